This design comes from an exercise in tuning for small area and a short achievable clock period on the open sky130 flow, not from production work.
At most, simulation tests tie the RTL to the original design; equivalence was not proved.
Runs are listed by start time; runs that overlapped did not see each other's results, and the first one shown may already differ from the original design.
Not every run is shown, and edits may drop behaviour that the tests do not exercise.
The RTL of runs 3, 4, 8, 10, 11 and 21 to 26 was laid out without a check of its function.
Power and IR drop assume default switching activity.

`flow/run.sh`:
```
#!/bin/bash
# synth_recipe.tcl (not shown) runs the flow's synth.tcl, then flattens the netlist and writes it again
# the make line also repeats each setting of config.mk as NAME=value (left out here)
make -C /OpenROAD-flow-scripts/flow DESIGN_CONFIG=/design/flow/config.mk WORK_HOME=/design/flow/orfs CLKGATE_MAP_FILE= SYNTH_SCRIPT=/design/flow/synth_recipe.tcl finish
```
`flow/config.mk`:
```
export PLATFORM = sky130hd
export DESIGN_NAME = bbox_top
export DESIGN_NICKNAME = bbox_top
export VERILOG_FILES = /design/flow/design.v
export SDC_FILE = /design/flow/constraint.sdc
export NUM_CORES = 4
export LEC_CHECK = 0
export CAP_MARGIN = 20
export CORE_MARGIN = 2
export CORE_UTILIZATION = 40
export SETUP_SLACK_MARGIN = 0.4
export SLEW_MARGIN = 20
```
`flow/constraint.sdc`:
```
create_clock -name core_clock -period 6.0 [get_ports {clk}]
set_input_delay 1.2000 -clock core_clock [delete_from_list [all_inputs] [get_ports {clk}]]
set_output_delay 1.2000 -clock core_clock [all_outputs]
set_load 0.01 [all_outputs]
```
`flow/design.v`:
```
module bbox_extent (
    input  logic [143:0] triangle,
    output logic [95:0]  box
);
    localparam integer SIGFIG = 24;
    localparam integer RADIX = 10;
    localparam integer INT_BITS = SIGFIG - RADIX;
    localparam integer PIPE_DEPTH = 3;
    localparam integer VERTEX_W = 2 * SIGFIG;
    localparam integer TRI_W    = 3 * VERTEX_W;
    localparam integer BOX_W    = 2 * VERTEX_W;
    localparam integer ITEM_W   = 1 + TRI_W + BOX_W;
    localparam [3:0] MSAA_1  = 4'b1000;
    localparam [3:0] MSAA_4  = 4'b0100;
    localparam [3:0] MSAA_16 = 4'b0010;
    localparam [3:0] MSAA_64 = 4'b0001;
    function automatic logic [2:0] min_sel(input logic signed [SIGFIG-1:0] a,
                                           input logic signed [SIGFIG-1:0] b,
                                           input logic signed [SIGFIG-1:0] c);
        min_sel[0] = (a <= b) && (a <= c);
        min_sel[1] = (a > b) && (b <= c);
        min_sel[2] = (a > c) && (b > c);
    endfunction
    function automatic logic [2:0] max_sel(input logic signed [SIGFIG-1:0] a,
                                           input logic signed [SIGFIG-1:0] b,
                                           input logic signed [SIGFIG-1:0] c);
        max_sel[0] = (a >= b) && (a >= c);
        max_sel[1] = (a < b) && (b >= c);
        max_sel[2] = (a < c) && (b < c);
    endfunction
    function automatic logic [SIGFIG-1:0] pick(input logic [2:0] sel,
                                               input logic [SIGFIG-1:0] a,
                                               input logic [SIGFIG-1:0] b,
                                               input logic [SIGFIG-1:0] c);
        pick = ({SIGFIG{sel[0]}} & a)
             | ({SIGFIG{sel[1]}} & b)
             | ({SIGFIG{sel[2]}} & c);
    endfunction
    logic signed [SIGFIG-1:0] x0, x1, x2;
    logic signed [SIGFIG-1:0] y0, y1, y2;
    logic [2:0] min_sel_x;
    logic [2:0] max_sel_x;
    logic [2:0] min_sel_y;
    logic [2:0] max_sel_y;
    assign x0 = triangle[143:120];
    assign y0 = triangle[119:96];
    assign x1 = triangle[95:72];
    assign y1 = triangle[71:48];
    assign x2 = triangle[47:24];
    assign y2 = triangle[23:0];
    always_comb begin
        min_sel_x = min_sel(x0, x1, x2);
        max_sel_x = max_sel(x0, x1, x2);
        min_sel_y = min_sel(y0, y1, y2);
        max_sel_y = max_sel(y0, y1, y2);
        box[95:72] = pick(min_sel_x, x0, x1, x2);
        box[71:48] = pick(min_sel_y, y0, y1, y2);
        box[47:24] = pick(max_sel_x, x0, x1, x2);
        box[23:0]  = pick(max_sel_y, y0, y1, y2);
    end
endmodule
module bbox_snap_clip (
    input  logic [95:0] box,
    input  logic        tri_valid,
    input  logic [47:0] screen,
    input  logic [3:0]  msaa,
    output logic [95:0] clipped,
    output logic        valid
);
    localparam integer SIGFIG = 24;
    localparam integer RADIX = 10;
    localparam integer INT_BITS = SIGFIG - RADIX;
    localparam integer PIPE_DEPTH = 3;
    localparam integer VERTEX_W = 2 * SIGFIG;
    localparam integer TRI_W    = 3 * VERTEX_W;
    localparam integer BOX_W    = 2 * VERTEX_W;
    localparam integer ITEM_W   = 1 + TRI_W + BOX_W;
    localparam [3:0] MSAA_1  = 4'b1000;
    localparam [3:0] MSAA_4  = 4'b0100;
    localparam [3:0] MSAA_16 = 4'b0010;
    localparam [3:0] MSAA_64 = 4'b0001;
    logic [RADIX-1:0] frac_mask;
    logic [SIGFIG-1:0] grid_mask;
    logic signed [SIGFIG-1:0] snap_ll_x;
    logic signed [SIGFIG-1:0] snap_ll_y;
    logic signed [SIGFIG-1:0] snap_ur_x;
    logic signed [SIGFIG-1:0] snap_ur_y;
    logic signed [SIGFIG-1:0] scr_x;
    logic signed [SIGFIG-1:0] scr_y;
    logic right_of_left;
    logic above_bottom;
    logic left_of_right;
    logic below_top;
    assign scr_x = screen[47:24];
    assign scr_y = screen[23:0];
    always_comb begin
        case (msaa)
            MSAA_1: begin
                frac_mask = '0;
            end
            MSAA_4: begin
                frac_mask = {1'b1, {(RADIX-1){1'b0}}};
            end
            MSAA_16: begin
                frac_mask = {2'b11, {(RADIX-2){1'b0}}};
            end
            MSAA_64: begin
                frac_mask = {3'b111, {(RADIX-3){1'b0}}};
            end
            default: begin
                frac_mask = '0;
            end
        endcase
    end
    assign grid_mask = {{INT_BITS{1'b1}}, frac_mask};
    always_comb begin
        snap_ll_x = box[95:72] & grid_mask;
        snap_ll_y = box[71:48] & grid_mask;
        snap_ur_x = box[47:24] & grid_mask;
        snap_ur_y = box[23:0]  & grid_mask;
    end
    always_comb begin
        if (snap_ll_x < 0) begin
            clipped[95:72] = '0;
        end else begin
            clipped[95:72] = snap_ll_x;
        end
        if (snap_ll_y < 0) begin
            clipped[71:48] = '0;
        end else begin
            clipped[71:48] = snap_ll_y;
        end
        if (snap_ur_x > scr_x) begin
            clipped[47:24] = scr_x;
        end else begin
            clipped[47:24] = snap_ur_x;
        end
        if (snap_ur_y > scr_y) begin
            clipped[23:0] = scr_y;
        end else begin
            clipped[23:0] = snap_ur_y;
        end
    end
    assign right_of_left = (snap_ur_x >= 0);
    assign above_bottom  = (snap_ur_y >= 0);
    assign left_of_right = (snap_ll_x <= scr_x);
    assign below_top     = (snap_ll_y <= scr_y);
    assign valid = tri_valid
                && right_of_left
                && above_bottom
                && left_of_right
                && below_top;
endmodule
module bbox_pipe (
    input  logic         clk,
    input  logic         reset,
    input  logic         halt,
    input  logic [240:0] in,
    output logic [240:0] out
);
    localparam integer SIGFIG = 24;
    localparam integer RADIX = 10;
    localparam integer INT_BITS = SIGFIG - RADIX;
    localparam integer PIPE_DEPTH = 3;
    localparam integer VERTEX_W = 2 * SIGFIG;
    localparam integer TRI_W    = 3 * VERTEX_W;
    localparam integer BOX_W    = 2 * VERTEX_W;
    localparam integer ITEM_W   = 1 + TRI_W + BOX_W;
    localparam [3:0] MSAA_1  = 4'b1000;
    localparam [3:0] MSAA_4  = 4'b0100;
    localparam [3:0] MSAA_16 = 4'b0010;
    localparam [3:0] MSAA_64 = 4'b0001;
    logic [ITEM_W-1:0] stage [PIPE_DEPTH];
    always_ff @(posedge clk) begin
        if (reset) begin
            for (int i = 0; i < PIPE_DEPTH; i++) begin
                stage[i][ITEM_W-1] <= 1'b0;
            end
        end else if (!halt) begin
            stage[0] <= in;
            for (int i = 1; i < PIPE_DEPTH; i++) begin
                stage[i] <= stage[i-1];
            end
        end
    end
    assign out = stage[PIPE_DEPTH-1];
endmodule
module bbox_top (
    input  logic         clk,
    input  logic         reset,
    input  logic [143:0] triangle,
    input  logic         tri_valid,
    input  logic [47:0]  screen,
    input  logic [3:0]   msaa,
    input  logic         halt,
    output logic         out_valid,
    output logic [143:0] out_triangle,
    output logic [95:0]  out_box
);
    logic [95:0] raw_box;
    logic [95:0] clipped_box;
    logic box_valid;
    logic [240:0] pipe_in;
    logic [240:0] pipe_out;
    bbox_extent u_extent (
        .triangle (triangle),
        .box      (raw_box)
    );
    bbox_snap_clip u_snap_clip (
        .box       (raw_box),
        .tri_valid (tri_valid),
        .screen    (screen),
        .msaa      (msaa),
        .clipped   (clipped_box),
        .valid     (box_valid)
    );
    assign pipe_in = {box_valid, triangle, clipped_box};
    bbox_pipe u_pipe (
        .clk   (clk),
        .reset (reset),
        .halt  (halt),
        .in    (pipe_in),
        .out   (pipe_out)
    );
    assign out_valid    = pipe_out[240];
    assign out_triangle = pipe_out[239:96];
    assign out_box      = pipe_out[95:0];
endmodule
```
==> results of run 1 <==
[path summary, 6_finish.rpt]
kind | slack, ns | depth (start not counted) | endpoint
min | 0.40 | 0 | u_pipe.stage[2][106]$_DFFE_PP_
min reg2reg | 0.40 | 0 | u_pipe.stage[2][106]$_DFFE_PP_
max | 0.34 | 24 | u_pipe.stage[0][17]$_DFFE_PP_
max reg2reg | 5.30 | 0 | u_pipe.stage[1][33]$_DFFE_PP_
[logic make-up after synthesis]
group,synth area share [%]
and+or+nand+nor,4.33
xor gates and xnor gates,0.126
DFF,73.6
muxes,1.43
other,0.0135
AOI/OAI and AO/OA,7.61
buffers and inverters,3.32
adders and majority gates,9.56
[through the flow]
step,setup slack (ns),utilization (%),TNS [ns]
finish,0.338,58.3,0
global route,0.209,58.3,0
CTS,0.308,56.9,0
detailed placement,-0.849,52.8,-30.51
global placement,-0.782,52.8,-28.67
floorplan,-6.21,-,-3823.35
[layer usage]
layer,vias up,wire [microns]
li1,8399,-
met1,8833,31100
met2,590,36500
met3,159,5640
met4,22,2400
met5,-,150
[layout by cell type (no fill, tap or decap), types with 19 or more instances in the layout]
cell | netlist | final
a21oi_2 | 0 | 22
nand4_1 | 42 | 42
ha_1 | 212 | 180
a222oi_1 | 46 | 46
nand3_1 | 23 | 21
dlygate4sd2_1 | 0 | 25
a21o_1 | 51 | 51
dlymetal6s2s_1 | 0 | 54
clkbuf_2 | 0 | 19
ha_4 | 0 | 31
edfxtp_1 | 678 | 678
nor2_1 | 54 | 46
a21oi_1 | 74 | 49
nand2_1 | 35 | 29
inv_1 | 192 | 173
clkbuf_16 | 0 | 73
buf_4 | 15 | 430
clkdlybuf4s50_1 | 0 | 304
[layout make-up]
cell class | count | area (sq um)
Antenna cell | 9 | 22.5
Clock buffer | 89 | 1890
Clock inverter | 38 | 335
Fill cell | 5364 | 28600
Inverter | 192 | 727
Multi-Input combinational cell | 781 | 7510
Sequential cell | 681 | 20400
Tap cell | 931 | 1160
Timing Repair Buffer | 883 | 7900
[worst max-delay path, delay by kind of cell]
family / cells / cell delay [ns]
AOI/OAI and AO/OA: 12 / 2.34
and+or+nand+nor: 3 / 0.86
buffers and inverters: 5 / 0.67
adders and majority gates: 2 / 0.52
muxes: 1 / 0.29
xor gates and xnor gates: 1 / 0.09
[repair_timing]
action,4_1_cts,5_1_grt
gates resized for setup,209,205
hold buffers,0,0
setup endpoints to repair,49,48
pin swaps,59,112
gates cloned,0,1
setup buffers,30,41
[where the power goes]
group | switching [mW] | leakage (nW) | total (mW) | internal (mW)
combinational | 1.07 | 8.93 | 2.26 | 1.20
sequential | 0.0680 | 6.30 | 5.64 | 5.57
clock | 1.77 | 1.08 | 4.22 | 2.45
total | 2.91 | 16.3 | 12.1 | 9.22
==> reports/qor.yml, run 1 <==
antenna_found_initial: 20
start_util_pct: 40.4
die_h_microns: 267
power_leakage_nw: 16.3
cts_tree: "built"
die_w_microns: 267
syn-cell-area_sq_um: 27700
drc: 0
grt_pass1_vias: 18200
irDropWorstVdd_v: 0.000222
tightest_slew_ns: 0.824
largest_reg_flops: 681
nNetsFinal: 3021
hold_slack_ns: 0.403
gp_congestion: 0.867
core_area_sq_um: 68600
status: "no timing/DRC/antenna violations"
end_kind: "flop"
clockBufferDepth: 3
drive_above_1_share_pct: 28.6
ys_seq_elements: 681
dpl_cell_area_sq_um: 36200
fin_cells: 3604
grt_util_met1_pct: 25.9
final_max_slew_viol_count: 0
viasPerCell: 5.00
fin_area_sq_um: 40000
root_buffer: "clkbuf_16"
finalCritPeriodShare_pct: 94.4
syn-mean-instance-area_sq_um: 16.6
fp-row-count: 96
cts_made_buffers: 70
area_growth_pct: 44.1
hold_violations: 0
grt_use_met3_pct: 5.77
clk_latency_ns: 0.60
min_from: "u_pipe.stage[1][106]$_DFFE_PP_"
final-setup-viol-count: 0
ys.flop_type: "edfxtp_1"
fmax_mhz: 177
startpoint: "triangle[115]"
drtAntennaViolNets: 0
io_buffers: 426
synth_top_area_cell: "edfxtp_1"
r2r_start: "u_pipe.stage[0][33]$_DFFE_PP_"
first_pass_iters: 6
drt-total-wl_microns: 75700
overflow: 0
vias: 18000
dieArea_sq_um: 71500
syn_inst: 1675
critPathMaxFanout: 6
synth_most_common_cell: "edfxtp_1"
critPathSlowestCell: "nor4_4"
clock_skew_ns: 0.0246
grt_max_degree: 109
crit_path_start_kind: "primary input"
power_mw: 12.1
synth_commonest_cells: "edfxtp_1, ha_1, inv_1"
ys_seq_area_share_pct: 73.6
reg_top3: "u_pipe.stage (681)"
top_register: "u_pipe.stage"
wl_per_cell_microns: 21.0
placed_cells: 3396
yosys_warnings: 4
num_io_pins: 441
path_class: "primary input to flop"
cp_common_cell: "a21o_1"
grt_use_met2_pct: 33.7
ys_top_cells_by_area: "edfxtp_1, ha_1, inv_1"
rsz0062_at_grt: "yes"
htree_levels: 3
grt_busiest_layer: "met2"
synth_edf_count: 678
synth_top_area_share_pct: 73.4
async_flop_share_pct: 0
path_clk_slew_ns: 0.06
grt_usage_pct: 20.6
power.density_nw_per_um2: 303
hpwl_microns: 56700
min_period_ns: 5.66
relSlewSlack_pct: 45.0
grt_pass1_wl_microns: 109000
crit_chain: "buf_8 > buf_6 > ha_4 > nand4_1 > nor4_4 > buf_4 > and4_4 > o31ai_4 > a31o_2 > a211oi_4 > a22oi_2 > a21oi_2 > ha_1 > a21o_1 > a21o_1 > a21o_1 > a21o_1 > a221o_1 > a21oi_2 > xnor2_2 > a41o_1 > buf_12 > buf_8 > mux2_4"
max-cap-violations: 0
required_ns: 6.34
initialDrtViolationCount: 1545
clock_sinks: 681
synth.distinct_cells: 66
critPathMaxStageDelay_ns: 0.40
hold_class: "flop to flop"
worstPathArrival_ns: 6.00
==> run 2, diff against run 1 <==
==> flow/design.v (replaced) <==
module bbox_extent (
    input  logic [143:0] triangle,
    input  logic [47:0]  screen,
    input  logic [2:0]   grid,
    output logic [2:0]   lsel_x,
    output logic [2:0]   lsel_y,
    output logic [2:0]   usel_x,
    output logic [2:0]   usel_y,
    output logic         uclip_x,
    output logic         uclip_y,
    output logic         on_screen
);
    localparam integer SIGFIG = 24;
    localparam integer RADIX  = 10;
    function automatic logic signed [SIGFIG-1:0] floor_g(input logic [SIGFIG-1:0] v,
                                                  input logic [2:0] g);
        floor_g = {v[SIGFIG-1:RADIX], v[RADIX-1:RADIX-3] & g, {(RADIX-3){1'b0}}};
    endfunction
    function automatic logic [8:0] axis(input logic signed [SIGFIG-1:0] a,
                                        input logic signed [SIGFIG-1:0] b,
                                        input logic signed [SIGFIG-1:0] c,
                                        input logic signed [SIGFIG-1:0] s,
                                        input logic [2:0] g);
        logic le_ab, le_ac, le_bc;
        logic gt_a, gt_b, gt_c;
        logic neg;
        le_ab = a <= b;
        le_ac = a <= c;
        le_bc = b <= c;
        gt_a = floor_g(a, g) > s;
        gt_b = floor_g(b, g) > s;
        gt_c = floor_g(c, g) > s;
        neg = a[SIGFIG-1] | b[SIGFIG-1] | c[SIGFIG-1];
        axis[0] = !neg & le_ab & le_ac;
        axis[1] = !neg & !le_ab & le_bc;
        axis[2] = !neg & !le_ac & !le_bc;
        axis[3] = !le_ab & !le_ac;
        axis[4] = le_ab & !le_bc;
        axis[5] = le_ac & le_bc;
        axis[6] = gt_a | gt_b | gt_c;
        axis[7] = !(a[SIGFIG-1] & b[SIGFIG-1] & c[SIGFIG-1]);
        axis[8] = !(gt_a & gt_b & gt_c);
    endfunction
    logic [8:0] ax, ay;
    assign ax = axis(triangle[143:120], triangle[95:72], triangle[47:24], screen[47:24], grid);
    assign ay = axis(triangle[119:96],  triangle[71:48], triangle[23:0],  screen[23:0],  grid);
    assign lsel_x    = ax[2:0];
    assign usel_x    = ax[5:3];
    assign uclip_x   = ax[6];
    assign lsel_y    = ay[2:0];
    assign usel_y    = ay[5:3];
    assign uclip_y   = ay[6];
    assign on_screen = ax[7] & ax[8] & ay[7] & ay[8];
endmodule
module bbox_snap_clip (
    input  logic [143:0] triangle,
    input  logic [47:0]  screen,
    input  logic [2:0]   grid,
    input  logic [2:0]   lsel_x,
    input  logic [2:0]   lsel_y,
    input  logic [2:0]   usel_x,
    input  logic [2:0]   usel_y,
    input  logic         uclip_x,
    input  logic         uclip_y,
    output logic [95:0]  box
);
    localparam integer SIGFIG = 24;
    localparam integer RADIX  = 10;
    function automatic logic [SIGFIG-1:0] pick(input logic [2:0] sel,
                                               input logic [SIGFIG-1:0] a,
                                               input logic [SIGFIG-1:0] b,
                                               input logic [SIGFIG-1:0] c);
        pick = ({SIGFIG{sel[0]}} & a)
             | ({SIGFIG{sel[1]}} & b)
             | ({SIGFIG{sel[2]}} & c);
    endfunction
    function automatic logic [SIGFIG-1:0] floor_g(input logic [SIGFIG-1:0] v,
                                                  input logic [2:0] g);
        floor_g = {v[SIGFIG-1:RADIX], v[RADIX-1:RADIX-3] & g, {(RADIX-3){1'b0}}};
    endfunction
    logic [SIGFIG-1:0] lx, ly, ux, uy;
    assign lx = floor_g(pick(lsel_x, triangle[143:120], triangle[95:72], triangle[47:24]), grid);
    assign ly = floor_g(pick(lsel_y, triangle[119:96],  triangle[71:48], triangle[23:0]),  grid);
    assign ux = floor_g(pick(usel_x, triangle[143:120], triangle[95:72], triangle[47:24]), grid);
    assign uy = floor_g(pick(usel_y, triangle[119:96],  triangle[71:48], triangle[23:0]),  grid);
    assign box[95:72] = lx;
    assign box[71:48] = ly;
    assign box[47:24] = uclip_x ? screen[47:24] : ux;
    assign box[23:0]  = uclip_y ? screen[23:0]  : uy;
endmodule
module bbox_pipe #(
    parameter integer W = 144
) (
    input  logic         clk,
    input  logic         reset,
    input  logic         halt,
    input  logic [W-1:0] in_data,
    input  logic         in_valid,
    output logic [W-1:0] d0,
    output logic [W-1:0] d1,
    output logic [W-1:0] d2,
    output logic         v0
);
    always_ff @(posedge clk) begin
        if (!halt) begin
            d0 <= in_data;
            d1 <= d0;
            d2 <= d1;
        end
    end
    always_ff @(posedge clk) begin
        if (reset) begin
            v0 <= 1'b0;
        end else if (!halt) begin
            v0 <= in_valid;
        end
    end
endmodule
module bbox_top (
    input  logic         clk,
    input  logic         reset,
    input  logic [143:0] triangle,
    input  logic         tri_valid,
    input  logic [47:0]  screen,
    input  logic [3:0]   msaa,
    input  logic         halt,
    output logic         out_valid,
    output logic [143:0] out_triangle,
    output logic [95:0]  out_box
);
    logic [143:0] tri_s0, tri_s1, tri_s2;
    logic         v0, v1, v2;
    logic [47:0]  scr;
    logic [2:0]   grid;
    logic [2:0]   grid_in;
    always_comb begin
        case (msaa)
            4'b0100: grid_in = 3'b100;
            4'b0010: grid_in = 3'b110;
            4'b0001: grid_in = 3'b111;
            default: grid_in = 3'b000;
        endcase
    end
    always_ff @(posedge clk) begin
        scr  <= screen;
        grid <= grid_in;
    end
    bbox_pipe #(.W(144)) u_pipe (
        .clk      (clk),
        .reset    (reset),
        .halt     (halt),
        .in_data  (triangle),
        .in_valid (tri_valid),
        .d0       (tri_s0),
        .d1       (tri_s1),
        .d2       (tri_s2),
        .v0       (v0)
    );
    logic [2:0] lsel_x_c, lsel_y_c, usel_x_c, usel_y_c;
    logic       uclip_x_c, uclip_y_c, on_screen_c;
    bbox_extent u_extent (
        .triangle  (tri_s0),
        .screen    (scr),
        .grid      (grid),
        .lsel_x    (lsel_x_c),
        .lsel_y    (lsel_y_c),
        .usel_x    (usel_x_c),
        .usel_y    (usel_y_c),
        .uclip_x   (uclip_x_c),
        .uclip_y   (uclip_y_c),
        .on_screen (on_screen_c)
    );
    logic [2:0] lsel_x, lsel_y, usel_x, usel_y;
    logic       uclip_x, uclip_y;
    always_ff @(posedge clk) begin
        if (!halt) begin
            lsel_x  <= lsel_x_c;
            lsel_y  <= lsel_y_c;
            usel_x  <= usel_x_c;
            usel_y  <= usel_y_c;
            uclip_x <= uclip_x_c;
            uclip_y <= uclip_y_c;
        end
    end
    logic [95:0] box_c;
    logic [95:0] box;
    bbox_snap_clip u_snap_clip (
        .triangle (tri_s1),
        .screen   (scr),
        .grid     (grid),
        .lsel_x   (lsel_x),
        .lsel_y   (lsel_y),
        .usel_x   (usel_x),
        .usel_y   (usel_y),
        .uclip_x  (uclip_x),
        .uclip_y  (uclip_y),
        .box      (box_c)
    );
    always_ff @(posedge clk) begin
        if (!halt) begin
            box <= box_c;
        end
    end
    always_ff @(posedge clk) begin
        if (reset) begin
            v1 <= 1'b0;
            v2 <= 1'b0;
        end else if (!halt) begin
            v1 <= v0 & on_screen_c;
            v2 <= v1;
        end
    end
    assign out_valid    = v2;
    assign out_triangle = tri_s2;
    assign out_box      = box;
endmodule
==> reports/qor.yml, run 2 <==
status: "no timing/DRC/antenna violations"
antenna_found_initial: 3  # -85%
synth.distinct_cells: 62  # -6.1%
final_max_slew_viol_count: 0  # unchanged
final-setup-viol-count: 0  # unchanged
holdBufCountCts: 0  # unchanged
crit_path_start_kind: "primary input"
nNetsFinal: 2544  # -16%
synth_top_area_cell: "edfxtp_1"
fp-row-count: 91  # -5.2%
clockPowerShare_pct: 39.4  # +4.6 points
area_growth_pct: 29.7
syn-cell-area_sq_um: 24800  # -11%
drc: 0  # unchanged
worstPathArrival_ns: 3.48  # -2.52 ns
clockBufferDepth: 3  # unchanged
rsz0062_at_grt: "no"
grt_max_degree: 168  # +54%
synth_most_common_cell: "edfxtp_1"
ys_top_cells_by_area: "edfxtp_1, ha_1, dfxtp_1"
fillers: 5125  # -4.5%
multi_input_area_sq_um: 7030  # -6.4%
path_clk_slew_ns: 0.06  # about the same
initialDrtViolationCount: 1508  # -2.4%
dpl_cell_area_sq_um: 30000  # -17%
clock_skew_ns: 0.0300  # +0.00537 ns
syn_inst: 1625  # -3.0%
power.density_nw_per_um2: 318  # +4.9%
io_buffers: 426  # unchanged
reg_top3: "u_pipe.d0 (144), u_pipe.d1 (144), u_pipe.d2 (144)"
relSlewSlack_pct: 19.7  # -25 points
clk_latency_ns: 0.60  # about the same
tightest_slew_ns: 1.19  # +0.369 ns
hpwl_microns: 50600  # -11%
cts_resized: 0  # -100%
syn-mean-instance-area_sq_um: 15.2  # -7.9%
path_class: "primary input to flop"
ys_seq_elements: 582  # -15%
p_comb_share_pct: 11.4  # -7.3 points
viasPerCell: 5.36  # +7.3%
dieArea_sq_um: 64000  # -11%
max-cap-violations: 0  # unchanged
fmax_mhz: 300  # +70%
drt-total-wl_microns: 68200  # -10%
grt_pass1_vias: 16000  # -12%
finalCritPeriodShare_pct: 55.6  # -39 points
swShare_pct: 24.1  # +0.14 points
gp_congestion: 0.867  # about the same
start_util_pct: 40.3  # -0.14 points
root_buffer: "clkbuf_16"
first_pass_iters: 10  # +4
ys.flop_type: "edfxtp_1"
yosys_warnings: 4  # unchanged
fin_tns_setup_ns: 0  # unchanged
core_area_sq_um: 61500  # -10%
seqPwrFrac_pct: 49.3  # +2.8 points
power_leakage_nw: 12.8  # -22%
layout_commonest_cell: "edfxtp_1"
fin_area_sq_um: 32100  # -20%
synth_edf_count: 528  # -22%
drtAntennaViolNets: 0  # unchanged
p_sw_mw: 2.47  # -15%
required_ns: 6.14  # -0.20 ns
clock_sinks: 582  # -15%
irDropWorstVdd_v: 0.000263  # +18%
cts_made_buffers: 66  # -5.7%
htree_levels: 3  # unchanged
grt_pass1_wl_microns: 98700  # -9.7%
end_kind: "flop"
wl_per_cell_microns: 23.2  # +10%
ff_latch_area_sq_um: 16900  # -17%
ys_seq_area_share_pct: 68.3  # -5.3 points
cts_tree: "built"
num_io_pins: 441  # unchanged
critPathMaxFanout: 167  # +161
vias: 15700  # -13%
die_w_microns: 253  # -5.4%
synth_top_area_share_pct: 64.0  # -9.4 points
synth_commonest_cells: "edfxtp_1, ha_1, inv_1"
hold_violations: 0  # unchanged
overflow: 0  # unchanged
utilization_pct: 52.3  # -6.0 points
hold_class: "flop to flop"
hold_slack_ns: 0.415  # +0.0118 ns
p_int_mw: 7.76  # -16%
post-cts-setup-buffers: 0  # -100%
grt_usage_pct: 21.0  # +0.45 points
min_period_ns: 3.34  # -2.32 ns
die_h_microns: 253  # -5.4%
final_cell_mix: "edfxtp_1, clkdlybuf4s50_1, ha_1, inv_1"
power_mw: 10.2  # -16%
drive_above_1_share_pct: 5.59  # -23 points
async_flop_share_pct: 0  # unchanged
==> run 2: routing by layer <==
| layer | up-vias | global-route usage, % | wire length [microns] |
|---|---|---|---|
| li1 | 7247 | - | - |
| met1 | 7770 | 28.5 | 29200 |
| met2 | 624 | 34.2 | 32600 |
| met3 | 104 | 4.22 | 4580 |
| met4 | 4 | 6.41 | 1730 |
| met5 | - | 0 | 23 |
==> run 2: power groups by stage <==
stage               Combinational [mW]  Clock, mW  Sequential (mW)
finish                            1.16       4.03             5.04
global placement                  1.14          0             5.12
CTS                               1.17       4.13             5.04
global route                      1.29       4.28             5.07
floorplan                        0.603          0             5.06
detailed placement                1.16          0             5.13
==> run 2: cells by family after synthesis <==
kind of cell | count (synthesis) | synth area share (%)
buf+inv | 216 | 3.48
compound gates | 274 | 8.31
xor+xnor | 1 | 0.0354
fa+ha+maj | 250 | 12.6
simple gates | 271 | 5.98
flops | 582 | 68.3
mux | 30 | 1.21
other cells | 1 | 0.0151
==> run 2: worst max-delay path, cell delays in order <==
cell and delay, ns:
clkdlybuf4s50_1 0.64, clkinvlp_4 0.79, buf_12 0.53
==> run 2: metrics by stage <==
| stage | worst slack (ns) | std cells |
|---|---|---|
| after global routing | 2.64 | 2938 |
| final | 2.66 | 2938 |
| after CTS | 2.85 | 2937 |
| after floorplan | -3.41 | 1638 |
| after detailed placement | 2.24 | 2816 |
| after global placement | 2.30 | 2816 |
==> run 2: path summary, 6_finish.rpt <==
path,endpoint,cells after the start,from,slack (ns)
setup / recovery,usel_y[1]$_DFFE_PN_,3,halt,2.66
hold / removal,u_pipe.d2[122]$_DFFE_PN_,0,u_pipe.d1[122]$_DFFE_PN_,0.41
setup reg to reg,lsel_x[1]$_DFFE_PN_,9,u_pipe.d0[47]$_DFFE_PN_,2.87
hold reg to reg,u_pipe.d2[122]$_DFFE_PN_,0,u_pipe.d1[122]$_DFFE_PN_,0.41
==> run 2: final cells by class <==
cell class,count,share of cell area (%)
diodes,1,0.00778
clock buffers,92,5.79
clock inverters,29,1.03
inverters,172,2.02
multi-input cells,840,21.9
flip-flops and latches,582,52.7
well taps,790,3.08
repair buffers,432,13.5
==> run 3, diff against run 2 <==
==> flow/design.v (replaced) <==
module bbox_extent (
    input  logic [143:0] triangle,
    input  logic [47:0]  screen,
    input  logic [2:0]   grid,
    output logic [3:0]   ord_x,
    output logic [3:0]   ord_y,
    output logic         uclip_x,
    output logic         uclip_y,
    output logic         on_screen
);
    localparam integer SIGFIG = 24;
    localparam integer RADIX  = 10;
    function automatic logic gt_u(input logic [SIGFIG-1:0] a,
                                  input logic [SIGFIG-1:0] b);
        logic [31:0] g, l;
        g = {8'b0, a & ~b};
        l = {8'b0, ~a & b};
        for (int s = 1; s < 32; s = s * 2) begin
            for (int i = 0; i < 32; i = i + 2 * s) begin
                g[i] = g[i+s] | (~l[i+s] & g[i]);
                l[i] = l[i+s] | (~g[i+s] & l[i]);
            end
        end
        gt_u = g[0];
    endfunction
    function automatic logic gt_s(input logic [SIGFIG-1:0] a,
                                  input logic [SIGFIG-1:0] b);
        gt_s = gt_u({~a[SIGFIG-1], a[SIGFIG-2:0]}, {~b[SIGFIG-1], b[SIGFIG-2:0]});
    endfunction
    function automatic logic [SIGFIG-1:0] floor_g(input logic [SIGFIG-1:0] v,
                                                  input logic [2:0] g);
        floor_g = {v[SIGFIG-1:RADIX], v[RADIX-1:RADIX-3] & g, {(RADIX-3){1'b0}}};
    endfunction
    function automatic logic [6:0] axis(input logic [SIGFIG-1:0] a,
                                        input logic [SIGFIG-1:0] b,
                                        input logic [SIGFIG-1:0] c,
                                        input logic [SIGFIG-1:0] s,
                                        input logic [2:0] g);
        logic gt_a, gt_b, gt_c;
        axis[0] = !gt_s(a, b);
        axis[1] = !gt_s(a, c);
        axis[2] = !gt_s(b, c);
        axis[3] = a[SIGFIG-1] | b[SIGFIG-1] | c[SIGFIG-1];
        gt_a = gt_s(floor_g(a, g), s);
        gt_b = gt_s(floor_g(b, g), s);
        gt_c = gt_s(floor_g(c, g), s);
        axis[4] = gt_a | gt_b | gt_c;
        axis[5] = !(a[SIGFIG-1] & b[SIGFIG-1] & c[SIGFIG-1]);
        axis[6] = !(gt_a & gt_b & gt_c);
    endfunction
    logic [6:0] ax, ay;
    assign ax = axis(triangle[143:120], triangle[95:72], triangle[47:24], screen[47:24], grid);
    assign ay = axis(triangle[119:96],  triangle[71:48], triangle[23:0],  screen[23:0],  grid);
    assign ord_x     = ax[3:0];
    assign uclip_x   = ax[4];
    assign ord_y     = ay[3:0];
    assign uclip_y   = ay[4];
    assign on_screen = ax[5] & ax[6] & ay[5] & ay[6];
endmodule
module bbox_snap_clip (
    input  logic [143:0] triangle,
    input  logic [47:0]  screen,
    input  logic [2:0]   grid,
    input  logic [3:0]   ord_x,
    input  logic [3:0]   ord_y,
    input  logic         uclip_x,
    input  logic         uclip_y,
    output logic [95:0]  box
);
    localparam integer SIGFIG = 24;
    localparam integer RADIX  = 10;
    function automatic logic [SIGFIG-1:0] pick(input logic [2:0] sel,
                                               input logic [SIGFIG-1:0] a,
                                               input logic [SIGFIG-1:0] b,
                                               input logic [SIGFIG-1:0] c);
        pick = ({SIGFIG{sel[0]}} & a)
             | ({SIGFIG{sel[1]}} & b)
             | ({SIGFIG{sel[2]}} & c);
    endfunction
    function automatic logic [SIGFIG-1:0] floor_g(input logic [SIGFIG-1:0] v,
                                                  input logic [2:0] g);
        floor_g = {v[SIGFIG-1:RADIX], v[RADIX-1:RADIX-3] & g, {(RADIX-3){1'b0}}};
    endfunction
    function automatic logic [2:0] min_sel(input logic [3:0] o);
        min_sel[0] = !o[3] &  o[0] &  o[1];
        min_sel[1] = !o[3] & !o[0] &  o[2];
        min_sel[2] = !o[3] & !o[1] & !o[2];
    endfunction
    function automatic logic [2:0] max_sel(input logic [3:0] o);
        max_sel[0] = !o[0] & !o[1];
        max_sel[1] =  o[0] & !o[2];
        max_sel[2] =  o[1] &  o[2];
    endfunction
    logic [SIGFIG-1:0] lx, ly, ux, uy;
    assign lx = floor_g(pick(min_sel(ord_x), triangle[143:120], triangle[95:72], triangle[47:24]), grid);
    assign ly = floor_g(pick(min_sel(ord_y), triangle[119:96],  triangle[71:48], triangle[23:0]),  grid);
    assign ux = floor_g(pick(max_sel(ord_x), triangle[143:120], triangle[95:72], triangle[47:24]), grid);
    assign uy = floor_g(pick(max_sel(ord_y), triangle[119:96],  triangle[71:48], triangle[23:0]),  grid);
    assign box[95:72] = {1'b0, lx[SIGFIG-2:0]};
    assign box[71:48] = {1'b0, ly[SIGFIG-2:0]};
    assign box[47:24] = uclip_x ? screen[47:24] : ux;
    assign box[23:0]  = uclip_y ? screen[23:0]  : uy;
endmodule
module bbox_pipe #(
    parameter integer W = 144
) (
    input  logic         clk,
    input  logic         reset,
    input  logic         halt,
    input  logic [W-1:0] in_data,
    input  logic         in_valid,
    output logic [W-1:0] d0,
    output logic [W-1:0] d1,
    output logic [W-1:0] d2,
    output logic         v0
);
    always_ff @(posedge clk) begin
        if (!halt) begin
            d0 <= in_data;
            d1 <= d0;
            d2 <= d1;
        end
    end
    always_ff @(posedge clk) begin
        if (reset) begin
            v0 <= 1'b0;
        end else if (!halt) begin
            v0 <= in_valid;
        end
    end
endmodule
module bbox_top (
    input  logic         clk,
    input  logic         reset,
    input  logic [143:0] triangle,
    input  logic         tri_valid,
    input  logic [47:0]  screen,
    input  logic [3:0]   msaa,
    input  logic         halt,
    output logic         out_valid,
    output logic [143:0] out_triangle,
    output logic [95:0]  out_box
);
    logic [143:0] tri_s0, tri_s1, tri_s2;
    logic         v0, v1, v2;
    logic [2:0]   grid;
    always_comb begin
        case (msaa)
            4'b0100: grid = 3'b100;
            4'b0010: grid = 3'b110;
            4'b0001: grid = 3'b111;
            default: grid = 3'b000;
        endcase
    end
    bbox_pipe #(.W(144)) u_pipe (
        .clk      (clk),
        .reset    (reset),
        .halt     (halt),
        .in_data  (triangle),
        .in_valid (tri_valid),
        .d0       (tri_s0),
        .d1       (tri_s1),
        .d2       (tri_s2),
        .v0       (v0)
    );
    logic [3:0] ord_x_c, ord_y_c;
    logic       uclip_x_c, uclip_y_c, on_screen_c;
    bbox_extent u_extent (
        .triangle  (tri_s0),
        .screen    (screen),
        .grid      (grid),
        .ord_x     (ord_x_c),
        .ord_y     (ord_y_c),
        .uclip_x   (uclip_x_c),
        .uclip_y   (uclip_y_c),
        .on_screen (on_screen_c)
    );
    logic [3:0] ord_x, ord_y;
    logic       uclip_x, uclip_y;
    always_ff @(posedge clk) begin
        if (!halt) begin
            ord_x   <= ord_x_c;
            ord_y   <= ord_y_c;
            uclip_x <= uclip_x_c;
            uclip_y <= uclip_y_c;
        end
    end
    logic [95:0] box_c;
    logic [95:0] box;
    bbox_snap_clip u_snap_clip (
        .triangle (tri_s1),
        .screen   (screen),
        .grid     (grid),
        .ord_x    (ord_x),
        .ord_y    (ord_y),
        .uclip_x  (uclip_x),
        .uclip_y  (uclip_y),
        .box      (box_c)
    );
    always_ff @(posedge clk) begin
        if (!halt) begin
            box <= box_c;
        end
    end
    always_ff @(posedge clk) begin
        if (reset) begin
            v1 <= 1'b0;
            v2 <= 1'b0;
        end else if (!halt) begin
            v1 <= v0 & on_screen_c;
            v2 <= v1;
        end
    end
    assign out_valid    = v2;
    assign out_triangle = tri_s2;
    assign out_box      = box;
endmodule
--- a/flow/config.mk
+++ b/flow/config.mk
@@ -8,5 +8,5 @@
 export CAP_MARGIN = 20
 export CORE_MARGIN = 2
 export CORE_UTILIZATION = 40
-export SETUP_SLACK_MARGIN = 0.4
+export SETUP_SLACK_MARGIN = 3.7
 export SLEW_MARGIN = 20
==> reports/qor.yml, run 3 <==
drtAntennaViolNets: 0  # unchanged
crit_family: "compound AO/OA/AOI/OAI gates"
power_leakage_nw: 10.7  # -16%
fmax_mhz: 301  # +0.49%
clock_skew_ns: 0.0117  # -0.0183 ns
wl_per_cell_microns: 23.2  # -0.18%
hold_class: "flop to flop"
synth.distinct_cells: 56  # -9.7%
tightest_slew_ns: 1.03  # -0.163 ns
critPathSlowestCell: "maj3_2"
synth_comb_area_leader: "compound AO/OA/AOI/OAI gates"
syn-mean-instance-area_sq_um: 14.8  # -3.2%
die_h_microns: 237  # -6.2%
initialDrtViolationCount: 1500  # -0.53%
clk_latency_ns: 0.60  # about the same
worstPathBufferInverterCount: 2  # -1
viasPerCell: 5.48  # +2.1%
ff2ff_setup_slack_ns: 2.79  # -0.08 ns
htree_levels: 2  # -1
min_period_ns: 3.32  # -0.0162 ns
fin_ws_ns: 2.68  # +0.0162 ns
endpoint: "v1$_SDFFE_PP0N_"
dieArea_sq_um: 56200  # -12%
synthMuxAreaShare_pct: 0.737  # -0.48 points
synth_most_common_cell: "edfxtp_1"
hold_slack_ns: 0.413  # -0.00148 ns
drive_above_1_share_pct: 24.1  # +19 points
startpoint: "msaa[1]"
antenna_found_initial: 17  # +14
vias: 14800  # -5.7%
synth_xor_area_share_pct: 0.150  # +0.11 points
drc: 0  # unchanged
clockBufferDepth: 3  # unchanged
path_class: "primary input to flop"
pre_cts_slack_ns: 1.17  # -1.08 ns
synth_adder_area_share_pct: 5.39  # -7.2 points
critPathMaxStageDelay_ns: 0.35  # -0.44 ns
ys_top_cells_by_area: "edfxtp_1, maj3_1, a222oi_1"
final_max_slew_viol_count: 0  # unchanged
synth-compound-area-share_pct: 12.3  # +4.0 points
cp_common_cell: "maj3_2"
utilization_pct: 53.0  # +0.71 points
cts_made_buffers: 54  # -18%
synth_commonest_cells: "edfxtp_1, inv_1, maj3_1"
cts_tree: "built"
relSlewSlack_pct: 31.3  # +12 points
first_pass_iters: 8  # -2
core_area_sq_um: 53800  # -12%
rr_worst_depth: 10  # +1
end_kind: "flop"
finalCritPeriodShare_pct: 55.3  # -0.27 points
fp-row-count: 85  # -6.6%
crit_path_start_kind: "primary input"
reg_top3: "u_pipe.d0 (144), u_pipe.d1 (144), u_pipe.d2 (144)"
layout_commonest_cell: "edfxtp_1"
fin_tns_setup_ns: 0  # unchanged
power_mw: 9.17  # -10%
clock_sinks: 525  # -9.8%
start_util_pct: 40.4  # +0.10 points
synth_edf_count: 522  # -1.1%
grt_pass1_wl_microns: 91600  # -7.2%
syn_inst: 1473  # -9.4%
drt-total-wl_microns: 62800  # -7.9%
die_w_microns: 237  # -6.2%
ys.flop_type: "edfxtp_1"
multi_input_area_sq_um: 5710  # -19%
required_ns: 6.49  # +0.35 ns
final_cell_mix: "edfxtp_1, buf_2, clkdlybuf4s50_1, inv_1, maj3_1"
rsz0062_at_grt: "yes"
hold_violations: 0  # unchanged
path_clk_slew_ns: 0.06  # about the same
area_growth_pct: 31.1
final-setup-viol-count: 0  # unchanged
num_io_pins: 441  # unchanged
crit_chain: "buf_12 > nor4b_4 > buf_4 > a32o_1 > a32oi_1 > maj3_2 > maj3_2 > a311o_1 > maj3_2 > o31ai_4 > a31oi_2 > o21ba_1"
syn-cell-area_sq_um: 21700  # -12%
fin_area_sq_um: 28500  # -11%
dpl_cell_area_sq_um: 26900  # -10%
max-cap-violations: 0  # unchanged
critPathMaxFanout: 5  # -97%
placed_cells: 2574  # -8.6%
worstPathArrival_ns: 3.81  # +0.33 ns
async_flop_share_pct: 0  # unchanged
synthSimpleGateAreaFrac_pct: 5.39  # -0.59 points
ff_latch_area_sq_um: 15700  # -7.1%
gp_congestion: 0.891  # +2.7%
ys_seq_area_share_pct: 72.4  # +4.0 points
r2r_start: "u_pipe.d0[120]$_DFFE_PN_"
ys_seq_elements: 525  # -9.8%
holdBufCountCts: 0  # unchanged
nNetsFinal: 2171  # -15%
root_buffer: "clkbuf_16"
yosys_warnings: 4  # unchanged
grt_pass1_vias: 14600  # -8.7%
path_depth: 12  # +9
status: "no timing/DRC/antenna violations"
fillers: 4610  # -10%
irDropWorstVdd_v: 0.000225  # -14%
reg2reg_to: "ord_x[0]$_DFFE_PN_"
hpwl_microns: 44100  # -13%
overflow: 0  # unchanged
grt_usage_pct: 21.7  # +0.67 points
synth_top_area_cell: "edfxtp_1"
io_buffers: 424  # -0.47%
fin_cells: 2711  # -7.7%
power.density_nw_per_um2: 322  # +1.0%
synth_top_area_share_pct: 72.1  # +8.1 points
grt_max_degree: 176  # +4.8%
## run 3: worst register-to-register path, delay by kind of cell (launching register included)
family	cells	cell delay, ns
adder cells (fa/ha/maj)	6	1.87
AO/OA/AOI/OAI	2	0.45
flip-flops	1	0.38
AND/OR/NAND/NOR	2	0.36
## run 3: area by class of cell
cell class / count / share of cell area, %
antenna: 2 / 0.0176
clock buffer: 63 / 5.08
clock inverter: 35 / 1.39
inverter: 151 / 2.02
multi-input combinational: 765 / 20.0
sequential: 525 / 55.2
tap: 696 / 3.05
timing repair buffer: 473 / 13.2
timing repair inverter: 1 / 0.0176
## run 3: power breakdown
part / internal [mW] / switching, mW
Clock: 2.07 / 1.40
Combinational: 0.503 / 0.608
Sequential: 4.36 / 0.228
Total: 6.93 / 2.24
## run 3: worst min path at each step
stage,start,to,depth (start not counted)
after CTS,u_pipe.d1[99]$_DFFE_PN_,u_pipe.d2[99]$_DFFE_PN_,0
final,u_pipe.d1[99]$_DFFE_PN_,u_pipe.d2[99]$_DFFE_PN_,0
after global placement,u_pipe.d1[51]$_DFFE_PN_,u_pipe.d2[51]$_DFFE_PN_,0
after floorplan,u_pipe.d1[0]$_DFFE_PN_,u_pipe.d2[0]$_DFFE_PN_,0
after detailed placement,u_pipe.d1[26]$_DFFE_PN_,u_pipe.d2[26]$_DFFE_PN_,0
after global routing,u_pipe.d1[50]$_DFFE_PN_,u_pipe.d2[50]$_DFFE_PN_,0
## run 3: logic make-up after synthesis
group / count (synthesis)
xor+xnor: 2
simple gates: 238
mux: 16
fa+ha+maj: 116
flops: 525
compound gates: 377
buf+inv: 198
other cells: 1
## run 3: what timing repair did
action,in CTS,in global routing
setup buffers,26,6
setup endpoints to repair,747,549
resized for setup,1061,50
cloned,2,2
pin swaps,52,21
## run 3: per-layer routing
metal	vias to the layer above	GRT usage [%]	routed length [microns]
met5	-	0	126
met4	18	7.51	1730
met3	122	6.13	5940
met2	641	34.5	29100
met1	7289	28.8	25900
li1	6774	-	-
==> run 4, diff against run 3 <==
==> flow/flow/run.sh (new file) <==
#!/bin/bash
set -o pipefail
export BUFFER_PORTS_ARGS="-buffer_cell sky130_fd_sc_hd__buf_2"
bash standard.sh > standard.log 2>&1
==> flow/standard.sh (new file) <==
#!/bin/bash
# synth_recipe.tcl (not shown) runs the flow's synth.tcl, then flattens the netlist and writes it again
# the make line also repeats each setting of config.mk as NAME=value (left out here)
make -C /OpenROAD-flow-scripts/flow DESIGN_CONFIG=/design/flow/config.mk WORK_HOME=/design/flow/orfs CLKGATE_MAP_FILE= SYNTH_SCRIPT=/design/flow/synth_recipe.tcl "${@:-finish}"
removed: flow/run.sh
==> reports/qor.yml, run 4 <==
async_flop_share_pct: 0  # unchanged
synth.distinct_cells: 56  # unchanged
die_h_microns: 237  # unchanged
worstPathArrival_ns: 3.78  # -0.03 ns
syn_inst: 1473  # unchanged
reg_top3: "u_pipe.d0 (144), u_pipe.d1 (144), u_pipe.d2 (144)"
min_period_ns: 3.29  # -0.0329 ns
grt_usage_pct: 21.4  # -0.36 points
fillers: 4655  # +0.98%
p_comb_share_pct: 11.3  # -0.8 points
nNetsFinal: 2159  # -0.55%
cts_tree: "built"
critPathMaxFanout: 4  # -1
fin_area_sq_um: 27400  # -3.9%
drive_above_1_share_pct: 32.3  # +8.2 points
core_area_sq_um: 53800  # unchanged
antenna_found_initial: 18  # +1
grt_pass1_vias: 14300  # -1.9%
die_w_microns: 237  # unchanged
vias: 14900  # +0.13%
clock_sinks: 525  # unchanged
path_class: "primary input to flop"
relSlewSlack_pct: 25.0  # -6.2 points
swShare_pct: 24.8  # +0.39 points
path_clk_slew_ns: 0.06  # about the same
overflow: 0  # unchanged
root_buffer: "clkbuf_16"
gp_congestion: 0.910  # +2.1%
final_cell_mix: "edfxtp_1, buf_2, inv_1, a21oi_1, maj3_1"
viasPerCell: 5.48  # +0.16%
synth_top_area_share_pct: 72.1  # unchanged
p_sw_mw: 2.27  # +1.3%
placed_cells: 2574  # unchanged
seqPwrFrac_pct: 50.2  # +0.2 points
rsz0062_at_grt: "yes"
synth_xor_area_share_pct: 0.150  # unchanged
drt-total-wl_microns: 61900  # -1.5%
first_pass_iters: 7  # -1
initialDrtViolationCount: 1589  # +5.9%
wl_per_cell_microns: 22.8  # -1.5%
io_buffers: 424  # unchanged
clockBufferDepth: 3  # unchanged
max-cap-violations: 0  # unchanged
num_io_pins: 441  # unchanged
dieArea_sq_um: 56200  # unchanged
synth_comb_area_leader: "compound AO/OA/AOI/OAI gates"
ys_top_cells_by_area: "edfxtp_1, maj3_1, a222oi_1"
cts_made_buffers: 55  # +1.9%
syn-mean-instance-area_sq_um: 14.8  # unchanged
crit_path_start_kind: "primary input"
grt_pass1_wl_microns: 89700  # -2.1%
grt_max_degree: 175  # -0.57%
synthMuxAreaShare_pct: 0.737  # unchanged
ys.flop_type: "edfxtp_1"
power_leakage_nw: 10.6  # -1.3%
hpwl_microns: 44100  # about the same
fin_cells: 2710  # -0.037%
irDropWorstVdd_v: 0.000220  # -2.3%
dpl_cell_area_sq_um: 24800  # -7.9%
hold_violations: 0  # unchanged
drc: 0  # unchanged
synth_top_area_cell: "edfxtp_1"
final_max_slew_viol_count: 0  # unchanged
area_growth_pct: 26.1
ys_seq_area_share_pct: 72.4  # unchanged
htree_levels: 2  # unchanged
yosys_warnings: 4  # unchanged
drtAntennaViolNets: 0  # unchanged
finalCritPeriodShare_pct: 54.8  # -0.55 points
hold_class: "flop to flop"
power.density_nw_per_um2: 333  # +3.7%
final-setup-viol-count: 0  # unchanged
holdBufCountCts: 0  # unchanged
hold_slack_ns: 0.409  # -0.00469 ns
synth_adder_area_share_pct: 5.39  # unchanged
end_kind: "flop"
synthSimpleGateAreaFrac_pct: 5.39  # unchanged
clockPowerShare_pct: 38.5  # +0.7 points
required_ns: 6.50  # about the same
clock_skew_ns: 0.0242  # +0.0125 ns
clk_latency_ns: 0.62  # +0.02 ns
ys_seq_elements: 525  # unchanged
syn-cell-area_sq_um: 21700  # unchanged
synth_edf_count: 522  # unchanged
fp-row-count: 85  # unchanged
synth_most_common_cell: "edfxtp_1"
ff_latch_area_sq_um: 15700  # unchanged
power_mw: 9.14  # -0.32%
tightest_slew_ns: 1.12  # +0.0933 ns
fmax_mhz: 304  # +1.0%
multi_input_area_sq_um: 5690  # -0.42%
synth_commonest_cells: "edfxtp_1, inv_1, maj3_1"
layout_commonest_cell: "edfxtp_1"
start_util_pct: 40.4  # unchanged
status: "no timing/DRC/antenna violations"
p_int_mw: 6.88  # -0.83%
synth-compound-area-share_pct: 12.3  # unchanged
-- run 4: cells by family (layout without fill, tap and decap cells) --
group                      after synthesis  after routing
other                                    1             24
AOI/OAI and AO/OA                      377            377
buffers and inverters                  198            716
adders and majority gates              116            116
xor gates and xnor gates                 2              2
DFF                                    525            525
and+or+nand+nor                        238            238
muxes                                   16             16
-- run 4: worst paths after layout --
check                                start                      to  slack, ns  depth (start not counted)
setup / recovery                   msaa[2]         v1$_SDFFE_PP0N_       2.71                         12
hold / removal      u_pipe.d1[0]$_DFFE_PN_  u_pipe.d2[0]$_DFFE_PN_       0.41                          0
setup reg to reg  u_pipe.d0[120]$_DFFE_PN_      ord_x[0]$_DFFE_PN_       2.77                         10
hold reg to reg     u_pipe.d1[0]$_DFFE_PN_  u_pipe.d2[0]$_DFFE_PN_       0.41                          0
-- run 4: layer usage --
metal / up-vias / GRT usage [%] / wire [microns]
li1: 6758 / - / -
met1: 7267 / 29.3 / 25900
met2: 698 / 33.3 / 28400
met5: - / 0 / 112
met3: 122 / 6.00 / 6080
met4: 18 / 6.16 / 1420
-- run 4: area by class of cell --
cell class / instances / area share, %
clock inverter: 32 / 1.50
timing repair buffer: 460 / 9.73
sequential: 525 / 57.4
timing repair inverter: 1 / 0.0183
clock buffer: 72 / 5.25
antenna: 8 / 0.0730
tap: 696 / 3.18
inverter: 151 / 2.09
multi-input combinational: 765 / 20.8
-- run 4: critical path, stage by stage --
cell and delay [ns]:
buf_12 0.11, nor4b_4 0.31, buf_4 0.16, a32oi_1 0.09
maj3_2 0.36, buf_6 0.12, o211a_1 0.20, a311o_1 0.31
maj3_2 0.36, o31ai_4 0.25, a31oi_4 0.13, o21ba_1 0.18
-- run 4: what timing repair did --
item / CTS / global route
pin swaps: 49 / 29
cloned: 0 / 1
setup buffers: 16 / 5
setup endpoints to repair: 407 / 573
gates resized for setup: 89 / 49
endpoints found under the hold margin: 0 / 0
-- run 4: power groups by stage --
stage / logic, mW / registers (mW) / clock network [mW]
4_1_cts: 1.00 / 4.59 / 3.60
5_1_grt: 1.12 / 4.62 / 3.73
6_report: 1.04 / 4.59 / 3.52
2_1_floorplan: 0.523 / 4.67 / 0
3_5_place_dp: 0.947 / 4.66 / 0
3_3_place_gp: 0.939 / 4.65 / 0
-- run 4: stage by stage --
stage	util, %	worst slack [ns]	setup TNS (ns)
6_report	50.9	2.71	0
5_1_grt	50.9	2.64	0
4_1_cts	50.3	2.65	0
3_5_place_dp	46.1	1.82	0
3_3_place_gp	46.1	1.89	0
2_1_floorplan	-	-3.34	-1744.01
==> run 5, diff against run 4 <==
--- a/flow/design.v
+++ b/flow/design.v
@@ -143,14 +143,20 @@
 );
     logic [143:0] tri_s0, tri_s1, tri_s2;
     logic         v0, v1, v2;
+    logic [47:0]  scr;
     logic [2:0]   grid;
+    logic [2:0]   grid_in;
     always_comb begin
         case (msaa)
-            4'b0100: grid = 3'b100;
-            4'b0010: grid = 3'b110;
-            4'b0001: grid = 3'b111;
-            default: grid = 3'b000;
+            4'b0100: grid_in = 3'b100;
+            4'b0010: grid_in = 3'b110;
+            4'b0001: grid_in = 3'b111;
+            default: grid_in = 3'b000;
         endcase
+    end
+    always_ff @(posedge clk) begin
+        scr  <= screen;
+        grid <= grid_in;
     end
     bbox_pipe #(.W(144)) u_pipe (
         .clk      (clk),
@@ -167,7 +173,7 @@
     logic       uclip_x_c, uclip_y_c, on_screen_c;
     bbox_extent u_extent (
         .triangle  (tri_s0),
-        .screen    (screen),
+        .screen    (scr),
         .grid      (grid),
         .ord_x     (ord_x_c),
         .ord_y     (ord_y_c),
@@ -189,7 +195,7 @@
     logic [95:0] box;
     bbox_snap_clip u_snap_clip (
         .triangle (tri_s1),
-        .screen   (screen),
+        .screen   (scr),
         .grid     (grid),
         .ord_x    (ord_x),
         .ord_y    (ord_y),
==> reports/qor.yml, run 5 <==
cts_made_buffers: 59  # +7.3%
r2r_start: "u_pipe.d0[136]$_DFFE_PN_"
dieArea_sq_um: 59200  # +5.3%
vias: 15300  # +2.8%
hold_class: "flop to flop"
final-setup-viol-count: 0  # unchanged
tightest_slew_ns: 1.11  # -0.0130 ns
hpwl_microns: 44900  # +1.8%
rsz0062_at_grt: "yes"
ys_seq_elements: 576  # +9.7%
grt_busiest_layer: "met2"
synth_most_common_cell: "edfxtp_1"
drt-total-wl_microns: 63500  # +2.7%
htree_levels: 2  # unchanged
hold_violations: 0  # unchanged
end_kind: "flop"
gp_congestion: 0.927  # +1.9%
worstPathArrival_ns: 3.16  # -0.62 ns
fp-row-count: 87  # +2.4%
crit_chain: "nand2b_4 > maj3_2 > maj3_2 > maj3_2 > maj3_2 > maj3_2 > o22ai_2 > a211o_1 > or3_1"
rr_worst_depth: 9  # -1
min_period_ns: 2.67  # -0.621 ns
synth_top_area_cell: "edfxtp_1"
grt_pass1_vias: 15000  # +4.8%
first_pass_iters: 7  # unchanged
worstPathBufferInverterCount: 0  # -3
num_io_pins: 441  # unchanged
status: "no timing/DRC/antenna violations"
grt_use_met2_pct: 34.6  # +1.3 points
path_class: "flop to flop"
grt_use_met3_pct: 4.79  # -1.2 points
wl_per_cell_microns: 22.2  # -2.6%
grt_util_met1_pct: 26.3  # -3.0 points
reg_top3: "u_pipe.d0 (144), u_pipe.d1 (144), u_pipe.d2 (144)"
utilization_pct: 50.9  # -0.077 points
synth_top_area_share_pct: 68.4  # -3.7 points
synth_edf_count: 522  # unchanged
clockBufferDepth: 3  # unchanged
layout_commonest_cell: "edfxtp_1"
drive_above_1_share_pct: 32.0  # -0.30 points
synth.distinct_cells: 67  # +20%
clock_skew_ns: 0.0228  # -0.00137 ns
critPathMaxFanout: 4  # unchanged
cts_tree: "built"
ys_top_cells_by_area: "edfxtp_1, maj3_1, dfxtp_1"
final_max_slew_viol_count: 0  # unchanged
syn-cell-area_sq_um: 22900  # +5.4%
die_h_microns: 243  # +2.6%
hold_slack_ns: 0.417  # +0.00802 ns
grt_usage_pct: 20.6  # -0.71 points
fin_ws_ns: 3.33  # +0.621 ns
die_w_microns: 243  # +2.6%
relSlewSlack_pct: 25.9  # +0.86 points
syn-mean-instance-area_sq_um: 14.8  # about the same
ys.flop_type: "edfxtp_1"
final_cell_mix: "edfxtp_1, buf_2, inv_1, maj3_1, nand2_1"
antenna_found_initial: 3  # -15
critPathMaxStageDelay_ns: 0.44  # +0.08 ns
drc: 0  # unchanged
crit_family: "adder cells"
dpl_cell_area_sq_um: 26000  # +4.7%
ff2ff_setup_slack_ns: 3.33  # +0.56 ns
path_clk_slew_ns: 0.06  # about the same
path_depth: 9  # -3
nNetsFinal: 2248  # +4.1%
pre_cts_slack_ns: 2.01  # +0.190 ns
grt_pass1_wl_microns: 92200  # +2.8%
ys_seq_area_share_pct: 73.1  # +0.73 points
power_leakage_nw: 11.1  # +5.5%
synth_commonest_cells: "edfxtp_1, inv_1, maj3_1"
drtAntennaViolNets: 0  # unchanged
root_buffer: "clkbuf_16"
grt_max_degree: 199  # +14%
irDropWorstVdd_v: 0.000230  # +4.6%
finalCritPeriodShare_pct: 44.4  # -10 points
clock_sinks: 576  # +9.7%
viasPerCell: 5.35  # -2.4%
holdBufCountCts: 0  # unchanged
required_ns: 6.49  # about the same
core_area_sq_um: 56500  # +5.0%
overflow: 0  # unchanged
power.density_nw_per_um2: 335  # +0.33%
fin_area_sq_um: 28700  # +4.8%
syn_inst: 1554  # +5.5%
yosys_warnings: 4  # unchanged
critPathSlowestCell: "edfxtp_1"
async_flop_share_pct: 0  # unchanged
crit_path_start_kind: "flop"
area_growth_pct: 25.4
io_buffers: 424  # unchanged
fmax_mhz: 375  # +23%
min_from: "u_pipe.d1[98]$_DFFE_PN_"
clk_latency_ns: 0.62  # about the same
cp_common_cell: "maj3_2"
start_util_pct: 40.6  # +0.17 points
endpoint: "ord_x[0]$_DFFE_PN_"
startpoint: "u_pipe.d0[136]$_DFFE_PN_"
initialDrtViolationCount: 1374  # -14%
fin_tns_setup_ns: 0  # unchanged
max-cap-violations: 0  # unchanged
reg2reg_to: "ord_x[0]$_DFFE_PN_"
## run 5: logic make-up (layout without fill, tap and decap cells)
logic type / Yosys count / in the layout / synth area share, %
flops: 576 / 576 / 73.1
compound gates: 351 / 351 / 10.8
simple gates: 290 / 290 / 6.38
buf+inv: 194 / 722 / 3.45
fa+ha+maj: 124 / 124 / 5.47
mux: 16 / 16 / 0.699
xor+xnor: 2 / 2 / 0.0764
other cells: 1 / 19 / 0.0164
## run 5: routing by layer
layer  wire length, microns  vias to the layer above
li1                       -                     6964
met1                  24800                     7534
met2                  31400                      669
met3                   5290                      118
met4                   2010                        0
met5                      0                        -
## run 5: layout make-up
cell class / instances / area (sq um)
inverters: 144 / 544
repair buffers: 467 / 2670
clock inverters: 29 / 249
well taps: 756 / 946
fillers: 4822 / 27800
clock buffers: 81 / 1680
diodes: 3 / 7.51
multi-input cells: 799 / 5870
flip-flops and latches: 576 / 16800
repair inverters: 1 / 5.00
## run 5: how the worst min path moves through the flow
stage                          endpoint  slack (ns)  depth (start not counted)
6_report        u_pipe.d2[98]$_DFFE_PN_        0.42                          0
5_1_grt         u_pipe.d2[53]$_DFFE_PN_        0.42                          0
4_1_cts         u_pipe.d2[53]$_DFFE_PN_        0.42                          0
3_5_place_dp   u_pipe.d2[121]$_DFFE_PN_        0.40                          0
3_3_place_gp   u_pipe.d2[120]$_DFFE_PN_        0.40                          0
2_1_floorplan    u_pipe.d2[0]$_DFFE_PN_        0.40                          0
## run 5: through the flow
| step | cells | power (mW) |
|---|---|---|
| 5_1_grt | 2855 | 9.98 |
| 3_5_place_dp | 2712 | 5.98 |
| 3_3_place_gp | 2712 | 5.96 |
| 4_1_cts | 2845 | 9.67 |
| 6_report | 2856 | 9.62 |
| 2_1_floorplan | 1569 | 5.57 |
## run 5: repair_timing
action                                  CTS  global route
cloned                                    1             1
endpoints found under the setup margin  734           497
setup buffers                            22             6
resized for setup                       113            43
pin swaps                                39            30
## run 5: power breakdown
part,internal [mW],total [mW],switching (mW)
clock,2.09,3.60,1.51
combinational,0.440,1.05,0.611
sequential,4.72,4.96,0.242
==> run 6, diff against run 5 <==
--- a/flow/config.mk
+++ b/flow/config.mk
@@ -8,5 +8,7 @@
 export CAP_MARGIN = 20
 export CORE_MARGIN = 2
 export CORE_UTILIZATION = 40
+export CTS_CLUSTER_DIAMETER = 100
+export CTS_CLUSTER_SIZE = 30
 export SETUP_SLACK_MARGIN = 3.7
 export SLEW_MARGIN = 20
==> reports/qor.yml, run 6 <==
status: "no timing/DRC/antenna violations"
final_cell_mix: "edfxtp_1, buf_2, inv_1, maj3_1, nand2_1"
layout_commonest_cell: "edfxtp_1"
die_h_microns: 243  # unchanged
holdBufCountCts: 0  # unchanged
drtAntennaViolNets: 0  # unchanged
core_area_sq_um: 56500  # unchanged
crit_path_start_kind: "flop"
io_buffers: 424  # unchanged
fin_tns_setup_ns: 0  # unchanged
final_max_slew_viol_count: 0  # unchanged
power_leakage_nw: 10.6  # -5.0%
first_pass_iters: 6  # -1
clk_latency_ns: 0.59  # -0.03 ns
htree_levels: 1  # -1
ys.flop_type: "edfxtp_1"
tightest_slew_ns: 1.09  # -0.0252 ns
synth_top_area_cell: "edfxtp_1"
hold_class: "flop to flop"
power.density_nw_per_um2: 292  # -13%
ys_top_cells_by_area: "edfxtp_1, maj3_1, dfxtp_1"
ys_seq_elements: 576  # unchanged
synth.distinct_cells: 67  # unchanged
grt_max_degree: 199  # unchanged
overflow: 0  # unchanged
path_class: "flop to flop"
dieArea_sq_um: 59200  # unchanged
placed_cells: 2712  # unchanged
end_kind: "flop"
synth_edf_count: 522  # unchanged
clock_sinks: 576  # unchanged
vias: 15000  # -1.6%
rsz0062_at_grt: "yes"
required_ns: 6.46  # -0.03 ns
nNetsFinal: 2222  # -1.2%
async_flop_share_pct: 0  # unchanged
crit_family: "adder cells"
die_w_microns: 243  # unchanged
syn_inst: 1554  # unchanged
synth_most_common_cell: "edfxtp_1"
dpl_cell_area_sq_um: 26000  # unchanged
drt-total-wl_microns: 62500  # -1.6%
gp_congestion: 0.927  # unchanged
syn-mean-instance-area_sq_um: 14.8  # unchanged
yosys_warnings: 4  # unchanged
area_growth_pct: 20.5
fp-row-count: 87  # unchanged
viasPerCell: 5.38  # +0.43%
critPathMaxStageDelay_ns: 0.46  # +0.02 ns
worstPathBufferInverterCount: 1  # +1
wl_per_cell_microns: 22.3  # +0.45%
reg_top3: "u_pipe.d0 (144), u_pipe.d1 (144), u_pipe.d2 (144)"
syn-cell-area_sq_um: 22900  # unchanged
critPathMaxFanout: 4  # unchanged
synth_top_area_share_pct: 68.4  # unchanged
path_clk_slew_ns: 0.11  # +0.05 ns
finalCritPeriodShare_pct: 45.0  # +0.54 points
grt_usage_pct: 20.1  # -0.50 points
grt_pass1_wl_microns: 90300  # -2.1%
antenna_found_initial: 3  # unchanged
min_period_ns: 2.70  # +0.0327 ns
initialDrtViolationCount: 1376  # +0.15%
clockBufferDepth: 3  # unchanged
hold_violations: 0  # unchanged
final-setup-viol-count: 0  # unchanged
synth_commonest_cells: "edfxtp_1, inv_1, maj3_1"
clock_skew_ns: 0.0184  # -0.00437 ns
max-cap-violations: 0  # unchanged
root_buffer: "clkbuf_16"
fin_cells: 2799  # -2.0%
cts_made_buffers: 25  # -58%
ys_seq_area_share_pct: 73.1  # unchanged
cts_tree: "built"
num_io_pins: 441  # unchanged
relSlewSlack_pct: 27.6  # +1.7 points
worstPathArrival_ns: 3.16  # about the same
grt_pass1_vias: 14600  # -2.8%
fmax_mhz: 370  # -1.2%
fin_area_sq_um: 27600  # -3.9%
critPathSlowestCell: "edfxtp_1"
drive_above_1_share_pct: 30.2  # -1.8 points
hpwl_microns: 44900  # unchanged
drc: 0  # unchanged
cp_common_cell: "maj3_1"
irDropWorstVdd_v: 0.000214  # -7.0%
crit_chain: "inv_2 > nor2_1 > maj3_1 > maj3_2 > maj3_1 > or3_4 > a2111oi_1 > or3_1"
start_util_pct: 40.6  # unchanged
[run 6: cell count changes in the layout (fill, tap and decap cells not counted), sizes merged]
| cell | previous run | this run |
|---|---|---|
| bufinv | 3 | 0 |
| buf | 466 | 474 |
| clkinvlp | 4 | 2 |
| clkbuf | 82 | 38 |
| clkinv | 20 | 6 |
| inv | 147 | 145 |
[run 6: worst paths after layout]
check	end	cells after the start	from	slack, ns
worst max-delay path	ord_x[0]$_DFFE_PN_	8	u_pipe.d0[136]$_DFFE_PN_	3.30
worst min register to register	u_pipe.d2[125]$_DFFE_PN_	0	u_pipe.d1[125]$_DFFE_PN_	0.43
worst min-delay path	u_pipe.d2[125]$_DFFE_PN_	0	u_pipe.d1[125]$_DFFE_PN_	0.43
worst max register to register	ord_x[0]$_DFFE_PN_	8	u_pipe.d0[136]$_DFFE_PN_	3.30
[run 6: logic make-up (layout without fill, tap and decap cells)]
family,after synthesis,in the layout,share of synthesized area [%]
DFF,576,576,73.1
AOI/OAI and AO/OA,351,351,10.8
and+or+nand+nor,290,290,6.38
buffers and inverters,194,665,3.45
adders and majority gates,124,124,5.47
muxes,16,16,0.699
xor gates and xnor gates,2,2,0.0764
other,1,19,0.0164
[run 6: routing by layer]
metal,track usage (%),part of all wire [%],vias up
met3,3.49,7.5,94
met2,34.3,50,631
met1,26.3,40,7443
met5,0,0,-
met4,6.17,2.9,0
li1,-,-,6877
[run 6: what timing repair did]
action | CTS | global route
gates cloned | 1 | 1
pin swaps | 42 | 27
endpoints found under the setup margin | 734 | 493
setup buffers | 20 | 16
gates resized for setup | 112 | 42
[run 6: through the flow]
| step | hold WS (ns) | power, mW | setup slack (ns) | utilization, % |
|---|---|---|---|---|
| global placement | 0.402 | 5.96 | 2.09 | 46.0 |
| CTS | 0.428 | 8.11 | 3.27 | 48.3 |
| detailed placement | 0.405 | 5.98 | 2.01 | 46.0 |
| finish | 0.430 | 8.08 | 3.30 | 48.9 |
| global route | 0.439 | 8.40 | 3.21 | 48.9 |
| floorplan | 0.400 | 5.57 | -3.32 | - |
[run 6: area by class of cell]
type,count,area [sq um]
antenna,3,7.51
inverter,144,544
timing repair buffer,475,2730
sequential,576,16800
tap,756,946
timing repair inverter,1,5.00
clock buffer,37,671
multi-input combinational,799,5850
fill,4937,28900
clock inverter,8,104
[run 6: power breakdown]
part / switching (mW) / internal [mW]
clock: 1.25 / 0.821
combinational: 0.611 / 0.446
sequential: 0.240 / 4.71
total: 2.10 / 5.98
[run 6: worst register-to-register path: stages (launching register included)]
cell and delay, ns:
edfxtp_1 0.46, inv_2 0.11, nor2_1 0.05, maj3_1 0.36, maj3_2 0.32, maj3_1 0.40, or3_4 0.42, a2111oi_1 0.29
or3_1 0.16
==> run 7, diff against run 6 <==
--- a/flow/config.mk
+++ b/flow/config.mk
@@ -5,10 +5,11 @@
 export SDC_FILE = /design/flow/constraint.sdc
 export NUM_CORES = 4
 export LEC_CHECK = 0
+export ABC_AREA = 1
 export CAP_MARGIN = 20
 export CORE_MARGIN = 2
 export CORE_UTILIZATION = 40
 export CTS_CLUSTER_DIAMETER = 100
-export CTS_CLUSTER_SIZE = 30
+export CTS_CLUSTER_SIZE = 24
 export SETUP_SLACK_MARGIN = 3.7
 export SLEW_MARGIN = 20
==> reports/qor.yml, run 7 <==
status: "no timing/DRC/antenna violations"
core_area_sq_um: 58800  # +4.1%
drt-total-wl_microns: 66300  # +6.0%
clock_sinks: 576  # unchanged
viasPerCell: 5.12  # -4.7%
async_flop_share_pct: 0  # unchanged
area_growth_pct: 17.7
root_buffer: "clkbuf_16"
num_io_pins: 441  # unchanged
placed_cells: 3257  # +20%
drtAntennaViolNets: 0  # unchanged
whs_path_depth: 0  # unchanged
fin_cells: 3318  # +19%
start_util_pct: 40.3  # -0.26 points
irDropWorstVdd_v: 0.000237  # +11%
drc: 0  # unchanged
min_period_ns: 2.53  # -0.166 ns
syn-cell-area_sq_um: 23700  # +3.4%
startpoint: "u_pipe.d2[105]$_DFFE_PN_"
final_max_slew_viol_count: 0  # unchanged
crit_chain: "buf_2"
clockBufferDepth: 3  # unchanged
synth_commonest_cells: "edfxtp_1, nand2_1, inv_1"
tightest_slew_ns: 1.13  # +0.0490 ns
reg2reg_to: "ord_y[2]$_DFFE_PN_"
max-cap-violations: 0  # unchanged
grt_pass1_vias: 16200  # +11%
syn-mean-instance-area_sq_um: 11.4  # -23%
initialDrtViolationCount: 1314  # -4.5%
required_ns: 4.80  # -1.66 ns
final_cell_mix: "edfxtp_1, buf_2, nand2_1, inv_1, nor2_1"
critPathMaxStageDelay_ns: 0.50  # +0.04 ns
synth_edf_count: 522  # unchanged
ys_seq_elements: 576  # unchanged
rr_worst_depth: 9  # +1
path_class: "flop to output port"
dieArea_sq_um: 61200  # +3.3%
drive_above_1_share_pct: 19.9  # -10 points
worstHoldEndpoint: "u_pipe.d2[51]$_DFFE_PN_"
end_kind: "output port"
nNetsFinal: 2720  # +22%
fmax_mhz: 395  # +6.6%
grt_usage_pct: 20.9  # +0.74 points
die_w_microns: 247  # +1.7%
die_h_microns: 247  # +1.7%
clk_latency_ns: 0.64  # +0.05 ns
crit_path_start_kind: "flop"
htree_levels: 1  # unchanged
wl_per_cell_microns: 20.0  # -11%
power.density_nw_per_um2: 294  # +0.48%
synth_most_common_cell: "edfxtp_1"
ys_seq_area_share_pct: 70.7  # -2.4 points
final-setup-viol-count: 0  # unchanged
hold_violations: 0  # unchanged
synth.distinct_cells: 49  # -27%
grt_pass1_wl_microns: 96200  # +6.6%
layout_commonest_cell: "edfxtp_1"
worstPathArrival_ns: 1.33  # -1.83 ns
io_buffers: 424  # unchanged
r2r_start: "u_pipe.d0[59]$_DFFE_PN_"
overflow: 0  # unchanged
worstPathBufferInverterCount: 1  # unchanged
power_mw: 8.20  # +1.5%
holdBufCountCts: 0  # unchanged
grt_max_degree: 118  # -41%
cts_tree: "built"
first_pass_iters: 6  # unchanged
antenna_found_initial: 7  # +4
critPathSlowestCell: "edfxtp_1"
hpwl_microns: 48600  # +8.3%
ys_top_cells_by_area: "edfxtp_1, nand2_1, inv_1"
finalCritPeriodShare_pct: 42.2  # -2.8 points
synth_top_area_cell: "edfxtp_1"
vias: 17000  # +13%
fp-row-count: 89  # +2.3%
reg_top3: "u_pipe.d0 (144), u_pipe.d1 (144), u_pipe.d2 (144)"
syn_inst: 2075  # +34%
power_leakage_nw: 11.6  # +9.7%
clock_skew_ns: 0.0477  # +0.0293 ns
hold_class: "flop to flop"
yosys_warnings: 4  # unchanged
ys.flop_type: "edfxtp_1"
crit_family: "flip-flops"
path_clk_slew_ns: 0.11  # about the same
min_from: "u_pipe.d1[51]$_DFFE_PN_"
relSlewSlack_pct: 24.3  # -3.3 points
critPathMaxFanout: 1  # -3
gp_congestion: 0.869  # -6.2%
rsz0062_at_grt: "yes"
synth_top_area_share_pct: 66.1  # -2.2 points
utilization_pct: 47.5  # -1.4 points
cts_made_buffers: 29  # +16%
ff2ff_setup_slack_ns: 3.76  # +0.46 ns
==> run 7: changes by cell type after synthesis, sizes merged, moves of 37 or more <==
cell / delta
nor2: +158
nand2: +292
o21ai: +49
inv: +166
a222oi: -51
nand3: +72
a31oi: +37
maj3: -123
nor2b: -45
==> run 7: worst max path at each step <==
stage / endpoint / cells after the start
after CTS: out_box[10] / 1
after detailed placement: u_pipe.d2[123]$_DFFE_PN_ / 4
final: out_triangle[105] / 1
after floorplan: ord_x[0]$_DFFE_PN_ / 1
after global routing: out_box[56] / 1
after global placement: u_pipe.d2[29]$_DFFE_PN_ / 4
==> run 7: area by class of cell <==
| class | instances | area (sq um) |
|---|---|---|
| Timing Repair Buffer | 439 | 2500 |
| Tap cell | 773 | 967 |
| Clock inverter | 5 | 66.3 |
| Antenna cell | 2 | 5.00 |
| Timing Repair inverter | 1 | 5.00 |
| Clock buffer | 49 | 801 |
| Multi-Input combinational cell | 1162 | 5630 |
| Inverter | 311 | 1170 |
| Sequential cell | 576 | 16800 |
| Fill cell | 5411 | 30900 |
==> run 7: metrics by stage <==
| stage | hold WS (ns) | TNS, ns | instance area [sq um] | setup slack (ns) |
|---|---|---|---|---|
| floorplan | 0.400 | -1758.66 | 23800 | -3.36 |
| global placement | 0.403 | 0 | 26700 | 2.58 |
| detailed placement | 0.405 | 0 | 26700 | 2.51 |
| CTS | 0.413 | 0 | 27700 | 3.42 |
| global route | 0.424 | 0 | 27900 | 3.43 |
| finish | 0.408 | 0 | 27900 | 3.47 |
==> run 7: kinds of logic after synthesis <==
| group | count (synthesis) | synth area share (%) |
|---|---|---|
| other | 1 | 0.0158 |
| AO/OA/AOI/OAI | 402 | 10.6 |
| AND/OR/NAND/NOR | 743 | 12.7 |
| adder cells (fa/ha/maj) | 1 | 0.0422 |
| buffers and inverters | 352 | 5.91 |
| flip-flops | 576 | 70.7 |
==> run 7: worst register-to-register path, delay by kind of cell, from the launching register on <==
family,cells,cell delay (ns)
AND/OR/NAND/NOR,4,0.44
flip-flops,1,0.49
AO/OA/AOI/OAI,4,0.95
buffers and inverters,1,0.14
==> run 7: report_power, final <==
| part | leakage, nW | internal [mW] | switching (mW) |
|---|---|---|---|
| clock network | 0.411 | 0.936 | 1.27 |
| registers | 5.58 | 4.71 | 0.235 |
| logic | 5.62 | 0.370 | 0.683 |
| total | 11.6 | 6.01 | 2.19 |
==> run 7: timing repair <==
| action | in CTS | in global routing |
|---|---|---|
| setup buffers | 0 | 1 |
| cloned | 2 | 2 |
| resized for setup | 25 | 34 |
| setup endpoints to repair | 567 | 437 |
==> run 7: per-layer routing <==
layer / global-route usage (%) / wire length [microns] / share of wire (%)
met2: 36.8 / 33200 / 50
met1: 26.6 / 26700 / 40
met4: 4.95 / 1370 / 2.1
met3: 3.96 / 4900 / 7.4
met5: 0 / 59 / 0.089
==> run 8, diff against run 7 <==
--- a/flow/design.v
+++ b/flow/design.v
@@ -143,20 +143,14 @@
 );
     logic [143:0] tri_s0, tri_s1, tri_s2;
     logic         v0, v1, v2;
-    logic [47:0]  scr;
     logic [2:0]   grid;
-    logic [2:0]   grid_in;
     always_comb begin
         case (msaa)
-            4'b0100: grid_in = 3'b100;
-            4'b0010: grid_in = 3'b110;
-            4'b0001: grid_in = 3'b111;
-            default: grid_in = 3'b000;
+            4'b0100: grid = 3'b100;
+            4'b0010: grid = 3'b110;
+            4'b0001: grid = 3'b111;
+            default: grid = 3'b000;
         endcase
-    end
-    always_ff @(posedge clk) begin
-        scr  <= screen;
-        grid <= grid_in;
     end
     bbox_pipe #(.W(144)) u_pipe (
         .clk      (clk),
@@ -173,7 +167,7 @@
     logic       uclip_x_c, uclip_y_c, on_screen_c;
     bbox_extent u_extent (
         .triangle  (tri_s0),
-        .screen    (scr),
+        .screen    (screen),
         .grid      (grid),
         .ord_x     (ord_x_c),
         .ord_y     (ord_y_c),
@@ -195,7 +189,7 @@
     logic [95:0] box;
     bbox_snap_clip u_snap_clip (
         .triangle (tri_s1),
-        .screen   (scr),
+        .screen   (screen),
         .grid     (grid),
         .ord_x    (ord_x),
         .ord_y    (ord_y),
==> reports/qor.yml, run 8 <==
ys_seq_elements: 525  # -8.9%
initialDrtViolationCount: 1238  # -5.8%
power_leakage_nw: 11.0  # -5.4%
irDropWorstVdd_v: 0.000224  # -5.6%
fin_cells: 3168  # -4.5%
finalCritPeriodShare_pct: 41.2  # -0.97 points
power.density_nw_per_um2: 286  # -2.7%
clock_skew_ns: 0.0334  # -0.0143 ns
core_area_sq_um: 55300  # -5.9%
critPathMaxFanout: 1  # unchanged
first_pass_iters: 6  # unchanged
hold_class: "flop to flop"
drc: 0  # unchanged
antenna_found_initial: 13  # +6
crit_path_start_kind: "flop"
clock_sinks: 525  # -8.9%
clk_latency_ns: 0.61  # -0.03 ns
final_max_slew_viol_count: 0  # unchanged
tightest_slew_ns: 0.901  # -0.234 ns
critPathMaxStageDelay_ns: 0.50  # about the same
die_h_microns: 241  # -2.7%
worstPathArrival_ns: 1.27  # -0.06 ns
clockBufferDepth: 3  # unchanged
ff2ff_setup_slack_ns: 3.75  # about the same
required_ns: 4.80  # about the same
worstPathBufferInverterCount: 1  # unchanged
overflow: 0  # unchanged
drtAntennaViolNets: 0  # unchanged
hold_violations: 0  # unchanged
critPathSlowestCell: "edfxtp_1"
ys_top_cells_by_area: "edfxtp_1, inv_1, nand2_1"
synth_edf_count: 522  # unchanged
vias: 16500  # -3.1%
synth.distinct_cells: 41  # -16%
area_growth_pct: 20.0
fp-row-count: 86  # -3.4%
syn_inst: 1944  # -6.3%
io_buffers: 424  # unchanged
layout_commonest_cell: "edfxtp_1"
final-setup-viol-count: 0  # unchanged
dieArea_sq_um: 58000  # -5.3%
synth_most_common_cell: "edfxtp_1"
htree_levels: 1  # unchanged
relSlewSlack_pct: 39.8  # +16 points
holdBufCountCts: 0  # unchanged
grt_pass1_vias: 15800  # -2.7%
path_class: "flop to output port"
start_util_pct: 40.6  # +0.24 points
synth_top_area_share_pct: 69.9  # +3.8 points
synth_top_area_cell: "edfxtp_1"
power_mw: 7.69  # -6.2%
yosys_warnings: 4  # unchanged
status: "no timing/DRC/antenna violations"
viasPerCell: 5.20  # +1.4%
num_io_pins: 441  # unchanged
nNetsFinal: 2593  # -4.7%
synth_commonest_cells: "edfxtp_1, inv_1, nand2_1"
ys.flop_type: "edfxtp_1"
async_flop_share_pct: 0  # unchanged
grt_max_degree: 206  # +75%
placed_cells: 3100  # -4.8%
reg_top3: "u_pipe.d0 (144), u_pipe.d1 (144), u_pipe.d2 (144)"
fin_tns_setup_ns: 0  # unchanged
wl_per_cell_microns: 20.7  # +3.6%
ys_seq_area_share_pct: 70.1  # -0.54 points
cts_tree: "built"
syn-mean-instance-area_sq_um: 11.5  # +1.0%
die_w_microns: 241  # -2.7%
syn-cell-area_sq_um: 22400  # -5.4%
gp_congestion: 0.879  # +1.1%
crit_family: "flip-flops"
drt-total-wl_microns: 65600  # -1.0%
grt_pass1_wl_microns: 93700  # -2.6%
max-cap-violations: 0  # unchanged
cts_made_buffers: 27  # -6.9%
min_period_ns: 2.47  # -0.0585 ns
final_cell_mix: "edfxtp_1, buf_2, inv_1, nand2_1, nor2_1"
end_kind: "output port"
rsz0062_at_grt: "yes"
path_clk_slew_ns: 0.10  # about the same
drive_above_1_share_pct: 22.1  # +2.2 points
grt_usage_pct: 21.6  # +0.74 points
root_buffer: "clkbuf_16"
hpwl_microns: 48200  # -0.85%
fmax_mhz: 404  # +2.4%
crit_chain: "buf_6"
run 8: cell count changes after synthesis, moves of 7 or more:
cell	change
nor3_1	+10
nor2_1	-11
dfxtp_1	-51
o21ai_0	+40
a21boi_0	-8
nand2_1	-111
a31oi_1	+18
o21a_1	-7
o211ai_1	+14
nand3_1	-22
a31o_2	-7
run 8: routing by layer:
metal / vias up / track usage [%] / share of wire, % / wire length, microns
li1: 7792 / - / - / -
met1: 7980 / 27.2 / 40 / 26400
met2: 575 / 37.7 / 50 / 32600
met3: 100 / 4.76 / 7.2 / 4740
met4: 12 / 5.97 / 2.7 / 1780
met5: - / 0 / 0.13 / 86
run 8: area by class of cell:
cell class / count / area [sq um]
repair buffers: 448 / 2670
flip-flops and latches: 525 / 15700
well taps: 748 / 936
multi-input cells: 1076 / 5520
fillers: 5085 / 28400
clock inverters: 4 / 53.8
clock buffers: 45 / 753
diodes: 7 / 17.5
inverters: 315 / 1220
run 8: final timing paths:
path | startpoint | depth (start not counted) | end
setup / recovery | out_box[34]$_DFFE_PN_ | 1 | out_box[34]
hold / removal | u_pipe.d1[74]$_DFFE_PN_ | 0 | u_pipe.d2[74]$_DFFE_PN_
setup reg to reg | ord_y[2]$_DFFE_PN_ | 5 | out_box[15]$_DFFE_PN_
hold reg to reg | u_pipe.d1[74]$_DFFE_PN_ | 0 | u_pipe.d2[74]$_DFFE_PN_
run 8: kinds of logic (layout without fill, tap and decap cells):
family	after synthesis	count (layout)	synth area share [%]
AO/OA/AOI/OAI	448	448	12.2
buffers and inverters	358	812	6.30
AND/OR/NAND/NOR	612	612	11.3
other	1	23	0.0167
flip-flops	525	525	70.1
run 8: power breakdown:
part,leakage [nW],internal [mW],switching [mW]
Combinational,5.44,0.380,0.713
Sequential,5.15,4.35,0.201
Clock,0.386,0.882,1.17
run 8: timing repair:
action | 4_1_cts | 5_1_grt
gates resized for setup | 54 | 73
setup buffers | 7 | 3
endpoints found under the setup margin | 442 | 541
endpoints found under the hold margin | 0 | 0
gates cloned | 1 | 1
pin swaps | 6 | 19
run 8: per-stage QoR:
step / setup WS (ns) / hold slack [ns] / instance area [sq um] / utilization (%)
2_1_floorplan: -3.36 / 0.400 / 22500 / -
3_3_place_gp: 2.98 / 0.401 / 25500 / 46.1
3_5_place_dp: 2.95 / 0.405 / 25500 / 46.1
4_1_cts: 3.47 / 0.418 / 26600 / 48.1
5_1_grt: 3.51 / 0.417 / 26900 / 48.6
6_report: 3.53 / 0.414 / 26900 / 48.7
==> run 9, diff against run 8 <==
--- a/flow/design.v
+++ b/flow/design.v
@@ -143,14 +143,20 @@
 );
     logic [143:0] tri_s0, tri_s1, tri_s2;
     logic         v0, v1, v2;
+    logic [47:0]  scr;
     logic [2:0]   grid;
+    logic [2:0]   grid_in;
     always_comb begin
         case (msaa)
-            4'b0100: grid = 3'b100;
-            4'b0010: grid = 3'b110;
-            4'b0001: grid = 3'b111;
-            default: grid = 3'b000;
+            4'b0100: grid_in = 3'b100;
+            4'b0010: grid_in = 3'b110;
+            4'b0001: grid_in = 3'b111;
+            default: grid_in = 3'b000;
         endcase
+    end
+    always_ff @(posedge clk) begin
+        scr  <= screen;
+        grid <= grid_in;
     end
     bbox_pipe #(.W(144)) u_pipe (
         .clk      (clk),
@@ -167,7 +173,7 @@
     logic       uclip_x_c, uclip_y_c, on_screen_c;
     bbox_extent u_extent (
         .triangle  (tri_s0),
-        .screen    (screen),
+        .screen    (scr),
         .grid      (grid),
         .ord_x     (ord_x_c),
         .ord_y     (ord_y_c),
@@ -189,7 +195,7 @@
     logic [95:0] box;
     bbox_snap_clip u_snap_clip (
         .triangle (tri_s1),
-        .screen   (screen),
+        .screen   (scr),
         .grid     (grid),
         .ord_x    (ord_x),
         .ord_y    (ord_y),
--- a/flow/config.mk
+++ b/flow/config.mk
@@ -8,7 +8,7 @@
 export ABC_AREA = 1
 export CAP_MARGIN = 20
 export CORE_MARGIN = 2
-export CORE_UTILIZATION = 40
+export CORE_UTILIZATION = 60
 export CTS_CLUSTER_DIAMETER = 100
 export CTS_CLUSTER_SIZE = 24
 export SETUP_SLACK_MARGIN = 3.7
==> reports/qor.yml, run 9 <==
p_int_mw: 5.92  # +5.6%
seqPwrFrac_pct: 61.8  # +2.6 points
crit_path_start_kind: "flop"
final_max_slew_viol_count: 0  # unchanged
critPathMaxStageDelay_ns: 0.48  # -0.02 ns
fin_ws_ns: 3.53  # +0.00487 ns
drtAntennaViolNets: 0  # unchanged
end_kind: "output port"
num_io_pins: 441  # unchanged
ys_seq_elements: 576  # +9.7%
ys_top_cells_by_area: "edfxtp_1, nand2_1, inv_1"
hold_slack_ns: 0.425  # +0.0114 ns
worstPathArrival_ns: 1.27  # about the same
synth_commonest_cells: "edfxtp_1, nand2_1, inv_1"
viasPerCell: 5.58  # +7.4%
root_buffer: "clkbuf_16"
pre_cts_slack_ns: 2.80  # -0.150 ns
power.density_nw_per_um2: 292  # +2.2%
antenna_found_initial: 8  # -5
nNetsFinal: 2715  # +4.7%
worstPathBufferInverterCount: 1  # unchanged
start_util_pct: 61.1  # +20 points
synth_top_area_share_pct: 66.1  # -3.8 points
post-cts-setup-buffers: 0  # -7
clock_sinks: 576  # +9.7%
fillers: 2864  # -44%
area_growth_pct: 15.3
max-cap-violations: 0  # unchanged
htree_levels: 1  # unchanged
synth_top_area_cell: "edfxtp_1"
drt-total-wl_microns: 59100  # -9.9%
status: "no timing/DRC/antenna violations"
synth_most_common_cell: "edfxtp_1"
synth.distinct_cells: 49  # +20%
path_class: "flop to output port"
power_mw: 7.98  # +3.8%
syn-mean-instance-area_sq_um: 11.4  # -1.0%
final_cell_mix: "edfxtp_1, buf_2, nand2_1, inv_1, nor2_1"
clock_skew_ns: 0.0175  # -0.0159 ns
crit_chain: "buf_2"
hold_violations: 0  # unchanged
async_flop_share_pct: 0  # unchanged
finalCritPeriodShare_pct: 41.2  # -0.081 points
clk_latency_ns: 0.59  # -0.02 ns
initialDrtViolationCount: 1579  # +28%
fin_tns_setup_ns: 0  # unchanged
fp-row-count: 72  # -16%
overflow: 0  # unchanged
hpwl_microns: 43300  # -10%
yosys_warnings: 4  # unchanged
grt_max_degree: 119  # -42%
hold_class: "flop to flop"
vias: 17100  # +3.6%
io_buffers: 424  # unchanged
grt_usage_pct: 28.1  # +6.5 points
cts_tree: "built"
clockPowerShare_pct: 25.4  # -1.2 points
die_h_microns: 203  # -16%
grt_pass1_vias: 16000  # +1.6%
drc: 0  # unchanged
ff2ff_setup_slack_ns: 3.83  # +0.08 ns
tightest_slew_ns: 0.972  # +0.0712 ns
fin_area_sq_um: 27300  # +1.5%
first_pass_iters: 5  # -1
required_ns: 4.80  # about the same
clockBufferDepth: 3  # unchanged
reg_top3: "u_pipe.d0 (144), u_pipe.d1 (144), u_pipe.d2 (144)"
swShare_pct: 25.8  # -1.3 points
wl_per_cell_microns: 19.3  # -6.7%
cts_made_buffers: 27  # unchanged
holdBufCountCts: 0  # unchanged
ys.flop_type: "edfxtp_1"
syn_inst: 2075  # +6.7%
die_w_microns: 203  # -16%
relSlewSlack_pct: 34.9  # -5.0 points
fin_cells: 3058  # -3.5%
dieArea_sq_um: 41100  # -29%
critPathSlowestCell: "edfxtp_1"
placed_cells: 3002  # -3.2%
min_period_ns: 2.47  # -0.00487 ns
p_comb_share_pct: 12.8  # -1.4 points
ys_seq_area_share_pct: 70.7  # +0.54 points
layout_commonest_cell: "edfxtp_1"
drive_above_1_share_pct: 19.4  # -2.6 points
critPathMaxFanout: 1  # unchanged
crit_family: "flip-flops"
synth_edf_count: 522  # unchanged
grt_pass1_wl_microns: 88200  # -5.9%
power_leakage_nw: 11.5  # +4.7%
final-setup-viol-count: 0  # unchanged
utilization_pct: 70.4  # +22 points
gp_congestion: 0.920  # +4.6%
syn-cell-area_sq_um: 23700  # +5.7%
rsz0062_at_grt: "yes"
p_sw_mw: 2.06  # -1.1%
path_clk_slew_ns: 0.10  # about the same
dpl_cell_area_sq_um: 26400  # +3.7%
core_area_sq_um: 38800  # -30%
fmax_mhz: 405  # +0.20%
irDropWorstVdd_v: 0.000245  # +9.6%
## run 9: path summary, 6_finish.rpt
check	from	to	depth (start not counted)
setup / recovery	out_box[59]$_DFFE_PN_	out_box[59]	1
setup reg to reg	ord_y[0]$_DFFE_PN_	out_box[17]$_DFFE_PN_	5
hold reg to reg	u_pipe.d1[76]$_DFFE_PN_	u_pipe.d2[76]$_DFFE_PN_	0
hold / removal	u_pipe.d1[76]$_DFFE_PN_	u_pipe.d2[76]$_DFFE_PN_	0
## run 9: cells by family after synthesis
family / Yosys count / synth area share [%]
AOI/OAI and AO/OA: 402 / 10.6
adders and majority gates: 1 / 0.0422
buffers and inverters: 352 / 5.91
DFF: 576 / 70.7
other: 1 / 0.0158
and+or+nand+nor: 743 / 12.7
## run 9: power groups by stage
stage	Combinational (mW)	Clock (mW)	Sequential (mW)
floorplan	0.582	0	5.03
global placement	0.969	0	5.01
detailed placement	0.995	0	5.01
CTS	1.00	2.06	4.93
global route	1.13	2.19	4.96
finish	1.02	2.03	4.93
## run 9: routing by layer
metal | track usage [%] | share of wire, % | up-vias
met5 | 0 | 0.051 | -
met4 | 8.73 | 2.9 | 4
met3 | 4.54 | 8.2 | 103
met2 | 47.6 | 49 | 810
met1 | 37.8 | 40 | 8041
li1 | - | - | 8099
## run 9: timing repair
action | CTS | global route
gates resized for setup | 13 | 17
setup endpoints to repair | 738 | 237
gates cloned | 1 | 0
## run 9: layout make-up
cell class | instances | area, sq um | area share [%]
multi-input combinational | 1162 | 5640 | 20.6
sequential | 576 | 16800 | 61.3
antenna | 5 | 12.5 | 0.0458
timing repair inverter | 1 | 5.00 | 0.0183
clock buffer | 49 | 758 | 2.77
timing repair buffer | 436 | 2340 | 8.55
inverter | 311 | 1170 | 4.29
tap | 518 | 648 | 2.37
==> run 10, diff against run 9 <==
--- a/flow/design.v
+++ b/flow/design.v
@@ -143,20 +143,14 @@
 );
     logic [143:0] tri_s0, tri_s1, tri_s2;
     logic         v0, v1, v2;
-    logic [47:0]  scr;
     logic [2:0]   grid;
-    logic [2:0]   grid_in;
     always_comb begin
         case (msaa)
-            4'b0100: grid_in = 3'b100;
-            4'b0010: grid_in = 3'b110;
-            4'b0001: grid_in = 3'b111;
-            default: grid_in = 3'b000;
+            4'b0100: grid = 3'b100;
+            4'b0010: grid = 3'b110;
+            4'b0001: grid = 3'b111;
+            default: grid = 3'b000;
         endcase
-    end
-    always_ff @(posedge clk) begin
-        scr  <= screen;
-        grid <= grid_in;
     end
     bbox_pipe #(.W(144)) u_pipe (
         .clk      (clk),
@@ -173,7 +167,7 @@
     logic       uclip_x_c, uclip_y_c, on_screen_c;
     bbox_extent u_extent (
         .triangle  (tri_s0),
-        .screen    (scr),
+        .screen    (screen),
         .grid      (grid),
         .ord_x     (ord_x_c),
         .ord_y     (ord_y_c),
@@ -195,7 +189,7 @@
     logic [95:0] box;
     bbox_snap_clip u_snap_clip (
         .triangle (tri_s1),
-        .screen   (scr),
+        .screen   (screen),
         .grid     (grid),
         .ord_x    (ord_x),
         .ord_y    (ord_y),
==> flow/flow/run.sh (replaced) <==
#!/bin/bash
set -o pipefail
HERE=$(pwd)
bash standard.sh DONT_BUFFER_PORTS=1 PRE_GLOBAL_PLACE_TCL=$HERE/flow/ports.tcl finish > standard.log 2>&1
==> flow/flow/ports.tcl (new file) <==
# Every input and output port gets a buffer, as buffer_ports does in the
# standard flow, with the cell chosen per direction.
puts "Perform port buffering (flow/ports.tcl)..."
buffer_ports -inputs -buffer_cell sky130_fd_sc_hd__buf_1
buffer_ports -outputs -buffer_cell sky130_fd_sc_hd__buf_2
==> reports/qor.yml, run 10 <==
status: "no timing/DRC/antenna violations"
syn_inst: 1944  # -6.3%
hold_violations: 0  # unchanged
drive_above_1_share_pct: 3.80  # -16 points
p_comb_share_pct: 10.9  # -1.9 points
dpl_cell_area_sq_um: 23000  # -13%
ff2ff_setup_slack_ns: 3.78  # -0.05 ns
fmax_mhz: 429  # +6.1%
clk_latency_ns: 0.60  # about the same
die_w_microns: 197  # -2.7%
htree_levels: 1  # unchanged
relSlewSlack_pct: 38.9  # +4.1 points
rsz0062_at_grt: "yes"
seqPwrFrac_pct: 63.8  # +2.0 points
fin_ws_ns: 3.67  # +0.141 ns
fin_area_sq_um: 23900  # -13%
min_from: "u_pipe.d1[73]$_DFFE_PN_"
wl_per_cell_microns: 22.8  # +18%
hpwl_microns: 41000  # -5.3%
root_buffer: "clkbuf_16"
syn-mean-instance-area_sq_um: 11.5  # +1.0%
grt_util_met1_pct: 35.8  # -2.0 points
gp_congestion: 0.944  # +2.6%
synth_top_area_share_pct: 69.9  # +3.8 points
clock_sinks: 525  # -8.9%
grt_max_degree: 164  # +38%
cts_tree: "built"
synthMuxAreaShare_pct: 0  # unchanged
core_area_sq_um: 36700  # -5.5%
nNetsFinal: 2165  # -20%
grt_busiest_layer: "met2"
power_mw: 7.24  # -9.3%
first_pass_iters: 8  # +3
worstPathArrival_ns: 1.13  # -0.14 ns
synthSimpleGateAreaFrac_pct: 11.3  # -1.4 points
yosys_warnings: 4  # unchanged
ys_seq_elements: 525  # -8.9%
ys.flop_type: "edfxtp_1"
syn-cell-area_sq_um: 22400  # -5.4%
ys_seq_area_share_pct: 70.1  # -0.54 points
fin_tns_setup_ns: 0  # unchanged
drc: 0  # unchanged
crit_path_start_kind: "flop"
min_period_ns: 2.33  # -0.141 ns
clockPowerShare_pct: 25.3  # about the same
max-cap-violations: 0  # unchanged
reg_top3: "u_pipe.d0 (144), u_pipe.d1 (144), u_pipe.d2 (144)"
final_cell_mix: "edfxtp_1, inv_1, nand2_1, nor2_1, o21ai_0"
synth_commonest_cells: "edfxtp_1, inv_1, nand2_1"
synth.distinct_cells: 41  # -16%
r2r_start: "ord_y[2]$_DFFE_PN_"
fp-row-count: 70  # -2.8%
num_io_pins: 441  # unchanged
synth_edf_count: 522  # unchanged
utilization_pct: 65.0  # -5.3 points
layout_commonest_cell: "edfxtp_1"
clock_skew_ns: 0.0335  # +0.0160 ns
hold_slack_ns: 0.416  # -0.00910 ns
required_ns: 4.80  # about the same
p_sw_mw: 1.87  # -9.1%
area_growth_pct: 6.39
die_h_microns: 197  # -2.7%
dieArea_sq_um: 39000  # -5.3%
async_flop_share_pct: 0  # unchanged
synth_adder_area_share_pct: 0  # -0.042 points
antenna_found_initial: 14  # +6
rr_worst_depth: 5  # unchanged
pre_cts_slack_ns: 2.99  # +0.192 ns
ys_top_cells_by_area: "edfxtp_1, inv_1, nand2_1"
irDropWorstVdd_v: 0.000368  # +50%
synth-compound-area-share_pct: 12.2  # +1.6 points
grt_use_met3_pct: 7.51  # +3.0 points
fin_cells: 2459  # -20%
drt-total-wl_microns: 56000  # -5.2%
whs_path_depth: 0  # unchanged
synth_comb_area_leader: "compound AO/OA/AOI/OAI gates"
final_max_slew_viol_count: 0  # unchanged
worstHoldEndpoint: "u_pipe.d2[73]$_DFFE_PN_"
clockBufferDepth: 3  # unchanged
placed_cells: 2398  # -20%
initialDrtViolationCount: 1273  # -19%
grt_use_met2_pct: 47.4  # -0.19 points
grt_pass1_vias: 13800  # -14%
finalCritPeriodShare_pct: 38.8  # -2.3 points
reg2reg_to: "out_box[9]$_DFFE_PN_"
hold_class: "flop to flop"
overflow: 0  # unchanged
viasPerCell: 6.04  # +8.3%
cts_made_buffers: 25  # -7.4%
synth_top_area_cell: "edfxtp_1"
power.density_nw_per_um2: 303  # +3.9%
synth_most_common_cell: "edfxtp_1"
final-setup-viol-count: 0  # unchanged
vias: 14800  # -13%
swShare_pct: 25.8  # +0.036 points
critPathMaxFanout: 1  # unchanged
power_leakage_nw: 9.09  # -21%
path_class: "flop to output port"
tightest_slew_ns: 0.916  # -0.0556 ns
grt_usage_pct: 28.2  # +0.036 points
grt_pass1_wl_microns: 82200  # -6.8%
start_util_pct: 61.1  # +0.075 points
drtAntennaViolNets: 0  # unchanged
holdBufCountCts: 0  # unchanged
path_clk_slew_ns: 0.10  # about the same
synth_xor_area_share_pct: 0  # unchanged
p_int_mw: 5.37  # -9.3%
io_buffers: 421  # -0.71%
end_kind: "output port"
## run 10: cell types whose count changed in the layout (fill, tap and decap cells not counted), sizes merged, moves of 10 or more
cell | before | now
buf | 436 | 22
nand2 | 372 | 262
dfxtp | 54 | 3
o21ai | 110 | 150
nand3 | 83 | 65
a31oi | 46 | 63
clkbuf | 49 | 35
o211ai | 14 | 28
diode | 5 | 16
nor2 | 222 | 211
nor3 | 44 | 54
## run 10: cell type report
| type | count | area (sq um) |
|---|---|---|
| Tap cell | 468 | 586 |
| Antenna cell | 16 | 40.0 |
| Fill cell | 2732 | 12800 |
| Sequential cell | 525 | 15700 |
| Timing Repair Buffer | 22 | 218 |
| Clock inverter | 2 | 13.8 |
| Multi-Input combinational cell | 1076 | 5400 |
| Clock buffer | 35 | 663 |
| Inverter | 315 | 1210 |
## run 10: what timing repair did
action / CTS / global route
gates resized for setup: 5 / 9
endpoints found under the setup margin: 90 / 147
pin swaps: 0 / 3
setup buffers: 0 / 8
## run 10: logic make-up (layout without fill, tap and decap cells)
kind of cell | Yosys count | after routing
buffers and inverters | 358 | 374
other | 1 | 32
AOI/OAI and AO/OA | 448 | 448
DFF | 525 | 525
and+or+nand+nor | 612 | 612
## run 10: power by group through the flow
stage / clock network (mW) / registers [mW] / logic [mW]
2_1_floorplan: 0 / 4.65 / 0.560
3_3_place_gp: 0 / 4.69 / 0.746
3_5_place_dp: 0 / 4.70 / 0.764
4_1_cts: 1.88 / 4.62 / 0.769
5_1_grt: 1.97 / 4.65 / 0.881
6_report: 1.83 / 4.62 / 0.787
## run 10: worst max path at each step
stage	endpoint	slack [ns]	depth (start not counted)	start
6_report	out_triangle[82]	3.67	0	u_pipe.d2[82]$_DFFE_PN_
5_1_grt	v1$_SDFFE_PP0N_	3.63	14	msaa[0]
4_1_cts	out_box[35]	3.64	0	out_box[35]$_DFFE_PN_
3_5_place_dp	v1$_SDFFE_PP0N_	2.99	16	msaa[2]
3_3_place_gp	u_pipe.d0[53]$_DFFE_PN_	3.05	3	halt
2_1_floorplan	ord_x[0]$_DFFE_PN_	-3.36	1	halt
## run 10: metal layers
| layer | wire length, microns | up-vias |
|---|---|---|
| met5 | 13 | - |
| met4 | 1870 | 2 |
| met3 | 5260 | 106 |
| met2 | 27400 | 688 |
| met1 | 21400 | 7108 |
| li1 | - | 6944 |
==> run 11, diff against run 10 <==
--- a/flow/config.mk
+++ b/flow/config.mk
@@ -8,7 +8,7 @@
 export ABC_AREA = 1
 export CAP_MARGIN = 20
 export CORE_MARGIN = 2
-export CORE_UTILIZATION = 60
+export CORE_UTILIZATION = 70
 export CTS_CLUSTER_DIAMETER = 100
 export CTS_CLUSTER_SIZE = 24
 export SETUP_SLACK_MARGIN = 3.7
==> reports/qor.yml, run 11 <==
status: "no timing/DRC/antenna violations"
gp_congestion: 0.988  # +4.7%
p_comb_share_pct: 10.8  # about the same
syn_inst: 1944  # unchanged
drt-total-wl_microns: 55000  # -1.9%
synth_top_area_share_pct: 69.9  # unchanged
ys_seq_elements: 525  # unchanged
critPathMaxFanout: 1  # unchanged
rr_worst_depth: 5  # unchanged
hold_class: "flop to flop"
drive_above_1_share_pct: 3.21  # -0.58 points
relSlewSlack_pct: 37.1  # -1.9 points
power.density_nw_per_um2: 305  # +0.50%
ys.flop_type: "edfxtp_1"
core_area_sq_um: 31600  # -14%
dieArea_sq_um: 33500  # -14%
fillers: 1999  # -27%
overflow: 0  # unchanged
fin_ws_ns: 3.69  # +0.0147 ns
grt_pass1_vias: 13900  # +0.89%
finalCritPeriodShare_pct: 38.6  # -0.24 points
whs_path_depth: 0  # unchanged
hpwl_microns: 40000  # -2.6%
cts_tree: "built"
synth.distinct_cells: 41  # unchanged
required_ns: 4.80  # about the same
power_leakage_nw: 9.03  # -0.70%
ys_top_cells_by_area: "edfxtp_1, inv_1, nand2_1"
swShare_pct: 25.7  # -0.16 points
antenna_found_initial: 12  # -2
hold_violations: 0  # unchanged
seqPwrFrac_pct: 64.1  # +0.3 points
multi_input_area_sq_um: 5390  # about the same
initialDrtViolationCount: 1770  # +39%
drc: 0  # unchanged
path_class: "flop to output port"
fmax_mhz: 432  # +0.63%
utilization_pct: 74.9  # +9.9 points
ff2ff_setup_slack_ns: 3.74  # -0.04 ns
yosys_warnings: 4  # unchanged
cts_made_buffers: 25  # unchanged
ys_seq_area_share_pct: 70.1  # unchanged
viasPerCell: 6.41  # +6.2%
layout_commonest_cell: "edfxtp_1"
grt_busiest_layer: "met2"
async_flop_share_pct: 0  # unchanged
end_kind: "output port"
htree_levels: 1  # unchanged
p_sw_mw: 1.85  # -1.0%
area_growth_pct: 5.42
vias: 15200  # +2.5%
clk_latency_ns: 0.58  # -0.02 ns
reg_top3: "u_pipe.d0 (144), u_pipe.d1 (144), u_pipe.d2 (144)"
grt_usage_pct: 31.8  # +3.7 points
root_buffer: "clkbuf_16"
crit_path_start_kind: "flop"
wl_per_cell_microns: 23.2  # +1.7%
irDropWorstVdd_v: 0.000251  # -32%
io_buffers: 421  # unchanged
max-cap-violations: 0  # unchanged
nNetsFinal: 2152  # -0.60%
post-cts-setup-buffers: 0  # unchanged
die_w_microns: 183  # -7.3%
drtAntennaViolNets: 0  # unchanged
tightest_slew_ns: 0.944  # +0.0279 ns
grt_use_met2_pct: 54.0  # +6.6 points
syn-mean-instance-area_sq_um: 11.5  # unchanged
first_pass_iters: 6  # -2
final_max_slew_viol_count: 0  # unchanged
num_io_pins: 441  # unchanged
clock_sinks: 525  # unchanged
path_clk_slew_ns: 0.10  # about the same
final-setup-viol-count: 0  # unchanged
min_from: "u_pipe.d1[6]$_DFFE_PN_"
clockBufferDepth: 3  # unchanged
p_int_mw: 5.36  # -0.19%
synth_most_common_cell: "edfxtp_1"
syn-cell-area_sq_um: 22400  # unchanged
fp-row-count: 65  # -7.1%
clockPowerShare_pct: 25.1  # -0.2 points
ff_latch_area_sq_um: 15700  # unchanged
start_util_pct: 71.1  # +10 points
synth_edf_count: 522  # unchanged
grt_use_met3_pct: 8.88  # +1.4 points
synth_commonest_cells: "edfxtp_1, inv_1, nand2_1"
grt_max_degree: 164  # unchanged
pre_cts_slack_ns: 3.13  # +0.136 ns
rsz0062_at_grt: "yes"
synth_top_area_cell: "edfxtp_1"
clock_skew_ns: 0.0229  # -0.0106 ns
grt_pass1_wl_microns: 80200  # -2.5%
r2r_start: "ord_y[2]$_DFFE_PN_"
worstHoldEndpoint: "u_pipe.d2[6]$_DFFE_PN_"
reg2reg_to: "out_box[10]$_DFFE_PN_"
worstPathArrival_ns: 1.11  # -0.02 ns
final_cell_mix: "edfxtp_1, inv_1, nand2_1, nor2_1, o21ai_0"
die_h_microns: 183  # -7.3%
min_period_ns: 2.31  # -0.0147 ns
grt_util_met1_pct: 39.5  # +3.6 points
-- run 11: cell types whose count changed in the layout (fill, tap and decap cells not counted), sizes merged --
| cell | previous run | this run |
|---|---|---|
| buf | 22 | 9 |
| clkbuf | 35 | 34 |
| clkinv | 2 | 3 |
| clkinvlp | 3 | 2 |
| diode | 16 | 9 |
-- run 11: worst max-delay path by stage --
stage                              end  depth (start not counted)  slack [ns]             startpoint
4_1_cts          out_box[10]$_DFFE_PN_                          5        3.61     ord_y[0]$_DFFE_PN_
2_1_floorplan       ord_x[0]$_DFFE_PN_                          1       -3.36                   halt
6_report                   out_box[83]                          0        3.69  out_box[83]$_DFFE_PN_
5_1_grt                v1$_SDFFE_PP0N_                         14        3.66                msaa[0]
3_3_place_gp   u_pipe.d1[99]$_DFFE_PN_                          2        3.14                   halt
3_5_place_dp   u_pipe.d2[48]$_DFFE_PN_                          2        3.13                   halt
-- run 11: layer usage --
layer | vias to the layer above | share of wire (%) | wire length (microns)
met5 | - | 0.076 | 42
li1 | 6894 | - | -
met1 | 7229 | 36 | 19600
met3 | 161 | 11 | 5880
met2 | 922 | 50 | 27300
met4 | 6 | 4.0 | 2180
-- run 11: cell type report --
class	count	area share, %
clock buffer	34	2.79
tap	402	2.13
antenna	9	0.0952
sequential	525	66.5
clock inverter	2	0.0582
timing repair buffer	9	0.460
inverter	315	5.12
multi-input combinational	1076	22.8
-- run 11: metrics by stage --
stage               total power [mW]  hold slack [ns]  std cells  area (sq um)  setup TNS (ns)
finish                          7.21            0.414       2372         23600               0
global route                    7.45            0.429       2369         23600               0
CTS                             7.21            0.423       2363         23600               0
detailed placement              5.45            0.405       2327         22900               0
global placement                5.42            0.400       2327         22900               0
floorplan                       5.21            0.400       1959         22500        -1758.66
-- run 11: power by group through the flow --
stage	combinational [mW]	clock (mW)	sequential, mW
floorplan	0.560	0	4.65
global placement	0.731	0	4.69
detailed placement	0.756	0	4.70
CTS	0.763	1.83	4.62
global route	0.858	1.94	4.65
finish	0.780	1.81	4.62
-- run 11: cells by family after synthesis --
| group | count (synthesis) | share of synthesized area [%] |
|---|---|---|
| flip-flops | 525 | 70.1 |
| AO/OA/AOI/OAI | 448 | 12.2 |
| other | 1 | 0.0167 |
| AND/OR/NAND/NOR | 612 | 11.3 |
| buffers and inverters | 358 | 6.30 |
-- run 11: repair_timing --
action,in CTS,in global routing
hold buffers,0,0
resized for setup,4,6
endpoints found under the setup margin,42,108
==> run 12, diff against run 11 <==
--- a/flow/design.v
+++ b/flow/design.v
@@ -36,14 +36,18 @@
                                         input logic [SIGFIG-1:0] c,
                                         input logic [SIGFIG-1:0] s,
                                         input logic [2:0] g);
+        logic [SIGFIG-1:0] fa, fb, fc;
         logic gt_a, gt_b, gt_c;
-        axis[0] = !gt_s(a, b);
-        axis[1] = !gt_s(a, c);
-        axis[2] = !gt_s(b, c);
+        fa = floor_g(a, g);
+        fb = floor_g(b, g);
+        fc = floor_g(c, g);
+        axis[0] = !gt_s(fa, fb);
+        axis[1] = !gt_s(fa, fc);
+        axis[2] = !gt_s(fb, fc);
         axis[3] = a[SIGFIG-1] | b[SIGFIG-1] | c[SIGFIG-1];
-        gt_a = gt_s(floor_g(a, g), s);
-        gt_b = gt_s(floor_g(b, g), s);
-        gt_c = gt_s(floor_g(c, g), s);
+        gt_a = gt_s(fa, s);
+        gt_b = gt_s(fb, s);
+        gt_c = gt_s(fc, s);
         axis[4] = gt_a | gt_b | gt_c;
         axis[5] = !(a[SIGFIG-1] & b[SIGFIG-1] & c[SIGFIG-1]);
         axis[6] = !(gt_a & gt_b & gt_c);
==> flow/flow/run.sh (replaced) <==
#!/bin/bash
set -o pipefail
HERE=$(pwd)
bash standard.sh "BUFFER_PORTS_ARGS=-buffer_cell sky130_fd_sc_hd__buf_1" \
    POST_GLOBAL_PLACE_TCL=$HERE/flow/outbuf.tcl finish > standard.log 2>&1
==> flow/flow/outbuf.tcl (new file) <==
# Output port buffers: buf_1 -> buf_2
set block [ord::get_db_block]
set buf2 [[ord::get_db] findMaster sky130_fd_sc_hd__buf_2]
set n 0
foreach bt [$block getBTerms] {
  if { [$bt getIoType] != "OUTPUT" } { continue }
  set net [$bt getNet]
  if { $net == "NULL" } { continue }
  foreach it [$net getITerms] {
    set inst [$it getInst]
    if { [$it isOutputSignal] && [[$inst getMaster] getName] == "sky130_fd_sc_hd__buf_1" } {
      $inst swapMaster $buf2
      incr n
    }
  }
}
puts "outbuf.tcl: $n output port buffers made buf_2"
estimate_parasitics -placement
removed: flow/flow/ports.tcl
==> reports/qor.yml, run 12 <==
worstPathBufferInverterCount: 1
clock_sinks: 525  # unchanged
area_growth_pct: 17.4
syn_inst: 1789  # -8.0%
power_mw: 7.46  # +3.5%
drive_above_1_share_pct: 16.1  # +13 points
end_kind: "output port"
synth_commonest_cells: "edfxtp_1, nand2_1, inv_1"
required_ns: 4.80  # about the same
power.density_nw_per_um2: 295  # -3.2%
crit_chain: "buf_2"
final_cell_mix: "edfxtp_1, nand2_1, buf_2, inv_1, buf_1"
critPathSlowestCell: "edfxtp_1"
rsz0062_at_grt: "yes"
holdBufCountCts: 0  # unchanged
syn-mean-instance-area_sq_um: 12.0  # +4.3%
grt_pass1_vias: 16000  # +15%
vias: 17300  # +14%
grt_usage_pct: 38.2  # +6.4 points
syn-cell-area_sq_um: 21500  # -4.0%
nNetsFinal: 2459  # +14%
tightest_slew_ns: 1.03  # +0.0862 ns
fmax_mhz: 399  # -7.6%
drtAntennaViolNets: 0  # unchanged
path_clk_slew_ns: 0.10  # about the same
ys_seq_area_share_pct: 73.1  # +2.9 points
final-setup-viol-count: 0  # unchanged
max-cap-violations: 0  # unchanged
critPathMaxStageDelay_ns: 0.52
relSlewSlack_pct: 31.2  # -5.8 points
reg_top3: "u_pipe.d0 (144), u_pipe.d1 (144), u_pipe.d2 (144)"
crit_path_start_kind: "flop"
utilization_pct: 83.1  # +8.1 points
layout_commonest_cell: "edfxtp_1"
wl_per_cell_microns: 24.6  # +6.1%
start_util_pct: 70.8  # -0.31 points
synth_edf_count: 522  # unchanged
fin_cells: 2668  # +12%
overflow: 0  # unchanged
critPathMaxFanout: 1  # unchanged
clock_skew_ns: 0.0334  # +0.0105 ns
io_buffers: 424  # +0.71%
grt_max_degree: 155  # -5.5%
path_class: "flop to output port"
ys_top_cells_by_area: "edfxtp_1, nand2_1, inv_1"
async_flop_share_pct: 0  # unchanged
cts_made_buffers: 25  # unchanged
synth_top_area_share_pct: 72.8  # +2.9 points
ys.flop_type: "edfxtp_1"
cts_tree: "built"
yosys_warnings: 4  # unchanged
viasPerCell: 6.50  # +1.3%
synth_top_area_cell: "edfxtp_1"
antenna_found_initial: 8  # -4
hold_slack_ns: 0.423  # +0.00903 ns
power_leakage_nw: 9.88  # +9.4%
hold_violations: 0  # unchanged
fp-row-count: 64  # -1.5%
ys_seq_elements: 525  # unchanged
htree_levels: 1  # unchanged
synth_most_common_cell: "edfxtp_1"
clk_latency_ns: 0.59  # about the same
dieArea_sq_um: 32200  # -3.9%
worstPathArrival_ns: 1.30  # +0.19 ns
clockBufferDepth: 3  # unchanged
placed_cells: 2598  # +12%
core_area_sq_um: 30400  # -3.6%
irDropWorstVdd_v: 0.000286  # +14%
num_io_pins: 441  # unchanged
min_period_ns: 2.50  # +0.190 ns
crit_family: "flip-flops"
die_w_microns: 179  # -2.0%
die_h_microns: 179  # -2.0%
initialDrtViolationCount: 2918  # +65%
status: "no timing/DRC/antenna violations"
root_buffer: "clkbuf_16"
hpwl_microns: 42000  # +5.2%
final_max_slew_viol_count: 0  # unchanged
finalCritPeriodShare_pct: 41.7  # +3.2 points
drt-total-wl_microns: 65600  # +19%
grt_pass1_wl_microns: 93500  # +17%
drc: 0  # unchanged
first_pass_iters: 9  # +3
hold_class: "flop to flop"
synth.distinct_cells: 41  # unchanged
## run 12: path summary, 6_finish.rpt
check / start / to / slack (ns) / cells past startpoint
worst max register to register: ord_y[1]$_DFFE_PN_ / out_box[55]$_DFFE_PN_ / 3.64 / 7
worst min register to register: u_pipe.d0[6]$_DFFE_PN_ / u_pipe.d1[6]$_DFFE_PN_ / 0.42 / 0
worst max-delay path: out_box[31]$_DFFE_PN_ / out_box[31] / 3.50 / 1
worst min-delay path: u_pipe.d0[6]$_DFFE_PN_ / u_pipe.d1[6]$_DFFE_PN_ / 0.42 / 0
## run 12: repair_timing
| action | 4_1_cts | 5_1_grt |
|---|---|---|
| gates cloned | 1 | 0 |
| gates resized for setup | 39 | 47 |
| endpoints found under the hold margin | 0 | 0 |
| endpoints found under the setup margin | 651 | 227 |
| setup buffers | 20 | 9 |
| pin swaps | 13 | 20 |
## run 12: cell families after synthesis
family,share of synthesized area (%)
buf+inv,4.72
compound gates,8.93
flops,73.1
simple gates,13.2
fa+ha+maj,0.0523
other cells,0.0174
## run 12: layout make-up
type / count / area [sq um]
tap: 396 / 495
clock inverter: 2 / 13.8
fill: 1573 / 5150
inverter: 212 / 833
multi-input combinational: 1026 / 5100
timing repair buffer: 468 / 2420
clock buffer: 33 / 656
sequential: 525 / 15700
antenna: 5 / 12.5
timing repair inverter: 1 / 7.51
## run 12: power breakdown
part | switching (mW) | internal (mW)
logic | 0.698 | 0.324
clock network | 1.11 | 0.771
registers | 0.210 | 4.35
total | 2.01 | 5.45
## run 12: layer usage
metal  track usage, %  up-vias  routed length, microns
met3             7.72      379                    8790
li1                 -     7267                       -
met1             50.6     7965                   21600
met5                0        -                      49
met2             62.3     1722                   31000
met4             17.2        6                    4200
## run 12: worst reg2reg max path: cells and delay by family, from the launching register on
| family | cells | cell delay, ns |
|---|---|---|
| buf+inv | 3 | 1.01 |
| simple gates | 3 | 0.47 |
| flops | 1 | 0.45 |
| compound gates | 1 | 0.19 |
## run 12: stage by stage
stage          area [sq um]  setup TNS (ns)  setup slack [ns]
2_1_floorplan         21700        -1758.66             -3.36
3_3_place_gp          23800               0              2.80
3_5_place_dp          24000               0              2.74
4_1_cts               25000               0              3.53
5_1_grt               25300               0              3.45
6_report              25300               0              3.50
==> run 13, diff against run 12 <==
--- a/flow/config.mk
+++ b/flow/config.mk
@@ -8,7 +8,7 @@
 export ABC_AREA = 1
 export CAP_MARGIN = 20
 export CORE_MARGIN = 2
-export CORE_UTILIZATION = 70
+export CORE_UTILIZATION = 60
 export CTS_CLUSTER_DIAMETER = 100
 export CTS_CLUSTER_SIZE = 24
 export SETUP_SLACK_MARGIN = 3.7
==> reports/qor.yml, run 13 <==
status: "no timing/DRC/antenna violations"
syn_inst: 1789  # unchanged
end_kind: "flop"
path_class: "primary input to flop"
nNetsFinal: 2451  # -0.33%
synth_edf_count: 522  # unchanged
core_area_sq_um: 35500  # +17%
final-setup-viol-count: 0  # unchanged
cts_made_buffers: 25  # unchanged
grt_pass1_vias: 15200  # -5.1%
dieArea_sq_um: 37400  # +16%
wl_met1_microns: 22300  # +3.1%
min_period_ns: 2.43  # -0.0794 ns
fillers: 2497  # +59%
antenna_found_initial: 7  # -1
wl_per_cell_microns: 21.0  # -14%
yosys_warnings: 4  # unchanged
synth.distinct_cells: 41  # unchanged
first_pass_iters: 6  # -3
grt_usage_pct: 29.8  # -8.5 points
hpwl_microns: 40800  # -3.0%
start_util_pct: 60.7  # -10 points
crit_family: "simple AND/OR/NAND/NOR gates"
area_growth_pct: 17.1
syn-cell-area_sq_um: 21500  # unchanged
required_ns: 6.33  # +1.53 ns
crit_chain: "buf_6 > nor2_1 > nand3_4 > nand2_8 > nand2_4 > o22ai_2 > a31oi_1 > o21ai_1 > nand3_1 > nand2_2 > a21oi_2"
root_buffer: "clkbuf_16"
p_comb_share_pct: 13.2  # -0.5 points
die_w_microns: 193  # +7.8%
reg_top3: "u_pipe.d0 (144), u_pipe.d1 (144), u_pipe.d2 (144)"
clockPowerShare_pct: 25.1  # about the same
pre_cts_slack_ns: 2.76  # +0.0227 ns
cts_tree: "built"
p_sw_mw: 1.91  # -5.0%
finalCritPeriodShare_pct: 40.4  # -1.3 points
synth_most_common_cell: "edfxtp_1"
ys_top_cells_by_area: "edfxtp_1, nand2_1, inv_1"
fmax_mhz: 412  # +3.3%
overflow: 0  # unchanged
critPathSlowestCell: "o21ai_1"
worstPathArrival_ns: 2.75  # +1.45 ns
worstPathBufferInverterCount: 1  # unchanged
grt_pass1_wl_microns: 86000  # -8.1%
viasPerCell: 5.86  # -9.9%
rr_worst_depth: 4  # -3
drive_above_1_share_pct: 16.4  # +0.37 points
final_max_slew_viol_count: 0  # unchanged
ys_seq_area_share_pct: 73.1  # unchanged
clock_sinks: 525  # unchanged
die_h_microns: 193  # +7.8%
fp-row-count: 69  # +7.8%
clk_latency_ns: 0.58  # about the same
relSlewSlack_pct: 45.9  # +15 points
io_buffers: 424  # unchanged
clockBufferDepth: 3  # unchanged
fin_ws_ns: 3.57  # +0.0794 ns
syn-mean-instance-area_sq_um: 12.0  # unchanged
p_int_mw: 5.44  # -0.14%
hold_violations: 0  # unchanged
rsz0062_at_grt: "yes"
synth_commonest_cells: "edfxtp_1, nand2_1, inv_1"
drc: 0  # unchanged
initialDrtViolationCount: 1767  # -39%
multi_input_area_sq_um: 5100  # about the same
crit_path_start_kind: "primary input"
drt-total-wl_microns: 57300  # -13%
clock_skew_ns: 0.0184  # -0.0151 ns
power.density_nw_per_um2: 292  # -1.2%
htree_levels: 1  # unchanged
path_depth: 11  # +10
grt_max_degree: 146  # -5.8%
vias: 16000  # -8.0%
hold_class: "flop to flop"
dr.max_layer_used: "met5"
power_leakage_nw: 9.83  # -0.49%
path_clk_slew_ns: 0.10  # about the same
ff_latch_area_sq_um: 15700  # about the same
swShare_pct: 26.0  # -0.98 points
ys_seq_elements: 525  # unchanged
max-cap-violations: 0  # unchanged
layout_commonest_cell: "edfxtp_1"
synth_top_area_share_pct: 72.8  # unchanged
ys.flop_type: "edfxtp_1"
async_flop_share_pct: 0  # unchanged
fin_tns_setup_ns: 0  # unchanged
drtAntennaViolNets: 0  # unchanged
whs_path_depth: 0  # unchanged
final_cell_mix: "edfxtp_1, nand2_1, buf_2, inv_1, buf_1"
synth_top_area_cell: "edfxtp_1"
tightest_slew_ns: 0.811  # -0.219 ns
holdBufCountCts: 0  # unchanged
seqPwrFrac_pct: 61.8  # +0.7 points
routed-wl-met2_microns: 28300  # -8.6%
critPathMaxStageDelay_ns: 0.25  # -0.27 ns
num_io_pins: 441  # unchanged
critPathMaxFanout: 7  # +6
irDropWorstVdd_v: 0.000398  # +39%
route.met3.wl_microns: 5270  # -40%
run 13: cell counts after synthesis:
No cell type changed its count.
run 13: power by group through the flow:
stage	sequential [mW]	combinational (mW)	clock [mW]
floorplan	4.64	0.483	0
global placement	4.61	0.856	0
detailed placement	4.61	0.899	0
CTS	4.53	0.919	1.85
global route	4.57	1.05	1.98
finish	4.54	0.968	1.84
run 13: path summary, 6_finish.rpt:
path / start / end / slack (ns)
worst min-delay path: u_pipe.d0[53]$_DFFE_PN_ / u_pipe.d1[53]$_DFFE_PN_ / 0.42
worst max-delay path: msaa[1] / ord_x[1]$_DFFE_PN_ / 3.57
worst max register to register: ord_y[2]$_DFFE_PN_ / out_box[60]$_DFFE_PN_ / 3.84
worst min register to register: u_pipe.d0[53]$_DFFE_PN_ / u_pipe.d1[53]$_DFFE_PN_ / 0.42
run 13: cells by family after synthesis:
group / synth area share, %
other: 0.0174
AO/OA/AOI/OAI: 8.93
buffers and inverters: 4.72
AND/OR/NAND/NOR: 13.2
adder cells (fa/ha/maj): 0.0523
flip-flops: 73.1
run 13: layout make-up:
class / count / share of cell area, %
Antenna cell: 4 / 0.0397
Clock buffer: 33 / 2.60
Clock inverter: 2 / 0.0546
Inverter: 212 / 3.32
Multi-Input combinational cell: 1027 / 20.2
Sequential cell: 525 / 62.4
Tap cell: 461 / 2.29
Timing Repair Buffer: 459 / 9.04
Timing Repair inverter: 1 / 0.0199
run 13: metrics by stage:
stage	hold WS (ns)	util [%]	std cells	power, mW	instance area [sq um]
2_1_floorplan	0.400	-	1804	5.13	21700
3_3_place_gp	0.400	67.2	2663	5.46	23800
3_5_place_dp	0.405	68.0	2663	5.51	24100
4_1_cts	0.422	70.3	2704	7.31	24900
5_1_grt	0.429	71.0	2723	7.60	25200
6_report	0.415	71.0	2724	7.35	25200
run 13: layer usage:
metal,global-route usage (%),vias up
li1,-,7263
met1,40.6,7622
met2,49.9,946
met3,5.49,117
met4,7.94,4
met5,0,-
run 13: what timing repair did:
item	in CTS	in global routing
setup buffers	5	15
gates cloned	1	1
endpoints found under the setup margin	204	671
pin swaps	6	16
resized for setup	30	45
==> run 14, diff against run 13 <==
--- a/flow/design.v
+++ b/flow/design.v
@@ -147,14 +147,18 @@
 );
     logic [143:0] tri_s0, tri_s1, tri_s2;
     logic         v0, v1, v2;
+    logic [2:0]   grid_in;
     logic [2:0]   grid;
     always_comb begin
         case (msaa)
-            4'b0100: grid = 3'b100;
-            4'b0010: grid = 3'b110;
-            4'b0001: grid = 3'b111;
-            default: grid = 3'b000;
+            4'b0100: grid_in = 3'b100;
+            4'b0010: grid_in = 3'b110;
+            4'b0001: grid_in = 3'b111;
+            default: grid_in = 3'b000;
         endcase
+    end
+    always_ff @(posedge clk) begin
+        grid <= grid_in;
     end
     bbox_pipe #(.W(144)) u_pipe (
         .clk      (clk),
--- a/flow/config.mk
+++ b/flow/config.mk
@@ -11,5 +11,5 @@
 export CORE_UTILIZATION = 60
 export CTS_CLUSTER_DIAMETER = 100
 export CTS_CLUSTER_SIZE = 24
-export SETUP_SLACK_MARGIN = 3.7
+export SETUP_SLACK_MARGIN = 4.0
 export SLEW_MARGIN = 20
==> reports/qor.yml, run 14 <==
fp-row-count: 69  # unchanged
clockPowerShare_pct: 25.0  # about the same
grt_max_degree: 164  # +12%
start_util_pct: 61.1  # +0.39 points
overflow: 0  # unchanged
critPathSlowestCell: "edfxtp_1"
clock_sinks: 528  # +0.57%
first_pass_iters: 6  # unchanged
ys_seq_area_share_pct: 72.5  # -0.55 points
final_cell_mix: "edfxtp_1, nand2_1, buf_2, inv_1, nor2_1"
syn_inst: 1846  # +3.2%
die_h_microns: 195  # +0.56%
wl_per_cell_microns: 20.4  # -2.9%
num_io_pins: 441  # unchanged
die_w_microns: 195  # +0.56%
core_area_sq_um: 35700  # +0.49%
fin_area_sq_um: 26300  # +4.4%
dieArea_sq_um: 37800  # +1.1%
status: "no timing/DRC/antenna violations"
hold_class: "flop to flop"
vias: 16000  # +0.23%
rsz0062_at_grt: "yes"
grt_pass1_wl_microns: 83900  # -2.4%
fin_cells: 2816  # +3.4%
hpwl_microns: 39800  # -2.4%
area_growth_pct: 20.9
nNetsFinal: 2527  # +3.1%
ff_latch_area_sq_um: 15800  # +0.45%
path_clk_slew_ns: 0.10  # about the same
initialDrtViolationCount: 1568  # -11%
p_comb_share_pct: 14.2  # +1.0 points
crit_family: "flip-flops"
hold_violations: 0  # unchanged
cts_made_buffers: 25  # unchanged
critPathMaxFanout: 1  # -6
cts_tree: "built"
ys_seq_elements: 528  # +0.57%
synth.distinct_cells: 44  # +7.3%
fmax_mhz: 411  # -0.29%
min_period_ns: 2.43  # +0.00714 ns
tightest_slew_ns: 0.800  # -0.0112 ns
placed_cells: 2716  # +2.0%
yosys_warnings: 4  # unchanged
dpl_cell_area_sq_um: 24200  # +0.40%
worstPathBufferInverterCount: 1  # unchanged
clockBufferDepth: 3  # unchanged
final-setup-viol-count: 0  # unchanged
swShare_pct: 26.0  # about the same
multi_input_area_sq_um: 5430  # +6.5%
p_int_mw: 5.55  # +2.1%
drive_above_1_share_pct: 21.7  # +5.2 points
grt_usage_pct: 29.3  # -0.47 points
root_buffer: "clkbuf_16"
syn-mean-instance-area_sq_um: 11.8  # -2.0%
crit_path_start_kind: "flop"
holdBufCountCts: 0  # unchanged
synth_top_area_cell: "edfxtp_1"
io_buffers: 424  # unchanged
hold_slack_ns: 0.424  # +0.00859 ns
required_ns: 4.80  # -1.53 ns
finalCritPeriodShare_pct: 40.5  # +0.12 points
irDropWorstVdd_v: 0.000252  # -37%
synth_most_common_cell: "edfxtp_1"
final_max_slew_viol_count: 0  # unchanged
r2r_start: "u_pipe.d0[35]$_DFFE_PN_"
synth_edf_count: 522  # unchanged
layout_commonest_cell: "edfxtp_1"
reg_top3: "u_pipe.d0 (144), u_pipe.d1 (144), u_pipe.d2 (144)"
ys_top_cells_by_area: "edfxtp_1, nand2_1, inv_1"
drt-total-wl_microns: 57500  # +0.33%
critPathMaxStageDelay_ns: 0.48  # +0.23 ns
end_kind: "output port"
clock_skew_ns: 0.0236  # +0.00517 ns
path_class: "flop to output port"
viasPerCell: 5.68  # -3.0%
min_from: "u_pipe.d0[76]$_DFFE_PN_"
syn-cell-area_sq_um: 21800  # +1.1%
startpoint: "u_pipe.d2[22]$_DFFE_PN_"
power_leakage_nw: 10.5  # +6.5%
antenna_found_initial: 12  # +5
htree_levels: 1  # unchanged
drtAntennaViolNets: 0  # unchanged
utilization_pct: 73.8  # +2.8 points
power.density_nw_per_um2: 285  # -2.2%
worstPathArrival_ns: 1.23  # -1.52 ns
seqPwrFrac_pct: 60.8  # -1.0 points
grt_pass1_vias: 14800  # -2.7%
power_mw: 7.51  # +2.1%
relSlewSlack_pct: 46.6  # +0.75 points
async_flop_share_pct: 0  # unchanged
synth_commonest_cells: "edfxtp_1, nand2_1, inv_1"
max-cap-violations: 0  # unchanged
ys.flop_type: "edfxtp_1"
fillers: 2442  # -2.2%
crit_chain: "buf_6"
clk_latency_ns: 0.59  # about the same
synth_top_area_share_pct: 72.0  # -0.82 points
drc: 0  # unchanged
p_sw_mw: 1.95  # +2.2%
-- run 14: worst paths after layout --
path	endpoint	slack, ns	cells past startpoint
worst max-delay path	out_triangle[22]	3.57	1
worst min register to register	u_pipe.d1[76]$_DFFE_PN_	0.42	0
worst max register to register	uclip_x$_DFFE_PN_	4.01	11
worst min-delay path	u_pipe.d1[76]$_DFFE_PN_	0.42	0
-- run 14: timing repair --
| action | CTS | global route |
|---|---|---|
| pin swaps | 14 | 76 |
| endpoints found under the setup margin | 634 | 572 |
| setup buffers | 15 | 26 |
| gates cloned | 1 | 3 |
| gates resized for setup | 110 | 215 |
-- run 14: area by class of cell --
| cell class | instances | area share [%] |
|---|---|---|
| Sequential cell | 528 | 60.0 |
| Multi-Input combinational cell | 1053 | 20.6 |
| Timing Repair Buffer | 480 | 10.5 |
| Inverter | 239 | 3.83 |
| Clock buffer | 45 | 2.66 |
| Tap cell | 461 | 2.19 |
| Antenna cell | 9 | 0.0855 |
| Clock inverter | 1 | 0.0333 |
-- run 14: power by group through the flow --
stage	Sequential, mW	Combinational, mW	Clock, mW
after global routing	4.59	1.16	2.01
after floorplan	4.67	0.492	0
after detailed placement	4.64	0.892	0
after CTS	4.56	0.947	1.90
final	4.57	1.07	1.87
after global placement	4.63	0.851	0
-- run 14: cell families after synthesis --
family	count (synthesis)	share of synthesized area (%)
simple gates	721	13.6
buf+inv	280	5.19
flops	528	72.5
other cells	1	0.0172
compound gates	316	8.64
-- run 14: through the flow --
| stage | worst slack, ns | TNS [ns] |
|---|---|---|
| floorplan | -3.36 | -1758.66 |
| global placement | 3.20 | 0 |
| detailed placement | 3.16 | 0 |
| CTS | 3.55 | 0 |
| global route | 3.54 | 0 |
| finish | 3.57 | 0 |
-- run 14: per-layer routing --
metal	GRT usage, %	part of all wire (%)	vias to the layer above
met2	46.1	47	856
met1	41.3	40	7597
met3	6.52	10	114
li1	-	-	7414
met4	9.20	3.4	8
met5	0	0.087	-
==> run 15, diff against run 14 <==
--- a/flow/config.mk
+++ b/flow/config.mk
@@ -11,5 +11,5 @@
 export CORE_UTILIZATION = 60
 export CTS_CLUSTER_DIAMETER = 100
 export CTS_CLUSTER_SIZE = 24
-export SETUP_SLACK_MARGIN = 4.0
+export SETUP_SLACK_MARGIN = 3.4
 export SLEW_MARGIN = 20
==> reports/qor.yml, run 15 <==
clockPowerShare_pct: 25.4  # +0.4 points
max-cap-violations: 0  # unchanged
critPathMaxFanout: 212  # +211
synth_top_area_share_pct: 72.0  # unchanged
rr_worst_depth: 4  # -7
placed_cells: 2718  # +0.074%
nNetsFinal: 2484  # -1.7%
status: "no timing/DRC/antenna violations"
syn-cell-area_sq_um: 21800  # unchanged
synth_most_common_cell: "edfxtp_1"
synth_edf_count: 522  # unchanged
layout_commonest_cell: "edfxtp_1"
syn_inst: 1846  # unchanged
power_leakage_nw: 9.97  # -4.8%
worstPathArrival_ns: 2.64  # +1.41 ns
r2r_start: "ord_x[2]$_DFFE_PN_"
ys.flop_type: "edfxtp_1"
fin_tns_setup_ns: 0  # unchanged
path_clk_slew_ns: 0.09  # about the same
syn-mean-instance-area_sq_um: 11.8  # unchanged
crit_path_start_kind: "primary input"
fin_cells: 2770  # -1.6%
vias: 15700  # -2.0%
ys_seq_area_share_pct: 72.5  # unchanged
synth_top_area_cell: "edfxtp_1"
ff2ff_setup_slack_ns: 3.56  # -0.45 ns
required_ns: 6.18  # +1.38 ns
final_cell_mix: "edfxtp_1, nand2_1, buf_2, inv_1, nor2_1"
drt-total-wl_microns: 55100  # -4.1%
antenna_found_initial: 8  # -4
fillers: 2582  # +5.7%
cts_made_buffers: 25  # unchanged
final_max_slew_viol_count: 0  # unchanged
grt_usage_pct: 28.6  # -0.70 points
path_class: "primary input to flop"
synth_commonest_cells: "edfxtp_1, nand2_1, inv_1"
fin_area_sq_um: 24900  # -5.4%
irDropWorstVdd_v: 0.000239  # -5.1%
clk_latency_ns: 0.57  # -0.02 ns
overflow: 0  # unchanged
grt_util_met1_pct: 40.4  # -0.92 points
wl_per_cell_microns: 19.9  # -2.5%
grt_pass1_wl_microns: 82700  # -1.4%
grt_busiest_layer: "met2"
p_int_mw: 5.45  # -1.8%
start_util_pct: 61.1  # unchanged
ys_top_cells_by_area: "edfxtp_1, nand2_1, inv_1"
root_buffer: "clkbuf_16"
grt_max_degree: 213  # +30%
num_io_pins: 441  # unchanged
dieArea_sq_um: 37800  # unchanged
cts_tree: "built"
async_flop_share_pct: 0  # unchanged
area_growth_pct: 14.3
initialDrtViolationCount: 1720  # +9.7%
relSlewSlack_pct: 27.4  # -19 points
fmax_mhz: 407  # -1.1%
end_kind: "flop"
hold_class: "flop to flop"
final-setup-viol-count: 0  # unchanged
fin_ws_ns: 3.54  # -0.0263 ns
rsz0062_at_grt: "no"
htree_levels: 1  # unchanged
min_from: "u_pipe.d0[98]$_DFFE_PN_"
hpwl_microns: 40500  # +1.7%
io_buffers: 424  # unchanged
clockBufferDepth: 3  # unchanged
swShare_pct: 25.4  # -0.61 points
grt_use_met2_pct: 46.3  # +0.12 points
reg2reg_to: "out_box[46]$_DFFE_PN_"
ff_latch_area_sq_um: 15800  # about the same
yosys_warnings: 4  # unchanged
ys_seq_elements: 528  # unchanged
pre_cts_slack_ns: 2.97  # -0.187 ns
drtAntennaViolNets: 0  # unchanged
fp-row-count: 69  # unchanged
grt_pass1_vias: 14600  # -0.91%
synth.distinct_cells: 44  # unchanged
die_w_microns: 195  # unchanged
die_h_microns: 195  # unchanged
dpl_cell_area_sq_um: 24200  # -0.12%
seqPwrFrac_pct: 62.4  # +1.6 points
tightest_slew_ns: 1.09  # +0.289 ns
viasPerCell: 5.65  # -0.41%
grt_use_met3_pct: 4.98  # -1.5 points
p_comb_share_pct: 12.3  # -1.9 points
drive_above_1_share_pct: 12.9  # -8.7 points
hold_violations: 0  # unchanged
worstHoldEndpoint: "u_pipe.d1[98]$_DFFE_PN_"
first_pass_iters: 5  # -1
p_sw_mw: 1.86  # -4.9%
whs_path_depth: 0  # unchanged
min_period_ns: 2.46  # +0.0263 ns
clock_sinks: 528  # unchanged
reg_top3: "u_pipe.d0 (144), u_pipe.d1 (144), u_pipe.d2 (144)"
post-cts-setup-buffers: 0  # -15
hold_slack_ns: 0.417  # -0.00727 ns
power.density_nw_per_um2: 294  # +2.9%
drc: 0  # unchanged
core_area_sq_um: 35700  # unchanged
finalCritPeriodShare_pct: 41.0  # +0.44 points
multi_input_area_sq_um: 4910  # -9.4%
clock_skew_ns: 0.0184  # -0.00520 ns
[run 15: area by class of cell]
type	instances	share of cell area [%]
inverters	239	3.63
clock buffers	45	2.81
repair buffers	437	8.01
diodes	7	0.0703
flip-flops and latches	528	63.4
multi-input cells	1053	19.7
well taps	461	2.32
[run 15: per-stage QoR]
stage,power [mW],utilization (%)
4_1_cts,7.34,69.8
6_report,7.31,69.8
3_5_place_dp,5.52,67.8
5_1_grt,7.59,69.8
3_3_place_gp,5.47,67.0
2_1_floorplan,5.16,-
[run 15: worst max-delay path by stage]
| stage | startpoint | endpoint | slack, ns |
|---|---|---|---|
| 2_1_floorplan | halt | ord_x[0]$_DFFE_PN_ | -3.36 |
| 3_3_place_gp | halt | u_pipe.d2[121]$_DFFE_PN_ | 3.03 |
| 3_5_place_dp | halt | u_pipe.d1[123]$_DFFE_PN_ | 2.97 |
| 4_1_cts | ord_y[1]$_DFFE_PN_ | out_box[68]$_DFFE_PN_ | 3.44 |
| 5_1_grt | ord_y[1]$_DFFE_PN_ | out_box[19]$_DFFE_PN_ | 3.41 |
| 6_report | halt | u_pipe.d1[8]$_DFFE_PN_ | 3.54 |
[run 15: timing repair]
item	4_1_cts	5_1_grt
endpoints found under the setup margin	10	7
hold buffers	0	0
resized for setup	1	1
hold endpoints to repair	0	0
cloned	0	0
[run 15: cells by family (layout without fill, tap and decap cells)]
family	after synthesis	count (layout)	share of synthesized area, %
and+or+nand+nor	721	721	13.6
DFF	528	528	72.5
AOI/OAI and AO/OA	316	316	8.64
other	1	23	0.0172
buffers and inverters	280	721	5.19
[run 15: power by group through the flow]
| stage | Sequential [mW] | Combinational [mW] | Clock [mW] |
|---|---|---|---|
| after floorplan | 4.66 | 0.491 | 0 |
| after global placement | 4.63 | 0.842 | 0 |
| after global routing | 4.59 | 0.988 | 2.01 |
| after detailed placement | 4.64 | 0.886 | 0 |
| after CTS | 4.56 | 0.891 | 1.89 |
| final | 4.56 | 0.897 | 1.86 |
[run 15: critical path: stages]
cell and delay, ns:
buf_1 0.14, clkinvlp_4 0.38, buf_12 0.75
[run 15: routing by layer]
| layer | wire length (microns) | vias to the layer above |
|---|---|---|
| li1 | - | 7314 |
| met1 | 21900 | 7405 |
| met2 | 25900 | 852 |
| met3 | 5690 | 89 |
| met4 | 1560 | 4 |
| met5 | 27 | - |
==> run 16, diff against run 15 <==
--- a/flow/config.mk
+++ b/flow/config.mk
@@ -11,5 +11,5 @@
 export CORE_UTILIZATION = 60
 export CTS_CLUSTER_DIAMETER = 100
 export CTS_CLUSTER_SIZE = 24
-export SETUP_SLACK_MARGIN = 3.4
+export SETUP_SLACK_MARGIN = 3.7
 export SLEW_MARGIN = 20
==> reports/qor.yml, run 16 <==
placed_cells: 2716  # -0.074%
start_util_pct: 61.1  # unchanged
grt_usage_pct: 28.9  # +0.32 points
io_buffers: 424  # unchanged
drt-total-wl_microns: 55700  # +1.0%
utilization_pct: 70.6  # +0.72 points
multi_input_area_sq_um: 4940  # +0.53%
first_pass_iters: 6  # +1
final_cell_mix: "edfxtp_1, nand2_1, inv_1, buf_2, nor2_1"
core_area_sq_um: 35700  # unchanged
final_max_slew_viol_count: 0  # unchanged
rr_worst_depth: 4  # unchanged
r2r_start: "ord_y[2]$_DFFE_PN_"
ys_seq_elements: 528  # unchanged
critPathMaxFanout: 1  # -99.5%
worstPathArrival_ns: 1.24  # -1.40 ns
dieArea_sq_um: 37800  # unchanged
area_growth_pct: 15.5
async_flop_share_pct: 0  # unchanged
die_w_microns: 195  # unchanged
wl_per_cell_microns: 20.1  # +0.78%
root_buffer: "clkbuf_16"
final-setup-viol-count: 0  # unchanged
cts_made_buffers: 25  # unchanged
synth_most_common_cell: "edfxtp_1"
reg2reg_to: "out_box[22]$_DFFE_PN_"
drc: 0  # unchanged
critPathSlowestCell: "edfxtp_1"
drtAntennaViolNets: 0  # unchanged
vias: 15600  # -0.34%
ys_top_cells_by_area: "edfxtp_1, nand2_1, inv_1"
fp-row-count: 69  # unchanged
syn-mean-instance-area_sq_um: 11.8  # unchanged
endpoint: "out_triangle[22]"
critPathMaxStageDelay_ns: 0.49  # -0.26 ns
rsz0062_at_grt: "yes"
hpwl_microns: 39800  # -1.7%
fmax_mhz: 409  # +0.60%
grt_max_degree: 192  # -9.9%
fillers: 2579  # -0.12%
end_kind: "output port"
path_clk_slew_ns: 0.09  # about the same
path_depth: 1  # -2
hold_slack_ns: 0.424  # +0.00708 ns
required_ns: 4.80  # -1.38 ns
ys_seq_area_share_pct: 72.5  # unchanged
ff2ff_setup_slack_ns: 3.72  # +0.16 ns
num_io_pins: 441  # unchanged
status: "no timing/DRC/antenna violations"
crit_chain: "buf_6"
synth.distinct_cells: 44  # unchanged
crit_path_start_kind: "flop"
finalCritPeriodShare_pct: 40.7  # -0.25 points
drive_above_1_share_pct: 14.1  # +1.2 points
hold_violations: 0  # unchanged
layout_commonest_cell: "edfxtp_1"
power_leakage_nw: 10.1  # +1.1%
reg_top3: "u_pipe.d0 (144), u_pipe.d1 (144), u_pipe.d2 (144)"
syn-cell-area_sq_um: 21800  # unchanged
htree_levels: 1  # unchanged
clock_skew_ns: 0.0222  # +0.00384 ns
startpoint: "u_pipe.d2[22]$_DFFE_PN_"
grt_pass1_wl_microns: 83100  # +0.41%
clock_sinks: 528  # unchanged
synth_edf_count: 522  # unchanged
yosys_warnings: 4  # unchanged
min_period_ns: 2.44  # -0.0147 ns
worstPathBufferInverterCount: 1  # -2
viasPerCell: 5.62  # -0.60%
grt_pass1_vias: 14600  # -0.29%
overflow: 0  # unchanged
syn_inst: 1846  # unchanged
hold_class: "flop to flop"
max-cap-violations: 0  # unchanged
ys.flop_type: "edfxtp_1"
synth_commonest_cells: "edfxtp_1, nand2_1, inv_1"
path_class: "flop to output port"
ff_latch_area_sq_um: 15800  # about the same
synth_top_area_share_pct: 72.0  # unchanged
clk_latency_ns: 0.59  # +0.02 ns
nNetsFinal: 2489  # +0.20%
initialDrtViolationCount: 1496  # -13%
irDropWorstVdd_v: 0.000251  # +5.1%
fin_cells: 2777  # +0.25%
crit_family: "flip-flops"
power.density_nw_per_um2: 293  # -0.34%
tightest_slew_ns: 1.09  # -0.00207 ns
cts_tree: "built"
clockBufferDepth: 3  # unchanged
relSlewSlack_pct: 27.5  # +0.14 points
synth_top_area_cell: "edfxtp_1"
die_h_microns: 195  # unchanged
antenna_found_initial: 11  # +3
run 16: cell counts after synthesis:
No cell type changed its count.
run 16: power by group:
part / total (mW) / leakage (nW) / switching [mW] / internal, mW
combinational: 0.923 / 4.56 / 0.622 / 0.302
sequential: 4.56 / 5.17 / 0.190 / 4.37
clock: 1.88 / 0.336 / 1.08 / 0.799
total: 7.36 / 10.1 / 1.89 / 5.47
run 16: metrics by stage:
step / instance area, sq um / total power, mW / setup TNS (ns) / setup WS, ns
2_1_floorplan: 21900 / 5.16 / -1758.66 / -3.36
3_3_place_gp: 23900 / 5.48 / 0 / 3.20
3_5_place_dp: 24200 / 5.53 / 0 / 3.16
4_1_cts: 25000 / 7.36 / 0 / 3.55
5_1_grt: 25200 / 7.62 / 0 / 3.54
6_report: 25200 / 7.36 / 0 / 3.56
run 16: layout make-up:
class                   count  area share [%]
diodes                      8          0.0796
clock buffers              45            2.78
clock inverters             1          0.0348
inverters                 239            3.67
multi-input cells        1053            19.6
flip-flops and latches    528            62.8
well taps                 461            2.29
repair buffers            442            8.71
run 16: worst min-delay path by stage:
stage,from,to,slack (ns),cells past startpoint
floorplan,u_pipe.d0[0]$_DFFE_PN_,u_pipe.d1[0]$_DFFE_PN_,0.40,0
global placement,u_pipe.d0[100]$_DFFE_PN_,u_pipe.d1[100]$_DFFE_PN_,0.40,0
detailed placement,u_pipe.d0[28]$_DFFE_PN_,u_pipe.d1[28]$_DFFE_PN_,0.40,0
CTS,u_pipe.d1[27]$_DFFE_PN_,u_pipe.d2[27]$_DFFE_PN_,0.43,0
global route,u_pipe.d0[28]$_DFFE_PN_,u_pipe.d1[28]$_DFFE_PN_,0.43,0
finish,u_pipe.d1[27]$_DFFE_PN_,u_pipe.d2[27]$_DFFE_PN_,0.42,0
run 16: kinds of logic (layout without fill, tap and decap cells):
logic type | Yosys count | count (layout) | share of synthesized area (%)
AOI/OAI and AO/OA | 316 | 316 | 8.64
buffers and inverters | 280 | 727 | 5.19
DFF | 528 | 528 | 72.5
other | 1 | 24 | 0.0172
and+or+nand+nor | 721 | 721 | 13.6
run 16: what timing repair did:
item                                    CTS  global route
gates cloned                              0             0
setup buffers                             0             7
gates resized for setup                  27            37
endpoints found under the setup margin  233           376
pin swaps                                 0             1
hold buffers                              0             0
run 16: per-layer routing:
metal | vias to the layer above | track usage, % | share of wire [%]
li1 | 7336 | - | -
met1 | 7401 | 40.7 | 41
met2 | 760 | 45.3 | 46
met3 | 107 | 6.63 | 9.8
met4 | 6 | 9.40 | 3.1
met5 | - | 0 | 0.081
==> run 17, diff against run 16 <==
--- a/flow/config.mk
+++ b/flow/config.mk
@@ -10,6 +10,6 @@
 export CORE_MARGIN = 2
 export CORE_UTILIZATION = 60
 export CTS_CLUSTER_DIAMETER = 100
-export CTS_CLUSTER_SIZE = 24
+export CTS_CLUSTER_SIZE = 30
 export SETUP_SLACK_MARGIN = 3.7
 export SLEW_MARGIN = 20
==> reports/qor.yml, run 17 <==
io_buffers: 424  # unchanged
path_class: "flop to output port"
wl_per_cell_microns: 20.0  # -0.22%
die_w_microns: 195  # unchanged
viasPerCell: 5.63  # about the same
end_kind: "output port"
drtAntennaViolNets: 0  # unchanged
irDropWorstVdd_v: 0.000330  # +31%
path_clk_slew_ns: 0.12  # +0.03 ns
ys_seq_elements: 528  # unchanged
final-setup-viol-count: 0  # unchanged
p_sw_mw: 1.86  # -1.6%
ys.flop_type: "edfxtp_1"
clock_skew_ns: 0.0198  # -0.00241 ns
root_buffer: "clkbuf_16"
max-cap-violations: 0  # unchanged
die_h_microns: 195  # unchanged
final_cell_mix: "edfxtp_1, nand2_1, inv_1, nor2_1, buf_2"
worstPathBufferInverterCount: 1  # unchanged
path_depth: 1  # unchanged
crit_path_start_kind: "flop"
startpoint: "u_pipe.d2[13]$_DFFE_PN_"
grt_usage_pct: 28.7  # -0.20 points
drt-total-wl_microns: 55400  # -0.51%
endpoint: "out_triangle[13]"
overflow: 0  # unchanged
yosys_warnings: 4  # unchanged
grt_max_degree: 192  # unchanged
synth.distinct_cells: 44  # unchanged
hold_slack_ns: 0.414  # -0.00930 ns
initialDrtViolationCount: 1605  # +7.3%
fillers: 2574  # -0.19%
ys_seq_area_share_pct: 72.5  # unchanged
required_ns: 4.80  # about the same
hpwl_microns: 39800  # unchanged
rr_worst_depth: 4  # unchanged
htree_levels: 1  # unchanged
synth_most_common_cell: "edfxtp_1"
critPathMaxStageDelay_ns: 0.47  # -0.02 ns
fp-row-count: 69  # unchanged
synthMuxAreaShare_pct: 0  # unchanged
tightest_slew_ns: 1.06  # -0.0221 ns
hold_class: "flop to flop"
nNetsFinal: 2485  # -0.16%
ys_top_cells_by_area: "edfxtp_1, nand2_1, inv_1"
relSlewSlack_pct: 29.0  # +1.5 points
synthSimpleGateAreaFrac_pct: 13.6  # unchanged
fmax_mhz: 415  # +1.4%
rsz0062_at_grt: "yes"
critPathMaxFanout: 1  # unchanged
power_leakage_nw: 10.0  # -0.42%
min_period_ns: 2.41  # -0.0349 ns
cts_tree: "built"
syn-mean-instance-area_sq_um: 11.8  # unchanged
swShare_pct: 25.8  # +0.11 points
area_growth_pct: 15.1
power.density_nw_per_um2: 288  # -1.7%
syn_inst: 1846  # unchanged
r2r_start: "ord_y[2]$_DFFE_PN_"
synth-compound-area-share_pct: 8.64  # unchanged
dieArea_sq_um: 37800  # unchanged
finalCritPeriodShare_pct: 40.2  # -0.58 points
start_util_pct: 61.1  # unchanged
drive_above_1_share_pct: 14.2  # +0.099 points
syn-cell-area_sq_um: 21800  # unchanged
synth_top_area_cell: "edfxtp_1"
clk_latency_ns: 0.57  # -0.02 ns
core_area_sq_um: 35700  # unchanged
synth_edf_count: 522  # unchanged
grt_pass1_wl_microns: 82600  # -0.55%
holdBufCountCts: 0  # unchanged
seqPwrFrac_pct: 63.3  # +1.3 points
crit_chain: "buf_2"
utilization_pct: 70.3  # -0.25 points
p_int_mw: 5.35  # -2.2%
first_pass_iters: 6  # unchanged
antenna_found_initial: 9  # -2
clock_sinks: 528  # unchanged
hold_violations: 0  # unchanged
vias: 15600  # -0.19%
ff2ff_setup_slack_ns: 3.71  # about the same
fin_tns_setup_ns: 0  # unchanged
cts_made_buffers: 21  # -16%
synth_comb_area_leader: "simple AND/OR/NAND/NOR gates"
drc: 0  # unchanged
layout_commonest_cell: "edfxtp_1"
synth_xor_area_share_pct: 0  # unchanged
num_io_pins: 441  # unchanged
synth_top_area_share_pct: 72.0  # unchanged
final_max_slew_viol_count: 0  # unchanged
status: "no timing/DRC/antenna violations"
reg_top3: "u_pipe.d0 (144), u_pipe.d1 (144), u_pipe.d2 (144)"
p_comb_share_pct: 12.8  # +0.3 points
clockPowerShare_pct: 23.9  # -1.6 points
critPathSlowestCell: "edfxtp_1"
worstPathArrival_ns: 1.21  # -0.03 ns
async_flop_share_pct: 0  # unchanged
synth_commonest_cells: "edfxtp_1, nand2_1, inv_1"
grt_pass1_vias: 14500  # -0.50%
power_mw: 7.21  # -2.1%
clockBufferDepth: 3  # unchanged
synth_adder_area_share_pct: 0  # unchanged
crit_family: "flip-flops"
reg2reg_to: "out_box[22]$_DFFE_PN_"
[run 17: cell type report]
cell class | instances | area [sq um] | area share [%]
timing repair buffer | 442 | 2200 | 8.78
clock inverter | 1 | 16.3 | 0.0649
sequential | 528 | 15800 | 63.0
multi-input combinational | 1053 | 4950 | 19.8
inverter | 239 | 923 | 3.68
clock buffer | 36 | 582 | 2.32
antenna | 9 | 22.5 | 0.0898
tap | 461 | 577 | 2.30
[run 17: metrics by stage]
stage	std cells	instance area, sq um	setup slack (ns)
after detailed placement	2716	24200	3.16
after CTS	2753	24900	3.57
after global placement	2716	23900	3.20
final	2769	25100	3.59
after global routing	2764	25100	3.55
after floorplan	1861	21900	-3.36
[run 17: worst register-to-register path, stage by stage, from the launching register on]
cell      delay, ns
edfxtp_1       0.62
nand2_1        0.25
inv_1          0.71
nand2_1        0.13
a32oi_1        0.36
[run 17: worst min path at each step]
| stage | cells after the start | start | end | slack (ns) |
|---|---|---|---|---|
| 5_1_grt | 0 | u_pipe.d1[6]$_DFFE_PN_ | u_pipe.d2[6]$_DFFE_PN_ | 0.43 |
| 3_5_place_dp | 0 | u_pipe.d0[28]$_DFFE_PN_ | u_pipe.d1[28]$_DFFE_PN_ | 0.40 |
| 2_1_floorplan | 0 | u_pipe.d0[0]$_DFFE_PN_ | u_pipe.d1[0]$_DFFE_PN_ | 0.40 |
| 6_report | 0 | u_pipe.d1[6]$_DFFE_PN_ | u_pipe.d2[6]$_DFFE_PN_ | 0.41 |
| 3_3_place_gp | 0 | u_pipe.d0[100]$_DFFE_PN_ | u_pipe.d1[100]$_DFFE_PN_ | 0.40 |
| 4_1_cts | 0 | u_pipe.d1[6]$_DFFE_PN_ | u_pipe.d2[6]$_DFFE_PN_ | 0.42 |
[run 17: metal layers]
layer	part of all wire, %	track usage (%)	vias to the layer above	wire (microns)
li1	-	-	7316	-
met1	41	40.9	7357	22600
met2	46	44.4	803	25300
met3	10	6.00	100	5700
met4	3.4	10.3	4	1870
met5	0.041	0	-	23
[run 17: kinds of logic after synthesis]
family	Yosys count
and+or+nand+nor	721
DFF	528
AOI/OAI and AO/OA	316
buffers and inverters	280
other	1
[run 17: power by group through the flow]
stage / clock, mW / sequential (mW) / combinational [mW]
2_1_floorplan: 0 / 4.67 / 0.492
3_3_place_gp: 0 / 4.63 / 0.851
3_5_place_dp: 0 / 4.64 / 0.892
4_1_cts: 1.75 / 4.56 / 0.902
5_1_grt: 1.87 / 4.59 / 1.02
6_report: 1.72 / 4.56 / 0.925
[run 17: repair_timing]
item | CTS | global route
pin swaps | 0 | 2
setup endpoints to repair | 178 | 374
resized for setup | 27 | 45
hold endpoints to repair | 0 | 0
setup buffers | 0 | 7
==> run 18, diff against run 17 <==
==> flow/flow/run.sh (replaced) <==
#!/bin/bash
set -o pipefail
HERE=$(pwd)
rm -rf "$HERE/scripts"
cp -r "$FLOW_HOME/scripts" "$HERE/scripts"
cp "$HERE/flow/abc_area.script" "$HERE/scripts/abc_area.script"
bash standard.sh SCRIPTS_DIR=$HERE/scripts \
    "BUFFER_PORTS_ARGS=-buffer_cell sky130_fd_sc_hd__buf_1" \
    POST_GLOBAL_PLACE_TCL=$HERE/flow/outbuf.tcl finish > standard.log 2>&1
==> flow/flow/abc_area.script (new file) <==
strash
dch
map -a
topo
stime -c
buffer -c
upsize -c
dnsize -c
--- a/flow/config.mk
+++ b/flow/config.mk
@@ -10,6 +10,6 @@
 export CORE_MARGIN = 2
 export CORE_UTILIZATION = 60
 export CTS_CLUSTER_DIAMETER = 100
-export CTS_CLUSTER_SIZE = 30
+export CTS_CLUSTER_SIZE = 24
 export SETUP_SLACK_MARGIN = 3.7
 export SLEW_MARGIN = 20
==> reports/qor.yml, run 18 <==
crit_family: "flip-flops"
grt_max_degree: 109  # -43%
startpoint: "out_box[1]$_SDFFCE_PN0N_"
tightest_slew_ns: 1.14  # +0.0759 ns
grt_pass1_vias: 13400  # -7.5%
dieArea_sq_um: 36300  # -4.1%
utilization_pct: 72.1  # +1.8 points
die_h_microns: 191  # -2.0%
final_cell_mix: "edfxtp_1, buf_2, buf_1, nand2_1, inv_1"
ff2ff_setup_slack_ns: 3.63  # -0.08 ns
p_int_mw: 5.48  # +2.4%
syn_inst: 1525  # -17%
min_period_ns: 2.49  # +0.0848 ns
initialDrtViolationCount: 1424  # -11%
hold_violations: 0  # unchanged
htree_levels: 1  # unchanged
yosys_warnings: 4  # unchanged
synth_top_area_share_pct: 75.1  # +3.1 points
synth_top_area_cell: "edfxtp_1"
first_pass_iters: 6  # unchanged
syn-cell-area_sq_um: 20900  # -4.1%
fp-row-count: 68  # -1.4%
seqPwrFrac_pct: 62.3  # -1.0 points
ys_seq_area_share_pct: 75.6  # +3.1 points
io_buffers: 424  # unchanged
nNetsFinal: 2181  # -12%
grt_usage_pct: 28.2  # -0.55 points
p_sw_mw: 1.83  # -1.4%
rr_worst_depth: 9  # +5
overflow: 0  # unchanged
clock_sinks: 528  # unchanged
antenna_found_initial: 8  # -1
max-cap-violations: 0  # unchanged
worstPathArrival_ns: 1.29  # +0.08 ns
critPathMaxFanout: 1  # unchanged
critPathMaxStageDelay_ns: 0.52  # +0.05 ns
swShare_pct: 25.0  # -0.73 points
drtAntennaViolNets: 0  # unchanged
path_class: "flop to output port"
syn-mean-instance-area_sq_um: 13.7  # +16%
hpwl_microns: 37000  # -7.0%
fin_tns_setup_ns: 0  # unchanged
r2r_start: "u_pipe.d0[80]$_DFFE_PN_"
area_growth_pct: 18.7
num_io_pins: 441  # unchanged
clockPowerShare_pct: 25.6  # +1.7 points
synth_commonest_cells: "edfxtp_1, nand2_1, inv_1"
clockBufferDepth: 3  # unchanged
p_comb_share_pct: 12.1  # -0.7 points
endpoint: "out_box[1]"
final-setup-viol-count: 0  # unchanged
fin_area_sq_um: 24800  # -1.2%
clk_latency_ns: 0.57  # about the same
final_max_slew_viol_count: 0  # unchanged
synth_most_common_cell: "edfxtp_1"
finalCritPeriodShare_pct: 41.6  # +1.4 points
worstPathBufferInverterCount: 1  # unchanged
power_leakage_nw: 9.33  # -7.0%
ys.flop_type: "edfxtp_1"
wl_per_cell_microns: 21.7  # +8.2%
layout_commonest_cell: "edfxtp_1"
power.density_nw_per_um2: 295  # +2.6%
drive_above_1_share_pct: 19.4  # +5.2 points
reg2reg_to: "ord_x[0]$_DFFE_PN_"
cts_tree: "built"
holdBufCountCts: 0  # unchanged
crit_path_start_kind: "flop"
grt_pass1_wl_microns: 76900  # -6.9%
ys_top_cells_by_area: "edfxtp_1, a22oi_1, nand2_1"
synth_edf_count: 522  # unchanged
path_clk_slew_ns: 0.11  # about the same
status: "no timing/DRC/antenna violations"
viasPerCell: 5.85  # +4.0%
end_kind: "output port"
core_area_sq_um: 34400  # -3.6%
root_buffer: "clkbuf_16"
start_util_pct: 60.7  # -0.34 points
dpl_cell_area_sq_um: 23400  # -3.5%
async_flop_share_pct: 0  # unchanged
required_ns: 4.80  # about the same
power_mw: 7.31  # +1.5%
vias: 14400  # -7.5%
clock_skew_ns: 0.0182  # -0.00154 ns
fmax_mhz: 401  # -3.4%
irDropWorstVdd_v: 0.000265  # -20%
cts_made_buffers: 25  # +19%
die_w_microns: 191  # -2.0%
reg_top3: "u_pipe.d0 (144), u_pipe.d1 (144), u_pipe.d2 (144)"
synth.distinct_cells: 48  # +9.1%
drt-total-wl_microns: 53300  # -3.8%
hold_slack_ns: 0.406  # -0.00804 ns
ys_seq_elements: 528  # unchanged
critPathSlowestCell: "edfxtp_1"
rsz0062_at_grt: "yes"
hold_class: "flop to flop"
relSlewSlack_pct: 23.9  # -5.1 points
path_depth: 1  # unchanged
crit_chain: "buf_2"
drc: 0  # unchanged
run 18: cell count changes after synthesis, moves of 26 or more:
| cell | change |
|---|---|
| nand2_1 | -179 |
| o21ai_0 | -26 |
| nand3_1 | -74 |
| a22oi_1 | +98 |
| nor2_1 | -71 |
| inv_1 | -60 |
| a21oi_1 | -35 |
run 18: cell families (layout without fill, tap and decap cells):
group / after synthesis / in the layout / share of synthesized area (%)
other cells: 1 / 26 / 0.0180
compound gates: 383 / 383 / 12.2
buf+inv: 215 / 673 / 4.29
simple gates: 398 / 398 / 7.81
flops: 528 / 528 / 75.6
run 18: worst min-delay path by stage:
| stage | startpoint | to | depth (start not counted) |
|---|---|---|---|
| floorplan | u_pipe.d0[0]$_DFFE_PN_ | u_pipe.d1[0]$_DFFE_PN_ | 0 |
| global placement | u_pipe.d1[48]$_DFFE_PN_ | u_pipe.d2[48]$_DFFE_PN_ | 0 |
| detailed placement | u_pipe.d0[24]$_DFFE_PN_ | u_pipe.d1[24]$_DFFE_PN_ | 0 |
| CTS | u_pipe.d1[99]$_DFFE_PN_ | u_pipe.d2[99]$_DFFE_PN_ | 0 |
| global route | u_pipe.d1[25]$_DFFE_PN_ | u_pipe.d2[25]$_DFFE_PN_ | 0 |
| finish | u_pipe.d0[24]$_DFFE_PN_ | u_pipe.d1[24]$_DFFE_PN_ | 0 |
run 18: cell type report:
| type | instances | area [sq um] |
|---|---|---|
| sequential | 528 | 15800 |
| fill | 2341 | 9590 |
| clock inverter | 1 | 8.76 |
| antenna | 10 | 25.0 |
| timing repair inverter | 2 | 12.5 |
| clock buffer | 43 | 693 |
| multi-input combinational | 797 | 4630 |
| timing repair buffer | 457 | 2370 |
| inverter | 170 | 672 |
| tap | 455 | 569 |
run 18: stage by stage:
step | setup WS (ns) | instances
detailed placement | 2.37 | 2387
global placement | 2.44 | 2387
CTS | 3.53 | 2445
global route | 3.45 | 2460
finish | 3.51 | 2463
floorplan | -3.33 | 1540
run 18: timing repair:
item,CTS,global route
gates resized for setup,69,54
setup buffers,12,5
setup endpoints to repair,689,403
gates cloned,2,2
pin swaps,21,37
run 18: power groups by stage:
stage | logic, mW | registers [mW] | clock network, mW
finish | 0.885 | 4.56 | 1.87
global route | 0.967 | 4.58 | 2.01
CTS | 0.843 | 4.55 | 1.88
detailed placement | 0.795 | 4.63 | 0
global placement | 0.754 | 4.62 | 0
floorplan | 0.427 | 4.66 | 0
run 18: layer usage:
layer / track usage [%] / share of wire (%)
met1: 38.3 / 39
met2: 45.4 / 48
met3: 4.86 / 8.8
met4: 12.3 / 4.4
met5: 0 / 0
==> run 19, diff against run 18 <==
==> flow/flow/abc_area.script (replaced) <==
strash
dch
map -a
topo
stime -c
upsize -c
dnsize -c
==> reports/qor.yml, run 19 <==
status: "no timing/DRC/antenna violations"
finalCritPeriodShare_pct: 42.0  # +0.43 points
clock_sinks: 528  # unchanged
root_buffer: "clkbuf_16"
min_from: "u_pipe.d1[121]$_DFFE_PN_"
critPathMaxFanout: 4  # +3
utilization_pct: 73.2  # +1.1 points
power_mw: 7.35  # +0.50%
fp-row-count: 68  # unchanged
ys_seq_area_share_pct: 76.2  # +0.59 points
grt_max_degree: 111  # +1.8%
clock_skew_ns: 0.0210  # +0.00271 ns
num_io_pins: 441  # unchanged
syn-cell-area_sq_um: 20700  # -0.78%
max-cap-violations: 0  # unchanged
power_leakage_nw: 8.90  # -4.6%
final-setup-viol-count: 0  # unchanged
io_buffers: 424  # unchanged
nNetsFinal: 2191  # +0.46%
start_util_pct: 60.4  # -0.32 points
area_growth_pct: 21.1
path_class: "primary input to flop"
first_pass_iters: 5  # -1
clk_latency_ns: 0.59  # +0.02 ns
die_w_microns: 190  # -0.38%
antenna_found_initial: 12  # +4
drt-total-wl_microns: 53200  # -0.20%
htree_levels: 1  # unchanged
synth_top_area_cell: "edfxtp_1"
synth_most_common_cell: "edfxtp_1"
crit_path_start_kind: "primary input"
synth.distinct_cells: 42  # -13%
syn-mean-instance-area_sq_um: 13.8  # +1.1%
relSlewSlack_pct: 38.3  # +14 points
holdBufCountCts: 0  # unchanged
worstPathArrival_ns: 2.98  # +1.69 ns
ys_seq_elements: 528  # unchanged
hold_violations: 0  # unchanged
viasPerCell: 5.86  # about the same
ys_top_cells_by_area: "edfxtp_1, a22oi_1, nand2_1"
power.density_nw_per_um2: 293  # -0.73%
synth_edf_count: 522  # unchanged
syn_inst: 1496  # -1.9%
hpwl_microns: 36900  # -0.48%
vias: 14500  # +0.75%
startpoint: "screen[31]"
hold_class: "flop to flop"
reg_top3: "u_pipe.d0 (144), u_pipe.d1 (144), u_pipe.d2 (144)"
grt_pass1_vias: 13500  # +0.55%
fin_tns_setup_ns: 0  # unchanged
final_max_slew_viol_count: 0  # unchanged
min_period_ns: 2.52  # +0.0257 ns
grt_pass1_wl_microns: 76900  # about the same
ys.flop_type: "edfxtp_1"
drtAntennaViolNets: 0  # unchanged
wl_per_cell_microns: 21.5  # -0.84%
grt_usage_pct: 28.5  # +0.28 points
initialDrtViolationCount: 1446  # +1.5%
irDropWorstVdd_v: 0.000297  # +12%
path_clk_slew_ns: 0.09  # -0.02 ns
yosys_warnings: 4  # unchanged
dieArea_sq_um: 36000  # -0.76%
overflow: 0  # unchanged
required_ns: 6.46  # +1.66 ns
end_kind: "flop"
cts_tree: "built"
fmax_mhz: 397  # -1.0%
synth_top_area_share_pct: 75.7  # +0.59 points
async_flop_share_pct: 0  # unchanged
r2r_start: "u_pipe.d0[56]$_DFFE_PN_"
rsz0062_at_grt: "yes"
layout_commonest_cell: "edfxtp_1"
final_cell_mix: "edfxtp_1, buf_2, buf_1, nand2_1, clkinv_1"
clockBufferDepth: 3  # unchanged
tightest_slew_ns: 0.925  # -0.216 ns
fillers: 2314  # -1.2%
cts_made_buffers: 25  # unchanged
synth_commonest_cells: "edfxtp_1, nand2_1, clkinv_1"
drc: 0  # unchanged
die_h_microns: 190  # -0.38%
core_area_sq_um: 34300  # -0.25%
drive_above_1_share_pct: 20.6  # +1.2 points
==> run 19: cell count changes in the layout (fill, tap and decap cells not counted), moves of 6 or more <==
cell      change
inv_1       -157
clkinv_1    +150
buf_4        +10
buf_6         +9
buf_2         -8
nor3_2        +6
==> run 19: layer usage <==
metal  global-route usage, %  routed length [microns]  part of all wire, %
met4                    11.4                     2140                  4.0
met2                    46.2                    25800                   48
met5                       0                        0                    0
met3                    5.92                     4910                  9.2
met1                    38.1                    20400                   38
==> run 19: worst max-delay path, stage by stage <==
cell,delay (ns)
buf_2,0.12
inv_4,0.07
nand2_2,0.06
o21ai_2,0.06
a22oi_2,0.08
o311ai_4,0.37
a31oi_4,0.14
o311ai_2,0.23
nor2_1,0.10
or3_4,0.36
o311ai_2,0.09
a21oi_1,0.09
==> run 19: worst paths after layout <==
path | end | slack [ns] | cells after the start
max reg2reg | uclip_y$_DFFE_PN_ | 3.55 | 11
max | v1$_SDFFE_PP0N_ | 3.48 | 12
min | u_pipe.d2[121]$_DFFE_PN_ | 0.42 | 0
min reg2reg | u_pipe.d2[121]$_DFFE_PN_ | 0.42 | 0
==> run 19: kinds of logic after synthesis <==
family,share of synthesized area [%]
flip-flops,76.2
AND/OR/NAND/NOR,7.80
other,0.0181
AO/OA/AOI/OAI,12.3
buffers and inverters,3.66
==> run 19: area by class of cell <==
type | count | area, sq um | area share (%)
Clock buffer | 45 | 701 | 2.79
Multi-Input combinational cell | 797 | 4720 | 18.8
Timing Repair inverter | 2 | 27.5 | 0.110
Clock inverter | 1 | 20.0 | 0.0798
Antenna cell | 14 | 35.0 | 0.140
Sequential cell | 528 | 15800 | 63.0
Tap cell | 455 | 569 | 2.27
Timing Repair Buffer | 467 | 2490 | 9.93
Inverter | 170 | 714 | 2.85
==> run 19: timing repair <==
action	4_1_cts	5_1_grt
pin swaps	30	48
endpoints found under the setup margin	543	527
setup buffers	17	9
cloned	2	3
gates resized for setup	82	80
hold endpoints to repair	0	0
==> run 19: power by group <==
| part | switching [mW] | internal (mW) |
|---|---|---|
| sequential | 0.190 | 4.37 |
| clock | 1.07 | 0.804 |
| combinational | 0.577 | 0.338 |
| total | 1.84 | 5.51 |
==> run 19: metrics by stage <==
step                instances  worst slack, ns  hold slack [ns]  area (sq um)
CTS                      2453             3.50            0.422         24600
global placement         2388             2.54            0.400         23100
detailed placement       2388             2.43            0.405         23300
finish                   2479             3.48            0.424         25100
global route             2476             3.41            0.432         25100
floorplan                1511             3.40            0.400         20900
==> run 20, diff against run 19 <==
==> flow/flow/run.sh (replaced) <==
#!/bin/bash
set -o pipefail
HERE=$(pwd)
bash standard.sh "BUFFER_PORTS_ARGS=-buffer_cell sky130_fd_sc_hd__buf_1" \
    POST_GLOBAL_PLACE_TCL=$HERE/flow/outbuf.tcl finish > standard.log 2>&1
--- a/flow/config.mk
+++ b/flow/config.mk
@@ -9,7 +9,7 @@
 export CAP_MARGIN = 20
 export CORE_MARGIN = 2
 export CORE_UTILIZATION = 60
-export CTS_CLUSTER_DIAMETER = 100
-export CTS_CLUSTER_SIZE = 24
+export CTS_CLUSTER_DIAMETER = 150
+export CTS_CLUSTER_SIZE = 30
 export SETUP_SLACK_MARGIN = 3.7
 export SLEW_MARGIN = 20
removed: flow/flow/abc_area.script
==> reports/qor.yml, run 20 <==
status: "no timing/DRC/antenna violations"
fin_ws_ns: 3.59  # +0.110 ns
vias: 15600  # +7.3%
critPathMaxStageDelay_ns: 0.47  # +0.10 ns
clockBufferDepth: 3  # unchanged
clock_sinks: 528  # unchanged
required_ns: 4.80  # -1.66 ns
endpoint: "out_triangle[13]"
reg_top3: "u_pipe.d0 (144), u_pipe.d1 (144), u_pipe.d2 (144)"
rr_worst_depth: 4  # -7
io_buffers: 424  # unchanged
async_flop_share_pct: 0  # unchanged
grt_pass1_vias: 14500  # +7.5%
antenna_found_initial: 9  # -3
core_area_sq_um: 35700  # +4.0%
drtAntennaViolNets: 0  # unchanged
ys_seq_area_share_pct: 72.5  # -3.7 points
die_h_microns: 195  # +2.5%
synth.distinct_cells: 44  # +4.8%
cts_tree: "built"
finalCritPeriodShare_pct: 40.2  # -1.8 points
pre_cts_slack_ns: 3.16  # +0.727 ns
rsz0062_at_grt: "yes"
drt-total-wl_microns: 55400  # +4.2%
final_cell_mix: "edfxtp_1, nand2_1, inv_1, nor2_1, buf_2"
drive_above_1_share_pct: 14.2  # -6.4 points
clk_latency_ns: 0.57  # -0.02 ns
grt_usage_pct: 28.7  # +0.27 points
crit_path_start_kind: "flop"
ys.flop_type: "edfxtp_1"
path_depth: 1  # -11
power.density_nw_per_um2: 288  # -1.9%
start_util_pct: 61.1  # +0.67 points
synth_top_area_cell: "edfxtp_1"
area_growth_pct: 15.1
syn_inst: 1846  # +23%
die_w_microns: 195  # +2.5%
grt_max_degree: 192  # +73%
synth_most_common_cell: "edfxtp_1"
synth_commonest_cells: "edfxtp_1, nand2_1, inv_1"
viasPerCell: 5.63  # -3.9%
yosys_warnings: 4  # unchanged
fillers: 2574  # +11%
hpwl_microns: 39800  # +8.0%
nNetsFinal: 2485  # +13%
grt_pass1_wl_microns: 82600  # +7.4%
synth_edf_count: 522  # unchanged
power_leakage_nw: 10.0  # +13%
max-cap-violations: 0  # unchanged
clock_skew_ns: 0.0198  # -0.00117 ns
final-setup-viol-count: 0  # unchanged
critPathSlowestCell: "edfxtp_1"
overflow: 0  # unchanged
drc: 0  # unchanged
holdBufCountCts: 0  # unchanged
relSlewSlack_pct: 29.0  # -9.3 points
irDropWorstVdd_v: 0.000330  # +11%
num_io_pins: 441  # unchanged
reg2reg_to: "out_box[22]$_DFFE_PN_"
fmax_mhz: 415  # +4.6%
crit_chain: "buf_2"
syn-cell-area_sq_um: 21800  # +5.1%
final_max_slew_viol_count: 0  # unchanged
syn-mean-instance-area_sq_um: 11.8  # -15%
worstPathArrival_ns: 1.21  # -1.77 ns
worstPathBufferInverterCount: 1  # -1
ys_top_cells_by_area: "edfxtp_1, nand2_1, inv_1"
crit_family: "flip-flops"
hold_class: "flop to flop"
path_clk_slew_ns: 0.12  # +0.03 ns
cts_made_buffers: 21  # -16%
r2r_start: "ord_y[2]$_DFFE_PN_"
wl_per_cell_microns: 20.0  # -6.8%
layout_commonest_cell: "edfxtp_1"
ff2ff_setup_slack_ns: 3.71  # +0.16 ns
startpoint: "u_pipe.d2[13]$_DFFE_PN_"
end_kind: "output port"
tightest_slew_ns: 1.06  # +0.140 ns
fin_tns_setup_ns: 0  # unchanged
fp-row-count: 69  # +1.5%
dieArea_sq_um: 37800  # +5.0%
first_pass_iters: 6  # +1
hold_violations: 0  # unchanged
htree_levels: 1  # unchanged
ys_seq_elements: 528  # unchanged
root_buffer: "clkbuf_16"
synth_top_area_share_pct: 72.0  # -3.7 points
initialDrtViolationCount: 1605  # +11%
path_class: "flop to output port"
critPathMaxFanout: 1  # -3
min_period_ns: 2.41  # -0.110 ns
==> run 20: cell types whose count changed after synthesis, sizes merged, moves of 70 or more <==
cell    before  now
nand3       24   98
nand2      182  371
a22oi      101    2
inv          6  237
nor2       141  211
clkinv     164    2
==> run 20: timing repair <==
action                                  in CTS  in global routing
setup buffers                                0                  7
resized for setup                           27                 45
pin swaps                                    0                  2
endpoints found under the setup margin     178                374
==> run 20: metrics by stage <==
stage / hold slack, ns / util, % / total power [mW] / area (sq um) / instances
after global placement: 0.400 / 67.1 / 5.48 / 23900 / 2716
after CTS: 0.422 / 69.8 / 7.21 / 24900 / 2753
after floorplan: 0.400 / - / 5.16 / 21900 / 1861
after global routing: 0.432 / 70.3 / 7.48 / 25100 / 2764
final: 0.414 / 70.3 / 7.21 / 25100 / 2769
after detailed placement: 0.405 / 67.9 / 5.53 / 24200 / 2716
==> run 20: where the power goes <==
| group | switching [mW] | internal [mW] | total [mW] |
|---|---|---|---|
| combinational | 0.622 | 0.303 | 0.925 |
| sequential | 0.190 | 4.37 | 4.56 |
| clock | 1.05 | 0.677 | 1.72 |
==> run 20: cell type report <==
type / instances / area, sq um / area share [%]
tap: 461 / 577 / 2.30
clock buffer: 36 / 582 / 2.32
clock inverter: 1 / 16.3 / 0.0649
timing repair buffer: 442 / 2200 / 8.78
antenna: 9 / 22.5 / 0.0898
sequential: 528 / 15800 / 63.0
multi-input combinational: 1053 / 4950 / 19.8
inverter: 239 / 923 / 3.68
==> run 20: worst register-to-register path, stage by stage, from the launching register on <==
cell	delay [ns]
edfxtp_1	0.62
nand2_1	0.25
inv_1	0.71
nand2_1	0.13
a32oi_1	0.36
==> run 20: worst min-delay path by stage <==
stage                                         from                       end  depth (start not counted)
after floorplan             u_pipe.d0[0]$_DFFE_PN_    u_pipe.d1[0]$_DFFE_PN_                          0
after global placement    u_pipe.d0[100]$_DFFE_PN_  u_pipe.d1[100]$_DFFE_PN_                          0
after detailed placement   u_pipe.d0[28]$_DFFE_PN_   u_pipe.d1[28]$_DFFE_PN_                          0
after CTS                   u_pipe.d1[6]$_DFFE_PN_    u_pipe.d2[6]$_DFFE_PN_                          0
after global routing        u_pipe.d1[6]$_DFFE_PN_    u_pipe.d2[6]$_DFFE_PN_                          0
final                       u_pipe.d1[6]$_DFFE_PN_    u_pipe.d2[6]$_DFFE_PN_                          0
==> run 20: cell families after synthesis <==
logic type	share of synthesized area (%)
other	0.0172
buffers and inverters	5.19
and+or+nand+nor	13.6
AOI/OAI and AO/OA	8.64
DFF	72.5
==> run 20: layer usage <==
metal	part of all wire, %	global-route usage, %	wire, microns
met5	0.041	0	23
met4	3.4	10.3	1870
met3	10	6.00	5700
met2	46	44.4	25300
met1	41	40.9	22600
==> run 21, diff against run 20 <==
--- a/flow/design.v
+++ b/flow/design.v
@@ -2,8 +2,8 @@
     input  logic [143:0] triangle,
     input  logic [47:0]  screen,
     input  logic [2:0]   grid,
-    output logic [3:0]   ord_x,
-    output logic [3:0]   ord_y,
+    output logic [2:0]   ord_x,
+    output logic [2:0]   ord_y,
     output logic         uclip_x,
     output logic         uclip_y,
     output logic         on_screen
@@ -31,7 +31,7 @@
                                                   input logic [2:0] g);
         floor_g = {v[SIGFIG-1:RADIX], v[RADIX-1:RADIX-3] & g, {(RADIX-3){1'b0}}};
     endfunction
-    function automatic logic [6:0] axis(input logic [SIGFIG-1:0] a,
+    function automatic logic [5:0] axis(input logic [SIGFIG-1:0] a,
                                         input logic [SIGFIG-1:0] b,
                                         input logic [SIGFIG-1:0] c,
                                         input logic [SIGFIG-1:0] s,
@@ -44,29 +44,28 @@
         axis[0] = !gt_s(fa, fb);
         axis[1] = !gt_s(fa, fc);
         axis[2] = !gt_s(fb, fc);
-        axis[3] = a[SIGFIG-1] | b[SIGFIG-1] | c[SIGFIG-1];
         gt_a = gt_s(fa, s);
         gt_b = gt_s(fb, s);
         gt_c = gt_s(fc, s);
-        axis[4] = gt_a | gt_b | gt_c;
-        axis[5] = !(a[SIGFIG-1] & b[SIGFIG-1] & c[SIGFIG-1]);
-        axis[6] = !(gt_a & gt_b & gt_c);
-    endfunction
-    logic [6:0] ax, ay;
+        axis[3] = gt_a | gt_b | gt_c;
+        axis[4] = !(a[SIGFIG-1] & b[SIGFIG-1] & c[SIGFIG-1]);
+        axis[5] = !(gt_a & gt_b & gt_c);
+    endfunction
+    logic [5:0] ax, ay;
     assign ax = axis(triangle[143:120], triangle[95:72], triangle[47:24], screen[47:24], grid);
     assign ay = axis(triangle[119:96],  triangle[71:48], triangle[23:0],  screen[23:0],  grid);
-    assign ord_x     = ax[3:0];
-    assign uclip_x   = ax[4];
-    assign ord_y     = ay[3:0];
-    assign uclip_y   = ay[4];
-    assign on_screen = ax[5] & ax[6] & ay[5] & ay[6];
+    assign ord_x     = ax[2:0];
+    assign uclip_x   = ax[3];
+    assign ord_y     = ay[2:0];
+    assign uclip_y   = ay[3];
+    assign on_screen = ax[4] & ax[5] & ay[4] & ay[5];
 endmodule
 module bbox_snap_clip (
     input  logic [143:0] triangle,
     input  logic [47:0]  screen,
     input  logic [2:0]   grid,
-    input  logic [3:0]   ord_x,
-    input  logic [3:0]   ord_y,
+    input  logic [2:0]   ord_x,
+    input  logic [2:0]   ord_y,
     input  logic         uclip_x,
     input  logic         uclip_y,
     output logic [95:0]  box
@@ -85,19 +84,23 @@
                                                   input logic [2:0] g);
         floor_g = {v[SIGFIG-1:RADIX], v[RADIX-1:RADIX-3] & g, {(RADIX-3){1'b0}}};
     endfunction
-    function automatic logic [2:0] min_sel(input logic [3:0] o);
-        min_sel[0] = !o[3] &  o[0] &  o[1];
-        min_sel[1] = !o[3] & !o[0] &  o[2];
-        min_sel[2] = !o[3] & !o[1] & !o[2];
-    endfunction
-    function automatic logic [2:0] max_sel(input logic [3:0] o);
+    function automatic logic [2:0] min_sel(input logic [2:0] o,
+                                           input logic neg);
+        min_sel[0] = !neg &  o[0] &  o[1];
+        min_sel[1] = !neg & !o[0] &  o[2];
+        min_sel[2] = !neg & !o[1] & !o[2];
+    endfunction
+    function automatic logic [2:0] max_sel(input logic [2:0] o);
         max_sel[0] = !o[0] & !o[1];
         max_sel[1] =  o[0] & !o[2];
         max_sel[2] =  o[1] &  o[2];
     endfunction
     logic [SIGFIG-1:0] lx, ly, ux, uy;
-    assign lx = floor_g(pick(min_sel(ord_x), triangle[143:120], triangle[95:72], triangle[47:24]), grid);
-    assign ly = floor_g(pick(min_sel(ord_y), triangle[119:96],  triangle[71:48], triangle[23:0]),  grid);
+    logic              neg_x, neg_y;
+    assign neg_x = triangle[143] | triangle[95] | triangle[47];
+    assign neg_y = triangle[119] | triangle[71] | triangle[23];
+    assign lx = floor_g(pick(min_sel(ord_x, neg_x), triangle[143:120], triangle[95:72], triangle[47:24]), grid);
+    assign ly = floor_g(pick(min_sel(ord_y, neg_y), triangle[119:96],  triangle[71:48], triangle[23:0]),  grid);
     assign ux = floor_g(pick(max_sel(ord_x), triangle[143:120], triangle[95:72], triangle[47:24]), grid);
     assign uy = floor_g(pick(max_sel(ord_y), triangle[119:96],  triangle[71:48], triangle[23:0]),  grid);
     assign box[95:72] = {1'b0, lx[SIGFIG-2:0]};
@@ -171,7 +174,7 @@
         .d2       (tri_s2),
         .v0       (v0)
     );
-    logic [3:0] ord_x_c, ord_y_c;
+    logic [2:0] ord_x_c, ord_y_c;
     logic       uclip_x_c, uclip_y_c, on_screen_c;
     bbox_extent u_extent (
         .triangle  (tri_s0),
@@ -183,7 +186,7 @@
         .uclip_y   (uclip_y_c),
         .on_screen (on_screen_c)
     );
-    logic [3:0] ord_x, ord_y;
+    logic [2:0] ord_x, ord_y;
     logic       uclip_x, uclip_y;
     always_ff @(posedge clk) begin
         if (!halt) begin
--- a/flow/config.mk
+++ b/flow/config.mk
@@ -9,7 +9,7 @@
 export CAP_MARGIN = 20
 export CORE_MARGIN = 2
 export CORE_UTILIZATION = 60
-export CTS_CLUSTER_DIAMETER = 150
-export CTS_CLUSTER_SIZE = 30
+export CTS_CLUSTER_DIAMETER = 100
+export CTS_CLUSTER_SIZE = 24
 export SETUP_SLACK_MARGIN = 3.7
 export SLEW_MARGIN = 20
==> reports/qor.yml, run 21 <==
status: "no timing/DRC/antenna violations"
fin_cells: 2749  # -0.72%
ys_seq_elements: 526  # -0.38%
crit_chain: "buf_2"
required_ns: 4.80  # about the same
worstPathArrival_ns: 1.25  # +0.04 ns
min_from: "u_pipe.d1[96]$_DFFE_PN_"
overflow: 0  # unchanged
hpwl_microns: 38700  # -2.9%
die_h_microns: 194  # -0.27%
drc: 0  # unchanged
power.density_nw_per_um2: 292  # +1.6%
synth.distinct_cells: 44  # unchanged
path_clk_slew_ns: 0.09  # -0.03 ns
pre_cts_slack_ns: 2.95  # -0.206 ns
syn_inst: 1823  # -1.2%
hold_violations: 0  # unchanged
max-cap-violations: 0  # unchanged
grt_usage_pct: 27.7  # -1.1 points
fin_ws_ns: 3.55  # -0.0454 ns
syn-cell-area_sq_um: 21700  # -0.55%
cts_made_buffers: 25  # +19%
final-setup-viol-count: 0  # unchanged
dieArea_sq_um: 37600  # -0.54%
irDropWorstVdd_v: 0.000348  # +5.5%
ys_seq_area_share_pct: 72.6  # +0.12 points
start_util_pct: 60.9  # -0.19 points
synth_top_area_cell: "edfxtp_1"
reg2reg_to: "out_box[57]$_DFFE_PN_"
final_max_slew_viol_count: 0  # unchanged
synth_adder_area_share_pct: 0  # unchanged
synth_xor_area_share_pct: 0  # unchanged
fin_area_sq_um: 25000  # -0.39%
nNetsFinal: 2461  # -0.97%
ff2ff_setup_slack_ns: 3.80  # +0.09 ns
synth-compound-area-share_pct: 9.24  # +0.60 points
clockBufferDepth: 3  # unchanged
r2r_start: "u_pipe.d1[71]$_DFFE_PN_"
layout_commonest_cell: "edfxtp_1"
ys.flop_type: "edfxtp_1"
end_kind: "output port"
cts_tree: "built"
finalCritPeriodShare_pct: 40.9  # +0.76 points
first_pass_iters: 7  # +1
synthSimpleGateAreaFrac_pct: 12.9  # -0.78 points
min_period_ns: 2.45  # +0.0454 ns
yosys_warnings: 4  # unchanged
synth_commonest_cells: "edfxtp_1, nand2_1, inv_1"
synth_top_area_share_pct: 72.1  # +0.12 points
utilization_pct: 70.2  # -0.11 points
viasPerCell: 5.66  # +0.51%
critPathSlowestCell: "edfxtp_1"
worstHoldEndpoint: "u_pipe.d2[96]$_DFFE_PN_"
reg_top3: "u_pipe.d0 (144), u_pipe.d1 (144), u_pipe.d2 (144)"
p_sw_mw: 1.84  # -0.86%
clock_skew_ns: 0.0206  # +0.000772 ns
synth_comb_area_leader: "simple AND/OR/NAND/NOR gates"
fp-row-count: 69  # unchanged
antenna_found_initial: 7  # -2
worstPathBufferInverterCount: 1  # unchanged
placed_cells: 2688  # -1.0%
relSlewSlack_pct: 42.4  # +13 points
synth_edf_count: 520  # -0.38%
hold_class: "flop to flop"
num_io_pins: 441  # unchanged
hold_slack_ns: 0.423  # +0.00847 ns
initialDrtViolationCount: 1713  # +6.7%
synth_most_common_cell: "edfxtp_1"
wl_per_cell_microns: 19.6  # -2.2%
core_area_sq_um: 35600  # -0.24%
critPathMaxStageDelay_ns: 0.49  # +0.02 ns
critPathMaxFanout: 1  # unchanged
seqPwrFrac_pct: 62.0  # -1.3 points
io_buffers: 424  # unchanged
fillers: 2573  # -0.039%
fmax_mhz: 407  # -1.8%
area_growth_pct: 15.3
rsz0062_at_grt: "yes"
ys_top_cells_by_area: "edfxtp_1, nand2_1, inv_1"
vias: 15500  # -0.22%
drive_above_1_share_pct: 14.3  # +0.12 points
syn-mean-instance-area_sq_um: 11.9  # +0.70%
drtAntennaViolNets: 0  # unchanged
p_comb_share_pct: 12.1  # -0.7 points
clockPowerShare_pct: 25.8  # +1.9 points
crit_family: "flip-flops"
die_w_microns: 194  # -0.27%
tightest_slew_ns: 0.861  # -0.204 ns
final_cell_mix: "edfxtp_1, nand2_1, buf_2, inv_1, nor2_1"
holdBufCountCts: 0  # unchanged
grt_pass1_wl_microns: 80600  # -2.4%
root_buffer: "clkbuf_16"
synthMuxAreaShare_pct: 0  # unchanged
drt-total-wl_microns: 53800  # -2.9%
htree_levels: 1  # unchanged
clock_sinks: 526  # -0.38%
p_int_mw: 5.45  # +1.9%
grt_pass1_vias: 14400  # -1.1%
rr_worst_depth: 7  # +3
crit_path_start_kind: "flop"
grt_max_degree: 177  # -7.8%
swShare_pct: 25.2  # -0.51 points
power_leakage_nw: 9.98  # -0.56%
clk_latency_ns: 0.58  # about the same
whs_path_depth: 0  # unchanged
async_flop_share_pct: 0  # unchanged
dpl_cell_area_sq_um: 24100  # -0.60%
path_class: "flop to output port"
## run 21: cell types whose count changed after synthesis, sizes merged, moves of 4 or more
| cell | change |
|---|---|
| a21boi | +5 |
| nor2 | -9 |
| o221ai | +8 |
| a21oi | -4 |
| nand3 | -16 |
| o22ai | +6 |
| nand4 | +7 |
| nor3 | -5 |
| o211ai | -4 |
| o21ai | +5 |
| clkbuf | +5 |
| nand2 | -15 |
## run 21: power by group through the flow
stage | combinational [mW] | clock [mW] | sequential, mW
2_1_floorplan | 0.477 | 0 | 4.64
3_3_place_gp | 0.819 | 0 | 4.59
3_5_place_dp | 0.860 | 0 | 4.60
4_1_cts | 0.871 | 1.93 | 4.52
5_1_grt | 0.977 | 2.05 | 4.55
6_report | 0.886 | 1.88 | 4.52
## run 21: how the worst max path moves through the flow
stage,from,endpoint,cells after the start
6_report,out_box[68]$_DFFE_PN_,out_box[68],1
2_1_floorplan,halt,ord_x[0]$_DFFE_PN_,1
3_3_place_gp,halt,u_pipe.d2[54]$_DFFE_PN_,3
3_5_place_dp,halt,u_pipe.d2[54]$_DFFE_PN_,3
5_1_grt,out_box[68]$_DFFE_PN_,out_box[68],1
4_1_cts,out_box[68]$_DFFE_PN_,out_box[68],1
## run 21: layout make-up
| class | instances | area [sq um] | share of cell area [%] |
|---|---|---|---|
| antenna | 8 | 20.0 | 0.0802 |
| clock buffer | 45 | 711 | 2.85 |
| clock inverter | 1 | 20.0 | 0.0802 |
| inverter | 236 | 906 | 3.63 |
| multi-input combinational | 1031 | 4900 | 19.6 |
| sequential | 526 | 15700 | 63.0 |
| tap | 461 | 577 | 2.31 |
| timing repair buffer | 440 | 2100 | 8.42 |
| timing repair inverter | 1 | 5.00 | 0.0200 |
## run 21: metal layers
metal | global-route usage [%] | routed length (microns) | share of wire [%] | vias up
met4 | 9.29 | 1710 | 3.2 | 2
met2 | 43.9 | 25300 | 47 | 784
li1 | - | - | - | 7271
met1 | 40.0 | 22100 | 41 | 7388
met5 | 0 | 13 | 0.024 | -
met3 | 3.90 | 4650 | 8.6 | 101
## run 21: worst register-to-register path: stages, from the launching register on
cell      delay [ns]
edfxtp_1        0.49
nor3_4          0.20
buf_4           0.36
and3_2          0.61
nand2_1         0.12
o221ai_1        0.11
nand2_1         0.12
inv_1           0.07
## run 21: cell families (layout without fill, tap and decap cells)
family / Yosys count / after routing
buf+inv: 281 / 723
simple gates: 683 / 683
flops: 526 / 526
other cells: 1 / 24
compound gates: 332 / 332
## run 21: repair_timing
action / 4_1_cts / 5_1_grt
gates resized for setup: 14 / 25
pin swaps: 0 / 1
cloned: 1 / 0
setup buffers: 4 / 2
setup endpoints to repair: 705 / 405
endpoints found under the hold margin: 0 / 0
## run 21: per-stage QoR
step / TNS (ns) / power [mW]
detailed placement: 0 / 5.46
global route: 0 / 7.58
floorplan: -1736.32 / 5.11
global placement: 0 / 5.41
finish: 0 / 7.29
CTS: 0 / 7.32
==> run 22, diff against run 21 <==
--- a/flow/config.mk
+++ b/flow/config.mk
@@ -9,7 +9,7 @@
 export CAP_MARGIN = 20
 export CORE_MARGIN = 2
 export CORE_UTILIZATION = 60
-export CTS_CLUSTER_DIAMETER = 100
-export CTS_CLUSTER_SIZE = 24
+export CTS_CLUSTER_DIAMETER = 150
+export CTS_CLUSTER_SIZE = 30
 export SETUP_SLACK_MARGIN = 3.7
 export SLEW_MARGIN = 20
==> reports/qor.yml, run 22 <==
overflow: 0  # unchanged
clockPowerShare_pct: 23.7  # -2.1 points
ys.flop_type: "edfxtp_1"
hold_slack_ns: 0.428  # +0.00520 ns
cts_made_buffers: 21  # -16%
ys_seq_elements: 526  # unchanged
nNetsFinal: 2455  # -0.24%
rsz0062_at_grt: "yes"
critPathMaxFanout: 1  # unchanged
seqPwrFrac_pct: 63.8  # +1.8 points
dieArea_sq_um: 37600  # unchanged
initialDrtViolationCount: 1649  # -3.7%
p_int_mw: 5.29  # -2.9%
ff2ff_setup_slack_ns: 3.81  # about the same
cts_tree: "built"
whs_path_depth: 0  # unchanged
final_max_slew_viol_count: 0  # unchanged
p_sw_mw: 1.80  # -2.4%
p_comb_share_pct: 12.5  # +0.4 points
swShare_pct: 25.3  # +0.094 points
synth_edf_count: 520  # unchanged
holdBufCountCts: 0  # unchanged
ys_seq_area_share_pct: 72.6  # unchanged
r2r_start: "grid[2]$_DFF_P_"
crit_chain: "buf_2"
grt_pass1_vias: 14400  # +0.13%
die_h_microns: 194  # unchanged
synth_top_area_cell: "edfxtp_1"
tightest_slew_ns: 0.835  # -0.0259 ns
async_flop_share_pct: 0  # unchanged
fp-row-count: 69  # unchanged
fin_area_sq_um: 24800  # -0.57%
syn-mean-instance-area_sq_um: 11.9  # unchanged
viasPerCell: 5.69  # +0.56%
antenna_found_initial: 9  # +2
reg2reg_to: "v1$_SDFFE_PP0N_"
drive_above_1_share_pct: 14.6  # +0.22 points
reg_top3: "u_pipe.d0 (144), u_pipe.d1 (144), u_pipe.d2 (144)"
yosys_warnings: 4  # unchanged
drtAntennaViolNets: 0  # unchanged
clockBufferDepth: 3  # unchanged
synth_most_common_cell: "edfxtp_1"
path_clk_slew_ns: 0.11  # +0.02 ns
num_io_pins: 441  # unchanged
crit_path_start_kind: "flop"
status: "no timing/DRC/antenna violations"
drc: 0  # unchanged
finalCritPeriodShare_pct: 40.5  # -0.43 points
vias: 15500  # -0.17%
power_leakage_nw: 9.91  # -0.66%
die_w_microns: 194  # unchanged
max-cap-violations: 0  # unchanged
htree_levels: 1  # unchanged
syn-cell-area_sq_um: 21700  # unchanged
wl_per_cell_microns: 19.5  # -0.27%
clock_sinks: 526  # unchanged
power_mw: 7.09  # -2.8%
final-setup-viol-count: 0  # unchanged
crit_family: "flip-flops"
clk_latency_ns: 0.56  # -0.02 ns
core_area_sq_um: 35600  # unchanged
required_ns: 4.80  # about the same
irDropWorstVdd_v: 0.000374  # +7.4%
clock_skew_ns: 0.0249  # +0.00437 ns
io_buffers: 424  # unchanged
grt_pass1_wl_microns: 80000  # -0.75%
dpl_cell_area_sq_um: 24100  # unchanged
relSlewSlack_pct: 44.3  # +1.9 points
worstHoldEndpoint: "u_pipe.d2[96]$_DFFE_PN_"
first_pass_iters: 6  # -1
hold_violations: 0  # unchanged
hold_class: "flop to flop"
path_class: "flop to output port"
min_from: "u_pipe.d1[96]$_DFFE_PN_"
synth_commonest_cells: "edfxtp_1, nand2_1, inv_1"
fmax_mhz: 412  # +1.1%
root_buffer: "clkbuf_16"
ys_top_cells_by_area: "edfxtp_1, nand2_1, inv_1"
area_growth_pct: 14.6
layout_commonest_cell: "edfxtp_1"
worstPathArrival_ns: 1.23  # -0.02 ns
rr_worst_depth: 13  # +6
drt-total-wl_microns: 53300  # -1.0%
end_kind: "output port"
syn_inst: 1823  # unchanged
worstPathBufferInverterCount: 1  # unchanged
final_cell_mix: "edfxtp_1, nand2_1, buf_2, inv_1, nor2_1"
min_period_ns: 2.43  # -0.0258 ns
grt_max_degree: 177  # unchanged
start_util_pct: 60.9  # unchanged
critPathSlowestCell: "edfxtp_1"
utilization_pct: 69.8  # -0.40 points
hpwl_microns: 38700  # unchanged
synth_top_area_share_pct: 72.1  # unchanged
critPathMaxStageDelay_ns: 0.50  # about the same
synth.distinct_cells: 44  # unchanged
power.density_nw_per_um2: 286  # -2.2%
grt_usage_pct: 27.4  # -0.28 points
[run 22: worst max-delay path by stage]
stage	from	to	cells after the start
2_1_floorplan	halt	ord_x[0]$_DFFE_PN_	1
3_3_place_gp	halt	u_pipe.d2[54]$_DFFE_PN_	3
3_5_place_dp	halt	u_pipe.d2[54]$_DFFE_PN_	3
4_1_cts	out_box[68]$_DFFE_PN_	out_box[68]	1
5_1_grt	out_box[68]$_DFFE_PN_	out_box[68]	1
6_report	out_box[68]$_DFFE_PN_	out_box[68]	1
[run 22: cells by family (layout without fill, tap and decap cells)]
group           count (synthesis)  in the layout  share of synthesized area [%]
simple gates                  683            683                           12.9
buf+inv                       281            703                           5.25
flops                         526            526                           72.6
other cells                     1             24                         0.0173
compound gates                332            332                           9.24
[run 22: what timing repair did]
item / in CTS / in global routing
setup buffers: 3 / 0
endpoints found under the setup margin: 646 / 347
pin swaps: 1 / 2
resized for setup: 14 / 37
gates cloned: 1 / 1
endpoints found under the hold margin: 0 / 0
[run 22: layer usage]
| layer | track usage (%) | wire length (microns) | part of all wire [%] | up-vias |
|---|---|---|---|---|
| li1 | - | - | - | 7237 |
| met1 | 39.6 | 21700 | 41 | 7401 |
| met2 | 42.9 | 24800 | 47 | 771 |
| met3 | 4.17 | 5040 | 9.5 | 107 |
| met4 | 9.76 | 1750 | 3.3 | 4 |
| met5 | 0 | 23 | 0.043 | - |
[run 22: final cells by class]
class	count	area (sq um)
clock inverters	1	16.3
fillers	2569	10700
repair inverters	1	5.00
multi-input cells	1031	4920
inverters	236	906
clock buffers	27	548
well taps	461	577
flip-flops and latches	526	15700
repair buffers	438	2110
diodes	8	20.0
[run 22: metrics by stage]
stage                     TNS [ns]  std cells  worst slack [ns]
after floorplan           -1736.32       1838             -3.33
after global placement           0       2688              2.98
after detailed placement         0       2688              2.95
after CTS                        0       2720              3.54
after global routing             0       2728              3.52
final                            0       2729              3.57
[run 22: power groups by stage]
stage	clock, mW	sequential (mW)	combinational [mW]
after CTS	1.72	4.52	0.870
after detailed placement	0	4.60	0.860
after global routing	1.84	4.55	0.979
final	1.68	4.52	0.888
after global placement	0	4.59	0.819
after floorplan	0	4.64	0.477
==> run 23, diff against run 22 <==
--- a/flow/config.mk
+++ b/flow/config.mk
@@ -8,7 +8,7 @@
 export ABC_AREA = 1
 export CAP_MARGIN = 20
 export CORE_MARGIN = 2
-export CORE_UTILIZATION = 60
+export CORE_UTILIZATION = 65
 export CTS_CLUSTER_DIAMETER = 150
 export CTS_CLUSTER_SIZE = 30
 export SETUP_SLACK_MARGIN = 3.7
==> reports/qor.yml, run 23 <==
status: "no timing/DRC/antenna violations"
htree_levels: 1  # unchanged
worstPathBufferInverterCount: 1  # unchanged
holdBufCountCts: 0  # unchanged
grt_util_met1_pct: 42.3  # +2.7 points
dieArea_sq_um: 34800  # -7.5%
crit_path_start_kind: "flop"
die_h_microns: 187  # -3.8%
synth_commonest_cells: "edfxtp_1, nand2_1, inv_1"
cts_tree: "built"
finalCritPeriodShare_pct: 40.2  # -0.24 points
io_buffers: 424  # unchanged
min_from: "u_pipe.d1[27]$_DFFE_PN_"
antenna_found_initial: 14  # +5
synth_edf_count: 520  # unchanged
drc: 0  # unchanged
vias: 15700  # +1.2%
ys.flop_type: "edfxtp_1"
core_area_sq_um: 32700  # -8.1%
fin_tns_setup_ns: 0  # unchanged
viasPerCell: 5.76  # +1.2%
grt_pass1_vias: 14600  # +1.6%
grt_pass1_wl_microns: 81200  # +1.4%
syn_inst: 1823  # unchanged
start_util_pct: 66.2  # +5.3 points
reg_top3: "u_pipe.d0 (144), u_pipe.d1 (144), u_pipe.d2 (144)"
r2r_start: "ord_x[0]$_DFFE_PN_"
ys_seq_area_share_pct: 72.6  # unchanged
clock_sinks: 526  # unchanged
root_buffer: "clkbuf_16"
num_io_pins: 441  # unchanged
yosys_warnings: 4  # unchanged
min_period_ns: 2.41  # -0.0147 ns
required_ns: 4.80  # about the same
grt_use_met2_pct: 48.9  # +5.9 points
grt_usage_pct: 30.3  # +2.9 points
path_class: "flop to output port"
grt_busiest_layer: "met2"
initialDrtViolationCount: 1823  # +11%
layout_commonest_cell: "edfxtp_1"
hold_violations: 0  # unchanged
final_cell_mix: "edfxtp_1, nand2_1, inv_1, buf_2, nor2_1"
overflow: 0  # unchanged
worstPathArrival_ns: 1.21  # -0.02 ns
clock_skew_ns: 0.0345  # +0.00958 ns
crit_chain: "buf_2"
syn-cell-area_sq_um: 21700  # unchanged
fmax_mhz: 414  # +0.61%
cts_made_buffers: 21  # unchanged
critPathSlowestCell: "edfxtp_1"
hold_class: "flop to flop"
synth_top_area_share_pct: 72.1  # unchanged
grt_max_degree: 106  # -40%
rsz0062_at_grt: "yes"
nNetsFinal: 2457  # +0.081%
synth_top_area_cell: "edfxtp_1"
fp-row-count: 66  # -4.3%
startpoint: "out_box[1]$_SDFFCE_PN0N_"
die_w_microns: 187  # -3.8%
synth_most_common_cell: "edfxtp_1"
grt_use_met3_pct: 3.52  # -0.66 points
hpwl_microns: 39700  # +2.5%
max-cap-violations: 0  # unchanged
end_kind: "output port"
critPathMaxFanout: 1  # unchanged
async_flop_share_pct: 0  # unchanged
critPathMaxStageDelay_ns: 0.48  # -0.02 ns
power.density_nw_per_um2: 286  # +0.31%
syn-mean-instance-area_sq_um: 11.9  # unchanged
hold_slack_ns: 0.429  # +0.000838 ns
synth.distinct_cells: 44  # unchanged
area_growth_pct: 15.1
drive_above_1_share_pct: 14.3  # -0.29 points
drtAntennaViolNets: 0  # unchanged
fillers: 2148  # -16%
path_clk_slew_ns: 0.11  # about the same
ys_seq_elements: 526  # unchanged
power_leakage_nw: 9.96  # +0.45%
relSlewSlack_pct: 49.6  # +5.3 points
final_max_slew_viol_count: 0  # unchanged
ys_top_cells_by_area: "edfxtp_1, nand2_1, inv_1"
drt-total-wl_microns: 54800  # +2.9%
clockBufferDepth: 3  # unchanged
clk_latency_ns: 0.57  # about the same
crit_family: "flip-flops"
first_pass_iters: 8  # +2
wl_per_cell_microns: 20.1  # +2.9%
tightest_slew_ns: 0.753  # -0.0817 ns
irDropWorstVdd_v: 0.000242  # -35%
final-setup-viol-count: 0  # unchanged
==> run 23: power by group <==
part	switching, mW	total (mW)	internal (mW)
registers	0.177	4.52	4.35
clock network	1.04	1.72	0.680
logic	0.603	0.897	0.295
total	1.82	7.14	5.32
==> run 23: path summary, 6_finish.rpt <==
path	end	slack (ns)	cells after the start
setup / recovery	out_box[1]	3.59	1
hold / removal	u_pipe.d2[27]$_DFFE_PN_	0.43	0
setup reg to reg	out_box[42]$_DFFE_PN_	3.79	5
hold reg to reg	u_pipe.d2[27]$_DFFE_PN_	0.43	0
==> run 23: layer usage <==
metal	vias up	routed length, microns
li1	7258	-
met1	7427	21100
met2	889	26400
met3	131	5060
met4	0	2320
met5	-	0
==> run 23: through the flow <==
| stage | util, % | area [sq um] | setup WS, ns | instances | total power [mW] |
|---|---|---|---|---|---|
| after floorplan | - | 21800 | -3.33 | 1838 | 5.11 |
| after global placement | 72.6 | 23700 | 2.48 | 2667 | 5.40 |
| after detailed placement | 73.4 | 24000 | 2.39 | 2667 | 5.46 |
| after CTS | 75.7 | 24800 | 3.61 | 2711 | 7.12 |
| after global routing | 76.2 | 24900 | 3.57 | 2727 | 7.38 |
| final | 76.2 | 24900 | 3.59 | 2728 | 7.14 |
==> run 23: final cells by class <==
cell class	instances	area, sq um	area share [%]
Inverter	236	906	3.63
Clock buffer	36	582	2.33
Timing Repair Buffer	439	2200	8.82
Clock inverter	1	16.3	0.0652
Sequential cell	526	15700	63.1
Timing Repair inverter	2	12.5	0.0502
Antenna cell	15	37.5	0.151
Multi-Input combinational cell	1031	4890	19.6
Tap cell	442	553	2.22
==> run 23: kinds of logic after synthesis <==
kind of cell	synth area share [%]
AO/OA/AOI/OAI	9.24
buffers and inverters	5.25
other	0.0173
AND/OR/NAND/NOR	12.9
flip-flops	72.6
==> run 23: repair_timing <==
item	in CTS	in global routing
gates cloned	4	2
gates resized for setup	17	33
setup buffers	3	0
pin swaps	1	2
setup endpoints to repair	621	202
endpoints found under the hold margin	0	0
==> run 24, diff against run 23 <==
--- a/flow/config.mk
+++ b/flow/config.mk
@@ -8,7 +8,7 @@
 export ABC_AREA = 1
 export CAP_MARGIN = 20
 export CORE_MARGIN = 2
-export CORE_UTILIZATION = 65
+export CORE_UTILIZATION = 55
 export CTS_CLUSTER_DIAMETER = 150
 export CTS_CLUSTER_SIZE = 30
 export SETUP_SLACK_MARGIN = 3.7
==> reports/qor.yml, run 24 <==
synth_commonest_cells: "edfxtp_1, nand2_1, inv_1"
drive_above_1_share_pct: 14.5  # +0.27 points
critPathSlowestCell: "edfxtp_1"
synth_top_area_share_pct: 72.1  # unchanged
ys_seq_elements: 526  # unchanged
max-cap-violations: 0  # unchanged
final_cell_mix: "edfxtp_1, nand2_1, inv_1, buf_2, nor2_1"
drc: 0  # unchanged
ys_seq_area_share_pct: 72.6  # unchanged
relSlewSlack_pct: 45.9  # -3.7 points
fp-row-count: 72  # +9.1%
htree_levels: 1  # unchanged
dpl_cell_area_sq_um: 24100  # +0.54%
hpwl_microns: 39200  # -1.0%
synth_most_common_cell: "edfxtp_1"
wl_per_cell_microns: 19.0  # -5.7%
cts_tree: "built"
io_buffers: 424  # unchanged
ys_top_cells_by_area: "edfxtp_1, nand2_1, inv_1"
syn-mean-instance-area_sq_um: 11.9  # unchanged
antenna_found_initial: 8  # -6
end_kind: "output port"
crit_path_start_kind: "flop"
rsz0062_at_grt: "yes"
viasPerCell: 5.41  # -6.0%
grt_usage_pct: 25.2  # -5.1 points
drtAntennaViolNets: 0  # unchanged
wl_met1_microns: 23000  # +9.0%
synth_edf_count: 520  # unchanged
vias: 15100  # -3.7%
dieArea_sq_um: 41000  # +18%
fmax_mhz: 410  # -1.0%
path_class: "flop to output port"
yosys_warnings: 4  # unchanged
final_max_slew_viol_count: 0  # unchanged
async_flop_share_pct: 0  # unchanged
critPathMaxStageDelay_ns: 0.49  # about the same
grt_max_degree: 149  # +41%
start_util_pct: 55.9  # -10 points
reg_top3: "u_pipe.d0 (144), u_pipe.d1 (144), u_pipe.d2 (144)"
syn-cell-area_sq_um: 21700  # unchanged
nNetsFinal: 2455  # -0.081%
syn_inst: 1823  # unchanged
layout_commonest_cell: "edfxtp_1"
critPathMaxFanout: 1  # unchanged
worstPathArrival_ns: 1.24  # +0.03 ns
core_area_sq_um: 38700  # +18%
cts_made_buffers: 21  # unchanged
finalCritPeriodShare_pct: 40.6  # +0.41 points
status: "no timing/DRC/antenna violations"
irDropWorstVdd_v: 0.000247  # +2.1%
synth.distinct_cells: 44  # unchanged
ys.flop_type: "edfxtp_1"
tightest_slew_ns: 0.811  # +0.0578 ns
clock_skew_ns: 0.0264  # -0.00808 ns
overflow: 0  # unchanged
fin_ws_ns: 3.56  # -0.0248 ns
final-setup-viol-count: 0  # unchanged
min_period_ns: 2.44  # +0.0248 ns
crit_family: "flip-flops"
root_buffer: "clkbuf_16"
grt_pass1_wl_microns: 79500  # -2.0%
initialDrtViolationCount: 1372  # -25%
hold_class: "flop to flop"
worstPathBufferInverterCount: 1  # unchanged
clock_sinks: 526  # unchanged
num_io_pins: 441  # unchanged
power.density_nw_per_um2: 286  # -0.20%
hold_violations: 0  # unchanged
routed-wl-met2_microns: 25000  # -5.2%
route.met3.wl_microns: 3650  # -28%
fin_area_sq_um: 25000  # +0.16%
required_ns: 4.80  # about the same
first_pass_iters: 5  # -3
grt_pass1_vias: 14100  # -3.7%
drt-total-wl_microns: 53000  # -3.4%
power_leakage_nw: 9.94  # -0.19%
clk_latency_ns: 0.57  # about the same
die_w_microns: 202  # +8.5%
crit_chain: "buf_6"
fillers: 3100  # +44%
path_clk_slew_ns: 0.13  # +0.02 ns
clockBufferDepth: 3  # unchanged
pre_cts_slack_ns: 3.11  # +0.723 ns
die_h_microns: 202  # +8.5%
dr.max_layer_used: "met5"
synth_top_area_cell: "edfxtp_1"
area_growth_pct: 15.3
## run 24: cell types whose count changed in the layout (fill, tap and decap cells not counted), moves of 4 or more
| cell | before | now |
|---|---|---|
| buf_2 | 216 | 208 |
| diode_2 | 15 | 7 |
| buf_6 | 11 | 17 |
| buf_4 | 7 | 11 |
| clkbuf_2 | 11 | 15 |
## run 24: path summary, 6_finish.rpt
check	start	end	slack, ns	cells past startpoint
max	out_box[68]$_DFFE_PN_	out_box[68]	3.56	1
min	u_pipe.d1[74]$_DFFE_PN_	u_pipe.d2[74]$_DFFE_PN_	0.43	0
max reg2reg	ord_x[0]$_DFFE_PN_	out_box[40]$_DFFE_PN_	3.84	5
min reg2reg	u_pipe.d1[74]$_DFFE_PN_	u_pipe.d2[74]$_DFFE_PN_	0.43	0
## run 24: layer usage
metal / up-vias / GRT usage (%)
met3: 65 / 3.50
met2: 594 / 40.1
met4: 2 / 7.25
met5: - / 0
li1: 7255 / -
met1: 7213 / 36.8
## run 24: kinds of logic (layout without fill, tap and decap cells)
kind of cell    count (synthesis)  count (layout)  share of synthesized area [%]
compound gates                332             332                           9.24
buf+inv                       281             713                           5.25
other cells                     1              23                         0.0173
simple gates                  683             683                           12.9
flops                         526             526                           72.6
## run 24: area by class of cell
cell class                 count  area, sq um  area share [%]
timing repair buffer         438         2140            8.57
inverter                     236          906            3.63
clock inverter                 2         25.0           0.100
tap                          518          648            2.60
clock buffer                  36          582            2.33
antenna                        7         17.5          0.0702
sequential                   526        15700            63.0
multi-input combinational   1031         4910            19.6
timing repair inverter         1         5.00          0.0200
## run 24: per-stage QoR
stage                     total power, mW  utilization [%]  hold WS [ns]  setup TNS, ns  std cells
after floorplan                      5.11                -         0.400       -1736.32       1838
after global placement               5.41             61.6         0.400              0       2746
after detailed placement             5.46             62.3         0.405              0       2746
after CTS                            7.17             64.1         0.427              0       2784
after global routing                 7.42             64.5         0.434              0       2795
final                                7.14             64.5         0.426              0       2795
## run 24: power breakdown
part           switching (mW)  internal (mW)
sequential              0.175           4.35
combinational           0.585          0.291
clock                    1.06          0.683
## run 24: repair_timing
item,CTS,global route
pin swaps,0,2
setup buffers,0,3
endpoints found under the setup margin,197,652
gates resized for setup,16,46
cloned,0,1
hold buffers,0,0
==> run 25, diff against run 24 <==
--- a/flow/config.mk
+++ b/flow/config.mk
@@ -8,8 +8,9 @@
 export ABC_AREA = 1
 export CAP_MARGIN = 20
 export CORE_MARGIN = 2
-export CORE_UTILIZATION = 55
-export CTS_CLUSTER_DIAMETER = 150
-export CTS_CLUSTER_SIZE = 30
+export CORE_UTILIZATION = 60
+export CTS_CLUSTER_DIAMETER = 100
+export CTS_CLUSTER_SIZE = 24
+export GPL_ROUTABILITY_DRIVEN = 0
 export SETUP_SLACK_MARGIN = 3.7
 export SLEW_MARGIN = 20
==> reports/qor.yml, run 25 <==
ys_seq_elements: 526  # unchanged
clock_skew_ns: 0.0234  # -0.00299 ns
fin_tns_setup_ns: 0  # unchanged
holdBufCountCts: 0  # unchanged
num_io_pins: 441  # unchanged
cts_made_buffers: 25  # +19%
fin_ws_ns: 3.53  # -0.0275 ns
root_buffer: "clkbuf_16"
r2r_start: "ord_x[2]$_DFFE_PN_"
power_leakage_nw: 10.0  # +0.63%
syn-mean-instance-area_sq_um: 11.9  # unchanged
clockPowerShare_pct: 26.1  # +1.7 points
first_pass_iters: 5  # unchanged
fin_cells: 2751  # -1.6%
synth_edf_count: 520  # unchanged
hpwl_microns: 38200  # -2.8%
overflow: 0  # unchanged
final_cell_mix: "edfxtp_1, nand2_1, inv_1, buf_2, nor2_1"
clockBufferDepth: 3  # unchanged
swShare_pct: 25.4  # -0.045 points
utilization_pct: 70.4  # +5.9 points
p_sw_mw: 1.86  # +2.3%
drt-total-wl_microns: 52600  # -0.77%
ff2ff_setup_slack_ns: 3.90  # +0.06 ns
dpl_cell_area_sq_um: 24100  # -0.31%
syn_inst: 1823  # unchanged
clk_latency_ns: 0.59  # +0.02 ns
fillers: 2574  # -17%
fmax_mhz: 405  # -1.1%
area_growth_pct: 15.5
hold_class: "flop to flop"
relSlewSlack_pct: 36.1  # -9.8 points
core_area_sq_um: 35600  # -8.2%
p_comb_share_pct: 12.0  # -0.3 points
synth_top_area_share_pct: 72.1  # unchanged
fin_area_sq_um: 25000  # +0.22%
tightest_slew_ns: 0.959  # +0.148 ns
grt_pass1_vias: 14200  # +1.1%
endpoint: "out_box[68]"
die_h_microns: 194  # -4.2%
final-setup-viol-count: 0  # unchanged
htree_levels: 1  # unchanged
yosys_warnings: 4  # unchanged
drive_above_1_share_pct: 14.2  # -0.33 points
status: "no timing/DRC/antenna violations"
ys_top_cells_by_area: "edfxtp_1, nand2_1, inv_1"
reg_top3: "u_pipe.d0 (144), u_pipe.d1 (144), u_pipe.d2 (144)"
path_class: "flop to output port"
placed_cells: 2688  # -2.1%
critPathSlowestCell: "edfxtp_1"
critPathMaxFanout: 1  # unchanged
finalCritPeriodShare_pct: 41.1  # +0.46 points
startpoint: "out_box[68]$_DFFE_PN_"
hold_violations: 0  # unchanged
crit_family: "flip-flops"
end_kind: "output port"
wl_per_cell_microns: 19.1  # +0.82%
rsz0062_at_grt: "yes"
clock_sinks: 526  # unchanged
reg2reg_to: "out_box[45]$_DFFE_PN_"
fp-row-count: 69  # -4.2%
io_buffers: 424  # unchanged
initialDrtViolationCount: 1297  # -5.5%
power_mw: 7.31  # +2.5%
synth_top_area_cell: "edfxtp_1"
die_w_microns: 194  # -4.2%
grt_max_degree: 187  # +26%
worstPathArrival_ns: 1.27  # +0.03 ns
drc: 0  # unchanged
ff_latch_area_sq_um: 15700  # about the same
synth_commonest_cells: "edfxtp_1, nand2_1, inv_1"
required_ns: 4.80  # about the same
antenna_found_initial: 8  # unchanged
p_int_mw: 5.46  # +2.5%
power.density_nw_per_um2: 292  # +2.2%
hold_slack_ns: 0.424  # -0.00252 ns
start_util_pct: 60.9  # +5.0 points
syn-cell-area_sq_um: 21700  # unchanged
final_max_slew_viol_count: 0  # unchanged
min_period_ns: 2.47  # +0.0275 ns
max-cap-violations: 0  # unchanged
path_clk_slew_ns: 0.11  # -0.02 ns
async_flop_share_pct: 0  # unchanged
ys_seq_area_share_pct: 72.6  # unchanged
crit_path_start_kind: "flop"
viasPerCell: 5.66  # +4.6%
pre_cts_slack_ns: 2.98  # -0.130 ns
dieArea_sq_um: 37600  # -8.2%
drtAntennaViolNets: 0  # unchanged
path_depth: 1  # unchanged
critPathMaxStageDelay_ns: 0.49  # about the same
grt_pass1_wl_microns: 78900  # -0.81%
synth_most_common_cell: "edfxtp_1"
ys.flop_type: "edfxtp_1"
vias: 15600  # +3.0%
cts_tree: "built"
multi_input_area_sq_um: 4880  # -0.46%
crit_chain: "buf_2"
nNetsFinal: 2462  # +0.29%
synth.distinct_cells: 44  # unchanged
grt_usage_pct: 27.0  # +1.8 points
layout_commonest_cell: "edfxtp_1"
worstPathBufferInverterCount: 1  # unchanged
seqPwrFrac_pct: 61.8  # -1.6 points
irDropWorstVdd_v: 0.000354  # +43%
rr_worst_depth: 5  # unchanged
## run 25: worst min path at each step
stage | startpoint | end | slack (ns) | depth (start not counted)
floorplan | u_pipe.d0[0]$_DFFE_PN_ | u_pipe.d1[0]$_DFFE_PN_ | 0.40 | 0
global placement | u_pipe.d1[77]$_DFFE_PN_ | u_pipe.d2[77]$_DFFE_PN_ | 0.40 | 0
detailed placement | u_pipe.d0[120]$_DFFE_PN_ | u_pipe.d1[120]$_DFFE_PN_ | 0.40 | 0
CTS | u_pipe.d0[120]$_DFFE_PN_ | u_pipe.d1[120]$_DFFE_PN_ | 0.43 | 0
global route | u_pipe.d0[52]$_DFFE_PN_ | u_pipe.d1[52]$_DFFE_PN_ | 0.43 | 0
finish | u_pipe.d1[30]$_DFFE_PN_ | u_pipe.d2[30]$_DFFE_PN_ | 0.42 | 0
## run 25: layout make-up
type | instances | share of cell area, %
sequential | 526 | 62.9
multi-input combinational | 1031 | 19.5
timing repair buffer | 441 | 8.64
inverter | 236 | 3.62
clock buffer | 45 | 2.84
tap | 461 | 2.30
antenna | 9 | 0.0900
clock inverter | 1 | 0.0800
timing repair inverter | 1 | 0.0200
## run 25: what timing repair did
action,CTS,global route
setup buffers,3,3
pin swaps,0,1
gates resized for setup,13,30
gates cloned,2,0
setup endpoints to repair,423,241
## run 25: logic make-up (layout without fill, tap and decap cells)
| logic type | after synthesis | in the layout | synth area share (%) |
|---|---|---|---|
| AO/OA/AOI/OAI | 332 | 332 | 9.24 |
| buffers and inverters | 281 | 724 | 5.25 |
| flip-flops | 526 | 526 | 72.6 |
| other | 1 | 25 | 0.0173 |
| AND/OR/NAND/NOR | 683 | 683 | 12.9 |
## run 25: power groups by stage
| stage | combinational, mW | sequential, mW | clock, mW |
|---|---|---|---|
| floorplan | 0.477 | 4.64 | 0 |
| global placement | 0.806 | 4.59 | 0 |
| detailed placement | 0.853 | 4.60 | 0 |
| CTS | 0.867 | 4.52 | 1.94 |
| global route | 0.973 | 4.55 | 2.06 |
| finish | 0.881 | 4.52 | 1.91 |
## run 25: per-layer routing
layer	track usage (%)	part of all wire (%)	up-vias
li1	-	-	7268
met5	0	0	-
met4	9.79	3.6	0
met2	42.3	47	806
met3	3.55	8.9	90
met1	39.6	41	7412
==> run 26, diff against run 25 <==
--- a/flow/config.mk
+++ b/flow/config.mk
@@ -11,6 +11,5 @@
 export CORE_UTILIZATION = 60
 export CTS_CLUSTER_DIAMETER = 100
 export CTS_CLUSTER_SIZE = 24
-export GPL_ROUTABILITY_DRIVEN = 0
-export SETUP_SLACK_MARGIN = 3.7
+export SETUP_SLACK_MARGIN = 3.6
 export SLEW_MARGIN = 20
==> reports/qor.yml, run 26 <==
fin_cells: 2745  # -0.22%
worstPathArrival_ns: 1.27  # about the same
ys.flop_type: "edfxtp_1"
syn_inst: 1823  # unchanged
synth_top_area_cell: "edfxtp_1"
fin_tns_setup_ns: 0  # unchanged
cts_tree: "built"
critPathMaxStageDelay_ns: 0.50  # about the same
path_clk_slew_ns: 0.09  # -0.02 ns
yosys_warnings: 4  # unchanged
die_h_microns: 194  # unchanged
grt_pass1_wl_microns: 80400  # +2.0%
area_growth_pct: 14.8
hold_class: "flop to flop"
syn-mean-instance-area_sq_um: 11.9  # unchanged
viasPerCell: 5.68  # +0.30%
power_leakage_nw: 9.91  # -0.88%
critPathSlowestCell: "edfxtp_1"
clock_sinks: 526  # unchanged
reg_top3: "u_pipe.d0 (144), u_pipe.d1 (144), u_pipe.d2 (144)"
synth_commonest_cells: "edfxtp_1, nand2_1, inv_1"
num_io_pins: 441  # unchanged
power.density_nw_per_um2: 293  # +0.24%
min_period_ns: 2.47  # +0.00139 ns
max-cap-violations: 0  # unchanged
cts_made_buffers: 25  # unchanged
drc: 0  # unchanged
wl_per_cell_microns: 19.5  # +2.2%
synth_edf_count: 520  # unchanged
ys_top_cells_by_area: "edfxtp_1, nand2_1, inv_1"
ys_seq_elements: 526  # unchanged
crit_chain: "buf_2"
dr.max_layer_used: "met5"
crit_family: "flip-flops"
drt-total-wl_microns: 53600  # +2.0%
ys_seq_area_share_pct: 72.6  # unchanged
io_buffers: 424  # unchanged
pre_cts_slack_ns: 2.95  # -0.0339 ns
final-setup-viol-count: 0  # unchanged
first_pass_iters: 8  # +3
holdBufCountCts: 0  # unchanged
async_flop_share_pct: 0  # unchanged
core_area_sq_um: 35600  # unchanged
fp-row-count: 69  # unchanged
grt_max_degree: 177  # -5.3%
fillers: 2585  # +0.43%
fin_ws_ns: 3.53  # -0.00139 ns
dieArea_sq_um: 37600  # unchanged
hpwl_microns: 38700  # +1.3%
overflow: 0  # unchanged
grt_usage_pct: 27.6  # +0.57 points
routed-wl-met2_microns: 25200  # +2.6%
rr_worst_depth: 7  # +2
utilization_pct: 69.9  # -0.45 points
vias: 15600  # +0.083%
rsz0062_at_grt: "yes"
start_util_pct: 60.9  # unchanged
final_max_slew_viol_count: 0  # unchanged
power_mw: 7.28  # -0.41%
critPathMaxFanout: 1  # unchanged
placed_cells: 2688  # unchanged
layout_commonest_cell: "edfxtp_1"
antenna_found_initial: 6  # -2
ff_latch_area_sq_um: 15700  # unchanged
hold_violations: 0  # unchanged
nNetsFinal: 2459  # -0.12%
worstPathBufferInverterCount: 1  # unchanged
synth_most_common_cell: "edfxtp_1"
synth_top_area_share_pct: 72.1  # unchanged
end_kind: "output port"
initialDrtViolationCount: 1616  # +25%
route.met3.wl_microns: 4720  # +0.99%
htree_levels: 1  # unchanged
irDropWorstVdd_v: 0.000349  # -1.5%
drive_above_1_share_pct: 13.6  # -0.60 points
crit_path_start_kind: "flop"
drtAntennaViolNets: 0  # unchanged
clk_latency_ns: 0.58  # about the same
synth.distinct_cells: 44  # unchanged
status: "no timing/DRC/antenna violations"
clock_skew_ns: 0.0202  # -0.00319 ns
root_buffer: "clkbuf_16"
syn-cell-area_sq_um: 21700  # unchanged
fmax_mhz: 405  # about the same
grt_pass1_vias: 14300  # +0.63%
relSlewSlack_pct: 35.6  # -0.44 points
finalCritPeriodShare_pct: 41.1  # about the same
required_ns: 4.80  # about the same
path_class: "flop to output port"
multi_input_area_sq_um: 4880  # -0.13%
wl_met1_microns: 21900  # +2.2%
die_w_microns: 194  # unchanged
path_depth: 1  # unchanged
whs_path_depth: 0  # unchanged
clockBufferDepth: 3  # unchanged
final_cell_mix: "edfxtp_1, nand2_1, buf_2, inv_1"
tightest_slew_ns: 0.965  # +0.00655 ns
==> run 26: cell counts after synthesis <==
Identical to the previous run, type by type.
==> run 26: worst reg2reg max path, cell delays in order (launching register included) <==
cell	delay [ns]
edfxtp_1	0.46
nor3_4	0.61
nand3_2	0.45
inv_1	0.35
nand2_1	0.07
o21ai_0	0.10
o21ai_0	0.11
inv_1	0.07
==> run 26: stage by stage <==
stage | hold WS [ns] | instance area (sq um)
6_report | 0.422 | 24900
5_1_grt | 0.431 | 24900
4_1_cts | 0.424 | 24800
3_5_place_dp | 0.405 | 24100
3_3_place_gp | 0.400 | 23800
2_1_floorplan | 0.400 | 21800
==> run 26: routing by layer <==
layer / vias to the layer above / track usage [%]
li1: 7251 / -
met1: 7426 / 40.0
met2: 805 / 43.9
met3: 105 / 3.76
met4: 2 / 9.12
met5: - / 0
==> run 26: layout make-up <==
class / count / area share (%)
Timing Repair Buffer: 438 / 8.11
Antenna cell: 6 / 0.0604
Clock buffer: 45 / 2.86
Inverter: 236 / 3.64
Sequential cell: 526 / 63.3
Clock inverter: 1 / 0.0805
Multi-Input combinational cell: 1031 / 19.6
Timing Repair inverter: 1 / 0.0201
Tap cell: 461 / 2.32
==> run 26: repair_timing <==
action	in CTS	in global routing
gates resized for setup	3	4
setup endpoints to repair	162	341
setup buffers	0	4
cloned	1	0
==> run 26: power by group <==
| part | switching, mW | total [mW] | internal [mW] | leakage, nW |
|---|---|---|---|---|
| logic | 0.595 | 0.876 | 0.281 | 4.41 |
| clock network | 1.07 | 1.88 | 0.815 | 0.348 |
| registers | 0.174 | 4.52 | 4.35 | 5.15 |
==> run 26: final timing paths <==
path	start	to	slack (ns)
worst max-delay path	out_box[68]$_DFFE_PN_	out_box[68]	3.53
worst min-delay path	u_pipe.d0[98]$_DFFE_PN_	u_pipe.d1[98]$_DFFE_PN_	0.42
worst max register to register	u_pipe.d1[95]$_DFFE_PN_	out_box[81]$_DFFE_PN_	3.66
worst min register to register	u_pipe.d0[98]$_DFFE_PN_	u_pipe.d1[98]$_DFFE_PN_	0.42
==> run 26: cells by family after synthesis <==
logic type      count (synthesis)  share of synthesized area [%]
other cells                     1                         0.0173
simple gates                  683                           12.9
flops                         526                           72.6
compound gates                332                           9.24
buf+inv                       281                           5.25

-- afterwards: timing with drivers on the ports --
In the flow no input, the clock included, has a driving cell. The finished layouts below were timed again as built, in two steps.
Step 1 sets driving cells, clkbuf_16 on the clock port and buf_2 on the other inputs (assumed; they add their load-dependent delay and slew).
Step 2 times the ports against the registers' clock, not the clock port: input delays grow and output delays shrink by t, the midpoint of the rising clock arrivals with the driver on.
Three values: ideal ports, drivers, drivers and shift; two values: the first two.
run	t (ns)	setup slack, ns	cell pins on the clock port's net
run 1	0.653	0.338 / 0.363 / -0.290	1
run 2	0.648	2.663 / 2.697 / 2.049	1
run 3	0.653	2.679 / 2.631 / 1.978	1
run 4	0.663	2.712 / 2.685 / 2.022	1
run 5	0.665	3.333 / 3.333 / 3.260	1
run 6	0.639	3.301 / 3.301 / 3.264	1
run 7	0.669	3.467 / 3.408 / 3.206	1
run 8	0.651	3.525 / 3.467 / 2.962	1
run 9	0.647	3.530 / 3.471 / 3.150	1
run 10	0.635	3.671 / 3.587 / 2.953	1
run 11	0.622	3.686 / 3.601 / 2.979	1
run 12	0.625	3.495 / 3.442 / 2.844	1
run 13	0.623	3.575 / 3.530 / 2.947	1
run 14	0.635	3.568 / 3.513 / 3.228	1
run 15	0.614	3.541 / 3.527 / 2.960	1
run 16	0.635	3.556 / 3.500 / 3.112	1
run 17	0.607	3.591 / 3.538 / 3.144	1
run 18	0.618	3.506 / 3.452 / 2.934	1
run 19	0.627	3.480 / 3.441 / 2.814	1
run 20	0.607	3.591 / 3.538 / 3.144	1
run 21	0.625	3.546 / 3.492 / 3.123	1
run 22	0.600	3.571 / 3.516 / 3.116	1
run 23	0.599	3.586 / 3.532 / 3.054	1
run 24	0.612	3.561 / 3.508 / 3.141	1
run 25	0.631	3.534 / 3.481 / 3.121	1
run 26	0.627	3.532 / 3.479 / 3.068	1
With both steps, setup timing fails in run 1, where it was met with ideal ports. The setup slack of run 10, which loses most, moves by -0.084 ns with the drivers and by -0.718 ns with both steps.
